This is an optimization exercise on Yosys and OpenROAD, whose aim is small area, not a production implementation. At most, simulation tests tie the RTL to the original design; equivalence was not proved. Runs are listed by start time; runs that overlapped did not see each other's results, and the first one shown may already differ from the original design. Some runs may be left out. An edit can pass the tests and still lose a function that they never use. Only the layout flow was run in runs 1, 3 and 4; the RTL was not checked for function there. No activity file was given, so power comes from the tool's default toggle rates.

### design/flow/config.mk
export PLATFORM = sky130hd
export DESIGN_NAME = dtw_ctrl
export DESIGN_NICKNAME = dtw_ctrl
export VERILOG_FILES = /design/flow/design.v
export SDC_FILE = /design/flow/constraint.sdc
export NUM_CORES = 4
export LEC_CHECK = 0
export CAP_MARGIN = 20
export CORE_MARGIN = 2
export CORE_UTILIZATION = 40
export SLEW_MARGIN = 20
export SYNTH_MEMORY_MAX_BITS = 16384
### design/flow/constraint.sdc
create_clock -name core_clock -period 8.0 [get_ports {clk}]
set_input_delay 1.6000 -clock core_clock [delete_from_list [all_inputs] [get_ports {clk}]]
set_output_delay 1.6000 -clock core_clock [all_outputs]
set_load 0.01 [all_outputs]
### design/flow/design.v
package dtw_pkg;
    typedef enum logic [1:0] {
        PH_IDLE = 2'd0,
        PH_DC   = 2'd1,
        PH_BT   = 2'd2
    } phase_t;
    typedef logic [5:0] step_t;
    typedef logic [30-1:0] sample_t;
    typedef logic [10-1:0] mem_addr_t;
    typedef logic [4:0] tmpl_idx_t;
    typedef logic [2*6-1:0] src_t;
    typedef logic [3*6-1:0] sel_t;
endpackage
module dtw_phase_fsm (
    input  logic            clk,
    input  logic            nrst,
    input  logic            i_valid,
    input  logic            i_bt_end,
    output dtw_pkg::phase_t o_phase,
    output dtw_pkg::step_t  o_step,
    output logic            o_ready,
    output logic            o_dc_ena,
    output logic            o_bt_ena
);
    dtw_pkg::phase_t phase_nxt;
    always_comb begin
        phase_nxt = o_phase;
        case (o_phase)
            dtw_pkg::PH_IDLE: if (i_valid) phase_nxt = dtw_pkg::PH_DC;
            dtw_pkg::PH_DC: begin
                if (o_step == dtw_pkg::step_t'(40)) begin
                    phase_nxt = dtw_pkg::PH_BT;
                end
            end
            dtw_pkg::PH_BT: if (i_bt_end) phase_nxt = dtw_pkg::PH_IDLE;
            default: phase_nxt = dtw_pkg::PH_IDLE;
        endcase
    end
    always_ff @(posedge clk or negedge nrst) begin
        if (!nrst) begin
            o_phase <= dtw_pkg::PH_IDLE;
        end else begin
            o_phase <= phase_nxt;
        end
    end
    always_ff @(posedge clk or negedge nrst) begin
        if (!nrst) begin
            o_step <= '0;
        end else if (o_phase == dtw_pkg::PH_IDLE || phase_nxt == dtw_pkg::PH_IDLE) begin
            o_step <= '0;
        end else if (o_phase == dtw_pkg::PH_DC && phase_nxt == dtw_pkg::PH_BT) begin
            o_step <= dtw_pkg::step_t'(20);
        end else begin
            o_step <= o_step + 6'd1;
        end
    end
    assign o_ready  = (o_phase == dtw_pkg::PH_IDLE);
    assign o_dc_ena = (o_phase == dtw_pkg::PH_DC);
    assign o_bt_ena = (o_phase == dtw_pkg::PH_BT);
endmodule
module dtw_cell_schedule (
    input  logic           clk,
    input  logic           nrst,
    input  dtw_pkg::step_t i_step,
    output dtw_pkg::src_t  o_tsrc,
    output dtw_pkg::src_t  o_rsrc,
    output dtw_pkg::sel_t  o_sel0,
    output dtw_pkg::sel_t  o_sel1,
    output dtw_pkg::sel_t  o_sel2
);
    logic [6-1:0]   row_mask;
    logic [4*6-1:0] row_src;
    dtw_pkg::sel_t           row_sel0;
    dtw_pkg::sel_t           row_sel1;
    dtw_pkg::sel_t           row_sel2;
    always_comb begin
        row_mask = '0;
        row_src  = '0;
        row_sel0 = '0;
        row_sel1 = '0;
        row_sel2 = '0;
        case (i_step)
            6'd0: begin
                row_mask = 6'b001000;
                row_src  = 24'h00a000;
                row_sel0 = 18'o007000;
                row_sel1 = 18'o006000;
                row_sel2 = 18'o006000;
            end
            6'd1: begin
                row_mask = 6'b001100;
                row_src  = 24'h002900;
                row_sel0 = 18'o006600;
                row_sel1 = 18'o006200;
                row_sel2 = 18'o002600;
            end
            6'd2, 6'd36, 6'd38: begin
                row_mask = 6'b001000;
                row_src  = 24'h004000;
                row_sel0 = 18'o002000;
                row_sel1 = 18'o002000;
                row_sel2 = 18'o003000;
            end
            6'd3, 6'd37: begin
                row_mask = 6'b001100;
                row_src  = 24'h002900;
                row_sel0 = 18'o002300;
                row_sel1 = 18'o006200;
                row_sel2 = 18'o002600;
            end
            6'd4: begin
                row_mask = 6'b011100;
                row_src  = 24'h064800;
                row_sel0 = 18'o062600;
                row_sel1 = 18'o062300;
                row_sel2 = 18'o023600;
            end
            6'd5, 6'd33, 6'd35: begin
                row_mask = 6'b001100;
                row_src  = 24'h001100;
                row_sel0 = 18'o002300;
                row_sel1 = 18'o001200;
                row_sel2 = 18'o002300;
            end
            6'd6, 6'd34: begin
                row_mask = 6'b011100;
                row_src  = 24'h064800;
                row_sel0 = 18'o012300;
                row_sel1 = 18'o062300;
                row_sel2 = 18'o023600;
            end
            6'd7: begin
                row_mask = 6'b011110;
                row_src  = 24'h021190;
                row_sel0 = 18'o062360;
                row_sel1 = 18'o061230;
                row_sel2 = 18'o012360;
            end
            6'd8, 6'd10, 6'd28, 6'd30, 6'd32: begin
                row_mask = 6'b011100;
                row_src  = 24'h044400;
                row_sel0 = 18'o012300;
                row_sel1 = 18'o012300;
                row_sel2 = 18'o023400;
            end
            6'd9, 6'd11, 6'd29, 6'd31: begin
                row_mask = 6'b011110;
                row_src  = 24'h021190;
                row_sel0 = 18'o012340;
                row_sel1 = 18'o061230;
                row_sel2 = 18'o012360;
            end
            6'd12: begin
                row_mask = 6'b111110;
                row_src  = 24'h644480;
                row_sel0 = 18'o612360;
                row_sel1 = 18'o612340;
                row_sel2 = 18'o123460;
            end
            6'd13, 6'd25, 6'd27: begin
                row_mask = 6'b011110;
                row_src  = 24'h011110;
                row_sel0 = 18'o012340;
                row_sel1 = 18'o001230;
                row_sel2 = 18'o012340;
            end
            6'd14, 6'd26: begin
                row_mask = 6'b111110;
                row_src  = 24'h644480;
                row_sel0 = 18'o012340;
                row_sel1 = 18'o612340;
                row_sel2 = 18'o123460;
            end
            6'd15: begin
                row_mask = 6'b111111;
                row_src  = 24'h211119;
                row_sel0 = 18'o612346;
                row_sel1 = 18'o601234;
                row_sel2 = 18'o012346;
            end
            6'd16, 6'd18, 6'd20, 6'd22, 6'd24: begin
                row_mask = 6'b111110;
                row_src  = 24'h444440;
                row_sel0 = 18'o012340;
                row_sel1 = 18'o012340;
                row_sel2 = 18'o123450;
            end
            6'd17, 6'd19, 6'd21, 6'd23: begin
                row_mask = 6'b111111;
                row_src  = 24'h211119;
                row_sel0 = 18'o012345;
                row_sel1 = 18'o601234;
                row_sel2 = 18'o012346;
            end
            default: row_mask = '0;
        endcase
    end
    always_ff @(posedge clk or negedge nrst) begin
        if (!nrst) begin
            o_tsrc <= '0;
            o_rsrc <= '0;
            o_sel0 <= '1;
            o_sel1 <= '1;
            o_sel2 <= '1;
        end else begin
            for (int c = 0; c < 6; c++) begin
                if (row_mask[c]) begin
                    o_tsrc[2*c +: 2] <= row_src[4*c+2 +: 2];
                    o_rsrc[2*c +: 2] <= row_src[4*c +: 2];
                    o_sel0[3*c +: 3] <= row_sel0[3*c +: 3];
                    o_sel1[3*c +: 3] <= row_sel1[3*c +: 3];
                    o_sel2[3*c +: 3] <= row_sel2[3*c +: 3];
                end
            end
        end
    end
endmodule
module dtw_ref_window (
    input  logic             clk,
    input  logic             nrst,
    input  dtw_pkg::step_t   i_step,
    input  dtw_pkg::sample_t i_r,
    output dtw_pkg::sample_t o_r
);
    dtw_pkg::sample_t win [20];
    logic                              pick_en;
    logic [$clog2(20)-1:0] pick_idx;
    always_ff @(posedge clk) begin
        win[0] <= i_r;
        for (int k = 1; k < 20; k++) begin
            win[k] <= win[k-1];
        end
    end
    always_comb begin
        pick_en  = 1'b1;
        pick_idx = '0;
        case (i_step)
            6'd0, 6'd1:   pick_idx = 5'd0;
            6'd3, 6'd4:   pick_idx = 5'd1;
            6'd6, 6'd7:   pick_idx = 5'd2;
            6'd9:         pick_idx = 5'd3;
            6'd11, 6'd12: pick_idx = 5'd4;
            6'd14, 6'd15: pick_idx = 5'd5;
            6'd17:        pick_idx = 5'd6;
            6'd19:        pick_idx = 5'd7;
            6'd21:        pick_idx = 5'd8;
            6'd23:        pick_idx = 5'd9;
            6'd26:        pick_idx = 5'd11;
            6'd29:        pick_idx = 5'd13;
            6'd31:        pick_idx = 5'd14;
            6'd34:        pick_idx = 5'd16;
            6'd37:        pick_idx = 5'd18;
            default:      pick_en = 1'b0;
        endcase
    end
    always_ff @(posedge clk or negedge nrst) begin
        if (!nrst) begin
            o_r <= '0;
        end else if (pick_en) begin
            o_r <= win[pick_idx];
        end
    end
endmodule
module dtw_tmpl_fetch (
    input  logic               clk,
    input  dtw_pkg::phase_t    i_phase,
    input  dtw_pkg::step_t     i_step,
    input  dtw_pkg::sample_t   i_t,
    output dtw_pkg::sample_t   o_t,
    output dtw_pkg::mem_addr_t o_addr,
    output logic               o_wr
);
    dtw_pkg::tmpl_idx_t tmpl_idx;
    always_ff @(posedge clk) begin
        o_t <= i_t;
    end
    always_comb begin
        tmpl_idx = '0;
        if (i_phase == dtw_pkg::PH_DC) begin
            case (i_step)
                6'd0:    tmpl_idx = 5'd1;
                6'd2:    tmpl_idx = 5'd2;
                6'd3:    tmpl_idx = 5'd3;
                6'd5:    tmpl_idx = 5'd4;
                6'd6:    tmpl_idx = 5'd5;
                6'd8:    tmpl_idx = 5'd6;
                6'd10:   tmpl_idx = 5'd7;
                6'd11:   tmpl_idx = 5'd8;
                6'd13:   tmpl_idx = 5'd9;
                6'd14:   tmpl_idx = 5'd10;
                6'd16:   tmpl_idx = 5'd11;
                6'd18:   tmpl_idx = 5'd12;
                6'd20:   tmpl_idx = 5'd13;
                6'd22:   tmpl_idx = 5'd14;
                6'd25:   tmpl_idx = 5'd15;
                6'd28:   tmpl_idx = 5'd16;
                6'd30:   tmpl_idx = 5'd17;
                6'd33:   tmpl_idx = 5'd18;
                6'd36:   tmpl_idx = 5'd19;
                default: tmpl_idx = '0;
            endcase
        end
    end
    assign o_wr   = (i_phase == dtw_pkg::PH_BT);
    assign o_addr = o_wr ? dtw_pkg::mem_addr_t'(i_step) : dtw_pkg::mem_addr_t'(tmpl_idx);
endmodule
module dtw_ctrl (
    input  logic               clk,
    input  logic               nrst,
    input  logic               i_valid,
    input  logic               i_bt_end,
    input  dtw_pkg::sample_t   i_r,
    input  dtw_pkg::sample_t   i_t,
    output logic               o_ready,
    output logic               o_dc_ena,
    output logic               o_bt_ena,
    output dtw_pkg::mem_addr_t o_addr,
    output logic               o_wr,
    output dtw_pkg::sample_t   o_r,
    output dtw_pkg::sample_t   o_t,
    output dtw_pkg::src_t      o_tsrc,
    output dtw_pkg::src_t      o_rsrc,
    output dtw_pkg::sel_t      o_sel0,
    output dtw_pkg::sel_t      o_sel1,
    output dtw_pkg::sel_t      o_sel2
);
    dtw_pkg::phase_t phase;
    dtw_pkg::step_t  step;
    dtw_phase_fsm u_fsm (
        .clk      (clk),
        .nrst     (nrst),
        .i_valid  (i_valid),
        .i_bt_end (i_bt_end),
        .o_phase  (phase),
        .o_step   (step),
        .o_ready  (o_ready),
        .o_dc_ena (o_dc_ena),
        .o_bt_ena (o_bt_ena)
    );
    dtw_cell_schedule u_sched (
        .clk    (clk),
        .nrst   (nrst),
        .i_step (step),
        .o_tsrc (o_tsrc),
        .o_rsrc (o_rsrc),
        .o_sel0 (o_sel0),
        .o_sel1 (o_sel1),
        .o_sel2 (o_sel2)
    );
    dtw_ref_window u_rwin (
        .clk    (clk),
        .nrst   (nrst),
        .i_step (step),
        .i_r    (i_r),
        .o_r    (o_r)
    );
    dtw_tmpl_fetch u_tfetch (
        .clk     (clk),
        .i_phase (phase),
        .i_step  (step),
        .i_t     (i_t),
        .o_t     (o_t),
        .o_addr  (o_addr),
        .o_wr    (o_wr)
    );
endmodule
### design/flow/run.sh
#!/bin/bash
# synth_recipe.tcl (not shown) runs the flow's synth.tcl, then flattens the netlist and writes it again
# the make line also repeats each setting of config.mk as NAME=value (left out here)
make -C /OpenROAD-flow-scripts/flow DESIGN_CONFIG=/design/flow/config.mk WORK_HOME=/design/flow/orfs CLKGATE_MAP_FILE= SYNTH_SCRIPT=/design/flow/synth_recipe.tcl finish
==> flow_summary_export.csv, run 1 <==
group,metric,value,unit
clocking,cts.reportedPaths.clkPinSlew,0.06,ns
finish,drive_gt1_frac,0.125,
sta,fmax,0.180,GHz
global_routing,grt_antenna_before_repair,2,
routing,drc,0,
worst_setup_path,crit_fanout,26,
clocking,clockBufferDepth,3,
worst_setup_path,crit_type,"flop to primary output",
sta,tns,0,ns
power_and_ir_drop,p_int,7720,uW
power_and_ir_drop,switching_share,0.373,
routing,drtAntennaViolNets,0,
sta,tightestPinTransition,1.10,ns
synthesis,yosys_most_used_dff,"dfxtp_1",
power_and_ir_drop,leakagePower,0.0104,uW
global_routing,grt_pass1_vias,14000,
power_and_ir_drop,switching_power,4590,uW
clocking,cts_tree,"built",
global_routing,grt_use_total,0.217,
sta,hold_viol,0,
global_routing,grt_remaining_overflow,0,
synthesis,ys_seq_elements,691,
sta,period_share,0.693,
floorplan,die_x,231,microns
sta,holdWs,0.320,ns
routing,drt_iter0_markers,1189,
worst_setup_path,required,6.40,ns
sta,slew_headroom,0.266,
global_routing,grt_pass1_wl,87.9,mm
clocking,cts_resized,0,
floorplan,io_pins,216,
worst_setup_path,end_kind,"primary output",
run,maxCapViolCount,0,
sta,report.final.slew_viol_count,0,
routing,firstDrtPassIters,5,
floorplan,dieHeight,231,microns
placed_design,hpwl,35.9,mm
worst_setup_path,crit_start,"u_fsm.o_step[0]$_DFF_PN0_",
finish,areaGrowthSynthToFinish,24.7,%
finish,fillers,4535,
clocking,htreeDepth,3,
power_and_ir_drop,combPwrFrac,0.383,
synthesis,synth_edf_count,0,
clocking,cts_buffers,71,
clocking,cts_hold_buf,0,
placed_design,numPortBuffers,204,
floorplan,start_util,0.404,
routing,drt-vias-per-instance,5.36,
worst_setup_path,r2r_cells,10,
floorplan,design.core.area,51200,sq um
synthesis,synth_area,20700,sq um
synthesis,yosysSeqAreaShare,0.692,
power_and_ir_drop,p_clk_frac,0.281,
sta,rsz0062_at_grt,"no",
floorplan,rows,83,
routing,drt-total-wl,58.6,mm
global_routing,grt_max_degree,59,
outcome,status,"finished clean",
clocking,post-cts-setup-buffers,0,
routing,vias,14000,
clocking,clock_sinks,691,
synthesis,yosysWarningCount,5,
clocking,clk_latency,0.59,ns
placed_design,gp_congestion,0.881,
worst_setup_path,critPathArrivalTime,3.95,ns
synthesis,syn_inst,1686,
sta,min_period,5.55,ns
finish,seqCellArea,14300,sq um
worst_hold_path,hp-start,"u_rwin.win[17][12]$_DFF_P_",
power_and_ir_drop,p_seq_frac,0.336,
worst_hold_path,hold_depth,0,
sta,setup_viol,0,
finish,fin_nets,1954,
clocking,root_buffer,"clkbuf_16",
synthesis,async_flop_share,0.132,
floorplan,die-area,53600,sq um
synthesis,synth.distinct_cells,93,
worst_hold_path,hold_class,"flop to flop",
power_and_ir_drop,powerDensity,477,nW/um^2
finish,multi_input_area,5760,sq um
worst_setup_path,r2r_start,"u_fsm.o_step[0]$_DFF_PN0_",
routing,wire_per_inst,22.4,microns
power_and_ir_drop,vdd_ir_drop_max,0.000269,V
sta,fin_skew,0.0235,ns
worst_setup_path,worstSetupStartpointType,"flop",
synthesis,avgSynthCellArea,12.3,sq um
[power groups by stage]
stage	logic, uW	clock network (uW)	registers, uW
after floorplan	2750	0	4180
after global placement	4620	0	4200
after detailed placement	4650	0	4200
after CTS	4690	3520	4140
after global routing	5030	3660	4180
final	4720	3460	4140
[state kept, by name, summed over array words and instances (netlist names)]
register / count
u_fsm.o_phase: 2
u_fsm.o_step: 6
u_rwin.o_r: 30
u_rwin.win: 570
u_sched.o_rsrc: 8
u_sched.o_sel0: 13
u_sched.o_sel1: 13
u_sched.o_sel2: 11
u_sched.o_tsrc: 8
u_tfetch.o_t: 30
[layout by cell type (no fill, tap or decap), types with 7 or more instances in the layout]
cell type        instances
clkbuf_16               72
buf_4                   35
a222oi_1                29
clkbuf_1                14
nor2_1                  73
o211ai_1                 8
dfxtp_1                600
ha_1                     9
mux2i_1                 27
a221oi_1                20
clkinv_2                10
nand2b_1                12
a32o_1                  11
dfstp_2                 37
a32oi_1                 11
a22o_1                  22
o21a_1                   7
bufinv_16               10
nand2_1                105
dfrtp_1                 54
or3_1                   27
a211oi_1                11
nand3_1                 43
conb_1                  11
a22oi_1                 27
o22ai_1                  7
nor2b_1                 13
o2bb2ai_1               15
mux2_2                  17
nor3_1                  21
and2_1                   8
clkbuf_8                15
o21ai_0                 63
a221o_1                 17
inv_1                   18
clkdlybuf4s50_1        203
a31oi_1                 24
and3_1                  15
a21o_1                  17
a21oi_1                 72
[area by class of cell]
| cell class | count | area share |
|---|---|---|
| inverter | 19 | 0.00276 |
| multi-input combinational | 859 | 0.223 |
| timing repair buffer | 239 | 0.0899 |
| clock inverter | 26 | 0.0162 |
| sequential | 691 | 0.555 |
| clock buffer | 101 | 0.0798 |
| antenna | 1 | 0.0000969 |
| tap | 680 | 0.0330 |
[through the flow]
stage	power (uW)	setup WS, ns	instances	cell area, sq um	util
2_1_floorplan	6930	4.33	1696	20700	-
3_3_place_gp	8820	3.10	2487	23300	0.455
3_5_place_dp	8860	3.09	2488	23300	0.456
4_1_cts	12300	2.48	2615	25800	0.504
5_1_grt	12900	2.26	2615	25800	0.504
6_report	12300	2.45	2616	25800	0.504
[synth_stat cells (4+ instances only)]
cell       number  share of area
a221oi_1       20         0.0085
and2_1          9         0.0027
a21o_1         17         0.0062
ha_1            9         0.0054
or2_2           5         0.0015
nand2_1       105          0.019
mux2_2         17         0.0092
dfxtp_1       600           0.58
nand3_1        43          0.010
a222oi_1       29          0.014
a21oi_1        74          0.018
nand4_1         6         0.0018
or3_1          27         0.0082
buf_4          37          0.013
and4_1          5         0.0021
o211a_1         5         0.0024
a32o_1         11         0.0053
a32oi_1        11         0.0047
o21ai_0        63          0.015
dfstp_2        37          0.047
mux2i_1        27          0.013
o211ai_1        8         0.0029
nor3_1         24         0.0058
a31oi_1        24         0.0073
o31ai_1         4         0.0015
o2bb2ai_1      15         0.0063
a211oi_1       12         0.0044
o22ai_1         7         0.0021
nor2_1         74          0.013
dfrtp_1        54          0.065
and3_1         15         0.0045
buf_1           7         0.0013
o31a_1          6         0.0025
clkbuf_1       47         0.0085
nor2b_1        13         0.0039
a22o_1         22         0.0093
buf_2          35         0.0085
o21a_1          7         0.0025
a221o_1        17         0.0082
inv_1          18         0.0033
a22oi_1        27         0.0098
xnor2_1         4         0.0017
nand2b_1       12         0.0036
[per-layer routing]
metal  global-route usage  routed length (microns)  up-vias
li1                     -                        -     6457
met1                0.299                    26600     6921
met2                0.341                    26600      543
met3               0.0380                     3880      102
met4               0.0813                     1630        4
met5                    0                       27        -
[worst paths after layout]
check | to | slack [ns]
setup / recovery | o_addr[4] | 2.45
hold / removal | u_rwin.win[18][12]$_DFF_P_ | 0.32
setup reg to reg | u_rwin.o_r[9]$_DFFE_PN0P_ | 3.24
hold reg to reg | u_rwin.win[18][12]$_DFF_P_ | 0.32
max in group asynchronous | u_rwin.o_r[17]$_DFFE_PN0P_ | 5.75
min in group asynchronous | u_sched.o_tsrc[10]$_DFFE_PN0P_ | 1.01
[cells by family (layout without fill, tap and decap cells)]
logic type | count (synthesis) | after routing | synth area share
fa+ha+maj | 9 | 9 | 0.00544
compound gates | 422 | 422 | 0.151
xor+xnor | 6 | 6 | 0.00254
mux | 46 | 46 | 0.0235
simple gates | 365 | 365 | 0.0888
flops | 691 | 691 | 0.692
other cells | 1 | 12 | 0.000181
buf+inv | 146 | 385 | 0.0357
[worst max-delay path, cell delays in order, from the launching register on]
cell and delay (ns):
dfrtp_1 0.91, buf_4 0.34, ha_1 0.44, nand2b_1 0.16, a21boi_0 0.18, o21ai_0 0.19
nand2_1 0.11, nor3_1 0.20, o21ai_0 0.10, o21ai_0 0.15, clkdlybuf4s50_1 0.58
==> inputs of run 2 (changes only) <==
--- a/design/flow/design.v
+++ b/design/flow/design.v
@@ -224,9 +224,20 @@
 );
-    dtw_pkg::sample_t win [20];
-    logic                              pick_en;
-    logic [$clog2(20)-1:0] pick_idx;
+    localparam int NSLOT = 7;
+    dtw_pkg::sample_t win0;
+    dtw_pkg::sample_t slot [NSLOT];
+    logic [NSLOT-1:0] wr_en;    
+    logic [NSLOT-1:0] rd_slot;  
+    logic             rd_win0;
     always_ff @(posedge clk) begin
-        win[0] <= i_r;
-        for (int k = 1; k < 20; k++) begin
-            win[k] <= win[k-1];
+        win0 <= i_r;
+    end
+    always_comb begin
+        wr_en = '0;
+        if ((i_step >= 6'd2 && i_step <= 6'd19) || (i_step >= 6'd34 && i_step <= 6'd40)) begin
+            wr_en[i_step % NSLOT] = 1'b1;
+        end
+    end
+    always_ff @(posedge clk) begin
+        for (int j = 0; j < NSLOT; j++) begin
+            if (wr_en[j]) slot[j] <= win0;
         end
@@ -234,23 +245,23 @@
     always_comb begin
-        pick_en  = 1'b1;
-        pick_idx = '0;
+        rd_win0 = 1'b0;
+        rd_slot = '0;
         case (i_step)
-            6'd0, 6'd1:   pick_idx = 5'd0;
-            6'd3, 6'd4:   pick_idx = 5'd1;
-            6'd6, 6'd7:   pick_idx = 5'd2;
-            6'd9:         pick_idx = 5'd3;
-            6'd11, 6'd12: pick_idx = 5'd4;
-            6'd14, 6'd15: pick_idx = 5'd5;
-            6'd17:        pick_idx = 5'd6;
-            6'd19:        pick_idx = 5'd7;
-            6'd21:        pick_idx = 5'd8;
-            6'd23:        pick_idx = 5'd9;
-            6'd26:        pick_idx = 5'd11;
-            6'd29:        pick_idx = 5'd13;
-            6'd31:        pick_idx = 5'd14;
-            6'd34:        pick_idx = 5'd16;
-            6'd37:        pick_idx = 5'd18;
-            default:      pick_en = 1'b0;
+            6'd0, 6'd1:   rd_win0    = 1'b1;
+            6'd11, 6'd23: rd_slot[0] = 1'b1;
+            6'd12, 6'd26: rd_slot[1] = 1'b1;
+            6'd3, 6'd14, 6'd29: rd_slot[2] = 1'b1;
+            6'd4, 6'd15, 6'd31: rd_slot[3] = 1'b1;
+            6'd6, 6'd17, 6'd34: rd_slot[4] = 1'b1;
+            6'd7, 6'd19, 6'd37: rd_slot[5] = 1'b1;
+            6'd9, 6'd21:  rd_slot[6] = 1'b1;
+            default: ;
         endcase
     end
+    dtw_pkg::sample_t pick;
+    always_comb begin
+        pick = rd_win0 ? win0 : '0;
+        for (int j = 0; j < NSLOT; j++) begin
+            pick = pick | (rd_slot[j] ? slot[j] : '0);
+        end
+    end
     always_ff @(posedge clk or negedge nrst) begin
@@ -258,4 +269,4 @@
             o_r <= '0;
-        end else if (pick_en) begin
-            o_r <= win[pick_idx];
+        end else if (rd_win0 || (|rd_slot)) begin
+            o_r <= pick;
         end
==> run 2 against run 1 <==
Net effect:
- combinational power is 8.1% lower
- synthesized cell count shrank 33%
- via count shrank 26%
- utilization rose by 0.26 points
- wire length fell by 34%
- first-iteration DRC count rose by 14%
- sequential share of layout area is 2.5 points lower
- still clean on timing, DRC and antenna
==> flow_summary_export.csv, run 2 <==
group,metric,value,unit
finish,areaGrowthSynthToFinish,25.0,%
routing,drt-met1-wl,17.0,mm
worst_hold_path,min_to,"u_sched.o_sel1[12]$_DFFE_PN1P_",
synthesis,yosysSeqAreaShare,0.662,
outcome,status,"finished clean",
power_and_ir_drop,leakagePower,0.00653,uW
worst_hold_path,hp-start,"u_sched.o_sel1[12]$_DFFE_PN1P_",
clocking,cts_hold_buf,0,
floorplan,design.core.area,36600,sq um
clocking,cts_resized,0,
worst_setup_path,required,8.17,ns
synthesis,synth_most_common_cell,"edfxtp_1",
worst_setup_path,cp_common_cell,"ha_1",
finish,fillers,3155,
finish,layout_common_cells,"edfxtp_1 (210), clkdlybuf4s50_1 (203), nor2_1 (110)",
power_and_ir_drop,vdd_ir_drop_max,0.000290,V
placed_design,dpl_cell_area,17300,sq um
finish,num_antenna_cells,0,
finish,top_register,"u_rwin.slot",
synthesis,yosys-top-cells-count,"edfxtp_1 (210), nor2_1 (116), nand2_1 (62)",
floorplan,io_pins,216,
sta,setup_viol,0,
sta,hold_viol,0,
synthesis,synth_area,14800,sq um
synthesis,ys_seq_elements,361,
floorplan,dieHeight,197,microns
clocking,clk_latency,0.54,ns
synthesis,synth_top_area_frac,0.425,
power_and_ir_drop,powerDensity,479,nW/um^2
worst_setup_path,worst_path_largest_cell_delay,0.42,ns
synthesis,yosysWarningCount,5,
floorplan,die_x,197,microns
synthesis,synth_edf_count,210,
worst_hold_path,hold_depth,2,
clocking,htreeDepth,2,
finish,design_area,18600,sq um
worst_setup_path,r2r-end,"u_rwin.slot[4][3]$_DFFE_PP_",
worst_setup_path,worstSetupStartpointType,"flop",
routing,wire_per_inst,21.5,microns
worst_hold_path,hold_class,"flop to flop",
synthesis,syn_inst,1126,
worst_setup_path,r2r_cells,29,
worst_setup_path,r2r_start,"u_fsm.o_step[4]$_DFF_PN0_",
routing,drtAntennaViolNets,0,
floorplan,start_util,0.406,
worst_setup_path,reg2reg_setup_slack,0.85,ns
placed_design,numPortBuffers,204,
sta,fmax,0.140,GHz
worst_setup_path,crit_path_top_delay_cell,"o31ai_1",
global_routing,grt_max_degree,59,
global_routing,grt_remaining_overflow,0,
routing,drt_iter0_markers,1351,
worst_setup_path,critPathBufInv,5,
global_routing,grt_pass1_vias,10100,
sta,fin_skew,0.0173,ns
routing,dr_wl_met3,2.83,mm
finish,fin_nets,1400,
clocking,post-cts-setup-buffers,0,
synthesis,synth_area_leaders,"edfxtp_1 (42%), dfrtp_1 (9.1%), dfxtp_1 (8.1%), dfstp_2 (6.5%), a222oi_1 (4.0%)",
finish,layout_commonest_cell,"edfxtp_1",
sta,rsz0062_at_grt,"no",
routing,drc,0,
finish,drive_gt1_frac,0.130,
sta,report.final.slew_viol_count,0,
worst_setup_path,crit_type,"flop to flop",
routing,vias,10400,
worst_setup_path,end_kind,"flop",
finish,largest_register_ffs,210,
routing,firstDrtPassIters,6,
worst_setup_path,crit_start,"u_fsm.o_step[4]$_DFF_PN0_",
global_routing,grt_pass1_wl,60.0,mm
worst_setup_path,critPathArrivalTime,7.32,ns
global_routing,grt_use_total,0.199,
run,maxCapViolCount,0,
worst_setup_path,crit_fanout,30,
sta,holdWs,0.464,ns
sta,min_period,7.15,ns
synthesis,synth_top_cell_by_area,"edfxtp_1",
placed_design,hpwl,24.9,mm
routing,drt-total-wl,38.9,mm
synthesis,async_flop_share,0.252,
sta,period_share,0.893,
clocking,clockBufferDepth,3,
clocking,cts_buffers,39,
global_routing,grt_antenna_before_repair,0,
worst_setup_path,crit_family,"compound AO/OA/AOI/OAI gates",
clocking,clock_sinks,361,
synthesis,avgSynthCellArea,13.2,sq um
routing,top_layer_used,"met4",
floorplan,rows,70,
sta,slew_headroom,0.426,
clocking,root_buffer,"clkbuf_16",
clocking,cts.reportedPaths.clkPinSlew,0.06,ns
routing,dr_wl_met2,18.0,mm
clocking,cts_tree,"built",
floorplan,die-area,38700,sq um
routing,drt-vias-per-instance,5.73,
placed_design,gp_congestion,0.884,
sta,tightestPinTransition,0.839,ns
synthesis,yosys_most_used_dff,"edfxtp_1",
synthesis,synth.distinct_cells,91,
## run 2: area by class of cell
type / count / area, sq um / area share
tap: 468 / 586 / 0.0316
clock inverter: 22 / 235 / 0.0127
sequential: 361 / 9830 / 0.530
multi-input combinational: 658 / 4520 / 0.244
timing repair buffer: 234 / 2260 / 0.122
clock buffer: 50 / 1050 / 0.0564
inverter: 18 / 67.6 / 0.00364
## run 2: how the worst max path moves through the flow
| stage | end | slack (ns) | cells past startpoint |
|---|---|---|---|
| 6_report | u_rwin.slot[4][3]$_DFFE_PP_ | 0.85 | 29 |
| 4_1_cts | u_rwin.slot[4][3]$_DFFE_PP_ | 0.94 | 29 |
| 3_3_place_gp | u_rwin.slot[0][25]$_DFFE_PP_ | 1.11 | 29 |
| 2_1_floorplan | u_rwin.slot[6][0]$_DFFE_PP_ | -0.47 | 30 |
| 3_5_place_dp | u_rwin.slot[4][26]$_DFFE_PP_ | 0.98 | 29 |
| 5_1_grt | u_rwin.slot[4][3]$_DFFE_PP_ | 0.14 | 29 |
## run 2: worst register-to-register path, delay by kind of cell (launching register included)
family	cells	cell delay, ns
flops	1	0.40
fa+ha+maj	5	1.40
simple gates	8	1.39
compound gates	9	2.15
buf+inv	5	1.02
xor+xnor	2	0.42
## run 2: where the power goes
part | switching [uW] | total [uW] | leakage, uW | internal (uW)
clock network | 743 | 1780 | 0.000619 | 1040
registers | 209 | 2760 | 0.00343 | 2550
logic | 2670 | 4340 | 0.00249 | 1670
## run 2: cell families (layout without fill, tap and decap cells)
logic type,Yosys count,in the layout,share of synthesized area
AND/OR/NAND/NOR,285,285,0.0915
flip-flops,361,361,0.662
other,1,11,0.000253
buffers and inverters,117,324,0.0396
multiplexers,12,12,0.00843
adder cells (fa/ha/maj),24,24,0.0202
XOR/XNOR,10,10,0.00817
AO/OA/AOI/OAI,316,316,0.170
## run 2: stage by stage
stage / total power, uW / utilization / setup TNS, ns / setup slack, ns / instances
2_1_floorplan: 5570 / - / -27.49 / -0.466 / 1136
3_3_place_gp: 7080 / 0.472 / 0 / 1.11 / 1739
3_5_place_dp: 7100 / 0.472 / 0 / 0.976 / 1739
4_1_cts: 8920 / 0.507 / 0 / 0.936 / 1811
5_1_grt: 9430 / 0.507 / 0 / 0.141 / 1811
6_report: 8880 / 0.507 / 0 / 0.852 / 1811
## run 2: routing by layer
metal | track usage | vias to the layer above
met5 | 0 | -
met4 | 0.0671 | 0
met3 | 0.0385 | 76
met2 | 0.320 | 505
met1 | 0.273 | 5071
li1 | - | 4720
==> inputs of run 3 (changes only) <==
--- a/design/flow/design.v
+++ b/design/flow/design.v
@@ -70,148 +70,144 @@
 );
-    logic [6-1:0]   row_mask;
-    logic [4*6-1:0] row_src;
-    dtw_pkg::sel_t           row_sel0;
-    dtw_pkg::sel_t           row_sel1;
-    dtw_pkg::sel_t           row_sel2;
-    always_comb begin
-        row_mask = '0;
-        row_src  = '0;
-        row_sel0 = '0;
-        row_sel1 = '0;
-        row_sel2 = '0;
-        case (i_step)
-            6'd0: begin
-                row_mask = 6'b001000;
-                row_src  = 24'h00a000;
-                row_sel0 = 18'o007000;
-                row_sel1 = 18'o006000;
-                row_sel2 = 18'o006000;
-            end
-            6'd1: begin
-                row_mask = 6'b001100;
-                row_src  = 24'h002900;
-                row_sel0 = 18'o006600;
-                row_sel1 = 18'o006200;
-                row_sel2 = 18'o002600;
-            end
-            6'd2, 6'd36, 6'd38: begin
-                row_mask = 6'b001000;
-                row_src  = 24'h004000;
-                row_sel0 = 18'o002000;
-                row_sel1 = 18'o002000;
-                row_sel2 = 18'o003000;
-            end
-            6'd3, 6'd37: begin
-                row_mask = 6'b001100;
-                row_src  = 24'h002900;
-                row_sel0 = 18'o002300;
-                row_sel1 = 18'o006200;
-                row_sel2 = 18'o002600;
-            end
-            6'd4: begin
-                row_mask = 6'b011100;
-                row_src  = 24'h064800;
-                row_sel0 = 18'o062600;
-                row_sel1 = 18'o062300;
-                row_sel2 = 18'o023600;
-            end
-            6'd5, 6'd33, 6'd35: begin
-                row_mask = 6'b001100;
-                row_src  = 24'h001100;
-                row_sel0 = 18'o002300;
-                row_sel1 = 18'o001200;
-                row_sel2 = 18'o002300;
-            end
-            6'd6, 6'd34: begin
-                row_mask = 6'b011100;
-                row_src  = 24'h064800;
-                row_sel0 = 18'o012300;
-                row_sel1 = 18'o062300;
-                row_sel2 = 18'o023600;
-            end
-            6'd7: begin
-                row_mask = 6'b011110;
-                row_src  = 24'h021190;
-                row_sel0 = 18'o062360;
-                row_sel1 = 18'o061230;
-                row_sel2 = 18'o012360;
-            end
-            6'd8, 6'd10, 6'd28, 6'd30, 6'd32: begin
-                row_mask = 6'b011100;
-                row_src  = 24'h044400;
-                row_sel0 = 18'o012300;
-                row_sel1 = 18'o012300;
-                row_sel2 = 18'o023400;
-            end
-            6'd9, 6'd11, 6'd29, 6'd31: begin
-                row_mask = 6'b011110;
-                row_src  = 24'h021190;
-                row_sel0 = 18'o012340;
-                row_sel1 = 18'o061230;
-                row_sel2 = 18'o012360;
-            end
-            6'd12: begin
-                row_mask = 6'b111110;
-                row_src  = 24'h644480;
-                row_sel0 = 18'o612360;
-                row_sel1 = 18'o612340;
-                row_sel2 = 18'o123460;
-            end
-            6'd13, 6'd25, 6'd27: begin
-                row_mask = 6'b011110;
-                row_src  = 24'h011110;
-                row_sel0 = 18'o012340;
-                row_sel1 = 18'o001230;
-                row_sel2 = 18'o012340;
-            end
-            6'd14, 6'd26: begin
-                row_mask = 6'b111110;
-                row_src  = 24'h644480;
-                row_sel0 = 18'o012340;
-                row_sel1 = 18'o612340;
-                row_sel2 = 18'o123460;
-            end
-            6'd15: begin
-                row_mask = 6'b111111;
-                row_src  = 24'h211119;
-                row_sel0 = 18'o612346;
-                row_sel1 = 18'o601234;
-                row_sel2 = 18'o012346;
-            end
-            6'd16, 6'd18, 6'd20, 6'd22, 6'd24: begin
-                row_mask = 6'b111110;
-                row_src  = 24'h444440;
-                row_sel0 = 18'o012340;
-                row_sel1 = 18'o012340;
-                row_sel2 = 18'o123450;
-            end
-            6'd17, 6'd19, 6'd21, 6'd23: begin
-                row_mask = 6'b111111;
-                row_src  = 24'h211119;
-                row_sel0 = 18'o012345;
-                row_sel1 = 18'o601234;
-                row_sel2 = 18'o012346;
-            end
-            default: row_mask = '0;
-        endcase
-    end
-    always_ff @(posedge clk or negedge nrst) begin
-        if (!nrst) begin
-            o_tsrc <= '0;
-            o_rsrc <= '0;
-            o_sel0 <= '1;
-            o_sel1 <= '1;
-            o_sel2 <= '1;
-        end else begin
-            for (int c = 0; c < 6; c++) begin
-                if (row_mask[c]) begin
-                    o_tsrc[2*c +: 2] <= row_src[4*c+2 +: 2];
-                    o_rsrc[2*c +: 2] <= row_src[4*c +: 2];
-                    o_sel0[3*c +: 3] <= row_sel0[3*c +: 3];
-                    o_sel1[3*c +: 3] <= row_sel1[3*c +: 3];
-                    o_sel2[3*c +: 3] <= row_sel2[3*c +: 3];
-                end
-            end
+    logic [1:0] st0;
+    logic [2:0] st1;
+    logic [2:0] st2;
+    logic [2:0] st3;
+    logic [2:0] st4;
+    logic [2:0] st5;
+    always_ff @(posedge clk or negedge nrst) begin
+        if (!nrst) st0 <= 2'd3;
+        else begin
+            case (i_step)
+                6'd15: st0 <= 2'd0;
+                6'd17, 6'd19, 6'd21, 6'd23: st0 <= 2'd1;
+                default: ;
+            endcase
         end
     end
+    always_ff @(posedge clk or negedge nrst) begin
+        if (!nrst) st1 <= 3'd3;
+        else begin
+            case (i_step)
+                6'd7: st1 <= 3'd7;
+                6'd9, 6'd11, 6'd29, 6'd31: st1 <= 3'd5;
+                6'd12: st1 <= 3'd6;
+                6'd13, 6'd15, 6'd17, 6'd19, 6'd21, 6'd23, 6'd25, 6'd27: st1 <= 3'd1;
+                6'd14, 6'd26: st1 <= 3'd4;
+                6'd16, 6'd18, 6'd20, 6'd22, 6'd24: st1 <= 3'd0;
+                default: ;
+            endcase
+        end
+    end
+    always_ff @(posedge clk or negedge nrst) begin
+        if (!nrst) st2 <= 3'd1;
+        else begin
+            case (i_step)
+                6'd1: st2 <= 3'd7;
+                6'd3, 6'd37: st2 <= 3'd6;
+                6'd4: st2 <= 3'd3;
+                6'd5, 6'd7, 6'd9, 6'd11, 6'd13, 6'd15, 6'd17, 6'd19, 6'd21, 6'd23, 6'd25, 6'd27, 6'd29, 6'd31, 6'd33, 6'd35: st2 <= 3'd4;
+                6'd6, 6'd34: st2 <= 3'd2;
+                6'd8, 6'd10, 6'd12, 6'd14, 6'd16, 6'd18, 6'd20, 6'd22, 6'd24, 6'd26, 6'd28, 6'd30, 6'd32: st2 <= 3'd0;
+                default: ;
+            endcase
+        end
+    end
+    always_ff @(posedge clk or negedge nrst) begin
+        if (!nrst) st3 <= 3'd1;
+        else begin
+            case (i_step)
+                6'd0: st3 <= 3'd3;
+                6'd1: st3 <= 3'd2;
+                6'd2, 6'd4, 6'd6, 6'd8, 6'd10, 6'd12, 6'd14, 6'd16, 6'd18, 6'd20, 6'd22, 6'd24, 6'd26, 6'd28, 6'd30, 6'd32, 6'd34, 6'd36, 6'd38: st3 <= 3'd0;
+                6'd3, 6'd37: st3 <= 3'd6;
+                6'd5, 6'd7, 6'd9, 6'd11, 6'd13, 6'd15, 6'd17, 6'd19, 6'd21, 6'd23, 6'd25, 6'd27, 6'd29, 6'd31, 6'd33, 6'd35: st3 <= 3'd4;
+                default: ;
+            endcase
+        end
+    end
+    always_ff @(posedge clk or negedge nrst) begin
+        if (!nrst) st4 <= 3'd1;
+        else begin
+            case (i_step)
+                6'd4: st4 <= 3'd7;
+                6'd6, 6'd34: st4 <= 3'd6;
+                6'd7: st4 <= 3'd3;
+                6'd8, 6'd10, 6'd12, 6'd14, 6'd16, 6'd18, 6'd20, 6'd22, 6'd24, 6'd26, 6'd28, 6'd30, 6'd32: st4 <= 3'd4;
+                6'd9, 6'd11, 6'd29, 6'd31: st4 <= 3'd2;
+                6'd13, 6'd15, 6'd17, 6'd19, 6'd21, 6'd23, 6'd25, 6'd27: st4 <= 3'd0;
+                default: ;
+            endcase
+        end
+    end
+    always_ff @(posedge clk or negedge nrst) begin
+        if (!nrst) st5 <= 3'd1;
+        else begin
+            case (i_step)
+                6'd12: st5 <= 3'd7;
+                6'd14, 6'd26: st5 <= 3'd6;
+                6'd15: st5 <= 3'd3;
+                6'd16, 6'd18, 6'd20, 6'd22, 6'd24: st5 <= 3'd4;
+                6'd17, 6'd19, 6'd21, 6'd23: st5 <= 3'd2;
+                default: ;
+            endcase
+        end
+    end
+    always_comb begin
+        case (st0)
+            2'd0: begin o_tsrc[1:0] = 2'd2; o_rsrc[1:0] = 2'd1; o_sel0[2:0] = 3'd6; o_sel1[2:0] = 3'd4; o_sel2[2:0] = 3'd6; end
+            2'd1: begin o_tsrc[1:0] = 2'd2; o_rsrc[1:0] = 2'd1; o_sel0[2:0] = 3'd5; o_sel1[2:0] = 3'd4; o_sel2[2:0] = 3'd6; end
+            2'd2: begin o_tsrc[1:0] = 2'd0; o_rsrc[1:0] = 2'd0; o_sel0[2:0] = 3'd4; o_sel1[2:0] = 3'd7; o_sel2[2:0] = 3'd7; end
+            2'd3: begin o_tsrc[1:0] = 2'd0; o_rsrc[1:0] = 2'd0; o_sel0[2:0] = 3'd7; o_sel1[2:0] = 3'd7; o_sel2[2:0] = 3'd7; end
+        endcase
+        case (st1)
+            3'd0: begin o_tsrc[3:2] = 2'd1; o_rsrc[3:2] = 2'd0; o_sel0[5:3] = 3'd4; o_sel1[5:3] = 3'd4; o_sel2[5:3] = 3'd5; end
+            3'd1: begin o_tsrc[3:2] = 2'd0; o_rsrc[3:2] = 2'd1; o_sel0[5:3] = 3'd4; o_sel1[5:3] = 3'd3; o_sel2[5:3] = 3'd4; end
+            3'd2: begin o_tsrc[3:2] = 2'd1; o_rsrc[3:2] = 2'd0; o_sel0[5:3] = 3'd7; o_sel1[5:3] = 3'd0; o_sel2[5:3] = 3'd6; end
+            3'd3: begin o_tsrc[3:2] = 2'd0; o_rsrc[3:2] = 2'd0; o_sel0[5:3] = 3'd7; o_sel1[5:3] = 3'd7; o_sel2[5:3] = 3'd7; end
+            3'd4: begin o_tsrc[3:2] = 2'd2; o_rsrc[3:2] = 2'd0; o_sel0[5:3] = 3'd4; o_sel1[5:3] = 3'd4; o_sel2[5:3] = 3'd6; end
+            3'd5: begin o_tsrc[3:2] = 2'd2; o_rsrc[3:2] = 2'd1; o_sel0[5:3] = 3'd4; o_sel1[5:3] = 3'd3; o_sel2[5:3] = 3'd6; end
+            3'd6: begin o_tsrc[3:2] = 2'd2; o_rsrc[3:2] = 2'd0; o_sel0[5:3] = 3'd6; o_sel1[5:3] = 3'd4; o_sel2[5:3] = 3'd6; end
+            3'd7: begin o_tsrc[3:2] = 2'd2; o_rsrc[3:2] = 2'd1; o_sel0[5:3] = 3'd6; o_sel1[5:3] = 3'd3; o_sel2[5:3] = 3'd6; end
+        endcase
+        case (st2)
+            3'd0: begin o_tsrc[5:4] = 2'd1; o_rsrc[5:4] = 2'd0; o_sel0[8:6] = 3'd3; o_sel1[8:6] = 3'd3; o_sel2[8:6] = 3'd4; end
+            3'd1: begin o_tsrc[5:4] = 2'd0; o_rsrc[5:4] = 2'd0; o_sel0[8:6] = 3'd7; o_sel1[8:6] = 3'd7; o_sel2[8:6] = 3'd7; end
+            3'd2: begin o_tsrc[5:4] = 2'd2; o_rsrc[5:4] = 2'd0; o_sel0[8:6] = 3'd3; o_sel1[8:6] = 3'd3; o_sel2[8:6] = 3'd6; end
+            3'd3: begin o_tsrc[5:4] = 2'd2; o_rsrc[5:4] = 2'd0; o_sel0[8:6] = 3'd6; o_sel1[8:6] = 3'd3; o_sel2[8:6] = 3'd6; end
+            3'd4: begin o_tsrc[5:4] = 2'd0; o_rsrc[5:4] = 2'd1; o_sel0[8:6] = 3'd3; o_sel1[8:6] = 3'd2; o_sel2[8:6] = 3'd3; end
+            3'd5: begin o_tsrc[5:4] = 2'd0; o_rsrc[5:4] = 2'd1; o_sel0[8:6] = 3'd7; o_sel1[8:6] = 3'd6; o_sel2[8:6] = 3'd0; end
+            3'd6: begin o_tsrc[5:4] = 2'd2; o_rsrc[5:4] = 2'd1; o_sel0[8:6] = 3'd3; o_sel1[8:6] = 3'd2; o_sel2[8:6] = 3'd6; end
+            3'd7: begin o_tsrc[5:4] = 2'd2; o_rsrc[5:4] = 2'd1; o_sel0[8:6] = 3'd6; o_sel1[8:6] = 3'd2; o_sel2[8:6] = 3'd6; end
+        endcase
+        case (st3)
+            3'd0: begin o_tsrc[7:6] = 2'd1; o_rsrc[7:6] = 2'd0; o_sel0[11:9] = 3'd2; o_sel1[11:9] = 3'd2; o_sel2[11:9] = 3'd3; end
+            3'd1: begin o_tsrc[7:6] = 2'd0; o_rsrc[7:6] = 2'd0; o_sel0[11:9] = 3'd7; o_sel1[11:9] = 3'd7; o_sel2[11:9] = 3'd7; end
+            3'd2: begin o_tsrc[7:6] = 2'd0; o_rsrc[7:6] = 2'd2; o_sel0[11:9] = 3'd6; o_sel1[11:9] = 3'd6; o_sel2[11:9] = 3'd2; end
+            3'd3: begin o_tsrc[7:6] = 2'd2; o_rsrc[7:6] = 2'd2; o_sel0[11:9] = 3'd7; o_sel1[11:9] = 3'd6; o_sel2[11:9] = 3'd6; end
+            3'd4: begin o_tsrc[7:6] = 2'd0; o_rsrc[7:6] = 2'd1; o_sel0[11:9] = 3'd2; o_sel1[11:9] = 3'd1; o_sel2[11:9] = 3'd2; end
+            3'd5: begin o_tsrc[7:6] = 2'd0; o_rsrc[7:6] = 2'd1; o_sel0[11:9] = 3'd3; o_sel1[11:9] = 3'd4; o_sel2[11:9] = 3'd6; end
+            3'd6: begin o_tsrc[7:6] = 2'd0; o_rsrc[7:6] = 2'd2; o_sel0[11:9] = 3'd2; o_sel1[11:9] = 3'd6; o_sel2[11:9] = 3'd2; end
+            3'd7: begin o_tsrc[7:6] = 2'd2; o_rsrc[7:6] = 2'd2; o_sel0[11:9] = 3'd3; o_sel1[11:9] = 3'd6; o_sel2[11:9] = 3'd6; end
+        endcase
+        case (st4)
+            3'd0: begin o_tsrc[9:8] = 2'd0; o_rsrc[9:8] = 2'd1; o_sel0[14:12] = 3'd1; o_sel1[14:12] = 3'd0; o_sel2[14:12] = 3'd1; end
+            3'd1: begin o_tsrc[9:8] = 2'd0; o_rsrc[9:8] = 2'd0; o_sel0[14:12] = 3'd7; o_sel1[14:12] = 3'd7; o_sel2[14:12] = 3'd7; end
+            3'd2: begin o_tsrc[9:8] = 2'd0; o_rsrc[9:8] = 2'd2; o_sel0[14:12] = 3'd1; o_sel1[14:12] = 3'd6; o_sel2[14:12] = 3'd1; end
+            3'd3: begin o_tsrc[9:8] = 2'd0; o_rsrc[9:8] = 2'd2; o_sel0[14:12] = 3'd6; o_sel1[14:12] = 3'd6; o_sel2[14:12] = 3'd1; end
+            3'd4: begin o_tsrc[9:8] = 2'd1; o_rsrc[9:8] = 2'd0; o_sel0[14:12] = 3'd1; o_sel1[14:12] = 3'd1; o_sel2[14:12] = 3'd2; end
+            3'd5: begin o_tsrc[9:8] = 2'd1; o_rsrc[9:8] = 2'd0; o_sel0[14:12] = 3'd7; o_sel1[14:12] = 3'd6; o_sel2[14:12] = 3'd4; end
+            3'd6: begin o_tsrc[9:8] = 2'd1; o_rsrc[9:8] = 2'd2; o_sel0[14:12] = 3'd1; o_sel1[14:12] = 3'd6; o_sel2[14:12] = 3'd2; end
+            3'd7: begin o_tsrc[9:8] = 2'd1; o_rsrc[9:8] = 2'd2; o_sel0[14:12] = 3'd6; o_sel1[14:12] = 3'd6; o_sel2[14:12] = 3'd2; end
+        endcase
+        case (st5)
+            3'd0: begin o_tsrc[11:10] = 2'd0; o_rsrc[11:10] = 2'd0; o_sel0[17:15] = 3'd0; o_sel1[17:15] = 3'd0; o_sel2[17:15] = 3'd1; end
+            3'd1: begin o_tsrc[11:10] = 2'd0; o_rsrc[11:10] = 2'd0; o_sel0[17:15] = 3'd7; o_sel1[17:15] = 3'd7; o_sel2[17:15] = 3'd7; end
+            3'd2: begin o_tsrc[11:10] = 2'd0; o_rsrc[11:10] = 2'd2; o_sel0[17:15] = 3'd0; o_sel1[17:15] = 3'd6; o_sel2[17:15] = 3'd0; end
+            3'd3: begin o_tsrc[11:10] = 2'd0; o_rsrc[11:10] = 2'd2; o_sel0[17:15] = 3'd6; o_sel1[17:15] = 3'd6; o_sel2[17:15] = 3'd0; end
+            3'd4: begin o_tsrc[11:10] = 2'd1; o_rsrc[11:10] = 2'd0; o_sel0[17:15] = 3'd0; o_sel1[17:15] = 3'd0; o_sel2[17:15] = 3'd1; end
+            3'd5: begin o_tsrc[11:10] = 2'd1; o_rsrc[11:10] = 2'd0; o_sel0[17:15] = 3'd7; o_sel1[17:15] = 3'd7; o_sel2[17:15] = 3'd7; end
+            3'd6: begin o_tsrc[11:10] = 2'd1; o_rsrc[11:10] = 2'd2; o_sel0[17:15] = 3'd0; o_sel1[17:15] = 3'd6; o_sel2[17:15] = 3'd1; end
+            3'd7: begin o_tsrc[11:10] = 2'd1; o_rsrc[11:10] = 2'd2; o_sel0[17:15] = 3'd6; o_sel1[17:15] = 3'd6; o_sel2[17:15] = 3'd1; end
+        endcase
+    end
 endmodule
--- a/design/flow/config.mk
+++ b/design/flow/config.mk
@@ -10,2 +10,3 @@
 export CORE_UTILIZATION = 40
+export CTS_BUF_LIST = sky130_fd_sc_hd__clkbuf_4
 export SLEW_MARGIN = 20
==> run 3 against run 2 <==
Net effect:
- critical path depth down 10
- global-route usage down 1.9 points
- via count down 9.3%
- sequential cell count down 36
- still clean on timing, DRC and antenna
- clock power down 18%
- critical path type unchanged
- register-to-register slack better by 0.64 ns
- cell area down 9.6%
==> flow_summary_export.csv, run 3 <==
group,metric,value,unit
clocking,clk_latency,0.71,ns
routing,drt-vias-per-instance,5.37,
synthesis,yosysSeqAreaShare,0.666,
placed_design,numPortBuffers,194,
worst_setup_path,r2r-end,"u_rwin.slot[5][12]$_DFFE_PP_",
synthesis,yosys_most_used_dff,"edfxtp_1",
routing,drc,0,
floorplan,design.core.area,32700,sq um
synthesis,synth_area,13300,sq um
sta,report.final.slew_viol_count,0,
finish,areaGrowthSynthToFinish,25.7,%
floorplan,die-area,34800,sq um
power_and_ir_drop,p_clk_frac,0.165,
floorplan,die_x,187,microns
routing,firstDrtPassIters,7,
sta,period_share,0.813,
power_and_ir_drop,leakagePower,0.00615,uW
routing,vias,9409,
finish,layout_commonest_cell,"edfxtp_1",
synthesis,yosysWarningCount,5,
sta,rsz0062_at_grt,"no",
synthesis,synth_most_common_cell,"edfxtp_1",
sta,fmax,0.154,GHz
synthesis,synth_edf_count,210,
synthesis,syn_inst,1011,
power_and_ir_drop,combPwrFrac,0.489,
worst_setup_path,critPathArrivalTime,6.82,ns
run,maxCapViolCount,0,
power_and_ir_drop,powerDensity,527,nW/um^2
clocking,cts_resized,0,
finish,num_antenna_cells,0,
worst_setup_path,crit_start,"u_fsm.o_step[3]$_DFF_PN0_",
finish,fin_nets,1321,
worst_setup_path,worstSetupStartpointType,"flop",
clocking,post-cts-setup-buffers,0,
worst_setup_path,crit_fanout,34,
floorplan,io_pins,216,
finish,largest_register_ffs,210,
synthesis,avgSynthCellArea,13.2,sq um
power_and_ir_drop,switching_power,3670,uW
floorplan,dieHeight,187,microns
global_routing,grt_antenna_before_repair,0,
finish,final_util,0.513,
sta,tightestPinTransition,0.982,ns
power_and_ir_drop,vdd_ir_drop_max,0.000555,V
synthesis,ys_seq_elements,325,
global_routing,grt_pass1_wl,50.2,mm
clocking,clockBufferDepth,3,
placed_design,hpwl,19.8,mm
clocking,cts.reportedPaths.clkPinSlew,0.06,ns
global_routing,grt_use_total,0.180,
floorplan,start_util,0.408,
finish,design_area,16800,sq um
routing,drt_iter0_markers,1050,
sta,tns,0,ns
clocking,cts_tree,"built",
finish,drive_gt1_frac,0.168,
clocking,root_buffer,"clkbuf_4",
sta,min_period,6.51,ns
synthesis,synth.distinct_cells,86,
synthesis,synth_top_cell_by_area,"edfxtp_1",
routing,drtAntennaViolNets,0,
clocking,htreeDepth,3,
worst_setup_path,r2r_start,"u_fsm.o_step[3]$_DFF_PN0_",
worst_setup_path,required,8.32,ns
clocking,clock_sinks,325,
finish,layout_common_cells,"edfxtp_1 (210), clkdlybuf4s50_1 (193), clkbuf_4 (133)",
sta,slew_headroom,0.344,
global_routing,grt_pass1_vias,9285,
worst_setup_path,r2r_cells,19,
sta,setup_viol,0,
global_routing,grt_remaining_overflow,0,
worst_hold_path,hold_class,"flop to flop",
power_and_ir_drop,p_total,8840,uW
placed_design,gp_congestion,0.874,
worst_setup_path,reg2reg_setup_slack,1.49,ns
power_and_ir_drop,switching_share,0.416,
synthesis,synth_area_leaders,"edfxtp_1 (47%), dfxtp_1 (9.0%), dfrtp_1 (8.8%), a222oi_1 (4.5%), nor2_1 (2.4%)",
finish,top_register,"u_rwin.slot",
synthesis,synth_top_area_frac,0.473,
worst_setup_path,end_kind,"flop",
placed_design,dpl_cell_area,15700,sq um
global_routing,grt_max_degree,56,
worst_hold_path,hold_depth,1,
clocking,cts_buffers,85,
worst_setup_path,endpoint,"u_rwin.slot[5][12]$_DFFE_PP_",
sta,fin_skew,0.0350,ns
sta,hold_viol,0,
routing,wire_per_inst,18.3,microns
clocking,cts_hold_buf,0,
outcome,status,"finished clean",
power_and_ir_drop,p_int,5160,uW
finish,fillers,2844,
synthesis,yosys-top-cells-count,"edfxtp_1 (210), nor2_1 (84), nand2_1 (82)",
worst_setup_path,crit_type,"flop to flop",
synthesis,async_flop_share,0.169,
power_and_ir_drop,p_seq_frac,0.346,
routing,drt-total-wl,32.1,mm
floorplan,rows,66,
## run 3: kinds of logic (layout without fill, tap and decap cells)
logic type                 Yosys count  in the layout  share of synthesized area
muxes                                9              9                    0.00797
and+or+nand+nor                    272            272                      0.101
AOI/OAI and AO/OA                  250            250                      0.151
adders and majority gates           17             17                     0.0159
xor gates and xnor gates            20             20                     0.0142
other                                2             21                   0.000563
DFF                                325            325                      0.666
buffers and inverters              116            395                     0.0434
## run 3: power by group through the flow
stage          sequential [uW]  clock [uW]  combinational [uW]
2_1_floorplan             3110           0                2750
3_3_place_gp              3070           0                4290
3_5_place_dp              3100           0                4330
4_1_cts                   3060        1510                4350
5_1_grt                   3130        1610                4740
6_report                  3060        1460                4320
## run 3: worst max-delay path: stages, from the launching register on
cell and delay [ns]:
dfrtp_1 0.32, buf_4 0.35, ha_1 0.60, ha_1 0.39, and4b_4 0.39, a21oi_4 0.09
mux2i_4 0.32, ha_1 0.35, nand3_1 0.18, nand3_1 0.23, xnor2_1 0.15, ha_1 0.28
a311oi_2 0.34, nand4_4 0.20, xnor2_1 0.44, inv_1 0.18, ha_1 0.52, nand2_1 0.16
nor3_2 0.14, buf_4 0.46
## run 3: per-stage QoR
stage | worst slack (ns) | hold slack [ns] | std cells
2_1_floorplan | 0.943 | 0.449 | 1030
3_3_place_gp | 1.78 | 0.469 | 1594
3_5_place_dp | 1.61 | 0.477 | 1595
4_1_cts | 1.58 | 0.473 | 1751
5_1_grt | 1.16 | 0.513 | 1751
6_report | 1.49 | 0.489 | 1751
## run 3: how the worst min path moves through the flow
| stage | startpoint | endpoint |
|---|---|---|
| after floorplan | u_fsm.o_phase[1]$_DFF_PN0_ | u_fsm.o_phase[0]$_DFF_PN0_ |
| after global placement | u_fsm.o_phase[1]$_DFF_PN0_ | u_fsm.o_phase[0]$_DFF_PN0_ |
| after detailed placement | u_fsm.o_phase[1]$_DFF_PN0_ | u_fsm.o_phase[0]$_DFF_PN0_ |
| after CTS | u_fsm.o_phase[1]$_DFF_PN0_ | u_fsm.o_phase[0]$_DFF_PN0_ |
| after global routing | u_fsm.o_phase[1]$_DFF_PN0_ | u_fsm.o_phase[0]$_DFF_PN0_ |
| final | u_fsm.o_phase[1]$_DFF_PN0_ | u_fsm.o_phase[0]$_DFF_PN0_ |
## run 3: cell type report
type	count	area [sq um]	share of cell area
clock buffers	133	998	0.0595
clock inverters	23	126	0.00753
inverters	25	93.8	0.00559
multi-input cells	589	4020	0.240
flip-flops and latches	325	8890	0.530
well taps	442	553	0.0330
repair buffers	214	2090	0.125
## run 3: routing by layer
metal / routed length, microns / GRT usage / up-vias
met4: 669 / 0.0607 / 0
met5: 0 / 0 / -
li1: - / - / 4382
met3: 2650 / 0.0538 / 66
met1: 13500 / 0.224 / 4522
met2: 15200 / 0.300 / 439
==> inputs of run 4 (changes only) <==
--- a/design/flow/config.mk
+++ b/design/flow/config.mk
@@ -10,3 +10,4 @@
 export CORE_UTILIZATION = 40
-export CTS_BUF_LIST = sky130_fd_sc_hd__clkbuf_4
+export CTS_BUF_LIST = sky130_fd_sc_hd__clkbuf_8
+export CTS_CLUSTER_SIZE = 30
 export SLEW_MARGIN = 20
==> run 4 against run 3 <==
Net effect:
- sequential cell count unchanged
- global-route usage shrank 0.47 points
- largest cell class unchanged
- setup slack gained 0.029 ns
- clock power about the same
- critical endpoint is now u_rwin.slot[5][0]$_DFFE_PP_
- first-iteration DRC count decreased by 9.3%
- synthesized cell count did not move
- sequential share of layout area up 0.12 points
- clock skew down 0.0063 ns
- via count down 2.3%
- largest power group unchanged
==> flow_summary_export.csv, run 4 <==
group,metric,value,unit
outcome,status,"finished clean",
sta,min_period,6.48,ns
run,maxCapViolCount,0,
finish,areaGrowthSynthToFinish,25.5,%
sta,period_share,0.810,
routing,vias,9189,
finish,largest_register_ffs,210,
placed_design,dp.cells,1595,
finish,design_area,16700,sq um
sta,rsz0062_at_grt,"no",
synthesis,syn_inst,1011,
sta,holdWs,0.486,ns
routing,firstDrtPassIters,9,
sta,fmax,0.154,GHz
synthesis,synth_most_common_cell,"edfxtp_1",
floorplan,dieHeight,187,microns
sta,hold_viol,0,
placed_design,hpwl,19.8,mm
synthesis,synth_area_leaders,"edfxtp_1 (47%), dfxtp_1 (9.0%), dfrtp_1 (8.8%), a222oi_1 (4.5%), nor2_1 (2.4%)",
finish,fin_nets,1288,
placed_design,pre_cts_slack,1.61,ns
sta,setup_viol,0,
finish,layout_common_cells,"edfxtp_1 (210), clkdlybuf4s50_1 (193), nand2_1 (82)",
clocking,cts_buffers,52,
clocking,htreeDepth,2,
clocking,cts_tree,"built",
placed_design,dpl_cell_area,15700,sq um
routing,drtAntennaViolNets,0,
clocking,cts_resized,0,
placed_design,gp_congestion,0.874,
synthesis,ys_seq_elements,325,
synthesis,synth_top_cell_by_area,"edfxtp_1",
sta,slew_headroom,0.354,
synthesis,synth.distinct_cells,86,
worst_setup_path,critPathArrivalTime,6.68,ns
synthesis,yosysWarningCount,5,
worst_setup_path,crit_family,"adder cells",
clocking,post-cts-setup-buffers,0,
finish,drive_gt1_frac,0.122,
global_routing,grt_remaining_overflow,0,
floorplan,die-area,34800,sq um
worst_setup_path,reg2reg_setup_slack,1.52,ns
power_and_ir_drop,powerDensity,527,nW/um^2
worst_setup_path,worst_path_largest_cell_delay,0.62,ns
global_routing,grt_pass1_wl,49.3,mm
global_routing,grt_max_degree,56,
routing,drc,0,
worst_setup_path,critPathBufInv,3,
worst_setup_path,cp_common_cell,"ha_1",
floorplan,design.core.area,32700,sq um
routing,drt-vias-per-instance,5.43,
clocking,root_buffer,"clkbuf_8",
worst_setup_path,r2r_cells,19,
synthesis,yosysSeqAreaShare,0.666,
finish,final_cells,1691,
synthesis,async_flop_share,0.169,
worst_hold_path,hp-start,"u_fsm.o_phase[1]$_DFF_PN0_",
routing,wire_per_inst,18.7,microns
sta,tightestPinTransition,0.966,ns
global_routing,grt_antenna_before_repair,0,
clocking,clk_latency,0.58,ns
worst_hold_path,hold_depth,1,
floorplan,rows,66,
power_and_ir_drop,vdd_ir_drop_max,0.000575,V
synthesis,yosys_most_used_dff,"edfxtp_1",
global_routing,grt_use_total,0.175,
finish,fillers,2844,
worst_setup_path,r2r-end,"u_rwin.slot[5][0]$_DFFE_PP_",
worst_setup_path,crit_fanout,34,
sta,report.final.slew_viol_count,0,
clocking,cts_hold_buf,0,
clocking,clockBufferDepth,3,
clocking,cts.reportedPaths.clkPinSlew,0.06,ns
finish,num_antenna_cells,0,
global_routing,grtUsageMet3,0.0393,
global_routing,grt_pass1_vias,9025,
clocking,clock_sinks,325,
global_routing,met2_usage,0.297,
synthesis,synth_edf_count,210,
synthesis,synth_area,13300,sq um
synthesis,synth_top_area_frac,0.473,
floorplan,start_util,0.408,
synthesis,avgSynthCellArea,13.2,sq um
worst_hold_path,min_to,"u_fsm.o_phase[0]$_DFF_PN0_",
worst_setup_path,r2r_start,"u_fsm.o_step[3]$_DFF_PN0_",
finish,layout_commonest_cell,"edfxtp_1",
worst_setup_path,crit_path_top_delay_cell,"ha_1",
global_routing,gr-max-usage-layer,"met2",
worst_setup_path,required,8.20,ns
worst_setup_path,worstPathCellList,"buf_4, ha_1, ha_1, and4b_4, a21oi_4, mux2i_4, ha_1, nand3_1, nand3_1, xnor2_1, ha_1, a311oi_2, nand4_4, xnor2_1, inv_1, ha_1, nand2_1, nor3_2, buf_4",
worst_setup_path,end_kind,"flop",
power_and_ir_drop,leakagePower,0.00609,uW
routing,drt_iter0_markers,952,
global_routing,globalRouteMet1Util,0.225,
worst_setup_path,crit_type,"flop to flop",
sta,finalWorstSetupSlack,1.52,ns
worst_setup_path,worstSetupStartpointType,"flop",
worst_hold_path,hold_class,"flop to flop",
floorplan,io_pins,216,
routing,drt-total-wl,31.6,mm
sta,fin_skew,0.0287,ns
placed_design,numPortBuffers,194,
floorplan,die_x,187,microns
synthesis,yosys-top-cells-count,"edfxtp_1 (210), nor2_1 (84), nand2_1 (82)",
finish,top_register,"u_rwin.slot",
sta,tns,0,ns
run 4: cell families (layout without fill, tap and decap cells):
family                   count (synthesis)  count (layout)  share of synthesized area
multiplexers                             9               9                    0.00797
adder cells (fa/ha/maj)                 17              17                     0.0159
AO/OA/AOI/OAI                          250             250                      0.151
AND/OR/NAND/NOR                        272             272                      0.101
XOR/XNOR                                20              20                     0.0142
flip-flops                             325             325                      0.666
buffers and inverters                  116             335                     0.0434
other                                    2              21                   0.000563
run 4: worst max-delay path by stage:
| stage | start | endpoint | slack [ns] | depth (start not counted) |
|---|---|---|---|---|
| 6_report | u_fsm.o_step[3]$_DFF_PN0_ | u_rwin.slot[5][0]$_DFFE_PP_ | 1.52 | 19 |
| 5_1_grt | u_fsm.o_step[3]$_DFF_PN0_ | u_rwin.slot[5][21]$_DFFE_PP_ | 1.17 | 19 |
| 4_1_cts | u_fsm.o_step[3]$_DFF_PN0_ | u_rwin.slot[5][10]$_DFFE_PP_ | 1.57 | 19 |
| 3_5_place_dp | u_fsm.o_step[3]$_DFF_PN0_ | u_rwin.slot[5][15]$_DFFE_PP_ | 1.61 | 19 |
| 3_3_place_gp | u_fsm.o_step[3]$_DFF_PN0_ | u_rwin.slot[4][16]$_DFFE_PP_ | 1.78 | 20 |
| 2_1_floorplan | u_fsm.o_step[3]$_DFF_PN0_ | u_rwin.slot[5][0]$_DFFE_PP_ | 0.94 | 21 |
run 4: area by class of cell:
type	instances	area, sq um	area share
inverter	25	93.8	0.00560
tap	442	553	0.0330
multi-input combinational	589	4020	0.240
timing repair buffer	214	2090	0.125
clock inverter	35	248	0.0148
sequential	325	8890	0.531
clock buffer	61	840	0.0501
run 4: power breakdown:
group,leakage (uW),internal [uW],switching (uW),total (uW)
Clock,0.000620,798,642,1440
Combinational,0.00243,1590,2740,4320
Sequential,0.00304,2790,275,3060
Total,0.00609,5170,3650,8820
run 4: per-layer routing:
layer	vias up	wire, microns
met3	48	2370
met2	434	15200
met4	0	626
met5	-	0
li1	4273	-
met1	4434	13400
run 4: per-stage QoR:
| step | total power, uW | util |
|---|---|---|
| 5_1_grt | 9440 | 0.512 |
| 3_3_place_gp | 7360 | 0.478 |
| 6_report | 8820 | 0.512 |
| 3_5_place_dp | 7430 | 0.479 |
| 2_1_floorplan | 5860 | - |
| 4_1_cts | 8900 | 0.512 |
==> inputs of run 5 (changes only) <==
--- a/design/flow/design.v
+++ b/design/flow/design.v
@@ -231,5 +231,12 @@
         wr_en = '0;
-        if ((i_step >= 6'd2 && i_step <= 6'd19) || (i_step >= 6'd34 && i_step <= 6'd40)) begin
-            wr_en[i_step % NSLOT] = 1'b1;
-        end
+        case (i_step)
+            6'd7,  6'd14, 6'd35: wr_en[0] = 1'b1;
+            6'd8,  6'd15, 6'd36: wr_en[1] = 1'b1;
+            6'd2,  6'd9,  6'd16, 6'd37: wr_en[2] = 1'b1;
+            6'd3,  6'd10, 6'd17, 6'd38: wr_en[3] = 1'b1;
+            6'd4,  6'd11, 6'd18, 6'd39: wr_en[4] = 1'b1;
+            6'd5,  6'd12, 6'd19, 6'd40: wr_en[5] = 1'b1;
+            6'd6,  6'd13, 6'd34: wr_en[6] = 1'b1;
+            default: ;
+        endcase
     end
@@ -255,7 +262,9 @@
     end
-    dtw_pkg::sample_t pick;
+    logic             hold;
+    dtw_pkg::sample_t nxt;
+    assign hold = ~(rd_win0 | (|rd_slot));
     always_comb begin
-        pick = rd_win0 ? win0 : '0;
+        nxt = ({30{hold}} & o_r) | ({30{rd_win0}} & win0);
         for (int j = 0; j < NSLOT; j++) begin
-            pick = pick | (rd_slot[j] ? slot[j] : '0);
+            nxt = nxt | ({30{rd_slot[j]}} & slot[j]);
         end
@@ -265,4 +274,4 @@
             o_r <= '0;
-        end else if (rd_win0 || (|rd_slot)) begin
-            o_r <= pick;
+        end else begin
+            o_r <= nxt;
         end
==> design/flow/flow/run.sh (new file) <==
#!/bin/bash
# Standard layout, with the port buffers built from the smallest buffer cell
# (sky130_fd_sc_hd__buf_1) instead of the delay cell buffer_ports picks by default.
set -euo pipefail
bash standard.sh "BUFFER_PORTS_ARGS=-buffer_cell sky130_fd_sc_hd__buf_1" finish > standard_flow.log 2>&1
==> design/flow/standard.sh (new file) <==
#!/bin/bash
# synth_recipe.tcl (not shown) runs the flow's synth.tcl, then flattens the netlist and writes it again
# the make line also repeats each setting of config.mk as NAME=value (left out here)
make -C /OpenROAD-flow-scripts/flow DESIGN_CONFIG=/design/flow/config.mk WORK_HOME=/design/flow/orfs CLKGATE_MAP_FILE= SYNTH_SCRIPT=/design/flow/synth_recipe.tcl "${@:-finish}"
--- a/design/flow/config.mk
+++ b/design/flow/config.mk
@@ -10,3 +10,4 @@
 export CORE_UTILIZATION = 40
-export CTS_BUF_LIST = sky130_fd_sc_hd__clkbuf_8
+export CTS_BUF_LIST = sky130_fd_sc_hd__clkbuf_16
+export CTS_CLUSTER_DIAMETER = 100
 export CTS_CLUSTER_SIZE = 30
removed: design/flow/run.sh
==> run 5 against run 4 <==
Net effect:
- global-route usage is 0.48 points lower
- sequential power shrank 18%
- largest cell class unchanged
- hold slack got worse by 0.010 ns
- first-iteration DRC count is 17% lower
- cell count fell by 14%
- register-to-register slack improved by 2.8 ns
- largest power group is now registers
- power decreased by 37%
- maximum frequency is 36% higher
- count of clock-buffer cells in the layout decreased by 46
==> flow_summary_export.csv, run 5 <==
group,metric,value,unit
power_and_ir_drop,vdd_ir_drop_max,0.000182,V
sta,rsz0062_at_grt,"no",
synthesis,synth_compound_area_frac,0.137,
synthesis,yosysSeqAreaShare,0.705,
routing,drtAntennaViolNets,0,
finish,largest_register_ffs,210,
clocking,htreeDepth,1,
worst_hold_path,hold_class,"flop to flop",
finish,top_register,"u_rwin.slot",
global_routing,grt_pass1_wl,44.2,mm
sta,report.final.slew_viol_count,0,
floorplan,dieHeight,182,microns
worst_setup_path,required,6.40,ns
finish,final_cells,1456,
sta,hold_viol,0,
finish,num_antenna_cells,0,
global_routing,grt_max_degree,56,
synthesis,avgSynthCellArea,14.2,sq um
sta,period_share,0.597,
floorplan,design.core.area,31300,sq um
routing,drt-vias-per-instance,5.49,
finish,fin_nets,1120,
worst_setup_path,crit_fanout,19,
worst_setup_path,critPathArrivalTime,3.18,ns
synthesis,yosysWarningCount,5,
sta,tns,0,ns
clocking,clock_sinks,325,
synthesis,synth_top_area_frac,0.500,
placed_design,dp.cells,1430,
routing,firstDrtPassIters,8,
synthesis,synth_area_leaders,"edfxtp_1 (50%), dfxtp_1 (9.5%), dfrtp_1 (9.3%), a22oi_1 (3.5%), a222oi_1 (2.8%)",
synthesis,synth_edf_count,210,
placed_design,numPortBuffers,194,
clocking,cts_hold_buf,0,
finish,areaGrowthSynthToFinish,11.5,%
synthesis,async_flop_share,0.169,
synthesis,ys_seq_elements,325,
run,maxCapViolCount,0,
global_routing,grt_use_total,0.171,
synthesis,synthAdderAreaFrac,0.0109,
sta,tightestPinTransition,0.942,ns
finish,layout_common_cells,"edfxtp_1 (210), buf_1 (193), dfxtp_1 (60)",
outcome,status,"finished clean",
clocking,clk_latency,0.52,ns
synthesis,synth.distinct_cells,70,
sta,min_period,4.78,ns
clocking,root_buffer,"clkbuf_16",
synthesis,yosys-top-cells-count,"edfxtp_1 (210), dfxtp_1 (60), a22oi_1 (58)",
worst_setup_path,worstSetupStartpointType,"flop",
synthesis,synth_area,12600,sq um
placed_design,hpwl,16.3,mm
finish,design_area,14100,sq um
synthesis,synth_top_cell_by_area,"edfxtp_1",
placed_design,gp_congestion,0.828,
power_and_ir_drop,powerDensity,396,nW/um^2
clocking,clockBufferDepth,3,
sta,slew_headroom,0.372,
synthesis,yosys.area_share.simple,0.0832,
routing,vias,7992,
global_routing,grt_pass1_vias,7600,
sta,fin_skew,0.0391,ns
clocking,post-cts-setup-buffers,0,
placed_design,dpl_cell_area,13600,sq um
routing,wire_per_inst,19.4,microns
floorplan,start_util,0.403,
sta,fmax,0.209,GHz
synthesis,yosys_most_used_dff,"edfxtp_1",
synthesis,syn_inst,888,
routing,drt_iter0_markers,793,
clocking,cts.reportedPaths.clkPinSlew,0.11,ns
finish,drive_gt1_frac,0.0721,
sta,setup_viol,0,
worst_setup_path,crit_type,"flop to primary output",
floorplan,io_pins,216,
clocking,cts_resized,0,
global_routing,grt_remaining_overflow,0,
floorplan,die_x,182,microns
clocking,cts_tree,"built",
synthesis,synth_mux_area_frac,0.00754,
floorplan,die-area,33000,sq um
synthesis,synth_xor_area_frac,0.00695,
power_and_ir_drop,leakagePower,0.00504,uW
routing,drt-total-wl,28.2,mm
worst_setup_path,end_kind,"primary output",
finish,layout_commonest_cell,"edfxtp_1",
clocking,cts_buffers,15,
global_routing,grt_antenna_before_repair,0,
synthesis,synth_most_common_cell,"edfxtp_1",
routing,drc,0,
floorplan,rows,65,
synthesis,synth_comb_area_leader,"compound AO/OA/AOI/OAI gates",
-- run 5: cell families after synthesis --
family / Yosys count
and+or+nand+nor: 195
DFF: 325
buffers and inverters: 115
AOI/OAI and AO/OA: 222
xor gates and xnor gates: 10
adders and majority gates: 11
other: 2
muxes: 8
-- run 5: area by class of cell --
| type | count | area [sq um] |
|---|---|---|
| timing repair buffer | 215 | 887 |
| fill | 2839 | 17300 |
| inverter | 21 | 78.8 |
| tap | 402 | 503 |
| clock buffer | 15 | 375 |
| multi-input combinational | 467 | 3240 |
| sequential | 325 | 8890 |
| clock inverter | 11 | 76.3 |
-- run 5: power breakdown --
| part | total (uW) | internal, uW | leakage (uW) | switching (uW) |
|---|---|---|---|---|
| sequential | 2510 | 2310 | 0.00307 | 202 |
| combinational | 2190 | 777 | 0.00173 | 1410 |
| clock | 869 | 360 | 0.000245 | 509 |
-- run 5: stage by stage --
| step | total power, uW | worst slack [ns] | hold slack (ns) | utilization |
|---|---|---|---|---|
| after detailed placement | 4760 | 3.80 | 0.468 | 0.435 |
| after global routing | 5930 | 3.08 | 0.503 | 0.449 |
| after floorplan | 4060 | 3.75 | 0.440 | - |
| after CTS | 5630 | 3.23 | 0.478 | 0.449 |
| final | 5570 | 3.22 | 0.476 | 0.449 |
| after global placement | 4720 | 3.86 | 0.449 | 0.435 |
-- run 5: worst max-delay path, cell delays in order, from the launching register on --
cell and delay, ns:
dfrtp_1 0.46, inv_1 0.17, ha_1 0.65, or4bb_1 0.62, a31oi_1 0.29, a31o_2 0.19, a22o_1 0.12, buf_1 0.15
-- run 5: final timing paths --
check	from	endpoint	slack (ns)	depth (start not counted)
setup / recovery	u_fsm.o_step[1]$_DFF_PN0_	o_addr[4]	3.22	7
hold / removal	u_fsm.o_phase[1]$_DFF_PN0_	u_fsm.o_phase[0]$_DFF_PN0_	0.48	1
setup reg to reg	u_fsm.o_step[1]$_DFF_PN0_	u_rwin.o_r[12]$_DFF_PN0_	4.33	8
hold reg to reg	u_fsm.o_phase[1]$_DFF_PN0_	u_fsm.o_phase[0]$_DFF_PN0_	0.48	1
max in group asynchronous	nrst	u_fsm.o_step[2]$_DFF_PN0_	6.19	2
min in group asynchronous	nrst	u_rwin.o_r[2]$_DFF_PN0_	1.27	2
-- run 5: per-layer routing --
metal,GRT usage,part of all wire
met1,0.235,0.44
met5,0,0
met4,0.0407,0.017
met3,0.0215,0.062
met2,0.289,0.49
==> inputs of run 6 (changes only) <==
--- a/design/flow/config.mk
+++ b/design/flow/config.mk
@@ -11,4 +11,4 @@
 export CTS_BUF_LIST = sky130_fd_sc_hd__clkbuf_16
-export CTS_CLUSTER_DIAMETER = 100
-export CTS_CLUSTER_SIZE = 30
+export CTS_CLUSTER_DIAMETER = 80
+export CTS_CLUSTER_SIZE = 20
 export SLEW_MARGIN = 20
==> run 6 against run 5 <==
Net effect:
- clock skew shrank 0.022 ns
- cell count grew 0.82%
- utilization grew 0.54 points
- via count shrank 0.41%
- cell area grew 1.2%
- still clean on timing, DRC and antenna
- sequential power is essentially flat
- critical path depth is the same
- die area is the same
- clock power grew about 20%
==> flow_summary_export.csv, run 6 <==
group,metric,value,unit
routing,drc,0,
sta,fmax,0.210,GHz
floorplan,die-area,33000,sq um
worst_setup_path,worstPathCellList,"inv_1, ha_1, or4bb_1, a31oi_1, a31o_2, a22o_1, buf_1",
worst_setup_path,crit_fanout,19,
synthesis,synth_area_leaders,"edfxtp_1 (50%), dfxtp_1 (9.5%), dfrtp_1 (9.3%), a22oi_1 (3.5%), a222oi_1 (2.8%)",
synthesis,synth_top_cell_by_area,"edfxtp_1",
synthesis,yosysWarningCount,5,
finish,areaGrowthSynthToFinish,12.8,%
floorplan,start_util,0.403,
worst_setup_path,worstSetupStartpointType,"flop",
clocking,clk_latency,0.53,ns
finish,final_util,0.454,
synthesis,synth_area,12600,sq um
sta,rsz0062_at_grt,"no",
finish,top_register,"u_rwin.slot",
global_routing,grt_remaining_overflow,0,
synthesis,yosys-top-cells-count,"edfxtp_1 (210), dfxtp_1 (60), a22oi_1 (58)",
worst_setup_path,r2r-end,"u_rwin.o_r[12]$_DFF_PN0_",
floorplan,die_x,182,microns
clocking,clock_sinks,325,
global_routing,grt_pass1_vias,7642,
worst_setup_path,r2r_cells,8,
sta,slew_headroom,0.389,
routing,firstDrtPassIters,8,
synthesis,yosys_most_used_dff,"edfxtp_1",
placed_design,pre_cts_slack,3.80,ns
clocking,cts_tree,"built",
synthesis,synth_top_area_frac,0.500,
floorplan,dieHeight,182,microns
sta,min_period,4.75,ns
finish,layout_common_cells,"edfxtp_1 (210), buf_1 (193), dfxtp_1 (60)",
finish,drive_gt1_frac,0.0779,
worst_setup_path,reg2reg_setup_slack,4.34,ns
global_routing,grt_use_total,0.172,
worst_hold_path,hp-start,"u_fsm.o_phase[1]$_DFF_PN0_",
clocking,root_buffer,"clkbuf_16",
synthesis,synth_edf_count,210,
clocking,cts_buffers,21,
synthesis,async_flop_share,0.169,
power_and_ir_drop,leakagePower,0.00513,uW
synthesis,yosysSeqAreaShare,0.705,
outcome,status,"finished clean",
routing,drtAntennaViolNets,0,
synthesis,synth_most_common_cell,"edfxtp_1",
clocking,htreeDepth,1,
sta,tightestPinTransition,0.916,ns
sta,report.final.slew_viol_count,0,
clocking,clockBufferDepth,3,
run,maxCapViolCount,0,
clocking,cts_hold_buf,0,
finish,fillers,2815,
power_and_ir_drop,vdd_ir_drop_max,0.000206,V
finish,num_antenna_cells,0,
finish,largest_register_ffs,210,
sta,setup_viol,0,
placed_design,hpwl,16.3,mm
routing,wire_per_inst,19.3,microns
routing,vias,7959,
worst_hold_path,min_to,"u_fsm.o_phase[0]$_DFF_PN0_",
worst_hold_path,hold_class,"flop to flop",
synthesis,syn_inst,888,
worst_setup_path,crit_type,"flop to primary output",
global_routing,grt_pass1_wl,44.4,mm
clocking,cts.reportedPaths.clkPinSlew,0.07,ns
sta,fin_skew,0.0175,ns
worst_setup_path,required,6.40,ns
worst_setup_path,critPathArrivalTime,3.15,ns
synthesis,synth.distinct_cells,70,
sta,tns,0,ns
sta,finalWorstSetupSlack,3.25,ns
floorplan,rows,65,
worst_setup_path,r2r_start,"u_fsm.o_step[0]$_DFF_PN0_",
placed_design,numPortBuffers,194,
worst_hold_path,hold_depth,1,
routing,drt-vias-per-instance,5.42,
worst_setup_path,end_kind,"primary output",
sta,period_share,0.594,
routing,drt-total-wl,28.4,mm
finish,layout_commonest_cell,"edfxtp_1",
routing,drt_iter0_markers,758,
power_and_ir_drop,powerDensity,403,nW/um^2
clocking,post-cts-setup-buffers,0,
global_routing,grt_antenna_before_repair,0,
synthesis,ys_seq_elements,325,
global_routing,grt_max_degree,56,
synthesis,avgSynthCellArea,14.2,sq um
power_and_ir_drop,p_total,5730,uW
worst_setup_path,crit_path_top_delay_cell,"ha_1",
floorplan,design.core.area,31300,sq um
worst_setup_path,worst_path_largest_cell_delay,0.64,ns
sta,hold_viol,0,
placed_design,gp_congestion,0.828,
finish,fin_nets,1126,
floorplan,io_pins,216,
clocking,cts_resized,0,
run 6: power breakdown:
part           leakage (uW)  switching, uW  internal, uW
registers           0.00307            202          2310
logic               0.00173           1400           777
clock network      0.000337            546           490
run 6: worst max-delay path, delay by kind of cell (launching register included):
| kind | cells | cell delay [ns] |
|---|---|---|
| adder cells (fa/ha/maj) | 1 | 0.64 |
| buffers and inverters | 2 | 0.32 |
| AND/OR/NAND/NOR | 1 | 0.62 |
| AO/OA/AOI/OAI | 3 | 0.60 |
| flip-flops | 1 | 0.46 |
run 6: layout make-up:
| class | instances | area [sq um] | area share |
|---|---|---|---|
| clock buffers | 21 | 526 | 0.0369 |
| multi-input cells | 467 | 3240 | 0.228 |
| flip-flops and latches | 325 | 8890 | 0.625 |
| repair buffers | 215 | 887 | 0.0623 |
| clock inverters | 17 | 96.3 | 0.00677 |
| well taps | 402 | 503 | 0.0354 |
| inverters | 21 | 78.8 | 0.00554 |
run 6: how the worst max path moves through the flow:
| stage | from | to | slack [ns] |
|---|---|---|---|
| floorplan | u_fsm.o_step[4]$_DFF_PN0_ | u_rwin.slot[3][0]$_DFFE_PP_ | 3.75 |
| detailed placement | u_fsm.o_step[0]$_DFF_PN0_ | o_addr[4] | 3.80 |
| CTS | u_fsm.o_step[0]$_DFF_PN0_ | o_addr[4] | 3.24 |
| global placement | u_fsm.o_step[0]$_DFF_PN0_ | o_addr[4] | 3.86 |
| global route | u_fsm.o_step[0]$_DFF_PN0_ | o_addr[4] | 3.09 |
| finish | u_fsm.o_step[0]$_DFF_PN0_ | o_addr[4] | 3.25 |
run 6: routing by layer:
metal | vias to the layer above | global-route usage | part of all wire
met5 | - | 0 | 0
met4 | 0 | 0.0384 | 0.016
met3 | 35 | 0.0291 | 0.063
met2 | 312 | 0.290 | 0.48
met1 | 3894 | 0.234 | 0.44
li1 | 3718 | - | -
run 6: cells by family after synthesis:
group           count (synthesis)  share of synthesized area
fa+ha+maj                      11                     0.0109
buf+inv                       115                     0.0481
simple gates                  195                     0.0832
flops                         325                      0.705
compound gates                222                      0.137
other cells                     2                   0.000596
mux                             8                    0.00754
xor+xnor                       10                    0.00695
run 6: metrics by stage:
| stage | hold slack [ns] | std cells | area [sq um] |
|---|---|---|---|
| finish | 0.473 | 1468 | 14200 |
| detailed placement | 0.468 | 1430 | 13600 |
| CTS | 0.475 | 1468 | 14200 |
| global route | 0.495 | 1468 | 14200 |
| floorplan | 0.440 | 907 | 12700 |
| global placement | 0.449 | 1430 | 13600 |
==> inputs of run 7 (changes only) <==
--- a/design/flow/design.v
+++ b/design/flow/design.v
@@ -265,8 +265,7 @@
     assign hold = ~(rd_win0 | (|rd_slot));
-    always_comb begin
-        nxt = ({30{hold}} & o_r) | ({30{rd_win0}} & win0);
-        for (int j = 0; j < NSLOT; j++) begin
-            nxt = nxt | ({30{rd_slot[j]}} & slot[j]);
-        end
-    end
+    dtw_ref_pick u_pick (
+        .i_sel ({rd_slot, rd_win0, hold}),
+        .i_d   ({slot[6], slot[5], slot[4], slot[3], slot[2], slot[1], slot[0], win0, o_r}),
+        .o_d   (nxt)
+    );
     always_ff @(posedge clk or negedge nrst) begin
@@ -277,2 +276,14 @@
         end
+    end
+endmodule
+module dtw_ref_pick (
+    input  logic [8:0]                     i_sel,
+    input  logic [9*30-1:0]     i_d,
+    output logic [30-1:0]       o_d
+);
+    always_comb begin
+        o_d = '0;
+        for (int j = 0; j < 9; j++) begin
+            o_d = o_d | ({30{i_sel[j]}} & i_d[j*30 +: 30]);
+        end
     end
==> design/flow/flow/run.sh (replaced) <==
#!/bin/bash
# The standard layout with two changes:
#  - synthesis maps logic with an area-oriented ABC script (flow/abc_area.script,
#    used through ABC_AREA=1 from a copy of the ORFS scripts folder); the rest of
#    the synthesis (synth_recipe.tcl, registers, flatten, renames) is unchanged;
#  - the port buffers use the smallest buffer cell (sky130_fd_sc_hd__buf_1).
set -euo pipefail
W=$PWD
rm -rf "$W/scripts_abc"
cp -r "$FLOW_HOME/scripts" "$W/scripts_abc"
cp "$W/flow/abc_area.script" "$W/scripts_abc/abc_area.script"
bash standard.sh "SCRIPTS_DIR=$W/scripts_abc" ABC_AREA=1 synth > standard_synth.log 2>&1
bash standard.sh "BUFFER_PORTS_ARGS=-buffer_cell sky130_fd_sc_hd__buf_1" finish > standard_layout.log 2>&1
==> design/flow/flow/abc_area.script (new file) <==
&get -n
&st
&syn2
&dch -f
&nf -R 1000
&put
topo
==> run 7 against run 6 <==
Net effect:
- still clean
- clock skew is 0.0017 ns higher
- setup slack gained 0.32 ns
- first-iteration DRC count grew 8.6%
- die area down 5.6%
- synthesized cell count fell by 11%
- global-route usage grew 0.18 points
- via count down 4.9%
==> flow_summary_export.csv, run 7 <==
group,metric,value,unit
worst_setup_path,crit_fanout,28,
power_and_ir_drop,leakagePower,0.00491,uW
synthesis,async_flop_share,0.169,
synthesis,synth_area_leaders,"edfxtp_1 (53%), dfxtp_1 (10%), dfrtp_1 (9.9%), a222oi_1 (4.6%), nand2_1 (2.6%)",
global_routing,grt_use_total,0.174,
finish,layout_commonest_cell,"edfxtp_1",
synthesis,avgSynthCellArea,15.0,sq um
synthesis,yosysSeqAreaShare,0.748,
sta,fin_skew,0.0192,ns
sta,tightestPinTransition,0.930,ns
outcome,status,"finished clean",
finish,num_antenna_cells,0,
sta,report.final.slew_viol_count,0,
routing,drt-vias-per-instance,5.34,
clocking,htreeDepth,1,
floorplan,die_x,176,microns
global_routing,gr-max-usage-layer,"met2",
sta,fmax,0.226,GHz
floorplan,dieHeight,176,microns
routing,drt-total-wl,27.5,mm
worst_setup_path,reg2reg_setup_slack,3.89,ns
sta,period_share,0.554,
worst_setup_path,crit_start,"u_fsm.o_step[2]$_DFF_PN0_",
placed_design,hpwl,15.6,mm
floorplan,io_pins,216,
run,maxCapViolCount,0,
finish,layout_common_cells,"edfxtp_1 (210), buf_1 (193), nand2_1 (81)",
sta,min_period,4.43,ns
routing,drt_iter0_markers,823,
worst_setup_path,endpoint,"o_addr[0]",
synthesis,ys_seq_elements,325,
worst_setup_path,r2r-end,"u_rwin.o_r[27]$_DFF_PN0_",
placed_design,gp_congestion,0.821,
clocking,post-cts-setup-buffers,0,
synthesis,synth_top_cell_by_area,"edfxtp_1",
global_routing,met2_usage,0.287,
sta,slew_headroom,0.380,
sta,holdWs,0.474,ns
synthesis,yosys_most_used_dff,"edfxtp_1",
finish,fillers,2654,
clocking,cts_tree,"built",
clocking,root_buffer,"clkbuf_16",
clocking,clock_sinks,325,
global_routing,globalRouteMet1Util,0.244,
synthesis,synth_top_area_frac,0.531,
global_routing,grtUsageMet3,0.0269,
power_and_ir_drop,powerDensity,392,nW/um^2
routing,firstDrtPassIters,6,
global_routing,grt_pass1_vias,7139,
synthesis,syn_inst,793,
synthesis,synth_area,11900,sq um
floorplan,rows,63,
finish,final_util,0.468,
placed_design,numPortBuffers,194,
routing,vias,7572,
worst_setup_path,worstSetupStartpointType,"flop",
sta,rsz0062_at_grt,"no",
synthesis,synth_most_common_cell,"edfxtp_1",
worst_hold_path,hold_class,"flop to flop",
finish,areaGrowthSynthToFinish,16.0,%
routing,drc,0,
synthesis,yosys-top-cells-count,"edfxtp_1 (210), nand2_1 (81), dfxtp_1 (60)",
global_routing,grt_pass1_wl,41.9,mm
synthesis,synth_edf_count,210,
floorplan,design.core.area,29500,sq um
finish,top_register,"u_rwin.slot",
finish,fin_nets,1087,
worst_setup_path,r2r_start,"u_fsm.o_step[2]$_DFF_PN0_",
synthesis,synth.distinct_cells,46,
routing,wire_per_inst,19.4,microns
floorplan,die-area,31100,sq um
power_and_ir_drop,vdd_ir_drop_max,0.000181,V
worst_setup_path,end_kind,"primary output",
worst_setup_path,r2r_cells,10,
sta,setup_viol,0,
routing,drtAntennaViolNets,0,
global_routing,grt_antenna_before_repair,0,
finish,drive_gt1_frac,0.0672,
floorplan,start_util,0.403,
synthesis,yosysWarningCount,6,
clocking,cts.reportedPaths.clkPinSlew,0.08,ns
sta,tns,0,ns
sta,hold_viol,0,
global_routing,grt_max_degree,56,
clocking,clk_latency,0.52,ns
worst_setup_path,required,6.40,ns
worst_setup_path,critPathArrivalTime,2.83,ns
global_routing,grt_remaining_overflow,0,
clocking,cts_hold_buf,0,
finish,largest_register_ffs,210,
worst_hold_path,hp-start,"u_rwin.o_r[13]$_DFF_PN0_",
clocking,cts_buffers,21,
clocking,clockBufferDepth,3,
worst_setup_path,crit_type,"flop to primary output",
clocking,cts_resized,0,
==> run 7: critical path, stage by stage (launching register included) <==
cell       delay [ns]
dfrtp_1          0.96
clkinv_1         0.41
nand2_1          0.21
a21oi_1          0.08
a21oi_1          0.15
o2111ai_1        0.13
nand3_1          0.12
o21ai_0          0.11
buf_1            0.15
==> run 7: report_power, final <==
part           internal [uW]  switching [uW]
clock network            490             543
registers               2290             199
logic                    623            1260
total                   3400            2000
==> run 7: metrics by stage <==
step / worst slack [ns] / power (uW) / cell area [sq um] / std cells
after global routing: 3.23 / 5760 / 13800 / 1417
after CTS: 3.58 / 5470 / 13800 / 1417
after detailed placement: 3.94 / 4440 / 13200 / 1379
final: 3.57 / 5410 / 13800 / 1417
after global placement: 4.03 / 4400 / 13200 / 1379
after floorplan: 2.22 / 3710 / 12000 / 812
==> run 7: worst min-delay path by stage <==
| stage | to | cells past startpoint |
|---|---|---|
| after floorplan | u_rwin.o_r[11]$_DFF_PN0_ | 2 |
| after global placement | u_rwin.o_r[28]$_DFF_PN0_ | 2 |
| after detailed placement | u_rwin.o_r[26]$_DFF_PN0_ | 2 |
| after CTS | u_rwin.o_r[26]$_DFF_PN0_ | 2 |
| after global routing | u_rwin.o_r[28]$_DFF_PN0_ | 2 |
| final | u_rwin.o_r[13]$_DFF_PN0_ | 2 |
==> run 7: kinds of logic (layout without fill, tap and decap cells) <==
kind of cell | after synthesis | count (layout) | share of synthesized area
DFF | 325 | 325 | 0.748
and+or+nand+nor | 211 | 211 | 0.0816
AOI/OAI and AO/OA | 179 | 179 | 0.120
buffers and inverters | 53 | 268 | 0.0281
adders and majority gates | 11 | 11 | 0.0116
xor gates and xnor gates | 6 | 6 | 0.00442
muxes | 6 | 6 | 0.00516
other | 2 | 21 | 0.000632
==> run 7: metal layers <==
layer	wire, microns	share of wire
met5	0	0
met4	505	0.018
met3	2070	0.075
met2	12600	0.46
met1	12300	0.45
==> run 7: final cells by class <==
class | instances | area (sq um) | area share
tap | 390 | 488 | 0.0354
clock buffer | 21 | 526 | 0.0381
clock inverter | 17 | 96.3 | 0.00699
timing repair buffer | 213 | 872 | 0.0633
sequential | 325 | 8890 | 0.645
multi-input combinational | 434 | 2850 | 0.207
inverter | 17 | 63.8 | 0.00463
==> inputs of run 8 (changes only) <==
--- a/design/flow/config.mk
+++ b/design/flow/config.mk
@@ -7,3 +7,3 @@
 export LEC_CHECK = 0
-export CAP_MARGIN = 20
+export CAP_MARGIN = 0
 export CORE_MARGIN = 2
@@ -12,4 +12,4 @@
 export CTS_CLUSTER_DIAMETER = 80
-export CTS_CLUSTER_SIZE = 20
-export SLEW_MARGIN = 20
+export CTS_CLUSTER_SIZE = 25
+export SLEW_MARGIN = 0
 export SYNTH_MEMORY_MAX_BITS = 16384
==> run 8 against run 7 <==
Net effect:
- first-iteration DRC count fell by 2.2%
- sequential cell count did not move
- clock skew rose by 0.017 ns
- non-clock buffer count did not move
- still clean
- register-to-register slack improved by 0.04 ns
- combinational power barely moved
- maximum frequency rose by 0.38%
- cell count fell by 0.42%
- synthesized area did not move
- synthesized cell count did not move
- count of clock-buffer cells in the layout fell by 3
- clock power fell by 6%
- largest cell class unchanged
==> flow_summary_export.csv, run 8 <==
group,metric,value,unit
outcome,status,"finished clean",
finish,drive_gt1_frac,0.0646,
synthesis,synth_area,11900,sq um
clocking,clock_sinks,325,
power_and_ir_drop,powerDensity,389,nW/um^2
worst_setup_path,worst_path_largest_cell_delay,0.96,ns
routing,vias,7581,
finish,fin_nets,1084,
synthesis,synthAdderAreaFrac,0.0116,
sta,period_share,0.552,
worst_setup_path,crit_type,"flop to primary output",
finish,num_antenna_cells,0,
synthesis,synth_edf_count,210,
routing,drtAntennaViolNets,0,
synthesis,syn_inst,793,
finish,areaGrowthSynthToFinish,15.6,%
sta,rsz0062_at_grt,"no",
clocking,clk_latency,0.53,ns
synthesis,yosysWarningCount,6,
power_and_ir_drop,vdd_ir_drop_max,0.000205,V
clocking,cts_buffers,18,
synthesis,synth_compound_area_frac,0.120,
synthesis,yosys_most_used_dff,"edfxtp_1",
power_and_ir_drop,leakagePower,0.00487,uW
sta,fin_skew,0.0364,ns
placed_design,pre_cts_slack,3.94,ns
global_routing,grt_use_total,0.173,
sta,min_period,4.42,ns
clocking,post-cts-setup-buffers,0,
power_and_ir_drop,p_int,3340,uW
global_routing,grt_remaining_overflow,0,
worst_setup_path,crit_start,"u_fsm.o_step[2]$_DFF_PN0_",
sta,holdWs,0.476,ns
synthesis,synth_top_area_frac,0.531,
finish,layout_common_cells,"edfxtp_1 (210), buf_1 (193), nand2_1 (81)",
sta,tightestPinTransition,0.929,ns
worst_setup_path,end_kind,"primary output",
clocking,cts_hold_buf,0,
sta,tns,0,ns
worst_setup_path,crit_path_top_delay_cell,"dfrtp_1",
clocking,htreeDepth,1,
sta,slew_headroom,0.381,
synthesis,synth_most_common_cell,"edfxtp_1",
power_and_ir_drop,p_seq_frac,0.465,
synthesis,ys_seq_elements,325,
worst_setup_path,crit_fanout,28,
routing,drc,0,
worst_setup_path,critPathArrivalTime,2.82,ns
sta,report.final.slew_viol_count,0,
power_and_ir_drop,p_total,5350,uW
sta,finalWorstSetupSlack,3.58,ns
run,maxCapViolCount,0,
worst_setup_path,critPathBufInv,2,
clocking,cts.reportedPaths.clkPinSlew,0.09,ns
global_routing,grt_pass1_vias,7082,
worst_setup_path,r2r_start,"u_fsm.o_step[2]$_DFF_PN0_",
floorplan,io_pins,216,
worst_setup_path,worstPathCellList,"clkinv_1, nand2_1, a21oi_1, a21oi_1, o2111ai_1, nand3_1, o21ai_0, buf_1",
worst_setup_path,crit_family,"flip-flops",
clocking,root_buffer,"clkbuf_16",
finish,top_register,"u_rwin.slot",
placed_design,gp_congestion,0.821,
synthesis,synth_comb_area_leader,"compound AO/OA/AOI/OAI gates",
sta,fmax,0.226,GHz
floorplan,die-area,31100,sq um
synthesis,yosys-top-cells-count,"edfxtp_1 (210), nand2_1 (81), dfxtp_1 (60)",
worst_setup_path,cp_common_cell,"a21oi_1",
routing,drt-total-wl,27.3,mm
floorplan,dieHeight,176,microns
worst_setup_path,reg2reg_setup_slack,3.93,ns
sta,hold_viol,0,
power_and_ir_drop,combPwrFrac,0.353,
global_routing,grt_pass1_wl,41.8,mm
synthesis,synth.distinct_cells,46,
finish,largest_register_ffs,210,
power_and_ir_drop,switching_power,2000,uW
routing,drt_iter0_markers,805,
global_routing,grt_max_degree,56,
synthesis,async_flop_share,0.169,
finish,layout_commonest_cell,"edfxtp_1",
sta,setup_viol,0,
synthesis,synth_mux_area_frac,0.00516,
worst_setup_path,required,6.40,ns
clocking,cts_resized,0,
floorplan,start_util,0.403,
worst_hold_path,hp-start,"u_rwin.slot[2][27]$_DFFE_PP_",
clocking,clockBufferDepth,3,
synthesis,avgSynthCellArea,15.0,sq um
floorplan,rows,63,
synthesis,synth_area_leaders,"edfxtp_1 (53%), dfxtp_1 (10%), dfrtp_1 (9.9%), a222oi_1 (4.6%), nand2_1 (2.6%)",
placed_design,hpwl,15.6,mm
clocking,cts_tree,"built",
placed_design,numPortBuffers,194,
synthesis,yosysSeqAreaShare,0.748,
routing,wire_per_inst,19.3,microns
synthesis,synth_xor_area_frac,0.00442,
worst_hold_path,hold_class,"flop to flop",
routing,firstDrtPassIters,8,
worst_setup_path,worstSetupStartpointType,"flop",
power_and_ir_drop,p_clk_frac,0.182,
routing,drt-vias-per-instance,5.37,
global_routing,grt_antenna_before_repair,0,
synthesis,synth_top_cell_by_area,"edfxtp_1",
floorplan,design.core.area,29500,sq um
floorplan,die_x,176,microns
synthesis,yosys.area_share.simple,0.0816,
power_and_ir_drop,switching_share,0.375,
[run 8: cell counts after synthesis]
Identical to the previous run, type by type.
[run 8: final timing paths]
check                                                 end  depth (start not counted)
worst max-delay path                            o_addr[0]                          8
worst min-delay path             u_rwin.o_r[27]$_DFF_PN0_                          2
worst max register to register   u_rwin.o_r[14]$_DFF_PN0_                         10
worst min register to register   u_rwin.o_r[27]$_DFF_PN0_                          2
max in group asynchronous       u_fsm.o_step[4]$_DFF_PN0_                          2
min in group asynchronous         u_rwin.o_r[1]$_DFF_PN0_                          2
[run 8: final cells by class]
type	instances	area, sq um
fill	2646	15700
sequential	325	8890
multi-input combinational	434	2850
timing repair buffer	213	872
tap	390	488
clock buffer	18	450
clock inverter	14	119
inverter	17	63.8
[run 8: routing by layer]
metal  wire length (microns)  track usage  share of wire
met1                   12300        0.246           0.45
met2                   12400        0.282           0.46
met3                    1930       0.0248          0.071
met4                     592       0.0437          0.022
met5                       0            0              0
[run 8: logic make-up after synthesis]
kind of cell / after synthesis
simple gates: 211
other cells: 2
mux: 6
xor+xnor: 6
compound gates: 179
buf+inv: 53
flops: 325
fa+ha+maj: 11
[run 8: tightest hold or removal path, stage by stage (launching register included)]
cell and delay [ns]:
edfxtp_1 0.33, nand2_1 0.05, nand4_1 0.10
[run 8: stage by stage]
| step | cells | utilization | instance area [sq um] |
|---|---|---|---|
| after detailed placement | 1379 | 0.447 | 13200 |
| after CTS | 1411 | 0.466 | 13700 |
| after floorplan | 812 | - | 12000 |
| after global placement | 1379 | 0.447 | 13200 |
| final | 1411 | 0.466 | 13700 |
| after global routing | 1411 | 0.466 | 13700 |
[run 8: power by group through the flow]
| stage | sequential [uW] | clock, uW | combinational, uW |
|---|---|---|---|
| global route | 2540 | 1060 | 2100 |
| floorplan | 2580 | 0 | 1130 |
| global placement | 2510 | 0 | 1890 |
| detailed placement | 2530 | 0 | 1910 |
| finish | 2490 | 973 | 1890 |
| CTS | 2490 | 1000 | 1920 |
==> inputs of run 9 (changes only) <==
--- a/design/flow/design.v
+++ b/design/flow/design.v
@@ -220,7 +220,7 @@
 );
-    localparam int NSLOT = 7;
+    localparam int NRING = 7;
     dtw_pkg::sample_t win0;
-    dtw_pkg::sample_t slot [NSLOT];
-    logic [NSLOT-1:0] wr_en;    
-    logic [NSLOT-1:0] rd_slot;  
+    dtw_pkg::sample_t ring [NRING];
+    logic             ins;
+    logic [NRING-1:0] rd_ring;   
     logic             rd_win0;
@@ -230,12 +230,7 @@
     always_comb begin
-        wr_en = '0;
         case (i_step)
-            6'd7,  6'd14, 6'd35: wr_en[0] = 1'b1;
-            6'd8,  6'd15, 6'd36: wr_en[1] = 1'b1;
-            6'd2,  6'd9,  6'd16, 6'd37: wr_en[2] = 1'b1;
-            6'd3,  6'd10, 6'd17, 6'd38: wr_en[3] = 1'b1;
-            6'd4,  6'd11, 6'd18, 6'd39: wr_en[4] = 1'b1;
-            6'd5,  6'd12, 6'd19, 6'd40: wr_en[5] = 1'b1;
-            6'd6,  6'd13, 6'd34: wr_en[6] = 1'b1;
-            default: ;
+            6'd2, 6'd3, 6'd4, 6'd5, 6'd6, 6'd7, 6'd8, 6'd9, 6'd10, 6'd11,
+            6'd12, 6'd13, 6'd14, 6'd15, 6'd16, 6'd17, 6'd18, 6'd19,
+            6'd34, 6'd35, 6'd36, 6'd37, 6'd38, 6'd39, 6'd40: ins = 1'b1;
+            default: ins = 1'b0;
         endcase
@@ -243,4 +238,5 @@
     always_ff @(posedge clk) begin
-        for (int j = 0; j < NSLOT; j++) begin
-            if (wr_en[j]) slot[j] <= win0;
+        ring[0] <= ins ? win0 : ring[NRING-1];
+        for (int j = 1; j < NRING; j++) begin
+            ring[j] <= ring[j-1];
         end
@@ -249,12 +245,12 @@
         rd_win0 = 1'b0;
-        rd_slot = '0;
+        rd_ring = '0;
         case (i_step)
-            6'd0, 6'd1:   rd_win0    = 1'b1;
-            6'd11, 6'd23: rd_slot[0] = 1'b1;
-            6'd12, 6'd26: rd_slot[1] = 1'b1;
-            6'd3, 6'd14, 6'd29: rd_slot[2] = 1'b1;
-            6'd4, 6'd15, 6'd31: rd_slot[3] = 1'b1;
-            6'd6, 6'd17, 6'd34: rd_slot[4] = 1'b1;
-            6'd7, 6'd19, 6'd37: rd_slot[5] = 1'b1;
-            6'd9, 6'd21:  rd_slot[6] = 1'b1;
+            6'd0, 6'd1:                 rd_win0    = 1'b1;
+            6'd3, 6'd4, 6'd21:          rd_ring[0] = 1'b1;
+            6'd6, 6'd7, 6'd23, 6'd34:   rd_ring[1] = 1'b1;
+            6'd9:                       rd_ring[2] = 1'b1;
+            6'd11, 6'd12, 6'd26, 6'd37: rd_ring[3] = 1'b1;
+            6'd14, 6'd15:               rd_ring[4] = 1'b1;
+            6'd17, 6'd29:               rd_ring[5] = 1'b1;
+            6'd19, 6'd31:               rd_ring[6] = 1'b1;
             default: ;
@@ -264,6 +260,6 @@
     dtw_pkg::sample_t nxt;
-    assign hold = ~(rd_win0 | (|rd_slot));
+    assign hold = ~(rd_win0 | (|rd_ring));
     dtw_ref_pick u_pick (
-        .i_sel ({rd_slot, rd_win0, hold}),
-        .i_d   ({slot[6], slot[5], slot[4], slot[3], slot[2], slot[1], slot[0], win0, o_r}),
+        .i_sel ({rd_ring, rd_win0, hold}),
+        .i_d   ({ring[6], ring[5], ring[4], ring[3], ring[2], ring[1], ring[0], win0, o_r}),
         .o_d   (nxt)
--- a/design/flow/config.mk
+++ b/design/flow/config.mk
@@ -7,3 +7,3 @@
 export LEC_CHECK = 0
-export CAP_MARGIN = 0
+export CAP_MARGIN = 20
 export CORE_MARGIN = 2
@@ -12,4 +12,4 @@
 export CTS_CLUSTER_DIAMETER = 80
-export CTS_CLUSTER_SIZE = 25
-export SLEW_MARGIN = 0
+export CTS_CLUSTER_SIZE = 20
+export SLEW_MARGIN = 20
 export SYNTH_MEMORY_MAX_BITS = 16384
==> run 9 against run 8 <==
Net effect:
- power up 11%
- critical path depth down 1
- clock skew down 0.021 ns
- synthesized area down 16%
==> flow_summary_export.csv, run 9 <==
group,metric,value,unit
power_and_ir_drop,combPwrFrac,0.347,
synthesis,synth_comb_area_leader,"compound AO/OA/AOI/OAI gates",
floorplan,rows,57,
placed_design,pre_cts_slack,3.86,ns
power_and_ir_drop,p_clk_frac,0.173,
clocking,root_buffer,"clkbuf_16",
worst_setup_path,worst_path_largest_cell_delay,0.85,ns
synthesis,async_flop_share,0.169,
floorplan,die-area,26200,sq um
finish,fin_nets,1074,
placed_design,gp_congestion,0.897,
synthesis,synth_mux_area_frac,0.0360,
worst_hold_path,hp-start,"u_rwin.ring[0][23]$_DFF_P_",
sta,period_share,0.569,
synthesis,synth_area,9980,sq um
global_routing,grt_use_total,0.168,
clocking,clockBufferDepth,3,
synthesis,synth_edf_count,0,
run,maxCapViolCount,0,
worst_setup_path,worstPathCellList,"clkinv_1, nor2_1, nand2_1, nand4_1, nand3_1, o22ai_1, buf_1",
clocking,htreeDepth,1,
finish,layout_commonest_cell,"dfxtp_1",
global_routing,grt_pass1_wl,35.5,mm
power_and_ir_drop,p_seq_frac,0.480,
synthesis,synth_most_common_cell,"dfxtp_1",
routing,drtAntennaViolNets,0,
sta,tns,0,ns
synthesis,yosysSeqAreaShare,0.680,
synthesis,synthAdderAreaFrac,0.0138,
synthesis,avgSynthCellArea,12.6,sq um
synthesis,ys_seq_elements,325,
routing,drc,0,
power_and_ir_drop,p_int,3730,uW
synthesis,yosys.area_share.simple,0.0767,
worst_setup_path,critPathArrivalTime,2.95,ns
clocking,cts_tree,"built",
global_routing,grt_antenna_before_repair,1,
synthesis,synth_area_leaders,"dfxtp_1 (54%), dfrtp_1 (12%), a221o_1 (4.2%), mux2_1 (3.5%), a222oi_1 (3.0%)",
outcome,status,"finished clean",
synthesis,synth_compound_area_frac,0.152,
sta,slew_headroom,0.293,
worst_setup_path,crit_path_top_delay_cell,"dfrtp_1",
clocking,cts_hold_buf,0,
finish,layout_common_cells,"dfxtp_1 (270), buf_1 (193), dfrtp_1 (47)",
routing,firstDrtPassIters,7,
sta,fmax,0.220,GHz
synthesis,synth_top_cell_by_area,"dfxtp_1",
worst_setup_path,worstSetupStartpointType,"flop",
worst_setup_path,r2r_start,"u_fsm.o_step[2]$_DFF_PN0_",
clocking,cts_buffers,21,
clocking,cts.reportedPaths.clkPinSlew,0.08,ns
synthesis,synth_xor_area_frac,0.00614,
synthesis,yosysWarningCount,6,
synthesis,yosys-top-cells-count,"dfxtp_1 (270), nor2_1 (48), dfrtp_1 (47)",
power_and_ir_drop,switching_power,2200,uW
finish,drive_gt1_frac,0.0543,
finish,areaGrowthSynthToFinish,17.0,%
floorplan,design.core.area,24400,sq um
worst_setup_path,crit_fanout,25,
sta,finalWorstSetupSlack,3.45,ns
floorplan,dieHeight,162,microns
routing,drt-vias-per-instance,5.18,
synthesis,synth_top_area_frac,0.542,
sta,fin_skew,0.0159,ns
routing,vias,6927,
global_routing,grt_remaining_overflow,0,
sta,rsz0062_at_grt,"no",
clocking,clk_latency,0.51,ns
worst_setup_path,crit_start,"u_fsm.o_step[2]$_DFF_PN0_",
finish,top_register,"u_rwin.ring",
worst_setup_path,required,6.40,ns
routing,drt_iter0_markers,475,
power_and_ir_drop,powerDensity,507,nW/um^2
worst_hold_path,hold_class,"flop to flop",
floorplan,start_util,0.409,
synthesis,yosys_most_used_dff,"dfxtp_1",
finish,num_antenna_cells,0,
floorplan,io_pins,216,
placed_design,hpwl,13.8,mm
clocking,cts_resized,0,
power_and_ir_drop,switching_share,0.371,
sta,tightestPinTransition,1.06,ns
sta,holdWs,0.345,ns
worst_setup_path,end_kind,"primary output",
clocking,post-cts-setup-buffers,0,
floorplan,die_x,162,microns
global_routing,grt_pass1_vias,6533,
sta,setup_viol,0,
sta,min_period,4.55,ns
worst_setup_path,crit_family,"flip-flops",
global_routing,grt_max_degree,56,
routing,drt-total-wl,22.9,mm
sta,hold_viol,0,
synthesis,synth.distinct_cells,42,
worst_setup_path,critPathBufInv,2,
synthesis,syn_inst,789,
sta,report.final.slew_viol_count,0,
power_and_ir_drop,leakagePower,0.00470,uW
power_and_ir_drop,vdd_ir_drop_max,0.000240,V
placed_design,numPortBuffers,194,
clocking,clock_sinks,325,
routing,wire_per_inst,17.1,microns
finish,largest_register_ffs,210,
worst_setup_path,crit_type,"flop to primary output",
finish,fillers,2264,
==> run 9: final timing paths <==
kind                                                    to  cells past startpoint  slack (ns)
worst max-delay path                             o_addr[0]                      7        3.45
worst min-delay path            u_rwin.ring[1][23]$_DFF_P_                      0        0.35
worst max register to register     u_rwin.o_r[1]$_DFF_PN0_                      8        3.84
worst min register to register  u_rwin.ring[1][23]$_DFF_P_                      0        0.35
max in group asynchronous         u_rwin.o_r[21]$_DFF_PN0_                      2        6.25
min in group asynchronous       u_sched.st1[2]$_DFFE_PN0P_                      2        1.25
==> run 9: cell families after synthesis <==
logic type               count (synthesis)
flip-flops                             325
AO/OA/AOI/OAI                          189
AND/OR/NAND/NOR                        167
buffers and inverters                   56
multiplexers                            32
adder cells (fa/ha/maj)                 11
XOR/XNOR                                 7
other                                    2
==> run 9: power by group through the flow <==
stage | clock [uW] | combinational, uW | sequential [uW]
detailed placement | 0 | 2070 | 2870
finish | 1030 | 2060 | 2850
floorplan | 0 | 1390 | 2780
CTS | 1060 | 2080 | 2840
global placement | 0 | 2050 | 2850
global route | 1130 | 2270 | 2940
==> run 9: area by class of cell <==
type                            count  area, sq um  share of cell area
Sequential cell                   325         6790               0.582
Timing Repair Buffer              204          805              0.0689
Inverter                           20         75.1             0.00643
Clock inverter                     15         86.3             0.00739
Tap cell                          324          405              0.0347
Multi-Input combinational cell    427         2990               0.256
Clock buffer                       21          526              0.0450
==> run 9: per-stage QoR <==
step	instance area, sq um	total power [uW]	cells	util
after floorplan	10100	4170	808	-
after global placement	11100	4910	1300	0.454
after detailed placement	11100	4940	1300	0.454
after CTS	11700	5980	1336	0.479
after global routing	11700	6330	1336	0.479
final	11700	5930	1336	0.479
==> run 9: layer usage <==
metal | vias up | routed length [microns] | part of all wire | track usage
met5 | - | 11 | 0.00048 | 0
met3 | 29 | 1520 | 0.066 | 0.0222
met2 | 292 | 10300 | 0.45 | 0.277
met4 | 2 | 286 | 0.012 | 0.0334
met1 | 3291 | 10700 | 0.47 | 0.240
li1 | 3313 | - | - | -
==> run 9: worst reg2reg max path, delay by kind of cell, from the launching register on <==
family | cells | cell delay (ns)
and+or+nand+nor | 4 | 1.67
buffers and inverters | 2 | 1.00
DFF | 1 | 0.85
adders and majority gates | 1 | 0.36
AOI/OAI and AO/OA | 1 | 0.23
==> inputs of run 10 (changes only) <==
--- a/design/flow/config.mk
+++ b/design/flow/config.mk
@@ -7,3 +7,3 @@
 export LEC_CHECK = 0
-export CAP_MARGIN = 20
+export CAP_MARGIN = 0
 export CORE_MARGIN = 2
@@ -12,4 +12,4 @@
 export CTS_CLUSTER_DIAMETER = 80
-export CTS_CLUSTER_SIZE = 20
-export SLEW_MARGIN = 20
+export CTS_CLUSTER_SIZE = 25
+export SLEW_MARGIN = 0
 export SYNTH_MEMORY_MAX_BITS = 16384
==> run 10 against run 9 <==
Net effect:
- maximum frequency is 0.92% higher
- first-iteration DRC count is 1.7% higher
- die area stayed put
- sequential power barely moved
- clock skew down 0.0058 ns
- utilization decreased by 0.17 points
- sequential cell count unchanged
- synthesized area stayed put
- wire length shrank 0.59%
- critical path type unchanged
- largest power group unchanged
==> flow_summary_export.csv, run 10 <==
group,metric,value,unit
placed_design,dp.cells,1300,
floorplan,die_x,162,microns
synthesis,yosysSeqAreaShare,0.680,
sta,report.final.slew_viol_count,0,
clocking,post-cts-setup-buffers,0,
clocking,cts_tree,"built",
routing,wire_per_inst,17.1,microns
power_and_ir_drop,vdd_ir_drop_max,0.000237,V
synthesis,ys_seq_elements,325,
global_routing,grt_remaining_overflow,0,
finish,fin_nets,1071,
finish,num_antenna_cells,0,
clocking,cts_resized,0,
global_routing,grt_pass1_wl,35.3,mm
worst_hold_path,min_to,"u_rwin.ring[6][7]$_DFF_P_",
clocking,clk_latency,0.50,ns
routing,firstDrtPassIters,5,
synthesis,synth_area_leaders,"dfxtp_1 (54%), dfrtp_1 (12%), a221o_1 (4.2%), mux2_1 (3.5%), a222oi_1 (3.0%)",
finish,areaGrowthSynthToFinish,16.6,%
clocking,clock_sinks,325,
outcome,status,"finished clean",
power_and_ir_drop,powerDensity,505,nW/um^2
sta,tightestPinTransition,1.03,ns
power_and_ir_drop,leakagePower,0.00467,uW
worst_setup_path,end_kind,"primary output",
worst_setup_path,reg2reg_setup_slack,3.86,ns
routing,drt-total-wl,22.8,mm
synthesis,async_flop_share,0.169,
finish,final_util,0.477,
synthesis,synth_most_common_cell,"dfxtp_1",
clocking,cts_buffers,18,
clocking,cts_hold_buf,0,
finish,layout_commonest_cell,"dfxtp_1",
worst_setup_path,worstPathCellList,"clkinv_1, nor2_1, nand2_1, nand4_1, nand3_1, o22ai_1, buf_1",
synthesis,synth_top_cell_by_area,"dfxtp_1",
routing,drt_iter0_markers,483,
synthesis,synth_edf_count,0,
worst_setup_path,crit_type,"flop to primary output",
worst_setup_path,r2r_cells,8,
synthesis,yosys-top-cells-count,"dfxtp_1 (270), nor2_1 (48), dfrtp_1 (47)",
synthesis,avgSynthCellArea,12.6,sq um
placed_design,hpwl,13.8,mm
global_routing,grt_use_total,0.168,
clocking,cts.reportedPaths.clkPinSlew,0.09,ns
routing,drtAntennaViolNets,0,
sta,slew_headroom,0.309,
placed_design,pre_cts_slack,3.86,ns
global_routing,grt_antenna_before_repair,1,
worst_hold_path,hold_depth,0,
finish,drive_gt1_frac,0.0516,
sta,finalWorstSetupSlack,3.49,ns
sta,tns,0,ns
placed_design,numPortBuffers,194,
placed_design,dpl_cell_area,11100,sq um
floorplan,io_pins,216,
floorplan,dieHeight,162,microns
clocking,clockBufferDepth,3,
sta,setup_viol,0,
worst_setup_path,r2r_start,"u_fsm.o_step[2]$_DFF_PN0_",
worst_setup_path,critPathArrivalTime,2.91,ns
routing,drt-vias-per-instance,5.17,
global_routing,grt_pass1_vias,6486,
worst_setup_path,r2r-end,"u_rwin.o_r[1]$_DFF_PN0_",
placed_design,gp_congestion,0.897,
synthesis,synth_area,9980,sq um
sta,rsz0062_at_grt,"no",
floorplan,die-area,26200,sq um
worst_setup_path,worstSetupStartpointType,"flop",
sta,period_share,0.564,
synthesis,yosys_most_used_dff,"dfxtp_1",
synthesis,yosysWarningCount,6,
clocking,root_buffer,"clkbuf_16",
clocking,htreeDepth,1,
sta,hold_viol,0,
finish,layout_common_cells,"dfxtp_1 (270), buf_1 (193), dfrtp_1 (47)",
floorplan,design.core.area,24400,sq um
synthesis,synth.distinct_cells,42,
floorplan,rows,57,
synthesis,syn_inst,789,
finish,top_register,"u_rwin.ring",
sta,fmax,0.222,GHz
worst_hold_path,hold_class,"flop to flop",
synthesis,synth_top_area_frac,0.542,
run,maxCapViolCount,0,
floorplan,start_util,0.409,
finish,largest_register_ffs,210,
finish,final_cells,1331,
finish,design_area,11600,sq um
worst_hold_path,hp-start,"u_rwin.ring[5][7]$_DFF_P_",
worst_setup_path,crit_fanout,25,
worst_setup_path,required,6.40,ns
worst_setup_path,crit_path_top_delay_cell,"dfrtp_1",
routing,vias,6887,
sta,min_period,4.51,ns
worst_setup_path,worst_path_largest_cell_delay,0.85,ns
routing,drc,0,
sta,fin_skew,0.0101,ns
global_routing,grt_max_degree,56,
[run 10: how the worst max path moves through the flow]
stage | startpoint | to
2_1_floorplan | u_fsm.o_step[0]$_DFF_PN0_ | u_rwin.o_r[0]$_DFF_PN0_
3_3_place_gp | u_fsm.o_step[2]$_DFF_PN0_ | u_rwin.o_r[18]$_DFF_PN0_
3_5_place_dp | u_fsm.o_step[2]$_DFF_PN0_ | u_rwin.o_r[1]$_DFF_PN0_
4_1_cts | u_fsm.o_step[2]$_DFF_PN0_ | o_addr[0]
5_1_grt | u_fsm.o_step[2]$_DFF_PN0_ | o_addr[0]
6_report | u_fsm.o_step[2]$_DFF_PN0_ | o_addr[0]
[run 10: cell type report]
cell class,instances,area (sq um)
Clock buffer,19,475
Clock inverter,12,95.1
Fill cell,2271,12800
Inverter,20,75.1
Multi-Input combinational cell,427,2990
Sequential cell,325,6790
Tap cell,324,405
Timing Repair Buffer,204,805
[run 10: metal layers]
| metal | track usage | vias up | part of all wire |
|---|---|---|---|
| met5 | 0 | - | 0.00057 |
| met4 | 0.0286 | 2 | 0.0092 |
| met3 | 0.0253 | 22 | 0.069 |
| met2 | 0.276 | 281 | 0.45 |
| met1 | 0.238 | 3275 | 0.47 |
| li1 | - | 3307 | - |
[run 10: power by group]
group | internal [uW] | switching [uW] | total, uW
logic | 852 | 1200 | 2050
registers | 2380 | 460 | 2840
clock network | 450 | 532 | 981
total | 3690 | 2190 | 5880
[run 10: through the flow]
stage / hold WS, ns / total power (uW)
finish: 0.346 / 5880
global route: 0.354 / 6280
CTS: 0.349 / 5930
detailed placement: 0.335 / 4940
global placement: 0.332 / 4910
floorplan: 0.330 / 4170
[run 10: kinds of logic after synthesis]
family,Yosys count,synth area share
flops,325,0.680
fa+ha+maj,11,0.0138
other cells,2,0.000752
simple gates,167,0.0767
compound gates,189,0.152
buf+inv,56,0.0346
xor+xnor,7,0.00614
mux,32,0.0360
[run 10: worst max-delay path: cells and delay by family, from the launching register on]
family | cells | cell delay [ns]
DFF | 1 | 0.85
buffers and inverters | 2 | 0.70
and+or+nand+nor | 4 | 0.71
AOI/OAI and AO/OA | 1 | 0.15
==> inputs of run 11 (changes only) <==
--- a/design/flow/config.mk
+++ b/design/flow/config.mk
@@ -9,6 +9,7 @@
 export CORE_MARGIN = 2
-export CORE_UTILIZATION = 40
+export CORE_UTILIZATION = 65
 export CTS_BUF_LIST = sky130_fd_sc_hd__clkbuf_16
-export CTS_CLUSTER_DIAMETER = 80
-export CTS_CLUSTER_SIZE = 25
+export CTS_CLUSTER_DIAMETER = 60
+export CTS_CLUSTER_SIZE = 30
+export PLACE_DENSITY = 0.75
 export SLEW_MARGIN = 0
==> run 11 against run 10 <==
Net effect:
- sequential power rose by 2%
- die area shrank 38%
- non-clock buffer count fell by 1
==> flow_summary_export.csv, run 11 <==
group,metric,value,unit
outcome,status,"finished clean",
worst_hold_path,hold_depth,0,
worst_setup_path,worstSetupStartpointType,"flop",
floorplan,dieHeight,128,microns
floorplan,rows,45,
floorplan,start_util,0.661,
power_and_ir_drop,p_seq_frac,0.488,
clocking,cts_resized,0,
worst_hold_path,hold_class,"flop to flop",
worst_setup_path,reg2reg_setup_slack,3.92,ns
sta,setup_viol,0,
placed_design,gp_congestion,0.832,
routing,drt-vias-per-instance,6.09,
clocking,htreeDepth,1,
synthesis,synth_area,9980,sq um
floorplan,design.core.area,15100,sq um
floorplan,die-area,16400,sq um
routing,drc,0,
clocking,root_buffer,"clkbuf_16",
worst_hold_path,hp-start,"u_rwin.ring[2][25]$_DFF_P_",
finish,layout_common_cells,"dfxtp_1 (270), buf_1 (193), dfrtp_1 (47)",
worst_setup_path,r2r-end,"u_rwin.o_r[18]$_DFF_PN0_",
power_and_ir_drop,p_clk_frac,0.157,
synthesis,synth_area_leaders,"dfxtp_1 (54%), dfrtp_1 (12%), a221o_1 (4.2%), mux2_1 (3.5%), a222oi_1 (3.0%)",
synthesis,yosysWarningCount,6,
routing,drt-total-wl,24.7,mm
finish,layout_commonest_cell,"dfxtp_1",
synthesis,yosys-top-cells-count,"dfxtp_1 (270), nor2_1 (48), dfrtp_1 (47)",
routing,drt_iter0_markers,696,
clocking,clockBufferDepth,3,
synthesis,synth_edf_count,0,
sta,slew_headroom,0.233,
worst_setup_path,crit_type,"flop to primary output",
global_routing,grt_remaining_overflow,0,
clocking,cts_hold_buf,0,
synthesis,synth_top_cell_by_area,"dfxtp_1",
synthesis,ys_seq_elements,325,
sta,rsz0062_at_grt,"no",
global_routing,grt_use_total,0.299,
synthesis,syn_inst,789,
worst_setup_path,required,6.40,ns
routing,wire_per_inst,20.7,microns
worst_setup_path,crit_path_top_delay_cell,"dfrtp_1",
clocking,cts_tree,"built",
finish,largest_register_ffs,210,
sta,tightestPinTransition,1.15,ns
power_and_ir_drop,powerDensity,520,nW/um^2
synthesis,synth_most_common_cell,"dfxtp_1",
sta,tns,0,ns
sta,fin_skew,0.0342,ns
power_and_ir_drop,vdd_ir_drop_max,0.000356,V
worst_setup_path,r2r_start,"u_fsm.o_step[2]$_DFF_PN0_",
power_and_ir_drop,combPwrFrac,0.355,
synthesis,async_flop_share,0.169,
finish,areaGrowthSynthToFinish,14.4,%
clocking,post-cts-setup-buffers,0,
clocking,clock_sinks,325,
worst_setup_path,worstPathCellList,"clkinv_1, nor2_1, nand2_1, nand4_1, nand3_1, o22ai_1, buf_1",
finish,top_register,"u_rwin.ring",
finish,fin_nets,1068,
clocking,cts.reportedPaths.clkPinSlew,0.11,ns
sta,report.final.slew_viol_count,0,
worst_hold_path,min_to,"u_rwin.ring[3][25]$_DFF_P_",
placed_design,numPortBuffers,194,
finish,num_antenna_cells,0,
floorplan,die_x,128,microns
worst_setup_path,crit_start,"u_fsm.o_step[2]$_DFF_PN0_",
worst_setup_path,critPathArrivalTime,3.15,ns
run,maxCapViolCount,0,
sta,min_period,4.75,ns
global_routing,grt_max_degree,56,
placed_design,dp.cells,1163,
clocking,clk_latency,0.51,ns
worst_setup_path,end_kind,"primary output",
worst_setup_path,crit_family,"flip-flops",
global_routing,grt_pass1_vias,7246,
worst_setup_path,crit_fanout,25,
power_and_ir_drop,switching_share,0.386,
worst_setup_path,r2r_cells,8,
routing,vias,7248,
placed_design,hpwl,15.2,mm
power_and_ir_drop,p_int,3640,uW
power_and_ir_drop,switching_power,2290,uW
sta,hold_viol,0,
synthesis,synth.distinct_cells,42,
synthesis,yosys_most_used_dff,"dfxtp_1",
worst_setup_path,critPathBufInv,2,
finish,drive_gt1_frac,0.0499,
clocking,cts_buffers,16,
power_and_ir_drop,leakagePower,0.00463,uW
sta,fmax,0.211,GHz
sta,period_share,0.594,
floorplan,io_pins,216,
global_routing,grt_antenna_before_repair,0,
finish,final_cells,1191,
worst_setup_path,crit_cells,7,
routing,firstDrtPassIters,8,
finish,fillers,1013,
synthesis,avgSynthCellArea,12.6,sq um
global_routing,grt_pass1_wl,38.6,mm
worst_setup_path,worst_path_largest_cell_delay,0.87,ns
synthesis,synth_top_area_frac,0.542,
routing,drtAntennaViolNets,0,
synthesis,yosysSeqAreaShare,0.680,
[run 11: cell count changes in the layout (fill, tap and decap cells not counted), sizes merged]
cell    change
inv         -2
clkbuf      -2
clkinv      +1
buf         -1
[run 11: worst max-delay path by stage]
| stage | slack [ns] | endpoint |
|---|---|---|
| 2_1_floorplan | 2.79 | u_rwin.o_r[0]$_DFF_PN0_ |
| 3_3_place_gp | 3.85 | o_addr[0] |
| 3_5_place_dp | 3.83 | o_addr[0] |
| 4_1_cts | 3.26 | o_addr[0] |
| 5_1_grt | 2.98 | o_addr[0] |
| 6_report | 3.25 | o_addr[0] |
[run 11: cells by family (layout without fill, tap and decap cells)]
group,count (synthesis),after routing,share of synthesized area
adder cells (fa/ha/maj),11,11,0.0138
AND/OR/NAND/NOR,167,167,0.0767
XOR/XNOR,7,7,0.00614
AO/OA/AOI/OAI,189,189,0.152
multiplexers,32,32,0.0360
buffers and inverters,56,251,0.0346
flip-flops,325,325,0.680
other,2,21,0.000752
[run 11: power by group through the flow]
stage,Clock [uW],Combinational (uW),Sequential [uW]
after floorplan,0,1390,2780
after global placement,0,2030,2820
after detailed placement,0,2080,2890
after CTS,942,2100,2880
after global routing,1010,2300,2960
final,933,2110,2890
[run 11: worst register-to-register path, delay by kind of cell (launching register included)]
family | cells | cell delay (ns)
AO/OA/AOI/OAI | 1 | 0.25
AND/OR/NAND/NOR | 4 | 1.49
flip-flops | 1 | 0.87
adder cells (fa/ha/maj) | 1 | 0.37
buffers and inverters | 2 | 1.03
[run 11: metrics by stage]
stage,power [uW],setup slack (ns),util,instance area (sq um),hold slack [ns]
final,5940,3.25,0.756,11400,0.351
after global routing,6260,2.98,0.756,11400,0.355
after CTS,5920,3.26,0.756,11400,0.349
after detailed placement,4970,3.83,0.722,10900,0.338
after global placement,4850,3.85,0.722,10900,0.332
after floorplan,4170,2.79,-,10100,0.330
[run 11: area by class of cell]
class,count,area [sq um],share of cell area
clock inverter,11,98.8,0.00866
inverter,20,75.1,0.00658
timing repair buffer,203,797,0.0698
clock buffer,17,425,0.0373
sequential,325,6790,0.595
tap,188,235,0.0206
multi-input combinational,427,2990,0.262
[run 11: routing by layer]
| metal | up-vias | share of wire | GRT usage |
|---|---|---|---|
| met5 | - | 0 | 0 |
| met4 | 0 | 0.025 | 0.119 |
| met3 | 55 | 0.067 | 0.0442 |
| met2 | 350 | 0.50 | 0.514 |
| met1 | 3568 | 0.41 | 0.383 |
| li1 | 3275 | - | - |
==> inputs of run 12 (changes only) <==
--- a/design/flow/config.mk
+++ b/design/flow/config.mk
@@ -11,5 +11,4 @@
 export CTS_BUF_LIST = sky130_fd_sc_hd__clkbuf_16
-export CTS_CLUSTER_DIAMETER = 60
-export CTS_CLUSTER_SIZE = 30
-export PLACE_DENSITY = 0.75
+export CTS_CLUSTER_DIAMETER = 80
+export CTS_CLUSTER_SIZE = 25
 export SLEW_MARGIN = 0
==> run 12 against run 11 <==
Net effect:
- still clean on timing, DRC and antenna
- first-iteration DRC count increased by 14%
- hold slack got worse by 0.0037 ns
- combinational power about the same
- count of clock-buffer cells in the layout unchanged
- synthesized area unchanged
- largest cell class unchanged
- largest power group unchanged
- highest routed layer unchanged
==> flow_summary_export.csv, run 12 <==
group,metric,value,unit
placed_design,numPortBuffers,194,
floorplan,io_pins,216,
sta,tns,0,ns
global_routing,grt_remaining_overflow,0,
floorplan,die-area,16400,sq um
sta,tightestPinTransition,1.17,ns
sta,fmax,0.212,GHz
sta,period_share,0.589,
finish,layout_common_cells,"dfxtp_1 (270), buf_1 (193), dfrtp_1 (47)",
sta,finalWorstSetupSlack,3.28,ns
worst_setup_path,r2r_start,"u_fsm.o_step[2]$_DFF_PN0_",
synthesis,synth_area,9980,sq um
finish,drive_gt1_frac,0.0450,
synthesis,synth_xor_area_frac,0.00614,
finish,num_antenna_cells,0,
synthesis,synthAdderAreaFrac,0.0138,
global_routing,grt_pass1_wl,39.0,mm
finish,top_register,"u_rwin.ring",
finish,layout_commonest_cell,"dfxtp_1",
run,maxCapViolCount,0,
worst_setup_path,required,6.40,ns
worst_setup_path,end_kind,"primary output",
worst_setup_path,endpoint,"o_addr[0]",
synthesis,yosys_most_used_dff,"dfxtp_1",
synthesis,yosys-top-cells-count,"dfxtp_1 (270), nor2_1 (48), dfrtp_1 (47)",
floorplan,die_x,128,microns
placed_design,hpwl,15.5,mm
floorplan,start_util,0.661,
power_and_ir_drop,p_seq_frac,0.492,
synthesis,synth_top_cell_by_area,"dfxtp_1",
sta,hold_viol,0,
outcome,status,"finished clean",
synthesis,synth_area_leaders,"dfxtp_1 (54%), dfrtp_1 (12%), a221o_1 (4.2%), mux2_1 (3.5%), a222oi_1 (3.0%)",
worst_setup_path,worstPathCellList,"clkinv_1, nor2_1, nand2_1, nand4_1, nand3_1, o22ai_1, buf_1",
finish,fillers,1001,
clocking,cts_buffers,16,
routing,drt_iter0_markers,794,
worst_setup_path,critPathArrivalTime,3.12,ns
global_routing,grt_max_degree,56,
sta,slew_headroom,0.219,
routing,drc,0,
clocking,cts_tree,"built",
synthesis,avgSynthCellArea,12.6,sq um
routing,firstDrtPassIters,6,
clocking,clock_sinks,325,
floorplan,design.core.area,15100,sq um
synthesis,yosysWarningCount,6,
sta,min_period,4.72,ns
clocking,cts_hold_buf,0,
worst_setup_path,worst_path_largest_cell_delay,0.91,ns
global_routing,grt_use_total,0.301,
routing,drt-total-wl,24.8,mm
power_and_ir_drop,vdd_ir_drop_max,0.000317,V
clocking,cts.reportedPaths.clkPinSlew,0.09,ns
routing,drtAntennaViolNets,0,
synthesis,synth_top_area_frac,0.542,
worst_setup_path,crit_type,"flop to primary output",
routing,vias,7212,
synthesis,synth_compound_area_frac,0.152,
global_routing,grt_pass1_vias,7204,
worst_setup_path,crit_path_top_delay_cell,"dfrtp_1",
clocking,cts_resized,0,
power_and_ir_drop,combPwrFrac,0.362,
synthesis,synth_mux_area_frac,0.0360,
global_routing,grt_antenna_before_repair,0,
power_and_ir_drop,p_int,3620,uW
synthesis,synth_comb_area_leader,"compound AO/OA/AOI/OAI gates",
sta,rsz0062_at_grt,"no",
placed_design,gp_congestion,0.895,
finish,largest_register_ffs,210,
power_and_ir_drop,leakagePower,0.00460,uW
sta,report.final.slew_viol_count,0,
worst_setup_path,reg2reg_setup_slack,4.05,ns
finish,fin_nets,1068,
worst_setup_path,r2r_cells,8,
synthesis,synth_most_common_cell,"dfxtp_1",
worst_setup_path,crit_fanout,25,
floorplan,rows,45,
floorplan,dieHeight,128,microns
power_and_ir_drop,switching_share,0.383,
routing,drt-vias-per-instance,6.08,
clocking,root_buffer,"clkbuf_16",
synthesis,yosysSeqAreaShare,0.680,
synthesis,synth.distinct_cells,42,
worst_hold_path,hold_class,"flop to flop",
placed_design,pre_cts_slack,3.88,ns
synthesis,ys_seq_elements,325,
power_and_ir_drop,switching_power,2250,uW
clocking,post-cts-setup-buffers,0,
synthesis,syn_inst,789,
sta,fin_skew,0.0119,ns
power_and_ir_drop,powerDensity,517,nW/um^2
worst_setup_path,worstSetupStartpointType,"flop",
clocking,htreeDepth,1,
sta,setup_viol,0,
finish,areaGrowthSynthToFinish,13.6,%
clocking,clockBufferDepth,3,
clocking,clk_latency,0.49,ns
synthesis,async_flop_share,0.169,
routing,wire_per_inst,20.9,microns
worst_setup_path,crit_start,"u_fsm.o_step[2]$_DFF_PN0_",
synthesis,yosys.area_share.simple,0.0767,
synthesis,synth_edf_count,0,
worst_setup_path,r2r-end,"u_rwin.o_r[3]$_DFF_PN0_",
power_and_ir_drop,p_clk_frac,0.145,
[run 12: cell counts after synthesis]
Identical to the previous run, type by type.
[run 12: worst max-delay path, delay by kind of cell, from the launching register on]
family | cells | cell delay (ns)
AOI/OAI and AO/OA | 1 | 0.13
buffers and inverters | 2 | 0.78
DFF | 1 | 0.91
and+or+nand+nor | 4 | 0.80
[run 12: worst min-delay path by stage]
stage                                     from                         end  slack (ns)  cells after the start
finish               u_rwin.ring[5][8]$_DFF_P_   u_rwin.ring[6][8]$_DFF_P_        0.35                      0
global route        u_rwin.ring[5][15]$_DFF_P_  u_rwin.ring[6][15]$_DFF_P_        0.35                      0
CTS                 u_rwin.ring[1][17]$_DFF_P_  u_rwin.ring[2][17]$_DFF_P_        0.35                      0
detailed placement  u_rwin.ring[1][27]$_DFF_P_  u_rwin.ring[2][27]$_DFF_P_        0.34                      0
global placement     u_rwin.ring[2][6]$_DFF_P_   u_rwin.ring[3][6]$_DFF_P_        0.33                      0
floorplan           u_rwin.ring[0][11]$_DFF_P_  u_rwin.ring[1][11]$_DFF_P_        0.33                      0
[run 12: cell type report]
cell class              count  area, sq um  share of cell area
well taps                 188          235              0.0207
flip-flops and latches    325         6790               0.599
inverters                  20         75.1             0.00662
clock buffers              17          425              0.0375
multi-input cells         427         2990               0.264
clock inverters             7         26.3             0.00232
repair buffers            203          797              0.0703
[run 12: metrics by stage]
step | area, sq um | hold WS (ns) | total power (uW) | util | cells
after floorplan | 10100 | 0.330 | 4170 | - | 808
after global placement | 10900 | 0.333 | 4850 | 0.722 | 1163
after detailed placement | 10900 | 0.338 | 4980 | 0.722 | 1163
after CTS | 11300 | 0.349 | 5860 | 0.752 | 1187
after global routing | 11300 | 0.345 | 6210 | 0.752 | 1187
final | 11300 | 0.347 | 5870 | 0.752 | 1187
[run 12: logic make-up (layout without fill, tap and decap cells)]
logic type,count (synthesis),after routing
AO/OA/AOI/OAI,189,189
XOR/XNOR,7,7
adder cells (fa/ha/maj),11,11
buffers and inverters,56,247
flip-flops,325,325
multiplexers,32,32
other,2,21
AND/OR/NAND/NOR,167,167
[run 12: power by group through the flow]
stage | clock, uW | sequential [uW] | combinational, uW
after floorplan | 0 | 2780 | 1390
after global placement | 0 | 2820 | 2040
after detailed placement | 0 | 2890 | 2100
after CTS | 864 | 2870 | 2120
after global routing | 923 | 2960 | 2320
final | 853 | 2890 | 2130
[run 12: per-layer routing]
layer | track usage | routed length (microns)
met5 | 0 | 0
met4 | 0.0866 | 386
met3 | 0.0522 | 2030
met2 | 0.528 | 12500
met1 | 0.386 | 9870
==> inputs of run 13 (changes only) <==
==> design/flow/flow/run.sh (replaced) <==
#!/bin/bash
# The standard layout with these changes:
#  - synthesis (hierarchical, as config.mk sets) maps each module's logic with
#    an area-oriented ABC script: flow/abc_s14.script for dtw_ref_pick,
#    dtw_ref_window and dtw_tmpl_fetch, flow/abc_area.script for the other
#    modules. It runs from a copy of the ORFS scripts folder whose synth.tcl
#    differs only in that abc call; the rest of the synthesis (synth_recipe.tcl,
#    registers, flatten, renames) is unchanged;
#  - the port buffers use the smallest buffer cell (sky130_fd_sc_hd__buf_1).
set -euo pipefail
W=$PWD
S="$W/scripts_abc"
rm -rf "$S"
cp -r "$FLOW_HOME/scripts" "$S"
cp "$W/flow/abc_area.script" "$S/abc_area.script"
cp "$W/flow/abc_s14.script" "$S/abc_s14.script"
python3 - "$S/synth.tcl" <<'PY'
import sys
p = sys.argv[1]
s = open(p).read()
old = "  log_cmd abc {*}$abc_args\n"
assert s.count(old) == 1
new = """  set abc_s14_args [lreplace $abc_args 1 1 $::env(SCRIPTS_DIR)/abc_s14.script]
  log_cmd abc {*}$abc_s14_args dtw_ref_pick dtw_ref_window dtw_tmpl_fetch
  log_cmd abc {*}$abc_args dtw_ref_pick dtw_ref_window dtw_tmpl_fetch %u %u %n
"""
open(p, "w").write(s.replace(old, new))
PY
bash standard.sh "SCRIPTS_DIR=$S" ABC_AREA=1 synth > standard_synth.log 2>&1
bash standard.sh "BUFFER_PORTS_ARGS=-buffer_cell sky130_fd_sc_hd__buf_1" finish > standard_layout.log 2>&1
==> design/flow/flow/abc_s14.script (new file) <==
strash
&get -n
&fraig -x
&put
scorr
dc2
dretime
strash
&get -n
&dch -f
&nf
&put
--- a/design/flow/config.mk
+++ b/design/flow/config.mk
@@ -14,2 +14,4 @@
 export SLEW_MARGIN = 0
+export SYNTH_HIERARCHICAL = 1
 export SYNTH_MEMORY_MAX_BITS = 16384
+export SYNTH_MINIMUM_KEEP_SIZE = 0
==> run 13 against run 12 <==
Net effect:
- wire length fell by 12%
- count of clock-buffer cells in the layout did not move
- via count fell by 3.6%
- critical endpoint is now o_addr[1]
==> flow_summary_export.csv, run 13 <==
group,metric,value,unit
outcome,status,"finished clean",
worst_setup_path,crit_type,"flop to primary output",
global_routing,grt_use_total,0.264,
sta,rsz0062_at_grt,"no",
clocking,cts_tree,"built",
floorplan,io_pins,216,
floorplan,start_util,0.672,
sta,period_share,0.561,
worst_setup_path,critPathArrivalTime,2.89,ns
finish,design_area,11200,sq um
placed_design,dpl_cell_area,10700,sq um
routing,wire_per_inst,19.0,microns
finish,num_antenna_cells,0,
finish,layout_common_cells,"dfxtp_1 (270), buf_1 (193), a222oi_1 (90)",
synthesis,ys_seq_elements,325,
worst_setup_path,worstSetupStartpointType,"flop",
placed_design,gp_congestion,0.886,
worst_setup_path,end_kind,"primary output",
power_and_ir_drop,powerDensity,480,nW/um^2
routing,firstDrtPassIters,7,
power_and_ir_drop,vdd_ir_drop_max,0.000299,V
sta,hold_viol,0,
placed_design,numPortBuffers,194,
finish,multi_input_area,2820,sq um
synthesis,synth_most_common_cell,"dfxtp_1",
sta,tightestPinTransition,1.10,ns
routing,vias,6953,
clocking,cts_hold_buf,0,
worst_setup_path,reg2reg_setup_slack,4.47,ns
global_routing,grt_antenna_before_repair,0,
synthesis,synth_top_area_frac,0.549,
synthesis,yosys-top-cells-count,"dfxtp_1 (270), a222oi_1 (90), dfrtp_1 (47)",
power_and_ir_drop,leakagePower,0.00446,uW
worst_setup_path,crit_fanout,25,
routing,drt-vias-per-instance,6.04,
finish,seqCellArea,6790,sq um
global_routing,grt_pass1_vias,6861,
clocking,root_buffer,"clkbuf_16",
placed_design,hpwl,12.8,mm
finish,fin_nets,1032,
synthesis,yosysSeqAreaShare,0.690,
floorplan,design.core.area,14600,sq um
routing,drtAntennaViolNets,0,
sta,fin_skew,0.0182,ns
finish,layout_commonest_cell,"dfxtp_1",
worst_setup_path,required,6.40,ns
sta,report.final.slew_viol_count,0,
finish,top_register,"u_rwin.ring",
synthesis,synth_edf_count,0,
clocking,htreeDepth,1,
worst_hold_path,hold_depth,0,
finish,largest_register_ffs,210,
finish,drive_gt1_frac,0.0517,
finish,fillers,956,
global_routing,grt_remaining_overflow,0,
finish,final_cells,1152,
clocking,cts_resized,0,
synthesis,yosysWarningCount,12,
routing,drc,0,
routing,drt-total-wl,21.9,mm
power_and_ir_drop,p_total,5400,uW
clocking,cts_buffers,17,
synthesis,avgSynthCellArea,13.1,sq um
global_routing,grt_pass1_wl,34.7,mm
synthesis,synth.distinct_cells,51,
synthesis,synth_area,9840,sq um
clocking,post-cts-setup-buffers,0,
clocking,clockBufferDepth,3,
sta,holdWs,0.349,ns
sta,slew_headroom,0.267,
floorplan,die-area,16100,sq um
synthesis,syn_inst,750,
sta,min_period,4.49,ns
placed_design,dp.cells,1123,
clocking,cts.reportedPaths.clkPinSlew,0.10,ns
routing,drt_iter0_markers,889,
clocking,clock_sinks,325,
synthesis,synth_top_cell_by_area,"dfxtp_1",
floorplan,rows,44,
run,maxCapViolCount,0,
global_routing,grt_max_degree,56,
worst_setup_path,r2r_cells,7,
synthesis,async_flop_share,0.169,
worst_hold_path,hold_class,"flop to flop",
synthesis,synth_area_leaders,"dfxtp_1 (55%), dfrtp_1 (12%), a222oi_1 (9.2%), mux2_1 (3.5%), buf_4 (2.7%)",
sta,fmax,0.223,GHz
sta,setup_viol,0,
sta,tns,0,ns
floorplan,die_x,127,microns
finish,areaGrowthSynthToFinish,14.2,%
clocking,clk_latency,0.50,ns
floorplan,dieHeight,127,microns
synthesis,yosys_most_used_dff,"dfxtp_1",
[run 13: per-layer routing]
layer	global-route usage	part of all wire
met5	0	0
met2	0.449	0.48
met1	0.361	0.43
met3	0.0373	0.071
met4	0.0730	0.014
[run 13: cells by family (layout without fill, tap and decap cells)]
family          count (synthesis)  count (layout)  share of synthesized area
mux                            32              32                     0.0365
xor+xnor                        7               7                    0.00623
compound gates                159             159                      0.138
fa+ha+maj                      10              10                     0.0127
buf+inv                        57             257                     0.0351
simple gates                  157             157                     0.0804
flops                         325             325                      0.690
other cells                     3              21                    0.00114
[run 13: Yosys stat by module, one instance, submodules excluded, excerpt]
module | copies in the design | area [sq um] | cells inside | flip-flops and latches
dtw_phase_fsm | 1 | 384 | 38 | 8
dtw_ref_pick | 1 | 1050 | 120 | 0
dtw_cell_schedule | 1 | 1360 | 174 | 17
dtw_ref_window | 1 | 6100 | 330 | 270
dtw_tmpl_fetch | 1 | 948 | 88 | 30
[run 13: worst paths after layout]
check                                           start                         end
min reg2reg                u_rwin.ring[4][25]$_DFF_P_  u_rwin.ring[5][25]$_DFF_P_
max reg2reg                 u_fsm.o_step[2]$_DFF_PN0_     u_rwin.o_r[9]$_DFF_PN0_
min                        u_rwin.ring[4][25]$_DFF_P_  u_rwin.ring[5][25]$_DFF_P_
max                         u_fsm.o_step[1]$_DFF_PN0_                   o_addr[1]
min in group asynchronous                        nrst     u_rwin.o_r[2]$_DFF_PN0_
max in group asynchronous                        nrst  u_sched.st1[2]$_DFFE_PN0P_
[run 13: power by group]
part | total [uW] | internal [uW] | leakage, uW | switching, uW
logic | 1650 | 688 | 0.00126 | 964
clock network | 892 | 400 | 0.000275 | 492
registers | 2860 | 2370 | 0.00292 | 486
[run 13: cell type report]
cell class / count / area share
Inverter: 22 / 0.00735
Clock inverter: 12 / 0.00623
Multi-Input combinational cell: 386 / 0.251
Timing Repair Buffer: 206 / 0.0729
Clock buffer: 17 / 0.0378
Tap cell: 184 / 0.0205
Sequential cell: 325 / 0.604
[run 13: worst max-delay path, stage by stage (launching register included)]
cell and delay (ns):
dfrtp_1 0.86, clkinv_1 0.28, ha_1 0.30, nor2b_1 0.16, o311a_1 0.34, nor3_1 0.21, o21ai_0 0.10, buf_1 0.13
[run 13: per-stage QoR]
stage,setup WS (ns),util
global route,3.21,0.768
floorplan,0.660,-
finish,3.51,0.768
global placement,4.24,0.734
detailed placement,4.10,0.734
CTS,3.55,0.768

==> port drivers added, routing unchanged <==
In the flow no input, the clock included, has a driving cell. The finished layouts below were timed again as built, in two steps.
Step 1 sets driving cells, clkbuf_16 on the clock port and buf_2 on the other inputs (assumed; they add their load-dependent delay and slew).
Step 2 moves the port delays by t, midway between the first and last clock arrival at a register: inputs arrive t later, outputs are due t later. That takes back most of the time a late clock gives input paths.
Three values: no drivers, after step 1, after step 2; two values: the first two.
run	t, ns	setup WS [ns]	worst setup path at the end
run 1	0.643	2.454 / 2.393 / 3.036	register to output
run 2	0.585	0.852 / 0.852 / 0.852	register to register
run 3	0.732	1.493 / 1.493 / 1.493	register to register
run 4	0.605	1.522 / 1.522 / 1.522	register to register
run 5	0.549	3.223 / 3.177 / 3.726	register to output
run 6	0.565	3.246 / 3.197 / 3.762	register to output
run 7	0.560	3.565 / 3.520 / 3.895	register to register
run 8	0.556	3.582 / 3.537 / 3.928	register to register
run 9	0.548	3.449 / 3.405 / 3.836	register to register
run 10	0.542	3.490 / 3.445 / 3.861	register to register
run 11	0.532	3.251 / 3.210 / 3.742	register to output
run 12	0.524	3.285 / 3.241 / 3.765	register to output
run 13	0.531	3.509 / 3.468 / 3.999	register to output
After both steps every run listed still meets setup and hold.
